Source: an optimization exercise on an open RTL-to-GDS flow (aim: a short achievable clock period and few clock cycles). Production flows keep margins and buffers that such runs may drop. RTL that was checked went through simulation tests only; none was proved equivalent to the original. Order is by start time. A run may have started before the one above it ended, and the first run may already hold edits. Not every run is shown, and edits may drop behaviour that the tests do not exercise. The RTL of run 9 was laid out without a check of its function. Power figures rest on the tool's default switching activity, not on a simulated workload.

**design.v**
```verilog
`default_nettype none
package dma_pkg;
   localparam int NUM_CPUS        = 2;
   localparam int NUM_CH          = 4;
   localparam int ADDR_W          = 22;
   localparam int WORD_W          = 64;
   localparam int HALF_W          = 16;
   localparam int A_W             = 24;
   localparam int HALVES_PER_WORD = 4;
   localparam logic [9:0] OP_WRITE_CA  = 10'o0010;
   localparam logic [9:0] OP_WRITE_CL  = 10'o0011;
   localparam logic [6:0] OP_CHAN_READ = 7'o033;
   localparam int CH_SEL_BASE = 8;
   typedef logic [1:0] ch_idx_t;
   typedef union packed {
      struct packed {
         logic [9:0] op;
         logic [5:0] fld;
      } wr;
      struct packed {
         logic [6:0] op;
         logic [2:0] i;
         logic [5:0] jk;     
      } rd;
   } instr_u;
   typedef struct packed {
      instr_u         instr;
      logic           mon_mode;
      logic           vld;
      logic [A_W-1:0] aj;
      logic [A_W-1:0] ak;
   } cpu_req_t;
   typedef enum logic [1:0] {NONE, WR_CA, WR_CL, RD} cpu_op_e;
   typedef struct packed {
      cpu_op_e           kind;
      logic              is_int;
      ch_idx_t           ch;
      logic              chan_ok;
      logic [ADDR_W-1:0] val;
   } cpu_op_t;
   typedef struct packed {
      logic              req;
      logic              wr;
      logic [ADDR_W-1:0] addr;
      logic [WORD_W-1:0] data;
   } mem_req_t;
   localparam int CPU_REQ_W = 16 + 1 + 1 + 2*A_W;       
   localparam int CPU_OP_W  = 2 + 1 + 2 + 1 + ADDR_W;   
endpackage
`default_nettype wire
`timescale 1ns/1ps
`default_nettype none
module chan_rx #(
   parameter int DEPTH = 4
) (
   input  wire         clk,
   input  wire         rst,
   input  wire [15:0]  i_data,
   input  wire         i_vld,
   output logic        o_rdy,
   input  wire         i_pop,
   output logic        o_avail,
   output logic [63:0] o_head
);
   localparam int PW = $clog2(DEPTH);
   logic [15:0]      h_q;
   logic             take_q;
   logic [47:0]      asm_q;
   logic [1:0]       hc;
   logic [63:0]      fifo [DEPTH];
   logic [PW-1:0]    wp, rp;
   logic [PW:0]      cnt, cnt_n;
   logic             push;
   assign push    = take_q && (hc == 2'd3);
   assign cnt_n   = cnt + (PW+1)'(push) - (PW+1)'(i_pop);
   assign o_avail = (cnt != '0);
   assign o_head  = fifo[rp];
   always_ff @(posedge clk)
   begin
      h_q <= i_data;
      if (take_q)
         asm_q <= {asm_q[31:0], h_q};
      if (push)
         fifo[wp] <= {asm_q, h_q};
   end
   always_ff @(posedge clk)
   begin
      if (rst)
      begin
         take_q <= 1'b0;
         hc     <= '0;
         wp     <= '0;
         rp     <= '0;
         cnt    <= '0;
         o_rdy  <= 1'b0;
      end
      else
      begin
         take_q <= i_vld && o_rdy;
         if (take_q)
            hc <= hc + 2'd1;
         if (push)
            wp <= wp + PW'(1);
         if (i_pop)
            rp <= rp + PW'(1);
         cnt   <= cnt_n;
         o_rdy <= (cnt_n + (PW+1)'(2) <= (PW+1)'(DEPTH));
      end
   end
endmodule
`default_nettype wire
`timescale 1ns/1ps
`default_nettype none
module chan_tx #(
   parameter int DEPTH = 4
) (
   input  wire         clk,
   input  wire         rst,
   input  wire         i_wr,
   input  wire [63:0]  i_word,
   output logic        o_load,
   output logic [15:0] o_data,
   output logic        o_vld,
   input  wire         i_rdy
);
   localparam int PW = $clog2(DEPTH);
   logic [63:0]      sreg;
   logic [1:0]       hc;
   logic [63:0]      fifo [DEPTH];
   logic [PW-1:0]    wp, rp;
   logic [PW:0]      cnt;
   logic             sent;
   assign o_data = sreg[63:48];    
   assign sent   = o_vld && i_rdy;
   assign o_load = (!o_vld || (sent && hc == 2'd3)) && (cnt != '0);
   always_ff @(posedge clk)
   begin
      if (i_wr)
         fifo[wp] <= i_word;
      if (o_load)
         sreg <= fifo[rp];
      else if (sent)
         sreg <= {sreg[47:0], 16'h0};
   end
   always_ff @(posedge clk)
   begin
      if (rst)
      begin
         o_vld <= 1'b0;
         hc    <= '0;
         wp    <= '0;
         rp    <= '0;
         cnt   <= '0;
      end
      else
      begin
         if (o_load)
         begin
            o_vld <= 1'b1;
            hc    <= '0;
            rp    <= rp + PW'(1);
         end
         else if (sent)
         begin
            hc <= hc + 2'd1;
            if (hc == 2'd3)
               o_vld <= 1'b0;
         end
         if (i_wr)
            wp <= wp + PW'(1);
         cnt <= cnt + (PW+1)'(i_wr) - (PW+1)'(o_load);
      end
   end
endmodule
`default_nettype wire
`timescale 1ns/1ps
`default_nettype none
module io_dma #(
   parameter int DI = 4,    
   parameter int DO = 4     
) (
   input  wire         clk,
   input  wire         rst,
   input  wire [15:0]  cpu0_instr,
   input  wire         cpu0_mon,
   input  wire         cpu0_vld,
   input  wire [23:0]  cpu0_aj,
   input  wire [23:0]  cpu0_ak,
   output logic [23:0] cpu0_ai,
   input  wire [15:0]  cpu1_instr,
   input  wire         cpu1_mon,
   input  wire         cpu1_vld,
   input  wire [23:0]  cpu1_aj,
   input  wire [23:0]  cpu1_ak,
   output logic [23:0] cpu1_ai,
   input  wire [15:0]  in0_data,
   input  wire [15:0]  in1_data,
   input  wire [1:0]   in_vld,
   output wire [1:0]   in_rdy,
   output wire [15:0]  out0_data,
   output wire [15:0]  out1_data,
   output wire [1:0]   out_vld,
   input  wire [1:0]   out_rdy,
   output logic        mem_req,
   output logic        mem_wr,
   output logic [21:0] mem_addr,
   output logic [63:0] mem_wdata,
   input  wire         mem_ack,
   input  wire [63:0]  mem_rdata
);
   localparam int OW = $clog2(DO) + 1;
   logic [1:0]        q_wca, q_wcl, q_rd, q_ok, q_int;
   logic [1:0][1:0]   q_ch;
   logic [1:0][21:0]  q_val;
   always_ff @(posedge clk)
   begin
      q_wca[0] <= !rst && cpu0_vld && cpu0_mon && (cpu0_instr[15:6] == 10'o0010);
      q_wcl[0] <= !rst && cpu0_vld && cpu0_mon && (cpu0_instr[15:6] == 10'o0011);
      q_rd[0]  <= !rst && cpu0_vld && cpu0_mon && (cpu0_instr[15:9] == 7'o033);
      q_ok[0]  <= (cpu0_aj[23:2] == 22'd2);
      q_ch[0]  <= cpu0_aj[1:0];
      q_val[0] <= cpu0_ak[21:0];
      q_int[0] <= (cpu0_instr[5:0] == 6'd0);
      q_wca[1] <= !rst && cpu1_vld && cpu1_mon && (cpu1_instr[15:6] == 10'o0010);
      q_wcl[1] <= !rst && cpu1_vld && cpu1_mon && (cpu1_instr[15:6] == 10'o0011);
      q_rd[1]  <= !rst && cpu1_vld && cpu1_mon && (cpu1_instr[15:9] == 7'o033);
      q_ok[1]  <= (cpu1_aj[23:2] == 22'd2);
      q_ch[1]  <= cpu1_aj[1:0];
      q_val[1] <= cpu1_ak[21:0];
      q_int[1] <= (cpu1_instr[5:0] == 6'd0);
   end
   logic        win;
   logic        s_wca, s_wcl, s_rd, s_ok, s_int;
   logic [1:0]  s_ch;
   logic [21:0] s_val;
   assign win   = !(q_wca[0] || q_wcl[0] || q_rd[0]);
   assign s_wca = q_wca[win];
   assign s_wcl = q_wcl[win];
   assign s_rd  = q_rd[win];
   assign s_ok  = q_ok[win];
   assign s_int = q_int[win];
   assign s_ch  = q_ch[win];
   assign s_val = q_val[win];
   logic [3:0][21:0] ca;       
   logic [3:0][21:0] cap1;     
   logic [3:0][21:0] cl;
   logic [3:0]       more;     
   logic [3:0]       intp;     
   logic [3:0][OW-1:0] res;    
   logic             any_int;
   logic [1:0]       int_idx;
   always_comb
   begin
      any_int = |intp;
      int_idx = 2'd0;
      for (int i = 3; i >= 0; i--)
         if (intp[i])
            int_idx = 2'(i);
   end
   logic [1:0]       rx_avail, rx_pop, tx_load, tx_wr;
   logic [1:0][63:0] rx_head;
   logic [63:0]      rd_q;
   logic             rv_q;
   logic             rch_q;
   chan_rx #(.DEPTH(DI)) u_rx0 (.clk(clk), .rst(rst), .i_data(in0_data), .i_vld(in_vld[0]),
      .o_rdy(in_rdy[0]), .i_pop(rx_pop[0]), .o_avail(rx_avail[0]), .o_head(rx_head[0]));
   chan_rx #(.DEPTH(DI)) u_rx1 (.clk(clk), .rst(rst), .i_data(in1_data), .i_vld(in_vld[1]),
      .o_rdy(in_rdy[1]), .i_pop(rx_pop[1]), .o_avail(rx_avail[1]), .o_head(rx_head[1]));
   assign tx_wr[0] = rv_q && !rch_q;
   assign tx_wr[1] = rv_q &&  rch_q;
   chan_tx #(.DEPTH(DO)) u_tx0 (.clk(clk), .rst(rst), .i_wr(tx_wr[0]), .i_word(rd_q),
      .o_load(tx_load[0]), .o_data(out0_data), .o_vld(out_vld[0]), .i_rdy(out_rdy[0]));
   chan_tx #(.DEPTH(DO)) u_tx1 (.clk(clk), .rst(rst), .i_wr(tx_wr[1]), .i_word(rd_q),
      .o_load(tx_load[1]), .o_data(out1_data), .o_vld(out_vld[1]), .i_rdy(out_rdy[1]));
   logic [3:0]  elig;
   logic [1:0]  last_g;
   logic [1:0]  gnt;
   logic        gnt_any;
   logic [1:0]  sv;            
   logic        wptr, rptr;
   logic [1:0]        s_wr_q, s_last_q;
   logic [1:0][1:0]   s_ch_q;
   logic [1:0][21:0]  s_addr_q;
   logic [1:0][63:0]  s_data_q;
   logic        push;
   assign elig[0] = more[0] && rx_avail[0];
   assign elig[2] = more[2] && rx_avail[1];
   assign elig[1] = more[1] && (res[1] != OW'(DO));
   assign elig[3] = more[3] && (res[3] != OW'(DO));
   always_comb
   begin
      logic [1:0] idx;
      gnt_any = |elig;
      gnt     = 2'd0;
      for (int k = 4; k >= 1; k--)
      begin
         idx = last_g + 2'(k);
         if (elig[idx])
            gnt = idx;
      end
   end
   assign push      = gnt_any && !sv[wptr];
   assign rx_pop[0] = push && (gnt == 2'd0);
   assign rx_pop[1] = push && (gnt == 2'd2);
   logic [1:0] m_ch;
   logic       m_last;
   logic       load;
   logic       ack;
   assign ack  = mem_req && mem_ack;
   assign load = !mem_req || mem_ack;
   always_ff @(posedge clk)
   begin
      rd_q  <= mem_rdata;
      rch_q <= m_ch[1];
      if (load)
      begin
         mem_wr    <= s_wr_q[rptr];
         mem_addr  <= s_addr_q[rptr];
         mem_wdata <= s_data_q[rptr];
         m_ch      <= s_ch_q[rptr];
         m_last    <= s_last_q[rptr];
      end
      if (push)
      begin
         s_wr_q[wptr]   <= !gnt[0];
         s_addr_q[wptr] <= ca[gnt];
         s_data_q[wptr] <= rx_head[gnt[1]];
         s_ch_q[wptr]   <= gnt;
         s_last_q[wptr] <= (cap1[gnt] == cl[gnt]);
      end
   end
   always_ff @(posedge clk)
   begin
      if (rst)
      begin
         mem_req <= 1'b0;
         rv_q    <= 1'b0;
         sv      <= '0;
         wptr    <= 1'b0;
         rptr    <= 1'b0;
         last_g  <= 2'd3;
         intp    <= '0;
         more    <= '0;
         res     <= '0;
         for (int i = 0; i < 4; i++)
         begin
            ca[i]   <= '0;
            cap1[i] <= 22'd1;
            cl[i]   <= '0;
         end
         cpu0_ai <= '0;
         cpu1_ai <= '0;
      end
      else
      begin
         rv_q <= ack && !mem_wr;
         if (load)
         begin
            mem_req <= sv[rptr];
            if (sv[rptr])
            begin
               sv[rptr] <= 1'b0;
               rptr     <= !rptr;
            end
         end
         if (push)
         begin
            sv[wptr] <= 1'b1;
            wptr     <= !wptr;
            last_g   <= gnt;
            ca[gnt]   <= cap1[gnt];
            cap1[gnt] <= cap1[gnt] + 22'd1;
            more[gnt] <= (cap1[gnt] != cl[gnt]);
         end
         for (int p = 0; p < 2; p++)
            res[2*p+1] <= res[2*p+1] + OW'(push && gnt == 2'(2*p+1)) - OW'(tx_load[p]);
         for (int i = 0; i < 4; i++)
            if ((ack && m_last && m_ch == 2'(i)) ||
                (intp[i] && !(s_rd && s_int && int_idx == 2'(i))))
               intp[i] <= 1'b1;
            else
               intp[i] <= 1'b0;
         if (s_ok && s_wca)
         begin
            ca[s_ch]   <= s_val;
            cap1[s_ch] <= s_val + 22'd1;
            more[s_ch] <= (s_val != cl[s_ch]);
         end
         if (s_ok && s_wcl)
            cl[s_ch] <= s_val;
         if (s_rd)
         begin
            if (s_int)
            begin
               if (!win) cpu0_ai <= any_int ? 24'(8 + int_idx) : 24'd0;
               else      cpu1_ai <= any_int ? 24'(8 + int_idx) : 24'd0;
            end
            else
            begin
               if (!win) cpu0_ai <= s_ok ? {2'b00, ca[s_ch]} : 24'd0;
               else      cpu1_ai <= s_ok ? {2'b00, ca[s_ch]} : 24'd0;
            end
         end
      end
   end
endmodule
`default_nettype wire
```
**run.sh**
```bash
#!/bin/bash
# synth_recipe.tcl (not shown) runs the flow's synth.tcl, then flattens the netlist and writes it again
# the make line also repeats each setting of config.mk as NAME=value (left out here)
make -C /OpenROAD-flow-scripts/flow DESIGN_CONFIG=/design/flow/config.mk WORK_HOME=/design/flow/orfs CLKGATE_MAP_FILE= SYNTH_SCRIPT=/design/flow/synth_recipe.tcl finish
```
**config.mk**
```make
export PLATFORM = sky130hd
export DESIGN_NAME = io_dma
export DESIGN_NICKNAME = io_dma
export VERILOG_FILES = /design/flow/design.v
export SDC_FILE = /design/flow/constraint.sdc
export NUM_CORES = 4
export LEC_CHECK = 0
export CAP_MARGIN = 20
export CORE_MARGIN = 2
export CORE_UTILIZATION = 40
export SLEW_MARGIN = 20
```
**constraint.sdc**
```tcl
create_clock -name core_clock -period 6.0 [get_ports {clk}]
set_input_delay 1.2000 -clock core_clock [delete_from_list [all_inputs] [get_ports {clk}]]
set_output_delay 1.2000 -clock core_clock [all_outputs]
set_load 0.01 [all_outputs]
```
==> flow_summary.ini, run 1 <==
[routing]
routed_wl_um = 304000
via_per_inst = 5.87
drt_iter0_drc = 6762
postRouteAntennaNets = 0
avgRoutedWirePerCell_um = 31.7
vias = 56400
drc = 0
first_pass_iters = 7

[placed_design]
placed_area_sq_um = 93200
place_ws_ns = 0.969
gp_congestion = 1.06
port_buffers = 398
dp_hpwl_um = 206000

[synth]
synth_seq_cells = 2053
netlist_area_sq_um = 83800
yosys_warnings = 3
synthSimpleGateAreaFrac = 0.0876
synth_fa_ha_area_frac = 0.00830
synthTopCellsByArea = edfxtp_1, dfxtp_1, mux4_2
synth_top_cell_area_share = 0.544
synthFlopType = edfxtp_1
synth_top_area_cell = edfxtp_1
syn_avg_cell_area_sq_um = 14.0
synth_compound_area_frac = 0.0873
synth_comb_area_leader = multiplexers
synth-xor-area-share = 0.0128
synth-edff-count = 1518
synth.distinct_cells = 108
ys_seq_area_frac = 0.672
syn_inst = 5974
ys_async_sr_fraction = 0
synthMuxAreaShare = 0.108

[clock_tree]
cts.reportedPaths.clkPinSlew_ns = 0.07
tritoncts = built
cts_resized = 0
cts-root-buf = clkbuf_16
clockBufferDepth = 3
post_cts_buffers = 0
cts_hold_buf = 0
clkLatencyLatePin_ns = 0.91
clkSinkCount = 2053
htreeDepth = 4
cts_buffers = 213

[power_and_ir_drop]
p_int_mw = 25.7
p_sw_mw = 8.27
pwr-share-clk = 0.401
pwr-share-comb = 0.107
ir_drop_uv = 314
p_leak_nw = 33.4
p_seq_frac = 0.491
powerDensity_nw_per_um2 = 338
switching_share = 0.244

[final_layout]
area_growth_pct = 20.0
final_cell_mix = edfxtp_1, nand2_1, dfxtp_1
layout_commonest_cell = edfxtp_1
fin_util = 0.481
final_area_sq_um = 101000
fin_nets = 6881
post_route_cells_drive_above_1_share = 0.201

[global_routing]
grt_pass1_vias = 54800
track_usage = 0.281
grt_pass1_wl_um = 423000
grt_max_degree = 126
grt_overflow = 0
antenna_found_initial = 16

[sta]
setup_slack_ns = 0.825
skew_ns = 0.0903
setup_viol = 0
fmax_mhz = 193
post-route-period-util = 0.863
hold_viol = 0
tightest_slew_ns = 1.18
drv_slew = 0
fin_crit_ns = 5.18
rsz0062_at_grt = false
max_slew_margin = 0.203
final.setup.tns_ns = 0
whs_ns = 0.461

[run]
cap_violations = 0

[run_status]
status = complete, no violations

[floorplanning]
die_w_um = 462
die_h_um = 462
start_util = 0.401
placementRows = 168
core-area_sq_um = 209000
pin_count = 407
die_area_sq_um = 213000

[setup_path]
crit_slowest_cell = nor4bb_1
cp_top_family = compound AO/OA/AOI/OAI gates
cp-startpoint = res[10]
arrival_ns = 5.89
path_class = register to register
cp.buffers_inverters = 4
r2r-start = res[10]
max_stage_delay_ns = 0.49
crit_top_cell = buf_4
required_ns = 6.72
cp-start-kind = register
crit_chain = or3b_4 -> a22oi_2 -> o211ai_2 -> nor2_4 -> buf_4 -> inv_6 -> buf_4 -> a21oi_1 -> o21ai_1 -> nor4bb_1 -> nand2_1 -> xnor2_1 -> buf_4 -> mux2_2 -> mux2_2 -> a221o_1
cp_max_fo = 13
critPathCaptureType = register

[hold_path]
hp-class = register to register
worstHoldStart = u_rx0.asm_q[40]
final timing paths:
kind                            cells past startpoint           endpoint  slack (ns)
worst max register to register                     16           cap1[62]        0.82
worst max-delay path                               16           cap1[62]        0.82
worst min-delay path                                0  u_rx0.fifo[3][56]        0.46
worst min register to register                      0  u_rx0.fifo[3][56]        0.46
layer usage:
layer / vias up / share of wire / track usage
met2: 2944 / 0.45 / 0.429
met1: 28800 / 0.42 / 0.387
met4: 12 / 0.049 / 0.120
met5: - / 0.00029 / 0
met3: 669 / 0.087 / 0.0622
li1: 24000 / - / -
stage by stage:
step | instances | total power, mW
2_1_floorplan | 5977 | 19.2
3_3_place_gp | 9184 | 20.6
3_5_place_dp | 9184 | 20.7
4_1_cts | 9589 | 34.3
5_1_grt | 9590 | 35.1
6_report | 9599 | 34.0
layout make-up:
| class | instances | area (sq um) |
|---|---|---|
| well taps | 2805 | 3510 |
| clock buffers | 282 | 5880 |
| flip-flops and latches | 2053 | 56300 |
| clock inverters | 123 | 1460 |
| inverters | 61 | 239 |
| multi-input cells | 3444 | 25700 |
| diodes | 10 | 25.0 |
| fillers | 18200 | 108000 |
| repair buffers | 821 | 7390 |
cells in the mapped netlist (all sizes together) (50+ instances only):
library cell and n:
nor3 102, and2 58, a21oi 279, nor2 449
nand3 89, nand2 726, and3 82, xnor2 75
a31oi 74, o22ai 56, a22oi 173, clkbuf 287
o21ai 169, mux2i 50, inv 56, dfxtp 535
buf 132, mux4 278, edfxtp 1518, mux2 204
power by group through the flow:
stage / logic, mW / registers (mW) / clock network [mW]
after floorplan: 2.58 / 16.6 / 0
after global placement: 3.64 / 17.0 / 0
after detailed placement: 3.65 / 17.0 / 0
after CTS: 3.68 / 16.7 / 13.9
after global routing: 3.88 / 16.8 / 14.4
final: 3.64 / 16.7 / 13.6
worst reg2reg max path: stages (launching register included):
cell,delay (ns)
dfxtp_1,0.35
or3b_4,0.44
a22oi_2,0.25
o211ai_2,0.33
nor2_4,0.27
buf_4,0.25
inv_6,0.12
buf_4,0.23
a21oi_1,0.40
o21ai_1,0.22
nor4bb_1,0.49
nand2_1,0.15
xnor2_1,0.18
buf_4,0.19
mux2_2,0.42
mux2_2,0.39
a221o_1,0.36
flip-flops by register name, indices dropped and copies added (netlist names), 6 cells and up, named ones only:
name and cells:
res 6, q_val 44, cap1 88, u_rx0.fifo 256
mem_wdata 64, u_tx1.fifo 256, u_tx1.sreg 64, cpu1_ai 22
cpu0_ai 22, u_tx0.fifo 256, cl 88, u_rx1.asm_q 48
u_rx0.asm_q 48, u_rx0.h_q 16, u_tx0.sreg 64, u_rx1.fifo 256
rd_q 64, ca 88, mem_addr 22, u_rx1.h_q 16
cells by family (layout without fill, tap and decap cells):
kind of cell               after synthesis  count (layout)
DFF                                   2053            2053
and+or+nand+nor                       1655            1655
AOI/OAI and AO/OA                     1083            1083
muxes                                  532             532
buffers and inverters                  480            1287
xor gates and xnor gates               118             118
adders and majority gates               52              52
other                                    1              14
Testbench counts, summed over its fixed seeds: cycles 3,228.
==> run 2, diff against run 1 <==
--- a/design.v
+++ b/design.v
@@ -243,5 +243,5 @@
    assign s_val = q_val[win];
    logic [3:0][21:0] ca;       
-   logic [3:0][21:0] cap1;     
+   logic [3:0][21:0] clm1;     
    logic [3:0][21:0] cl;
    logic [3:0]       more;     
@@ -275,6 +275,7 @@
    logic [3:0]  elig;
    logic [1:0]  last_g;
-   logic [1:0]  gnt;
-   logic        gnt_any;
+   logic [3:0]  gsel;          
+   logic [3:0]  g_q;           
+   logic        g_v;
    logic [1:0]  sv;            
    logic        wptr, rptr;
@@ -284,4 +285,8 @@
    logic [1:0][63:0]  s_data_q;
    logic        push;
+   logic [1:0]  g_idx;
+   logic [21:0] g_addr;
+   logic        g_last;
+   logic [3:0]  lastf;
    assign elig[0] = more[0] && rx_avail[0];
    assign elig[2] = more[2] && rx_avail[1];
@@ -291,16 +296,27 @@
    begin
       logic [1:0] idx;
-      gnt_any = |elig;
-      gnt     = 2'd0;
+      gsel = '0;
       for (int k = 4; k >= 1; k--)
       begin
          idx = last_g + 2'(k);
          if (elig[idx])
-            gnt = idx;
+            gsel = 4'b0001 << idx;
       end
    end
-   assign push      = gnt_any && !sv[wptr];
-   assign rx_pop[0] = push && (gnt == 2'd0);
-   assign rx_pop[1] = push && (gnt == 2'd2);
+   always_comb
+   begin
+      g_addr = '0;
+      g_last = 1'b0;
+      for (int k = 0; k < 4; k++)
+      begin
+         lastf[k] = (ca[k] == clm1[k]);
+         g_addr   = g_addr | ({22{g_q[k]}} & ca[k]);
+         g_last   = g_last | (g_q[k] & lastf[k]);
+      end
+      g_idx = {g_q[3] | g_q[2], g_q[3] | g_q[1]};
+   end
+   assign push      = g_v && !sv[wptr];
+   assign rx_pop[0] = push && g_q[0];
+   assign rx_pop[1] = push && g_q[2];
    logic [1:0] m_ch;
    logic       m_last;
@@ -323,10 +339,12 @@
       if (push)
       begin
-         s_wr_q[wptr]   <= !gnt[0];
-         s_addr_q[wptr] <= ca[gnt];
-         s_data_q[wptr] <= rx_head[gnt[1]];
-         s_ch_q[wptr]   <= gnt;
-         s_last_q[wptr] <= (cap1[gnt] == cl[gnt]);
+         s_wr_q[wptr]   <= g_q[0] | g_q[2];
+         s_addr_q[wptr] <= g_addr;
+         s_data_q[wptr] <= g_q[2] ? rx_head[1] : rx_head[0];
+         s_ch_q[wptr]   <= g_idx;
+         s_last_q[wptr] <= g_last;
       end
+      for (int i = 0; i < 4; i++)
+         clm1[i] <= cl[i] - 22'd1;
    end
    always_ff @(posedge clk)
@@ -340,4 +358,6 @@
          rptr    <= 1'b0;
          last_g  <= 2'd3;
+         g_v     <= 1'b0;
+         g_q     <= '0;
          intp    <= '0;
          more    <= '0;
@@ -346,5 +366,4 @@
          begin
             ca[i]   <= '0;
-            cap1[i] <= 22'd1;
             cl[i]   <= '0;
          end
@@ -364,15 +383,25 @@
             end
          end
+         if (!g_v)
+         begin
+            g_v <= |elig;
+            g_q <= gsel;
+         end
+         else if (push)
+            g_v <= 1'b0;
          if (push)
          begin
             sv[wptr] <= 1'b1;
             wptr     <= !wptr;
-            last_g   <= gnt;
-            ca[gnt]   <= cap1[gnt];
-            cap1[gnt] <= cap1[gnt] + 22'd1;
-            more[gnt] <= (cap1[gnt] != cl[gnt]);
+            last_g   <= g_idx;
+            for (int i = 0; i < 4; i++)
+               if (g_q[i])
+               begin
+                  ca[i]   <= ca[i] + 22'd1;
+                  more[i] <= !lastf[i];
+               end
          end
          for (int p = 0; p < 2; p++)
-            res[2*p+1] <= res[2*p+1] + OW'(push && gnt == 2'(2*p+1)) - OW'(tx_load[p]);
+            res[2*p+1] <= res[2*p+1] + OW'(push && g_q[2*p+1]) - OW'(tx_load[p]);
          for (int i = 0; i < 4; i++)
             if ((ack && m_last && m_ch == 2'(i)) ||
@@ -384,5 +413,4 @@
          begin
             ca[s_ch]   <= s_val;
-            cap1[s_ch] <= s_val + 22'd1;
             more[s_ch] <= (s_val != cl[s_ch]);
          end
--- a/config.mk
+++ b/config.mk
@@ -6,6 +6,8 @@
 export NUM_CORES = 4
 export LEC_CHECK = 0
+export ABC_CLOCK_PERIOD_IN_PS = 3500
 export CAP_MARGIN = 20
 export CORE_MARGIN = 2
 export CORE_UTILIZATION = 40
+export SETUP_SLACK_MARGIN = 2.0
 export SLEW_MARGIN = 20
==> flow_summary.ini, run 2 <==
[setup_path]
cp_max_fo = 52
cp-start-kind = register
r2r-start = q_rd[0]
arrival_ns = 4.61
required_ns = 6.70
critPathCaptureType = register
cp-startpoint = q_rd[0]
path_class = register to register

[power_and_ir_drop]
ir_drop_uv = 319
pwr-share-clk = 0.398
total_power_mw = 32.8
pwr-share-comb = 0.096
switching_share = 0.232
p_int_mw = 25.2
p_seq_frac = 0.506
p_sw_mw = 7.60
p_leak_nw = 30.6
powerDensity_nw_per_um2 = 352

[floorplanning]
pin_count = 407
core-area_sq_um = 197000
placementRows = 163
die_h_um = 449
die_w_um = 449
start_util = 0.402
die_area_sq_um = 201000

[hold_path]
worstHoldStart = u_rx0.o_rdy
hp-class = register to register

[sta]
setup_viol = 0
final.setup.tns_ns = 0
drv_slew = 0
post-route-period-util = 0.653
setup_slack_ns = 2.08
hold_viol = 0
max_slew_margin = 0.193
rsz0062_at_grt = false
whs_ns = 0.455
skew_ns = 0.0593
fin_crit_ns = 3.92
tightest_slew_ns = 1.21
fmax_mhz = 255

[run_status]
status = complete, no violations

[synth]
synth_commonest_cells = edfxtp_1, dfxtp_1, nor2_1, mux4_2, mux2_2
synthFlopType = edfxtp_1
syn_avg_cell_area_sq_um = 16.4
synth_most_common_cell = edfxtp_1
synth-edff-count = 1518
yosys_warnings = 3
synthTopCellsByArea = edfxtp_1, dfxtp_1, mux4_2
synth_top_area_cell = edfxtp_1
synth_seq_cells = 2058
netlist_area_sq_um = 79100
ys_async_sr_fraction = 0
synth_top_cell_area_share = 0.576
synth.distinct_cells = 69
ys_seq_area_frac = 0.713
syn_inst = 4814

[global_routing]
antenna_found_initial = 13
grt_overflow = 0
track_usage = 0.206
grt_pass1_vias = 43000
grt_max_degree = 110
grt_pass1_wl_um = 306000

[final_layout]
final-seq-area_sq_um = 56400
layout_commonest_cell = edfxtp_1
final_cell_mix = edfxtp_1, dfxtp_1, nor2_1
post_route_cells_drive_above_1_share = 0.192
fin_nets = 5499
fin_util = 0.472
final_area_sq_um = 93000
stdcell_count = 8034
n_fill_cell = 16900
multi_input_area_sq_um = 21400
area_growth_pct = 17.5

[clock_tree]
cts_hold_buf = 0
cts_resized = 3
cts.reportedPaths.clkPinSlew_ns = 0.06
tritoncts = built
htreeDepth = 4
clkLatencyLatePin_ns = 0.86
cts-root-buf = clkbuf_16
post_cts_buffers = 0
clkSinkCount = 2058
cts_buffers = 208
clockBufferDepth = 3

[routing]
drt_iter0_drc = 4673
vias = 43500
postRouteAntennaNets = 0
routed_wl_um = 211000
first_pass_iters = 9
via_per_inst = 5.42
drc = 0
avgRoutedWirePerCell_um = 26.3

[run]
cap_violations = 0

[placed_design]
port_buffers = 398
placed_area_sq_um = 85900
dp_hpwl_um = 136000
placed_cells = 7635
gp_congestion = 0.979
place_ws_ns = 1.64
run 2: cell types whose count changed after synthesis, sizes merged, moves of 33 or more:
cell,before,now
nor4,25,58
o21ai,169,25
xnor2,75,130
and3,82,43
xor2,43,173
nor2,449,403
a21oi,279,99
clkbuf,287,186
a31oi,74,1
mux2,204,265
nor3,102,55
nand2,726,156
run 2: path summary, 6_finish.rpt:
check	to	slack, ns	depth (start not counted)
worst max-delay path	more[1]	2.08	9
worst min-delay path	u_rx0.take_q	0.46	2
worst max register to register	more[1]	2.08	9
worst min register to register	u_rx0.take_q	0.46	2
run 2: routing by layer:
| metal | GRT usage | vias to the layer above | routed length (um) |
|---|---|---|---|
| met5 | 0 | - | 0 |
| met2 | 0.329 | 1700 | 99400 |
| met3 | 0.0450 | 348 | 15300 |
| li1 | - | 19200 | - |
| met4 | 0.0660 | 0 | 6520 |
| met1 | 0.282 | 22200 | 90100 |
run 2: area by class of cell:
| cell class | count | area share |
|---|---|---|
| sequential | 2058 | 0.607 |
| multi-input combinational | 2398 | 0.230 |
| clock buffer | 274 | 0.0609 |
| timing repair buffer | 486 | 0.0504 |
| tap | 2640 | 0.0355 |
| clock inverter | 116 | 0.0139 |
| inverter | 56 | 0.00226 |
| antenna | 6 | 0.000161 |
run 2: cells by family after synthesis:
kind of cell	Yosys count	share of synthesized area
buffers and inverters	361	0.0205
AO/OA/AOI/OAI	438	0.0384
AND/OR/NAND/NOR	989	0.0603
XOR/XNOR	303	0.0335
other	1	0.0000474
flip-flops	2058	0.713
adder cells (fa/ha/maj)	56	0.00942
multiplexers	608	0.125
run 2: power groups by stage:
stage               Clock (mW)  Sequential (mW)  Combinational, mW
floorplan                    0             16.6               2.33
finish                    13.0             16.6               3.15
global placement             0             16.9               3.16
global route              13.9             16.7               3.39
detailed placement           0             16.9               3.19
CTS                       13.3             16.6               3.21
run 2: critical path: stages, from the launching register on:
cell     delay [ns]
dfxtp_4        0.51
or4b_4         0.75
nand2_8        0.26
buf_6          0.45
mux2i_1        0.55
xnor2_1        0.19
nand4_1        0.10
o21ai_0        0.20
nor4b_4        0.58
o32ai_1        0.16
Testbench counts for the RTL of run 2, summed over its fixed seeds: cycles 3,237.
==> run 3, diff against run 2 <==
--- a/config.mk
+++ b/config.mk
@@ -6,8 +6,8 @@
 export NUM_CORES = 4
 export LEC_CHECK = 0
-export ABC_CLOCK_PERIOD_IN_PS = 3500
+export ABC_CLOCK_PERIOD_IN_PS = 2500
 export CAP_MARGIN = 20
 export CORE_MARGIN = 2
 export CORE_UTILIZATION = 40
-export SETUP_SLACK_MARGIN = 2.0
+export SETUP_SLACK_MARGIN = 3.5
 export SLEW_MARGIN = 20
==> flow_summary.ini, run 3 <==
[run]
cap_violations = 0

[setup_path]
r2r-start = q_rd[0]
r2r_cells = 11
ff2ff_setup_slack_ns = 2.81
required_ns = 6.71
path_class = register to register
arrival_ns = 3.89
cp-startpoint = q_rd[0]
cp_max_fo = 11
timing.rr.end = more[3]
cp-start-kind = register
critPathCaptureType = register

[synth]
synthFlopType = edfxtp_1
syn_avg_cell_area_sq_um = 16.4
ys_async_sr_fraction = 0
syn_inst = 4814
synth_most_common_cell = edfxtp_1
synth-edff-count = 1518
synth_seq_cells = 2058
synth_top_cell_area_share = 0.576
synth_top_area_cell = edfxtp_1
netlist_area_sq_um = 79100
synth.distinct_cells = 69
synthTopCellsByArea = edfxtp_1, dfxtp_1, mux4_2
yosys_warnings = 3
synth_commonest_cells = edfxtp_1, dfxtp_1, nor2_1, mux4_2, mux2_2
ys_seq_area_frac = 0.713

[sta]
rsz0062_at_grt = true
setup_viol = 0
fin_crit_ns = 3.19
max_slew_margin = 0.155
skew_ns = 0.0823
drv_slew = 0
fmax_mhz = 314
post-route-period-util = 0.531
hold_viol = 0
final.setup.tns_ns = 0
tightest_slew_ns = 1.27

[power_and_ir_drop]
total_power_mw = 33.4
powerDensity_nw_per_um2 = 339
p_leak_nw = 32.9
ir_drop_uv = 297

[routing]
drc = 0
vias = 45900
dr_wl_met2_um = 108000
via_per_inst = 5.52
drt-met1-wl_um = 94800
routed_wl_um = 231000
drt_iter0_drc = 4958
first_pass_iters = 8
wl_met3_um = 18100
avgRoutedWirePerCell_um = 27.8
top_layer_used = met4
postRouteAntennaNets = 0

[floorplanning]
die_area_sq_um = 201000
placementRows = 163
die_w_um = 449
start_util = 0.402
core-area_sq_um = 197000
die_h_um = 449
pin_count = 407

[placed_design]
dp_hpwl_um = 135000
gp_congestion = 0.958
placed_area_sq_um = 86200
port_buffers = 398

[global_routing]
track_usage = 0.221
grt_pass1_wl_um = 324000
grt_pass1_vias = 45000
grt_overflow = 0
grt_max_degree = 89
antenna_found_initial = 11

[clock_tree]
clockBufferDepth = 3
cts_hold_buf = 0
cts_buffers = 212
htreeDepth = 4
cts.reportedPaths.clkPinSlew_ns = 0.06
clkLatencyLatePin_ns = 0.88
cts-root-buf = clkbuf_16
tritoncts = built
clkSinkCount = 2058

[run_status]
status = complete, no violations

[hold_path]
hold_end = u_rx0.asm_q[6]
worstHoldStart = u_rx0.h_q[6]
hp-class = register to register
whs_path_depth = 0

[final_layout]
fin_nets = 5766
final_area_sq_um = 98700
area_growth_pct = 24.7
post_route_cells_drive_above_1_share = 0.331
layout_commonest_cell = edfxtp_1
final_cell_mix = edfxtp_1, dfxtp_1, nor2_1
n_fill_cell = 16400
## run 3: logic make-up after synthesis
logic type,share of synthesized area
flip-flops,0.713
AND/OR/NAND/NOR,0.0603
XOR/XNOR,0.0335
adder cells (fa/ha/maj),0.00942
buffers and inverters,0.0205
multiplexers,0.125
AO/OA/AOI/OAI,0.0384
other,0.0000474
## run 3: cell type report
class | count | area [sq um] | area share
antenna | 9 | 22.5 | 0.000228
timing repair inverter | 2 | 46.3 | 0.000469
timing repair buffer | 721 | 7280 | 0.0737
inverter | 56 | 263 | 0.00266
tap | 2640 | 3300 | 0.0335
clock buffer | 290 | 5800 | 0.0588
sequential | 2058 | 56500 | 0.573
clock inverter | 113 | 1210 | 0.0123
multi-input combinational | 2424 | 24200 | 0.246
## run 3: per-layer routing
| metal | global-route usage | up-vias |
|---|---|---|
| met4 | 0.0915 | 0 |
| met3 | 0.0444 | 471 |
| met2 | 0.349 | 2046 |
| met5 | 0 | - |
| li1 | - | 19800 |
| met1 | 0.300 | 23600 |
## run 3: worst max-delay path by stage
| stage | end | slack, ns |
|---|---|---|
| after floorplan | ca[38] | 2.79 |
| after global placement | ca[19] | 1.54 |
| after detailed placement | ca[19] | 1.47 |
| after CTS | more[2] | 2.97 |
| after global routing | more[3] | 2.82 |
| final | more[3] | 2.81 |
## run 3: repair_timing
action / in CTS / in global routing
resized for setup: 1164 / 324
gates cloned: 34 / 8
hold endpoints to repair: 0 / 0
endpoints found under the setup margin: 1113 / 536
pin swaps: 113 / 158
setup buffers: 120 / 114
## run 3: through the flow
step,util,setup slack [ns],cells,hold WS [ns]
2_1_floorplan,-,2.79,4817,0.403
3_3_place_gp,0.438,1.54,7623,0.462
3_5_place_dp,0.438,1.47,7623,0.462
4_1_cts,0.488,2.97,8180,0.476
5_1_grt,0.501,2.82,8306,0.487
6_report,0.501,2.81,8313,0.469
## run 3: power by group
group,internal [mW],leakage (nW),switching (mW)
Clock,7.50,3.39,5.66
Combinational,1.85,11.2,1.84
Sequential,16.1,18.4,0.473
Total,25.5,32.9,7.97
## run 3: critical path, stage by stage (launching register included)
cell     delay, ns
dfxtp_4       0.38
buf_12        0.13
or4b_4        0.55
buf_8         0.21
nand2_4       0.20
mux2i_2       0.38
xnor2_1       0.17
nand4_1       0.26
o21ai_2       0.22
nor4b_4       0.23
buf_6         0.18
o32ai_2       0.08
==> run 4, diff against run 3 <==
--- a/design.v
+++ b/design.v
@@ -72,4 +72,5 @@
    logic [PW:0]      cnt, cnt_n;
    logic             push;
+   logic             rdy_i;    
    assign push    = take_q && (hc == 2'd3);
    assign cnt_n   = cnt + (PW+1)'(push) - (PW+1)'(i_pop);
@@ -94,8 +95,9 @@
          cnt    <= '0;
          o_rdy  <= 1'b0;
+         rdy_i  <= 1'b0;
       end
       else
       begin
-         take_q <= i_vld && o_rdy;
+         take_q <= i_vld && rdy_i;
          if (take_q)
             hc <= hc + 2'd1;
@@ -106,4 +108,5 @@
          cnt   <= cnt_n;
          o_rdy <= (cnt_n + (PW+1)'(2) <= (PW+1)'(DEPTH));
+         rdy_i <= (cnt + (PW+1)'(push) + (PW+1)'(2) <= (PW+1)'(DEPTH) + (PW+1)'(i_pop));
       end
    end
@@ -131,7 +134,8 @@
    logic [PW:0]      cnt;
    logic             sent;
+   logic             busy;     
    assign o_data = sreg[63:48];    
-   assign sent   = o_vld && i_rdy;
-   assign o_load = (!o_vld || (sent && hc == 2'd3)) && (cnt != '0);
+   assign sent   = busy && i_rdy;
+   assign o_load = (!busy || (sent && hc == 2'd3)) && (cnt != '0);
    always_ff @(posedge clk)
    begin
@@ -148,4 +152,5 @@
       begin
          o_vld <= 1'b0;
+         busy  <= 1'b0;
          hc    <= '0;
          wp    <= '0;
@@ -155,7 +160,8 @@
       else
       begin
+         o_vld <= (o_vld && !(i_rdy && hc == 2'd3)) || (cnt != '0);
          if (o_load)
          begin
-            o_vld <= 1'b1;
+            busy  <= 1'b1;
             hc    <= '0;
             rp    <= rp + PW'(1);
@@ -165,5 +171,5 @@
             hc <= hc + 2'd1;
             if (hc == 2'd3)
-               o_vld <= 1'b0;
+               busy <= 1'b0;
          end
          if (i_wr)
@@ -323,6 +329,7 @@
    logic       load;
    logic       ack;
-   assign ack  = mem_req && mem_ack;
-   assign load = !mem_req || mem_ack;
+   logic m_busy, m_isw;
+   assign ack  = m_busy && mem_ack;
+   assign load = !m_busy || mem_ack;
    always_ff @(posedge clk)
    begin
@@ -332,4 +339,5 @@
       begin
          mem_wr    <= s_wr_q[rptr];
+         m_isw     <= s_wr_q[rptr];
          mem_addr  <= s_addr_q[rptr];
          mem_wdata <= s_data_q[rptr];
@@ -353,4 +361,5 @@
       begin
          mem_req <= 1'b0;
+         m_busy  <= 1'b0;
          rv_q    <= 1'b0;
          sv      <= '0;
@@ -373,8 +382,9 @@
       else
       begin
-         rv_q <= ack && !mem_wr;
+         rv_q <= ack && !m_isw;
+         mem_req <= sv[rptr] || (mem_req && !mem_ack);
          if (load)
          begin
-            mem_req <= sv[rptr];
+            m_busy <= sv[rptr];
             if (sv[rptr])
             begin
==> flow_summary.ini, run 4 <==
[power_and_ir_drop]
p_int_mw = 25.4
p_seq_frac = 0.499
pwr-share-comb = 0.114
pwr-share-clk = 0.387
p_leak_nw = 33.3
ir_drop_uv = 285
switching_share = 0.240
powerDensity_nw_per_um2 = 338
p_sw_mw = 8.03

[synth]
synth.distinct_cells = 71
synthTopCellsByArea = edfxtp_1, dfxtp_1, mux4_2
ys_async_sr_fraction = 0
synth_top_cell_area_share = 0.572
synthFlopType = edfxtp_1
netlist_area_sq_um = 79600
synth_commonest_cells = edfxtp_1, dfxtp_1, nor2_1, nand2_1, mux4_2
synth_most_common_cell = edfxtp_1
syn_avg_cell_area_sq_um = 15.9
syn_inst = 4994
synth_top_area_cell = edfxtp_1
yosys_warnings = 3
ys_seq_area_frac = 0.710
synth-edff-count = 1518
synth_seq_cells = 2063

[final_layout]
fin_util = 0.501
post_route_cells_drive_above_1_share = 0.311
final_cell_mix = edfxtp_1, dfxtp_1, nor2_1
layout_commonest_cell = edfxtp_1
area_growth_pct = 24.4
fin_nets = 5950

[global_routing]
track_usage = 0.222
antenna_found_initial = 15
grt_pass1_vias = 45800
grt_overflow = 0
grt_pass1_wl_um = 328000
grt_max_degree = 97

[setup_path]
path_class = register to register
cp-start-kind = register
required_ns = 6.72
critPathCaptureType = register
cp_max_fo = 6
r2r_cells = 12
timing.rr.end = more[1]
arrival_ns = 3.83
ff2ff_setup_slack_ns = 2.88
r2r-start = q_wcl[0]

[hold_path]
worstHoldStart = u_tx1.o_vld
hp-class = register to register
hold_end = u_tx1.o_vld
whs_path_depth = 2

[clock_tree]
cts_buffers = 208
cts_hold_buf = 0
cts-root-buf = clkbuf_16
htreeDepth = 4
clkSinkCount = 2063
clockBufferDepth = 3
cts.reportedPaths.clkPinSlew_ns = 0.06
clkLatencyLatePin_ns = 0.87
tritoncts = built

[routing]
vias = 46800
avgRoutedWirePerCell_um = 27.4
first_pass_iters = 7
drc = 0
postRouteAntennaNets = 0
drt_iter0_drc = 5043
via_per_inst = 5.52
routed_wl_um = 232000

[placed_design]
port_buffers = 398
gp_congestion = 0.946
dp_hpwl_um = 139000

[sta]
tightest_slew_ns = 1.29
hold_viol = 0
post-route-period-util = 0.519
fin_crit_ns = 3.12
fmax_mhz = 321
drv_slew = 0
final.setup.tns_ns = 0
rsz0062_at_grt = true
max_slew_margin = 0.143
skew_ns = 0.0666
setup_viol = 0

[floorplanning]
placementRows = 163
die_w_um = 450
pin_count = 407
core-area_sq_um = 198000
die_h_um = 450
start_util = 0.403
die_area_sq_um = 203000

[run_status]
status = complete, no violations

[run]
cap_violations = 0
-- run 4: cell families (layout without fill, tap and decap cells) --
family,Yosys count,after routing,share of synthesized area
buffers and inverters,372,1188,0.0202
adder cells (fa/ha/maj),65,65,0.0106
XOR/XNOR,309,309,0.0340
AND/OR/NAND/NOR,1178,1193,0.0678
other,1,10,0.0000471
AO/OA/AOI/OAI,427,429,0.0371
multiplexers,579,579,0.121
flip-flops,2063,2063,0.710
-- run 4: layout make-up --
cell class	instances	area (sq um)
Antenna cell	6	15.0
Clock buffer	284	5730
Clock inverter	106	1160
Fill cell	16300	98600
Inverter	67	304
Multi-Input combinational cell	2579	24500
Sequential cell	2063	56600
Tap cell	2640	3300
Timing Repair Buffer	727	7380
Timing Repair inverter	4	52.6
-- run 4: how the worst max path moves through the flow --
| stage | from | to | slack (ns) | cells after the start |
|---|---|---|---|---|
| after CTS | q_wcl[0] | more[1] | 2.97 | 13 |
| final | q_wcl[0] | more[1] | 2.88 | 12 |
| after detailed placement | q_rd[0] | more[3] | 1.79 | 9 |
| after global routing | q_wcl[0] | more[1] | 2.84 | 12 |
| after global placement | q_rd[0] | more[2] | 1.79 | 9 |
| after floorplan | out_rdy[1] | res[11] | 3.04 | 12 |
-- run 4: through the flow --
step	hold slack, ns	worst slack, ns	power [mW]	area (sq um)	cells
after floorplan	0.407	3.04	19.3	80800	4997
after global placement	0.445	1.79	20.5	87100	7812
after detailed placement	0.448	1.79	20.6	87100	7813
after CTS	0.466	2.97	33.7	97300	8409
after global routing	0.483	2.84	34.6	99000	8472
final	0.464	2.88	33.5	99000	8476
-- run 4: critical path, stage by stage (launching register included) --
cell     delay (ns)
dfxtp_2        0.32
buf_6          0.12
buf_12         0.12
or4b_4         0.52
nand2_8        0.12
buf_6          0.13
mux2i_1        0.31
mux2i_1        0.14
xnor2_1        0.14
or4_4          0.58
o31ai_4        0.24
buf_6          0.17
o21ai_1        0.06
-- run 4: what timing repair did --
item / in CTS / in global routing
setup buffers: 182 / 52
setup endpoints to repair: 1096 / 591
pin swaps: 125 / 150
gates cloned: 24 / 8
gates resized for setup: 1161 / 253
-- run 4: per-layer routing --
layer,global-route usage,wire (um),up-vias
met1,0.292,92900,24000
met4,0.102,12100,0
met2,0.360,111000,1959
met3,0.0390,16200,560
li1,-,-,20200
met5,0,0,-
-- run 4: power groups by stage --
stage	logic, mW	registers, mW	clock network, mW
floorplan	2.68	16.7	0
global placement	3.50	17.0	0
detailed placement	3.53	17.0	0
CTS	3.78	16.7	13.2
global route	4.08	16.8	13.7
finish	3.82	16.7	12.9
Testbench counts for the RTL of run 4, summed over its fixed seeds: cycles 3,237.
==> run 5, diff against run 4 <==
--- a/design.v
+++ b/design.v
@@ -216,36 +216,28 @@
 );
    localparam int OW = $clog2(DO) + 1;
-   logic [1:0]        q_wca, q_wcl, q_rd, q_ok, q_int;
-   logic [1:0][1:0]   q_ch;
-   logic [1:0][21:0]  q_val;
-   always_ff @(posedge clk)
-   begin
-      q_wca[0] <= !rst && cpu0_vld && cpu0_mon && (cpu0_instr[15:6] == 10'o0010);
-      q_wcl[0] <= !rst && cpu0_vld && cpu0_mon && (cpu0_instr[15:6] == 10'o0011);
-      q_rd[0]  <= !rst && cpu0_vld && cpu0_mon && (cpu0_instr[15:9] == 7'o033);
-      q_ok[0]  <= (cpu0_aj[23:2] == 22'd2);
-      q_ch[0]  <= cpu0_aj[1:0];
-      q_val[0] <= cpu0_ak[21:0];
-      q_int[0] <= (cpu0_instr[5:0] == 6'd0);
-      q_wca[1] <= !rst && cpu1_vld && cpu1_mon && (cpu1_instr[15:6] == 10'o0010);
-      q_wcl[1] <= !rst && cpu1_vld && cpu1_mon && (cpu1_instr[15:6] == 10'o0011);
-      q_rd[1]  <= !rst && cpu1_vld && cpu1_mon && (cpu1_instr[15:9] == 7'o033);
-      q_ok[1]  <= (cpu1_aj[23:2] == 22'd2);
-      q_ch[1]  <= cpu1_aj[1:0];
-      q_val[1] <= cpu1_ak[21:0];
-      q_int[1] <= (cpu1_instr[5:0] == 6'd0);
-   end
+   logic        d0_wca, d0_wcl, d0_rd, d0_any;
+   logic        d1_wca, d1_wcl, d1_rd;
    logic        win;
    logic        s_wca, s_wcl, s_rd, s_ok, s_int;
    logic [1:0]  s_ch;
    logic [21:0] s_val;
-   assign win   = !(q_wca[0] || q_wcl[0] || q_rd[0]);
-   assign s_wca = q_wca[win];
-   assign s_wcl = q_wcl[win];
-   assign s_rd  = q_rd[win];
-   assign s_ok  = q_ok[win];
-   assign s_int = q_int[win];
-   assign s_ch  = q_ch[win];
-   assign s_val = q_val[win];
+   assign d0_wca = cpu0_vld && cpu0_mon && (cpu0_instr[15:6] == 10'o0010);
+   assign d0_wcl = cpu0_vld && cpu0_mon && (cpu0_instr[15:6] == 10'o0011);
+   assign d0_rd  = cpu0_vld && cpu0_mon && (cpu0_instr[15:9] == 7'o033);
+   assign d1_wca = cpu1_vld && cpu1_mon && (cpu1_instr[15:6] == 10'o0010);
+   assign d1_wcl = cpu1_vld && cpu1_mon && (cpu1_instr[15:6] == 10'o0011);
+   assign d1_rd  = cpu1_vld && cpu1_mon && (cpu1_instr[15:9] == 7'o033);
+   assign d0_any = d0_wca || d0_wcl || d0_rd;
+   always_ff @(posedge clk)
+   begin
+      win   <= !d0_any;
+      s_wca <= !rst && (d0_any ? d0_wca : d1_wca);
+      s_wcl <= !rst && (d0_any ? d0_wcl : d1_wcl);
+      s_rd  <= !rst && (d0_any ? d0_rd  : d1_rd);
+      s_ok  <= d0_any ? (cpu0_aj[23:2] == 22'd2) : (cpu1_aj[23:2] == 22'd2);
+      s_ch  <= d0_any ? cpu0_aj[1:0] : cpu1_aj[1:0];
+      s_int <= d0_any ? (cpu0_instr[5:0] == 6'd0) : (cpu1_instr[5:0] == 6'd0);
+      s_val <= d0_any ? cpu0_ak[21:0] : cpu1_ak[21:0];
+   end
    logic [3:0][21:0] ca;       
    logic [3:0][21:0] clm1;     
@@ -302,9 +294,11 @@
    begin
       logic [1:0] idx;
+      logic [3:0] em;
+      em = ((elig & 4'b1010) != '0) ? (elig & 4'b1010) : elig;
       gsel = '0;
       for (int k = 4; k >= 1; k--)
       begin
          idx = last_g + 2'(k);
-         if (elig[idx])
+         if (em[idx])
             gsel = 4'b0001 << idx;
       end
@@ -420,11 +414,14 @@
             else
                intp[i] <= 1'b0;
-         if (s_ok && s_wca)
+         for (int i = 0; i < 4; i++)
          begin
-            ca[s_ch]   <= s_val;
-            more[s_ch] <= (s_val != cl[s_ch]);
+            if (s_ok && s_wca && s_ch == 2'(i))
+            begin
+               ca[i]   <= s_val;
+               more[i] <= (s_val != cl[i]);
+            end
+            if (s_ok && s_wcl && s_ch == 2'(i))
+               cl[i] <= s_val;
          end
-         if (s_ok && s_wcl)
-            cl[s_ch] <= s_val;
          if (s_rd)
          begin
==> flow_summary.ini, run 5 <==
[synth]
syn_avg_cell_area_sq_um = 16.0
synthFlopType = edfxtp_1
synth_seq_cells = 2035
synth_commonest_cells = edfxtp_1, nand2_1, dfxtp_1, mux4_2, mux2_2
synth.distinct_cells = 61
yosys_warnings = 3
synthTopCellsByArea = edfxtp_1, dfxtp_1, mux4_2
synth_top_area_cell = edfxtp_1
synth_most_common_cell = edfxtp_1
synth-edff-count = 1518
synth_top_cell_area_share = 0.586
ys_seq_area_frac = 0.719
netlist_area_sq_um = 77800
syn_inst = 4848
ys_async_sr_fraction = 0

[setup_path]
crit_slowest_cell = edfxtp_1
path_class = register to primary output
crit_chain = buf_6
cp.buffers_inverters = 1
arrival_ns = 1.52
cp_top_family = flip-flops
max_stage_delay_ns = 0.49
cp_max_fo = 1
critPathCaptureType = primary output
cp-start-kind = register
required_ns = 4.80

[clock_tree]
cts-root-buf = clkbuf_16
cts_buffers = 204
cts.reportedPaths.clkPinSlew_ns = 0.06
cts_hold_buf = 0
clkLatencyLatePin_ns = 0.86
htreeDepth = 4
clockBufferDepth = 3
clkSinkCount = 2035
tritoncts = built

[placed_design]
dp_hpwl_um = 121000
gp_congestion = 0.892
placed_area_sq_um = 84700
place_ws_ns = 1.98
port_buffers = 398

[sta]
rsz0062_at_grt = true
tightest_slew_ns = 1.11
hold_viol = 0
fmax_mhz = 368
post-route-period-util = 0.453
whs_ns = 0.422
skew_ns = 0.0524
drv_slew = 0
final.setup.tns_ns = 0
setup_viol = 0
max_slew_margin = 0.261
fin_crit_ns = 2.72
setup_slack_ns = 3.28

[floorplanning]
placementRows = 161
start_util = 0.403
die_h_um = 445
pin_count = 407
die_area_sq_um = 198000
die_w_um = 445
core-area_sq_um = 193000

[power_and_ir_drop]
powerDensity_nw_per_um2 = 362
p_leak_nw = 30.5
ir_drop_uv = 281

[final_layout]
layout_commonest_cell = edfxtp_1
fin_util = 0.477
final_area_sq_um = 92000
post_route_cells_drive_above_1_share = 0.230
n_fill_cell = 16300
final-seq-area_sq_um = 56000
multi_input_area_sq_um = 20700
area_growth_pct = 18.2
final_cell_mix = edfxtp_1, nand2_1, dfxtp_1
fin_nets = 5553

[hold_path]
hp-class = register to register

[run_status]
status = complete, no violations

[routing]
via_per_inst = 5.27
drc = 0
postRouteAntennaNets = 0
first_pass_iters = 5
drt_iter0_drc = 3890
vias = 42000
routed_wl_um = 197000
avgRoutedWirePerCell_um = 24.7

[global_routing]
track_usage = 0.197
grt_pass1_vias = 42000
grt_pass1_wl_um = 287000
antenna_found_initial = 10
grt_max_degree = 137
grt_overflow = 0

[run]
cap_violations = 0
run 5: cells by family (layout without fill, tap and decap cells):
| kind of cell | after synthesis | after routing | share of synthesized area |
|---|---|---|---|
| flip-flops | 2035 | 2035 | 0.719 |
| AND/OR/NAND/NOR | 1154 | 1155 | 0.0684 |
| multiplexers | 503 | 503 | 0.113 |
| buffers and inverters | 383 | 974 | 0.0206 |
| AO/OA/AOI/OAI | 358 | 358 | 0.0295 |
| XOR/XNOR | 358 | 358 | 0.0403 |
| adder cells (fa/ha/maj) | 56 | 56 | 0.00939 |
| other | 1 | 7 | 0.0000482 |
run 5: path summary, 6_finish.rpt:
path         slack, ns            end          start  cells past startpoint
max               3.28  mem_wdata[18]  mem_wdata[18]                      1
min               0.42   u_rx0.take_q    u_rx0.rdy_i                      2
max reg2reg       3.57       register         g_q[2]                      4
min reg2reg       0.42   u_rx0.take_q    u_rx0.rdy_i                      2
run 5: power breakdown:
group,internal [mW],switching [mW]
clock network,7.87,5.48
logic,1.77,1.64
registers,16.0,0.557
run 5: through the flow:
| stage | std cells | power, mW |
|---|---|---|
| floorplan | 4851 | 19.0 |
| global placement | 7546 | 20.2 |
| detailed placement | 7548 | 20.3 |
| CTS | 7953 | 33.6 |
| global route | 7971 | 34.4 |
| finish | 7972 | 33.3 |
run 5: cell type report:
| cell class | count | area share |
|---|---|---|
| sequential | 2035 | 0.609 |
| multi-input combinational | 2434 | 0.225 |
| clock buffer | 286 | 0.0632 |
| timing repair buffer | 512 | 0.0495 |
| tap | 2526 | 0.0344 |
| clock inverter | 101 | 0.0148 |
| inverter | 75 | 0.00335 |
| antenna | 3 | 0.0000816 |
run 5: metal layers:
metal | share of wire | GRT usage | wire (um)
met1 | 0.42 | 0.263 | 83400
met2 | 0.50 | 0.327 | 97700
met3 | 0.050 | 0.0293 | 9780
met4 | 0.032 | 0.0685 | 6360
met5 | 0.00016 | 0 | 31
run 5: timing repair:
item,CTS,global route
setup buffers,17,15
pin swaps,2,2
cloned,1,0
gates resized for setup,857,32
endpoints found under the setup margin,723,378
Testbench counts for the RTL of run 5, summed over its fixed seeds: cycles 3,224.
==> run 6, diff against run 5 <==
--- a/design.v
+++ b/design.v
@@ -142,5 +142,7 @@
       if (i_wr)
          fifo[wp] <= i_word;
-      if (o_load)
+      if (rst)
+         sreg <= '0;    
+      else if (o_load)
          sreg <= fifo[rp];
       else if (sent)
@@ -330,10 +332,19 @@
       rd_q  <= mem_rdata;
       rch_q <= m_ch[1];
-      if (load)
+      if (rst)
+      begin
+         mem_wr    <= 1'b0;
+         mem_addr  <= '0;
+         mem_wdata <= '0;
+      end
+      else if (load)
       begin
          mem_wr    <= s_wr_q[rptr];
-         m_isw     <= s_wr_q[rptr];
          mem_addr  <= s_addr_q[rptr];
          mem_wdata <= s_data_q[rptr];
+      end
+      if (load)
+      begin
+         m_isw     <= s_wr_q[rptr];
          m_ch      <= s_ch_q[rptr];
          m_last    <= s_last_q[rptr];
--- a/config.mk
+++ b/config.mk
@@ -6,8 +6,10 @@
 export NUM_CORES = 4
 export LEC_CHECK = 0
-export ABC_CLOCK_PERIOD_IN_PS = 2500
+export ABC_CLOCK_PERIOD_IN_PS = 2000
 export CAP_MARGIN = 20
 export CORE_MARGIN = 2
-export CORE_UTILIZATION = 40
-export SETUP_SLACK_MARGIN = 3.5
+export CORE_UTILIZATION = 55
+export CTS_CLUSTER_DIAMETER = 120
+export CTS_CLUSTER_SIZE = 22
+export SETUP_SLACK_MARGIN = 4.0
 export SLEW_MARGIN = 20
==> flow_summary.ini, run 6 <==
[clock_tree]
cts-root-buf = clkbuf_16
cts_buffers = 102
htreeDepth = 3
tritoncts = built
cts.reportedPaths.clkPinSlew_ns = 0.10
clockBufferDepth = 3
clkLatencyLatePin_ns = 0.77
clkSinkCount = 2036
cts_hold_buf = 0

[setup_path]
path_class = register to primary output
cp_top_family = flip-flops
arrival_ns = 1.31
cp.buffers_inverters = 1
crit_slowest_cell = dfxtp_4
required_ns = 4.80
ff2ff_setup_slack_ns = 3.78
crit_chain = buf_6
cp-start-kind = register
cp_max_fo = 1
max_stage_delay_ns = 0.42
critPathCaptureType = primary output

[floorplanning]
die_area_sq_um = 145000
core-area_sq_um = 141000
start_util = 0.554
die_h_um = 381
placementRows = 138
pin_count = 407
die_w_um = 381

[final_layout]
post_route_cells_drive_above_1_share = 0.244
final_cell_mix = edfxtp_1, nand2_1, dfxtp_1
layout_commonest_cell = edfxtp_1
final_area_sq_um = 92000
n_fill_cell = 10300
fin_nets = 6209
stdcell_count = 7893
area_growth_pct = 17.6

[routing]
drt_iter0_drc = 4533
via_per_inst = 6.07
routed_wl_um = 224000
avgRoutedWirePerCell_um = 28.3
first_pass_iters = 6
drc = 0
postRouteAntennaNets = 0
vias = 47900

[sta]
setup_viol = 0
rsz0062_at_grt = true
skew_ns = 0.0427
hold_viol = 0
drv_slew = 0
max_slew_margin = 0.382
fmax_mhz = 398
fin_crit_ns = 2.51
final.setup.tns_ns = 0
post-route-period-util = 0.419
tightest_slew_ns = 0.927

[synth]
synth-edff-count = 1304
syn_avg_cell_area_sq_um = 14.3
synth_commonest_cells = edfxtp_1, dfxtp_1, nand2_1, nor2_1, mux4_2
netlist_area_sq_um = 78300
synth_top_area_cell = edfxtp_1
synth_most_common_cell = edfxtp_1
synthTopCellsByArea = edfxtp_1, dfxtp_1, mux4_2
ys_async_sr_fraction = 0
ys_seq_area_frac = 0.687
synthFlopType = edfxtp_1
synth_top_cell_area_share = 0.500
synth_seq_cells = 2036
syn_inst = 5484
yosys_warnings = 3
synth.distinct_cells = 78

[run_status]
status = complete, no violations

[placed_design]
placed_area_sq_um = 84100
placed_cells = 7463
dp_hpwl_um = 129000
port_buffers = 398
gp_congestion = 0.918

[power_and_ir_drop]
powerDensity_nw_per_um2 = 305
ir_drop_uv = 284
p_leak_nw = 30.5

[global_routing]
grt_overflow = 0
grt_pass1_vias = 45200
grt_max_degree = 132
antenna_found_initial = 5
track_usage = 0.297
grt_pass1_wl_um = 316000

[hold_path]
hp-class = register to register

[run]
cap_violations = 0
==> run 6: changes by cell type in the layout (fill, tap and decap cells not counted), sizes merged, moves of 70 or more <==
cell / previous run / this run
nand3: 46 / 162
mux2: 212 / 33
nor2: 203 / 389
mux2i: 13 / 95
buf: 283 / 473
edfxtp: 1518 / 1304
nand2: 562 / 701
clkbuf: 286 / 186
a211oi: 90 / 160
a311oi: 11 / 116
dfxtp: 517 / 732
==> run 6: path summary, 6_finish.rpt <==
kind | start | depth (start not counted) | endpoint
max | u_rx0.o_rdy | 1 | in_rdy[0]
max reg2reg | wptr | 7 | ca[10]
min reg2reg | m_isw | 1 | rv_q
min | m_isw | 1 | rv_q
==> run 6: final cells by class <==
type,instances,area [sq um],share of cell area
Sequential cell,2036,54300,0.590
Timing Repair Buffer,702,7470,0.0811
Clock inverter,7,139,0.00151
Inverter,83,387,0.00420
Timing Repair inverter,2,17.5,0.000190
Antenna cell,1,2.50,0.0000272
Tap cell,1890,2360,0.0257
Clock buffer,181,2870,0.0312
Multi-Input combinational cell,2991,24500,0.266
==> run 6: routing by layer <==
metal / track usage / wire length, um / vias to the layer above
met3: 0.0409 / 16100 / 336
met1: 0.430 / 94200 / 24500
li1: - / - / 21100
met5: 0 / 0 / -
met4: 0.0936 / 8560 / 0
met2: 0.471 / 105000 / 1958
==> run 6: report_power, final <==
part,switching [mW],internal (mW)
Sequential,0.510,15.4
Clock,4.43,3.30
Combinational,2.43,1.98
Total,7.38,20.7
==> run 6: cells by family after synthesis <==
group,after synthesis,share of synthesized area
xor+xnor,348,0.0389
flops,2036,0.687
buf+inv,481,0.0255
simple gates,1574,0.0906
fa+ha+maj,56,0.00933
mux,406,0.0970
compound gates,582,0.0511
other cells,1,0.0000479
==> run 6: timing repair <==
| item | CTS | global route |
|---|---|---|
| pin swaps | 76 | 105 |
| gates cloned | 23 | 7 |
| gates resized for setup | 1420 | 227 |
| setup endpoints to repair | 1801 | 943 |
| setup buffers | 115 | 96 |
==> run 6: metrics by stage <==
step / setup slack [ns] / utilization / hold WS [ns] / power, mW
2_1_floorplan: 2.88 / - / 0.385 / 18.5
3_3_place_gp: 2.16 / 0.595 / 0.395 / 19.7
3_5_place_dp: 2.11 / 0.595 / 0.403 / 19.8
4_1_cts: 3.45 / 0.637 / 0.415 / 27.9
5_1_grt: 3.44 / 0.651 / 0.430 / 28.9
6_report: 3.49 / 0.651 / 0.410 / 28.0
Testbench counts for the RTL of run 6, summed over its fixed seeds: cycles 3,224.
==> run 7, diff against run 6 <==
--- a/config.mk
+++ b/config.mk
@@ -10,6 +10,4 @@
 export CORE_MARGIN = 2
 export CORE_UTILIZATION = 55
-export CTS_CLUSTER_DIAMETER = 120
-export CTS_CLUSTER_SIZE = 22
 export SETUP_SLACK_MARGIN = 4.0
 export SLEW_MARGIN = 20
==> flow_summary.ini, run 7 <==
[sta]
tightest_slew_ns = 1.11
setup_viol = 0
max_slew_margin = 0.259
skew_ns = 0.0368
post-route-period-util = 0.426
hold_viol = 0
rsz0062_at_grt = true
fmax_mhz = 392
drv_slew = 0
fin_crit_ns = 2.55
final.setup.tns_ns = 0

[floorplanning]
placementRows = 138
start_util = 0.554
core-area_sq_um = 141000
pin_count = 407
die_w_um = 381
die_area_sq_um = 145000
die_h_um = 381

[clock_tree]
cts_hold_buf = 0
clkSinkCount = 2036
cts.reportedPaths.clkPinSlew_ns = 0.06
tritoncts = built
cts-root-buf = clkbuf_16
clkLatencyLatePin_ns = 0.83
cts_buffers = 202
clockBufferDepth = 3
htreeDepth = 4

[run]
cap_violations = 0

[synth]
syn_avg_cell_area_sq_um = 14.3
synth.distinct_cells = 78
synth_top_area_cell = edfxtp_1
yosys_warnings = 3
synth_most_common_cell = edfxtp_1
synth-edff-count = 1304
ys_seq_area_frac = 0.687
synth_top_cell_area_share = 0.500
synth_seq_cells = 2036
netlist_area_sq_um = 78300
ys_async_sr_fraction = 0
synthTopCellsByArea = edfxtp_1, dfxtp_1, mux4_2
synth_commonest_cells = edfxtp_1, dfxtp_1, nand2_1, nor2_1, mux4_2
synthFlopType = edfxtp_1
syn_inst = 5484

[final_layout]
fin_nets = 6308
final_cell_mix = edfxtp_1, nand2_1, dfxtp_1
post_route_cells_drive_above_1_share = 0.262
final_area_sq_um = 95400
area_growth_pct = 21.8
layout_commonest_cell = edfxtp_1
fin_util = 0.674

[setup_path]
r2r_cells = 5
arrival_ns = 1.35
max_stage_delay_ns = 0.41
critPathCaptureType = primary output
path_depth = 1
cp_top_family = flip-flops
crit_slowest_cell = dfxtp_4
required_ns = 4.80
cp_max_fo = 1
cp.buffers_inverters = 1
cp-start-kind = register
crit_chain = buf_6
path_class = register to primary output

[routing]
vias = 48600
postRouteAntennaNets = 0
drt_iter0_drc = 4927
drc = 0
first_pass_iters = 5
via_per_inst = 6.00
routed_wl_um = 226000
avgRoutedWirePerCell_um = 27.9

[global_routing]
track_usage = 0.303
grt_pass1_wl_um = 321000
antenna_found_initial = 7
grt_overflow = 0
grt_max_degree = 132
grt_pass1_vias = 46300

[hold_path]
hp-class = register to register
whs_path_depth = 1

[run_status]
status = complete, no violations

[power_and_ir_drop]
p_leak_nw = 32.2
ir_drop_uv = 387
powerDensity_nw_per_um2 = 343

[placed_design]
dp_hpwl_um = 129000
port_buffers = 398
gp_congestion = 0.918
placed_area_sq_um = 84100
[run 7: final timing paths]
kind	from	slack (ns)	to
worst max-delay path	u_rx0.o_rdy	3.45	in_rdy[0]
worst min-delay path	m_isw	0.40	rv_q
worst max register to register	cl[10]	3.83	clm1[20]
worst min register to register	m_isw	0.40	rv_q
[run 7: logic make-up (layout without fill, tap and decap cells)]
kind of cell	after synthesis	count (layout)	synth area share
compound gates	582	584	0.0511
xor+xnor	348	348	0.0389
fa+ha+maj	56	56	0.00933
buf+inv	481	1167	0.0255
flops	2036	2036	0.687
mux	406	406	0.0970
other cells	1	7	0.0000479
simple gates	1574	1594	0.0906
[run 7: power breakdown]
part	total (mW)	leakage, nW	internal [mW]	switching (mW)
combinational	4.26	11.1	1.92	2.34
sequential	15.9	17.9	15.4	0.509
clock	12.6	3.23	7.24	5.34
[run 7: stage by stage]
stage                     hold WS (ns)  worst slack [ns]  total power, mW  instances
after detailed placement         0.403              2.11             19.8       7463
after floorplan                  0.385              2.88             18.5       5487
after global routing             0.423              3.41             33.8       8087
after CTS                        0.409              3.40             32.8       7979
final                            0.404              3.45             32.8       8088
after global placement           0.395              2.16             19.7       7463
[run 7: area by class of cell]
| type | instances | area [sq um] |
|---|---|---|
| flip-flops and latches | 2036 | 54300 |
| fillers | 9952 | 46000 |
| multi-input cells | 2992 | 24400 |
| repair buffers | 700 | 7330 |
| clock buffers | 286 | 5680 |
| well taps | 1890 | 2360 |
| clock inverters | 96 | 946 |
| inverters | 83 | 374 |
| repair inverters | 2 | 17.5 |
| diodes | 3 | 7.51 |
[run 7: routing by layer]
metal / part of all wire / track usage / vias up / routed length (um)
met1: 0.42 / 0.430 / 24700 / 94300
met5: 0 / 0 / - / 0
met3: 0.077 / 0.0495 / 365 / 17300
li1: - / - / 21400 / -
met4: 0.039 / 0.114 / 0 / 8920
met2: 0.47 / 0.476 / 2097 / 105000
[run 7: what timing repair did]
item	CTS	global route
endpoints found under the setup margin	1806	882
pin swaps	63	101
gates resized for setup	1404	197
setup buffers	111	99
gates cloned	23	7
==> run 8, diff against run 7 <==
--- a/design.v
+++ b/design.v
@@ -64,6 +64,5 @@
 );
    localparam int PW = $clog2(DEPTH);
-   logic [15:0]      h_q;
-   logic             take_q;
+   logic             take;
    logic [47:0]      asm_q;
    logic [1:0]       hc;
@@ -73,5 +72,6 @@
    logic             push;
    logic             rdy_i;    
-   assign push    = take_q && (hc == 2'd3);
+   assign take    = i_vld && rdy_i;
+   assign push    = take && (hc == 2'd3);
    assign cnt_n   = cnt + (PW+1)'(push) - (PW+1)'(i_pop);
    assign o_avail = (cnt != '0);
@@ -79,9 +79,8 @@
    always_ff @(posedge clk)
    begin
-      h_q <= i_data;
-      if (take_q)
-         asm_q <= {asm_q[31:0], h_q};
+      if (take)
+         asm_q <= {asm_q[31:0], i_data};
       if (push)
-         fifo[wp] <= {asm_q, h_q};
+         fifo[wp] <= {asm_q, i_data};
    end
    always_ff @(posedge clk)
@@ -89,5 +88,4 @@
       if (rst)
       begin
-         take_q <= 1'b0;
          hc     <= '0;
          wp     <= '0;
@@ -99,6 +97,5 @@
       else
       begin
-         take_q <= i_vld && rdy_i;
-         if (take_q)
+         if (take)
             hc <= hc + 2'd1;
          if (push)
@@ -107,6 +104,6 @@
             rp <= rp + PW'(1);
          cnt   <= cnt_n;
-         o_rdy <= (cnt_n + (PW+1)'(2) <= (PW+1)'(DEPTH));
-         rdy_i <= (cnt + (PW+1)'(push) + (PW+1)'(2) <= (PW+1)'(DEPTH) + (PW+1)'(i_pop));
+         o_rdy <= (cnt_n < (PW+1)'(DEPTH));
+         rdy_i <= (cnt_n < (PW+1)'(DEPTH));
       end
    end
@@ -221,7 +218,8 @@
    logic        d1_wca, d1_wcl, d1_rd;
    logic        win;
-   logic        s_wca, s_wcl, s_rd, s_ok, s_int;
+   logic        s_rd, s_ok, s_int;
+   logic [3:0]  e_wca, e_wcl;    
+   logic [21:0] e_val;
    logic [1:0]  s_ch;
-   logic [21:0] s_val;
    assign d0_wca = cpu0_vld && cpu0_mon && (cpu0_instr[15:6] == 10'o0010);
    assign d0_wcl = cpu0_vld && cpu0_mon && (cpu0_instr[15:6] == 10'o0011);
@@ -231,14 +229,18 @@
    assign d1_rd  = cpu1_vld && cpu1_mon && (cpu1_instr[15:9] == 7'o033);
    assign d0_any = d0_wca || d0_wcl || d0_rd;
+   assign e_val  = d0_any ? cpu0_ak[21:0] : cpu1_ak[21:0];
+   always_comb
+      for (int i = 0; i < 4; i++)
+      begin
+         e_wca[i] = d0_any ? (d0_wca && cpu0_aj == 24'(8 + i)) : (d1_wca && cpu1_aj == 24'(8 + i));
+         e_wcl[i] = d0_any ? (d0_wcl && cpu0_aj == 24'(8 + i)) : (d1_wcl && cpu1_aj == 24'(8 + i));
+      end
    always_ff @(posedge clk)
    begin
       win   <= !d0_any;
-      s_wca <= !rst && (d0_any ? d0_wca : d1_wca);
-      s_wcl <= !rst && (d0_any ? d0_wcl : d1_wcl);
       s_rd  <= !rst && (d0_any ? d0_rd  : d1_rd);
       s_ok  <= d0_any ? (cpu0_aj[23:2] == 22'd2) : (cpu1_aj[23:2] == 22'd2);
       s_ch  <= d0_any ? cpu0_aj[1:0] : cpu1_aj[1:0];
       s_int <= d0_any ? (cpu0_instr[5:0] == 6'd0) : (cpu1_instr[5:0] == 6'd0);
-      s_val <= d0_any ? cpu0_ak[21:0] : cpu1_ak[21:0];
    end
    logic [3:0][21:0] ca;       
@@ -285,4 +287,6 @@
    logic [1:0][63:0]  s_data_q;
    logic        push;
+   logic        g_byp, issue;
+   logic        m_busy, m_isw;    
    logic [1:0]  g_idx;
    logic [21:0] g_addr;
@@ -318,12 +322,13 @@
       g_idx = {g_q[3] | g_q[2], g_q[3] | g_q[1]};
    end
-   assign push      = g_v && !sv[wptr];
-   assign rx_pop[0] = push && g_q[0];
-   assign rx_pop[1] = push && g_q[2];
+   assign g_byp     = g_v && !m_busy && !sv[rptr];
+   assign push      = g_v && !g_byp && !sv[wptr];
+   assign issue     = g_byp || push;
+   assign rx_pop[0] = issue && g_q[0];
+   assign rx_pop[1] = issue && g_q[2];
    logic [1:0] m_ch;
    logic       m_last;
    logic       load;
    logic       ack;
-   logic m_busy, m_isw;
    assign ack  = m_busy && mem_ack;
    assign load = !m_busy || mem_ack;
@@ -338,4 +343,10 @@
          mem_wdata <= '0;
       end
+      else if (g_byp)
+      begin
+         mem_wr    <= g_q[0] | g_q[2];
+         mem_addr  <= g_addr;
+         mem_wdata <= g_q[2] ? rx_head[1] : rx_head[0];
+      end
       else if (load)
       begin
@@ -344,5 +355,11 @@
          mem_wdata <= s_data_q[rptr];
       end
-      if (load)
+      if (g_byp)
+      begin
+         m_isw     <= g_q[0] | g_q[2];
+         m_ch      <= g_idx;
+         m_last    <= g_last;
+      end
+      else if (load)
       begin
          m_isw     <= s_wr_q[rptr];
@@ -388,8 +405,8 @@
       begin
          rv_q <= ack && !m_isw;
-         mem_req <= sv[rptr] || (mem_req && !mem_ack);
+         mem_req <= sv[rptr] || g_byp || (mem_req && !mem_ack);
          if (load)
          begin
-            m_busy <= sv[rptr];
+            m_busy <= sv[rptr] || g_byp;
             if (sv[rptr])
             begin
@@ -403,5 +420,5 @@
             g_q <= gsel;
          end
-         else if (push)
+         else if (issue)
             g_v <= 1'b0;
          if (push)
@@ -409,4 +426,7 @@
             sv[wptr] <= 1'b1;
             wptr     <= !wptr;
+         end
+         if (issue)
+         begin
             last_g   <= g_idx;
             for (int i = 0; i < 4; i++)
@@ -418,5 +438,5 @@
          end
          for (int p = 0; p < 2; p++)
-            res[2*p+1] <= res[2*p+1] + OW'(push && g_q[2*p+1]) - OW'(tx_load[p]);
+            res[2*p+1] <= res[2*p+1] + OW'(issue && g_q[2*p+1]) - OW'(tx_load[p]);
          for (int i = 0; i < 4; i++)
             if ((ack && m_last && m_ch == 2'(i)) ||
@@ -427,11 +447,11 @@
          for (int i = 0; i < 4; i++)
          begin
-            if (s_ok && s_wca && s_ch == 2'(i))
+            if (e_wca[i])
             begin
-               ca[i]   <= s_val;
-               more[i] <= (s_val != cl[i]);
+               ca[i]   <= e_val;
+               more[i] <= (e_val != cl[i]);
             end
-            if (s_ok && s_wcl && s_ch == 2'(i))
-               cl[i] <= s_val;
+            if (e_wcl[i])
+               cl[i] <= e_val;
          end
          if (s_rd)
==> flow_summary.ini, run 8 <==
[synth]
syn_inst = 5426
synth_top_cell_area_share = 0.506
synth_top_area_cell = edfxtp_1
synth.distinct_cells = 75
synth_most_common_cell = edfxtp_1
yosys_warnings = 3
synthFlopType = edfxtp_1
synth_seq_cells = 1976
netlist_area_sq_um = 77400
syn_avg_cell_area_sq_um = 14.3
synthTopCellsByArea = edfxtp_1, dfxtp_1, mux4_2
ys_seq_area_frac = 0.679
synth_commonest_cells = edfxtp_1, dfxtp_1, nand2_1, nor2_1, mux4_2
synth-edff-count = 1304
ys_async_sr_fraction = 0

[final_layout]
final_cell_mix = edfxtp_1, nand2_1, dfxtp_1
post_route_cells_drive_above_1_share = 0.364
n_fill_cell = 8701
area_growth_pct = 32.8
layout_commonest_cell = edfxtp_1
fin_nets = 6596

[routing]
drt_iter0_drc = 6354
vias = 52000
via_per_inst = 6.22
drc = 0
postRouteAntennaNets = 0
avgRoutedWirePerCell_um = 30.4
first_pass_iters = 6
routed_wl_um = 254000

[sta]
hold_viol = 0
max_slew_margin = 0.289
post-route-period-util = 0.488
skew_ns = 0.0520
fmax_mhz = 341
final.setup.tns_ns = 0
whs_ns = 0.428
setup_viol = 0
rsz0062_at_grt = true
fin_crit_ns = 2.93
tightest_slew_ns = 1.07
drv_slew = 0

[setup_path]
cp.buffers_inverters = 4
max_stage_delay_ns = 0.29
path_class = primary input to register
cp_top_family = simple AND/OR/NAND/NOR gates
crit_top_cell = buf_4
required_ns = 6.63
critPathCaptureType = register
crit_chain = buf_8 -> nor4b_4 -> nand3_2 -> a21o_4 -> buf_16 -> mux2i_4 -> buf_4 -> buf_4 -> xnor2_1 -> nand4_1 -> nor3_2 -> a311oi_1
cp-start-kind = primary input
arrival_ns = 3.56
cp-startpoint = cpu0_instr[15]
r2r-start = g_q[1]
crit_slowest_cell = a21o_4
cp_max_fo = 7

[hold_path]
worstHoldStart = m_isw
hp-class = register to register

[floorplanning]
die_w_um = 379
die_h_um = 379
start_util = 0.554
pin_count = 407
placementRows = 137
core-area_sq_um = 140000
die_area_sq_um = 144000

[global_routing]
antenna_found_initial = 9
grt_pass1_wl_um = 349000
grt_max_degree = 143
grt_overflow = 0
grt_pass1_vias = 49100
track_usage = 0.340

[power_and_ir_drop]
ir_drop_uv = 282
p_leak_nw = 35.5
powerDensity_nw_per_um2 = 310

[clock_tree]
clkSinkCount = 1976
tritoncts = built
clockBufferDepth = 3
cts.reportedPaths.clkPinSlew_ns = 0.06
clkLatencyLatePin_ns = 0.83
cts_buffers = 196
htreeDepth = 4
cts-root-buf = clkbuf_16

[placed_design]
gp_congestion = 0.923
port_buffers = 398
dp_hpwl_um = 133000

[run]
cap_violations = 0

[run_status]
status = complete, no violations
run 8: cell types whose count changed after synthesis, moves of 50 or more:
cell      delta
a21oi_1     -54
a221oi_1    +52
dfxtp_1     -60
nand2_1    -119
nor2_1     +119
xor2_1      +50
run 8: cells by family after synthesis:
kind of cell             share of synthesized area
XOR/XNOR                                    0.0409
AO/OA/AOI/OAI                               0.0589
AND/OR/NAND/NOR                             0.0888
multiplexers                                0.0973
buffers and inverters                       0.0259
flip-flops                                   0.679
adder cells (fa/ha/maj)                    0.00866
other                                    0.0000484
run 8: cell type report:
cell class | count | area, sq um | share of cell area
Timing Repair Buffer | 1055 | 13400 | 0.131
Sequential cell | 1976 | 53100 | 0.516
Clock buffer | 282 | 5470 | 0.0532
Timing Repair inverter | 2 | 16.3 | 0.000158
Tap cell | 1876 | 2350 | 0.0228
Inverter | 67 | 314 | 0.00305
Multi-Input combinational cell | 3013 | 27200 | 0.265
Antenna cell | 8 | 20.0 | 0.000195
Clock inverter | 86 | 895 | 0.00870
run 8: through the flow:
step           total power [mW]   util  std cells  instance area (sq um)  setup slack, ns
2_1_floorplan              18.2      -       5429                  78800             2.80
6_report                   31.9  0.736       8365                 103000             3.07
3_3_place_gp               19.2  0.600       7409                  83800             1.58
3_5_place_dp               19.2  0.600       7409                  83800             1.55
5_1_grt                    32.9  0.736       8359                 103000             3.03
4_1_cts                    31.7  0.709       8204                  99100             3.27
run 8: timing repair:
action | CTS | global route
setup buffers | 319 | 134
gates resized for setup | 1943 | 501
endpoints found under the setup margin | 1929 | 926
gates cloned | 108 | 19
pin swaps | 249 | 204
hold buffers | 0 | 0
run 8: layer usage:
layer	track usage	vias to the layer above	share of wire
li1	-	22100	-
met1	0.489	26600	0.40
met2	0.513	2752	0.46
met3	0.0691	540	0.098
met4	0.133	6	0.047
met5	0	-	0.00017
run 8: path summary, 6_finish.rpt:
check | to | slack [ns] | depth (start not counted)
setup / recovery | more[2] | 3.07 | 12
hold / removal | rv_q | 0.43 | 1
setup reg to reg | ca[43] | 3.40 | 8
hold reg to reg | rv_q | 0.43 | 1
run 8: power breakdown:
part / leakage [nW] / switching, mW / internal (mW)
sequential: 17.4 / 0.490 / 15.0
clock: 3.10 / 5.31 / 6.86
combinational: 15.0 / 2.37 / 1.87
total: 35.5 / 8.17 / 23.7
Testbench counts for the RTL of run 8, summed over its fixed seeds: cycles 3,210.
==> run 9, diff against run 8 <==
--- a/design.v
+++ b/design.v
@@ -182,6 +182,6 @@
 `default_nettype none
 module io_dma #(
-   parameter int DI = 4,    
-   parameter int DO = 4     
+   parameter int DI = 2,    
+   parameter int DO = 2     
 ) (
    input  wire         clk,
@@ -301,5 +301,5 @@
       logic [1:0] idx;
       logic [3:0] em;
-      em = ((elig & 4'b1010) != '0) ? (elig & 4'b1010) : elig;
+      em = elig;
       gsel = '0;
       for (int k = 4; k >= 1; k--)
==> flow_summary.ini, run 9 <==
[synth]
ys_seq_area_frac = 0.638
synth.distinct_cells = 66
synthFlopType = edfxtp_1
synth_most_common_cell = edfxtp_1
netlist_area_sq_um = 57800
synth_seq_cells = 1446
syn_inst = 4750
synth_top_area_cell = edfxtp_1
yosys_warnings = 3
synth-edff-count = 792
syn_avg_cell_area_sq_um = 12.2
synth_top_cell_area_share = 0.411
ys_async_sr_fraction = 0
synth_commonest_cells = edfxtp_1, dfxtp_1, nor2_1, nand2_1, a211oi_1
synthTopCellsByArea = edfxtp_1, dfxtp_1, a211oi_1

[routing]
first_pass_iters = 6
wl_met3_um = 15100
postRouteAntennaNets = 0
via_per_inst = 6.05
top_layer_used = met5
vias = 41700
drt_iter0_drc = 4027
avgRoutedWirePerCell_um = 26.4
drt-met1-wl_um = 74800
routed_wl_um = 182000
drc = 0
dr_wl_met2_um = 85100

[setup_path]
cp.buffers_inverters = 4
critPathCaptureType = register
required_ns = 6.61
r2r_cells = 8
cp_max_fo = 4
max_stage_delay_ns = 0.54
cp-start-kind = primary input
r2r-start = ca[2]
ff2ff_setup_slack_ns = 3.51
cp_top_family = simple AND/OR/NAND/NOR gates
arrival_ns = 3.76
crit_chain = buf_6 -> or4_4 -> o21ai_4 -> buf_6 -> nand2b_4 -> buf_4 -> mux2i_4 -> buf_4 -> xor2_1 -> nand4_1 -> nor4_4 -> a311oi_1
timing.rr.end = ca[20]
path_class = primary input to register
crit_slowest_cell = or4_4

[clock_tree]
cts-root-buf = clkbuf_16
clkLatencyLatePin_ns = 0.76
clockBufferDepth = 3
cts_buffers = 151
clkSinkCount = 1446
tritoncts = built
cts_hold_buf = 0
htreeDepth = 4
cts.reportedPaths.clkPinSlew_ns = 0.06

[sta]
skew_ns = 0.0254
drv_slew = 0
final.setup.tns_ns = 0
fmax_mhz = 318
fin_crit_ns = 3.15
hold_viol = 0
rsz0062_at_grt = true
tightest_slew_ns = 0.889
max_slew_margin = 0.407
post-route-period-util = 0.524
setup_viol = 0

[global_routing]
grt_overflow = 0
antenna_found_initial = 8
grt_pass1_wl_um = 257000
grt_max_degree = 111
grt_pass1_vias = 39600
track_usage = 0.321

[hold_path]
hp-class = register to register
whs_path_depth = 0
hold_end = u_rx0.fifo[1][48]
worstHoldStart = u_rx0.asm_q[32]

[floorplanning]
start_util = 0.556
die_w_um = 328
placementRows = 118
core-area_sq_um = 104000
pin_count = 407
die_area_sq_um = 108000
die_h_um = 328

[final_layout]
final-seq-area_sq_um = 37300
final_cell_mix = edfxtp_1, dfxtp_1, nand2_1
area_growth_pct = 30.8
fin_nets = 5649
multi_input_area_sq_um = 21900
layout_commonest_cell = edfxtp_1
n_fill_cell = 6979
post_route_cells_drive_above_1_share = 0.286

[power_and_ir_drop]
ir_drop_uv = 307
p_leak_nw = 26.5
powerDensity_nw_per_um2 = 312
total_power_mw = 23.6

[placed_design]
dp_hpwl_um = 99300
port_buffers = 398
gp_congestion = 0.926

[run]
cap_violations = 0

[run_status]
status = complete, no violations
## run 9: cell types whose count changed in the layout (fill, tap and decap cells not counted), sizes merged, moves of 28 or more
cell / change
mux4: -254
nor2b: +157
nor2: -88
edfxtp: -512
a31oi: +33
clkinv: -28
mux2i: +93
clkbuf: -47
nand2: -188
buf: -229
nand3: -37
a21oi: +48
a211oi: +162
## run 9: power by group
part	switching, mW	leakage, nW	internal (mW)
clock	3.86	2.42	5.51
sequential	0.481	12.6	11.0
combinational	1.64	11.4	1.16
## run 9: how the worst max path moves through the flow
stage | startpoint | end | slack, ns | cells after the start
final | cpu0_instr[12] | more[0] | 2.85 | 12
after global routing | cpu0_instr[12] | more[3] | 2.83 | 12
after CTS | cpu0_instr[8] | more[0] | 3.08 | 12
after detailed placement | cpu0_instr[7] | more[0] | 1.11 | 10
after global placement | cpu0_instr[7] | more[0] | 1.14 | 10
after floorplan | cpu0_instr[7] | more[3] | 2.73 | 11
## run 9: worst reg2reg max path: stages, from the launching register on
cell and delay (ns):
dfxtp_1 0.51, and3_1 0.25, and3_1 0.23, nand4_1 0.25
nor3_2 0.47, nand3_1 0.16, xnor2_1 0.29, nor2_4 0.07
a211oi_2 0.18
## run 9: per-stage QoR
stage                util  std cells  setup slack (ns)  hold WS [ns]  area, sq um
finish              0.727       6896              2.85         0.444        75600
global route        0.727       6894              2.83         0.451        75600
CTS                 0.701       6753              3.08         0.441        72900
detailed placement  0.612       6222              1.11         0.430        63600
global placement    0.612       6222              1.14         0.423        63600
floorplan               -       4753              2.73         0.389        59500
## run 9: layout make-up
cell class | count | share of cell area
flip-flops and latches | 1446 | 0.493
multi-input cells | 2902 | 0.290
clock buffers | 225 | 0.0587
clock inverters | 53 | 0.00713
inverters | 47 | 0.00286
well taps | 1380 | 0.0228
diodes | 5 | 0.000165
repair buffers | 838 | 0.125
## run 9: layer usage
layer	up-vias	track usage
li1	18700	-
met1	20700	0.440
met2	1905	0.511
met3	408	0.0615
met4	8	0.116
met5	-	0
## run 9: timing repair
action / in CTS / in global routing
endpoints found under the hold margin: 0 / 0
endpoints found under the setup margin: 1433 / 679
gates resized for setup: 1475 / 310
cloned: 38 / 26
pin swaps: 94 / 104
setup buffers: 215 / 111
## run 9: cell families (layout without fill, tap and decap cells)
logic type                 after synthesis  after routing  synth area share
AOI/OAI and AO/OA                      858            873             0.106
adders and majority gates               28             28           0.00606
muxes                                  238            238            0.0496
DFF                                   1446           1446             0.638
and+or+nand+nor                       1386           1399             0.112
other                                    1              9         0.0000649
xor gates and xnor gates               360            360            0.0547
buffers and inverters                  433           1163            0.0333
==> run 10, diff against run 9 <==
--- a/design.v
+++ b/design.v
@@ -182,5 +182,5 @@
 `default_nettype none
 module io_dma #(
-   parameter int DI = 2,    
+   parameter int DI = 4,    
    parameter int DO = 2     
 ) (
@@ -221,4 +221,6 @@
    logic [3:0]  e_wca, e_wcl;    
    logic [21:0] e_val;
+   logic [3:0]  e_neq;           
+   logic [3:0][21:0] cl;
    logic [1:0]  s_ch;
    assign d0_wca = cpu0_vld && cpu0_mon && (cpu0_instr[15:6] == 10'o0010);
@@ -235,4 +237,5 @@
          e_wca[i] = d0_any ? (d0_wca && cpu0_aj == 24'(8 + i)) : (d1_wca && cpu1_aj == 24'(8 + i));
          e_wcl[i] = d0_any ? (d0_wcl && cpu0_aj == 24'(8 + i)) : (d1_wcl && cpu1_aj == 24'(8 + i));
+         e_neq[i] = d0_any ? (cpu0_ak[21:0] != cl[i]) : (cpu1_ak[21:0] != cl[i]);
       end
    always_ff @(posedge clk)
@@ -246,5 +249,4 @@
    logic [3:0][21:0] ca;       
    logic [3:0][21:0] clm1;     
-   logic [3:0][21:0] cl;
    logic [3:0]       more;     
    logic [3:0]       intp;     
@@ -301,5 +303,5 @@
       logic [1:0] idx;
       logic [3:0] em;
-      em = elig;
+      em = ((elig & 4'b1010) != '0) ? (elig & 4'b1010) : elig;
       gsel = '0;
       for (int k = 4; k >= 1; k--)
@@ -450,5 +452,5 @@
             begin
                ca[i]   <= e_val;
-               more[i] <= (e_val != cl[i]);
+               more[i] <= e_neq[i];
             end
             if (e_wcl[i])
--- a/config.mk
+++ b/config.mk
@@ -9,5 +9,7 @@
 export CAP_MARGIN = 20
 export CORE_MARGIN = 2
-export CORE_UTILIZATION = 55
+export CORE_UTILIZATION = 65
+export CTS_CLUSTER_DIAMETER = 120
+export CTS_CLUSTER_SIZE = 22
 export SETUP_SLACK_MARGIN = 4.0
 export SLEW_MARGIN = 20
==> flow_summary.ini, run 10 <==
[run_status]
status = complete, no violations

[setup_path]
cp_max_fo = 5
r2r_cells = 10
r2r-start = wptr
crit_end = ca[20]
ff2ff_setup_slack_ns = 3.27
cp-startpoint = cpu0_aj[18]
critPathCaptureType = register
cp-start-kind = primary input
timing.rr.end = ca[21]
path_class = primary input to register
arrival_ns = 3.83
required_ns = 6.60

[sta]
final.setup.tns_ns = 0
whs_ns = 0.451
setup_viol = 0
fmax_mhz = 310
tightest_slew_ns = 1.05
hold_viol = 0
skew_ns = 0.0400
fin_crit_ns = 3.23
max_slew_margin = 0.300
post-route-period-util = 0.538
drv_slew = 0
rsz0062_at_grt = true

[synth]
syn_inst = 5139
synthTopCellsByArea = edfxtp_1, dfxtp_1, mux4_2
synth_top_area_cell = edfxtp_1
synth.distinct_cells = 70
synth_commonest_cells = edfxtp_1, dfxtp_1, nand2_1, nor2_1, a211oi_1
syn_avg_cell_area_sq_um = 13.2
ys_seq_area_frac = 0.659
ys_async_sr_fraction = 0
synth_top_cell_area_share = 0.463
yosys_warnings = 3
synth_seq_cells = 1710
synthFlopType = edfxtp_1
synth-edff-count = 1048
synth_most_common_cell = edfxtp_1
netlist_area_sq_um = 67900

[floorplanning]
start_util = 0.655
die_area_sq_um = 107000
die_h_um = 327
pin_count = 407
core-area_sq_um = 104000
placementRows = 118
die_w_um = 327

[clock_tree]
cts_hold_buf = 0
clockBufferDepth = 3
htreeDepth = 3
tritoncts = built
cts-root-buf = clkbuf_16
cts_buffers = 87
clkSinkCount = 1710
cts.reportedPaths.clkPinSlew_ns = 0.10
clkLatencyLatePin_ns = 0.73

[routing]
vias = 49600
drt_iter0_drc = 7541
routed_wl_um = 236000
drc = 0
avgRoutedWirePerCell_um = 32.2
postRouteAntennaNets = 0
first_pass_iters = 9
via_per_inst = 6.78

[placed_design]
port_buffers = 398
gp_congestion = 0.945
dp_hpwl_um = 114000

[global_routing]
grt_pass1_wl_um = 311000
antenna_found_initial = 12
grt_overflow = 0
grt_pass1_vias = 46000
grt_max_degree = 138
track_usage = 0.398

[run]
cap_violations = 0

[power_and_ir_drop]
p_leak_nw = 30.2
ir_drop_uv = 311
powerDensity_nw_per_um2 = 268

[final_layout]
post_route_cells_drive_above_1_share = 0.318
final_cell_mix = edfxtp_1, nand2_1, dfxtp_1
fin_nets = 6139
area_growth_pct = 28.0
layout_commonest_cell = edfxtp_1

[hold_path]
hp-class = register to register
[run 10: logic make-up after synthesis]
| group | count (synthesis) | share of synthesized area |
|---|---|---|
| fa+ha+maj | 38 | 0.00722 |
| other cells | 1 | 0.0000552 |
| simple gates | 1543 | 0.103 |
| xor+xnor | 357 | 0.0464 |
| flops | 1710 | 0.659 |
| mux | 303 | 0.0753 |
| compound gates | 717 | 0.0785 |
| buf+inv | 470 | 0.0305 |
[run 10: final cells by class]
type | count | area, sq um
sequential | 1710 | 45100
multi-input combinational | 3018 | 25200
fill | 5032 | 16700
timing repair buffer | 981 | 12000
clock buffer | 148 | 2410
tap | 1380 | 1730
inverter | 66 | 319
clock inverter | 7 | 98.8
timing repair inverter | 2 | 20.0
antenna | 6 | 15.0
[run 10: what timing repair did]
| item | CTS | global route |
|---|---|---|
| pin swaps | 182 | 137 |
| cloned | 99 | 39 |
| gates resized for setup | 1702 | 404 |
| endpoints found under the setup margin | 1701 | 906 |
| setup buffers | 294 | 123 |
[run 10: how the worst min path moves through the flow]
stage / start / end / cells after the start
after CTS: m_isw / rv_q / 1
after global routing: m_isw / rv_q / 1
after global placement: m_isw / rv_q / 1
final: m_isw / rv_q / 1
after floorplan: m_isw / rv_q / 1
after detailed placement: m_isw / rv_q / 1
[run 10: where the power goes]
group / internal (mW) / total, mW / leakage [nW] / switching [mW]
clock network: 2.78 / 6.58 / 1.19 / 3.80
logic: 1.46 / 3.26 / 14.1 / 1.80
registers: 12.9 / 13.4 / 14.9 / 0.486
[run 10: layer usage]
metal  share of wire  wire length, um  global-route usage
met5         0.00035               83                   0
met4           0.091            21500               0.266
met3            0.12            29500              0.0791
met2            0.45           105000               0.604
met1            0.34            79700               0.528
[run 10: stage by stage]
stage,instances,instance area (sq um),util,setup slack (ns),total power [mW]
CTS,7150,83400,0.805,2.93,22.7
global placement,6602,73800,0.712,1.09,15.9
finish,7318,86900,0.839,2.77,23.3
detailed placement,6602,73800,0.712,1.04,16.0
global route,7314,86900,0.838,2.74,23.8
floorplan,5142,69800,-,2.68,15.3
[run 10: critical path: stages]
cell           delay [ns]
dlygate4sd2_1        0.24
nor4_2               0.28
nand4_1              0.28
nor4_4               0.23
and3b_2              0.33
buf_6                0.13
buf_6                0.16
nand2_8              0.10
o31ai_4              0.15
buf_6                0.18
buf_6                0.12
nor2_1               0.08
a211oi_1             0.34
Testbench counts for the RTL of run 10, summed over its fixed seeds: cycles 3,211.
==> run 11, diff against run 10 <==
--- a/design.v
+++ b/design.v
@@ -219,7 +219,6 @@
    logic        win;
    logic        s_rd, s_ok, s_int;
-   logic [3:0]  e_wca, e_wcl;    
-   logic [21:0] e_val;
-   logic [3:0]  e_neq;           
+   logic        s_wca, s_wcl;
+   logic [21:0] s_val;
    logic [3:0][21:0] cl;
    logic [1:0]  s_ch;
@@ -231,16 +230,11 @@
    assign d1_rd  = cpu1_vld && cpu1_mon && (cpu1_instr[15:9] == 7'o033);
    assign d0_any = d0_wca || d0_wcl || d0_rd;
-   assign e_val  = d0_any ? cpu0_ak[21:0] : cpu1_ak[21:0];
-   always_comb
-      for (int i = 0; i < 4; i++)
-      begin
-         e_wca[i] = d0_any ? (d0_wca && cpu0_aj == 24'(8 + i)) : (d1_wca && cpu1_aj == 24'(8 + i));
-         e_wcl[i] = d0_any ? (d0_wcl && cpu0_aj == 24'(8 + i)) : (d1_wcl && cpu1_aj == 24'(8 + i));
-         e_neq[i] = d0_any ? (cpu0_ak[21:0] != cl[i]) : (cpu1_ak[21:0] != cl[i]);
-      end
    always_ff @(posedge clk)
    begin
       win   <= !d0_any;
       s_rd  <= !rst && (d0_any ? d0_rd  : d1_rd);
+      s_wca <= !rst && (d0_any ? d0_wca : d1_wca);
+      s_wcl <= !rst && (d0_any ? d0_wcl : d1_wcl);
+      s_val <= d0_any ? cpu0_ak[21:0] : cpu1_ak[21:0];
       s_ok  <= d0_any ? (cpu0_aj[23:2] == 22'd2) : (cpu1_aj[23:2] == 22'd2);
       s_ch  <= d0_any ? cpu0_aj[1:0] : cpu1_aj[1:0];
@@ -449,11 +443,11 @@
          for (int i = 0; i < 4; i++)
          begin
-            if (e_wca[i])
+            if (s_ok && s_wca && s_ch == 2'(i))
             begin
-               ca[i]   <= e_val;
-               more[i] <= e_neq[i];
+               ca[i]   <= s_val;
+               more[i] <= (s_val != cl[i]);
             end
-            if (e_wcl[i])
-               cl[i] <= e_val;
+            if (s_ok && s_wcl && s_ch == 2'(i))
+               cl[i] <= s_val;
          end
          if (s_rd)
==> flow_summary.ini, run 11 <==
[setup_path]
cp-start-kind = register
critPathCaptureType = primary output
cp_max_fo = 2
required_ns = 4.80
path_class = register to primary output
crit_slowest_cell = dfxtp_2
cp.buffers_inverters = 1
crit_chain = buf_6
arrival_ns = 1.42
max_stage_delay_ns = 0.49
cp_top_family = flip-flops

[routing]
via_per_inst = 6.74
drt_iter0_drc = 6910
vias = 48900
first_pass_iters = 8
avgRoutedWirePerCell_um = 31.0
drc = 0
postRouteAntennaNets = 0
routed_wl_um = 225000

[global_routing]
gr-usage-met3 = 0.0799
grt_max_degree = 150
track_usage = 0.387
antenna_found_initial = 8
grt_pass1_vias = 45800
use_met2 = 0.612
met1_usage = 0.503
grt_busiest_layer = met2
grt_pass1_wl_um = 304000
grt_overflow = 0

[sta]
hold_viol = 0
tightest_slew_ns = 1.13
skew_ns = 0.0275
final.setup.tns_ns = 0
setup_viol = 0
max_slew_margin = 0.247
rsz0062_at_grt = true
fmax_mhz = 382
fin_crit_ns = 2.62
drv_slew = 0
post-route-period-util = 0.437

[run_status]
status = complete, no violations

[synth]
synth_commonest_cells = edfxtp_1, dfxtp_1, nand2_1, nor2_1, clkbuf_1
synth_seq_cells = 1734
synthFlopType = edfxtp_1
syn_avg_cell_area_sq_um = 13.1
netlist_area_sq_um = 68300
synth-edff-count = 1048
yosys_warnings = 3
ys_async_sr_fraction = 0
synthTopCellsByArea = edfxtp_1, dfxtp_1, mux4_2
synth.distinct_cells = 71
synth_top_cell_area_share = 0.461
ys_seq_area_frac = 0.662
synth_top_area_cell = edfxtp_1
synth_most_common_cell = edfxtp_1
syn_inst = 5225

[placed_design]
port_buffers = 398
gp_congestion = 0.939
dp_hpwl_um = 113000

[clock_tree]
cts_hold_buf = 0
cts-root-buf = clkbuf_16
htreeDepth = 3
cts_buffers = 88
clockBufferDepth = 3
clkSinkCount = 1734
cts.reportedPaths.clkPinSlew_ns = 0.11
clkLatencyLatePin_ns = 0.73
tritoncts = built

[final_layout]
fin_util = 0.814
final_cell_mix = edfxtp_1, nand2_1, dfxtp_1
layout_commonest_cell = edfxtp_1
fin_nets = 6080
post_route_cells_drive_above_1_share = 0.287
area_growth_pct = 23.8
n_fill_cell = 5545

[floorplanning]
placementRows = 118
die_h_um = 328
die_area_sq_um = 108000
start_util = 0.658
die_w_um = 328
core-area_sq_um = 104000
pin_count = 407

[run]
cap_violations = 0

[hold_path]
hp-class = register to register

[power_and_ir_drop]
ir_drop_uv = 400
p_leak_nw = 28.5
powerDensity_nw_per_um2 = 271
total_power_mw = 22.9
-- run 11: cell types whose count changed in the layout (fill, tap and decap cells not counted), sizes merged, moves of 24 or more --
cell	before	now
clkbuf	187	163
nor2	458	383
mux2	5	47
nand2	558	647
buf	721	619
a311oi	101	126
xnor2	127	219
clkdlybuf4s50	167	210
a211oi	284	160
dfxtp	662	686
xor2	230	113
a21oi	103	187
-- run 11: path summary, 6_finish.rpt --
path,slack [ns],from,endpoint,cells past startpoint
worst max-delay path,3.38,mem_addr[16],mem_addr[16],1
worst min-delay path,0.41,m_isw,rv_q,1
worst max register to register,3.48,rptr,u_rx1.o_rdy,13
worst min register to register,0.41,m_isw,rv_q,1
-- run 11: cells by family after synthesis --
| logic type | count (synthesis) | share of synthesized area |
|---|---|---|
| fa+ha+maj | 38 | 0.00719 |
| other cells | 1 | 0.0000549 |
| flops | 1734 | 0.662 |
| buf+inv | 483 | 0.0293 |
| simple gates | 1571 | 0.105 |
| xor+xnor | 332 | 0.0426 |
| compound gates | 739 | 0.0770 |
| mux | 327 | 0.0763 |
-- run 11: metrics by stage --
step	hold WS [ns]	cells	instance area (sq um)	setup WS, ns
after floorplan	0.389	5228	69400	2.83
after global placement	0.399	6690	73800	2.05
after detailed placement	0.402	6690	73800	2.03
after CTS	0.413	7115	82000	3.54
after global routing	0.458	7252	84500	3.37
final	0.415	7255	84500	3.38
-- run 11: cell type report --
| class | count | area, sq um | area share |
|---|---|---|---|
| Clock inverter | 6 | 82.6 | 0.000977 |
| Timing Repair inverter | 3 | 21.3 | 0.000252 |
| Antenna cell | 4 | 10.0 | 0.000118 |
| Multi-Input combinational cell | 3042 | 24400 | 0.288 |
| Timing Repair Buffer | 859 | 9800 | 0.116 |
| Inverter | 79 | 358 | 0.00424 |
| Clock buffer | 148 | 2450 | 0.0290 |
| Sequential cell | 1734 | 45700 | 0.541 |
| Tap cell | 1380 | 1730 | 0.0204 |
-- run 11: layer usage --
metal / wire length (um) / vias to the layer above
met2: 104000 / 3680
met4: 16100 / 4
met5: 27 / -
li1: - / 20300
met1: 78900 / 24000
met3: 25300 / 841
-- run 11: power breakdown --
group	total [mW]	switching [mW]	internal, mW	leakage, nW
clock	6.67	3.84	2.83	1.21
sequential	13.6	0.499	13.1	15.2
combinational	2.65	1.50	1.15	12.1
total	22.9	5.84	17.1	28.5
-- run 11: timing repair --
action	CTS	global route
resized for setup	1665	300
pin swaps	179	225
setup buffers	214	121
setup endpoints to repair	1774	925
gates cloned	57	15
Testbench counts for the RTL of run 11, summed over its fixed seeds: cycles 3,225.
==> run 12, diff against run 11 <==
--- a/design.v
+++ b/design.v
@@ -65,5 +65,4 @@
    localparam int PW = $clog2(DEPTH);
    logic             take;
-   logic [47:0]      asm_q;
    logic [1:0]       hc;
    logic [63:0]      fifo [DEPTH];
@@ -80,7 +79,5 @@
    begin
       if (take)
-         asm_q <= {asm_q[31:0], i_data};
-      if (push)
-         fifo[wp] <= {asm_q, i_data};
+         fifo[wp][63 - 16*hc -: 16] <= i_data;
    end
    always_ff @(posedge clk)
@@ -242,5 +239,5 @@
    end
    logic [3:0][21:0] ca;       
-   logic [3:0][21:0] clm1;     
+   logic [3:0]       lastf;    
    logic [3:0]       more;     
    logic [3:0]       intp;     
@@ -258,16 +255,11 @@
    logic [1:0]       rx_avail, rx_pop, tx_load, tx_wr;
    logic [1:0][63:0] rx_head;
-   logic [63:0]      rd_q;
-   logic             rv_q;
-   logic             rch_q;
    chan_rx #(.DEPTH(DI)) u_rx0 (.clk(clk), .rst(rst), .i_data(in0_data), .i_vld(in_vld[0]),
       .o_rdy(in_rdy[0]), .i_pop(rx_pop[0]), .o_avail(rx_avail[0]), .o_head(rx_head[0]));
    chan_rx #(.DEPTH(DI)) u_rx1 (.clk(clk), .rst(rst), .i_data(in1_data), .i_vld(in_vld[1]),
       .o_rdy(in_rdy[1]), .i_pop(rx_pop[1]), .o_avail(rx_avail[1]), .o_head(rx_head[1]));
-   assign tx_wr[0] = rv_q && !rch_q;
-   assign tx_wr[1] = rv_q &&  rch_q;
-   chan_tx #(.DEPTH(DO)) u_tx0 (.clk(clk), .rst(rst), .i_wr(tx_wr[0]), .i_word(rd_q),
+   chan_tx #(.DEPTH(DO)) u_tx0 (.clk(clk), .rst(rst), .i_wr(tx_wr[0]), .i_word(mem_rdata),
       .o_load(tx_load[0]), .o_data(out0_data), .o_vld(out_vld[0]), .i_rdy(out_rdy[0]));
-   chan_tx #(.DEPTH(DO)) u_tx1 (.clk(clk), .rst(rst), .i_wr(tx_wr[1]), .i_word(rd_q),
+   chan_tx #(.DEPTH(DO)) u_tx1 (.clk(clk), .rst(rst), .i_wr(tx_wr[1]), .i_word(mem_rdata),
       .o_load(tx_load[1]), .o_data(out1_data), .o_vld(out_vld[1]), .i_rdy(out_rdy[1]));
    logic [3:0]  elig;
@@ -288,5 +280,4 @@
    logic [21:0] g_addr;
    logic        g_last;
-   logic [3:0]  lastf;
    assign elig[0] = more[0] && rx_avail[0];
    assign elig[2] = more[2] && rx_avail[1];
@@ -312,5 +303,4 @@
       for (int k = 0; k < 4; k++)
       begin
-         lastf[k] = (ca[k] == clm1[k]);
          g_addr   = g_addr | ({22{g_q[k]}} & ca[k]);
          g_last   = g_last | (g_q[k] & lastf[k]);
@@ -329,8 +319,8 @@
    assign ack  = m_busy && mem_ack;
    assign load = !m_busy || mem_ack;
+   assign tx_wr[0] = ack && !m_isw && !m_ch[1];
+   assign tx_wr[1] = ack && !m_isw &&  m_ch[1];
    always_ff @(posedge clk)
    begin
-      rd_q  <= mem_rdata;
-      rch_q <= m_ch[1];
       if (rst)
       begin
@@ -372,5 +362,5 @@
       end
       for (int i = 0; i < 4; i++)
-         clm1[i] <= cl[i] - 22'd1;
+         lastf[i] <= (ca[i] + 22'd1 == cl[i]);
    end
    always_ff @(posedge clk)
@@ -380,5 +370,4 @@
          mem_req <= 1'b0;
          m_busy  <= 1'b0;
-         rv_q    <= 1'b0;
          sv      <= '0;
          wptr    <= 1'b0;
@@ -400,5 +389,4 @@
       else
       begin
-         rv_q <= ack && !m_isw;
          mem_req <= sv[rptr] || g_byp || (mem_req && !mem_ack);
          if (load)
--- a/config.mk
+++ b/config.mk
@@ -9,5 +9,5 @@
 export CAP_MARGIN = 20
 export CORE_MARGIN = 2
-export CORE_UTILIZATION = 65
+export CORE_UTILIZATION = 55
 export CTS_CLUSTER_DIAMETER = 120
 export CTS_CLUSTER_SIZE = 22
==> flow_summary.ini, run 12 <==
[clock_tree]
clkSinkCount = 1488
htreeDepth = 3
tritoncts = built
clockBufferDepth = 3
cts.reportedPaths.clkPinSlew_ns = 0.09
clkLatencyLatePin_ns = 0.71
cts_hold_buf = 0
cts_buffers = 77
cts-root-buf = clkbuf_16

[synth]
ys_async_sr_fraction = 0
syn_avg_cell_area_sq_um = 12.5
syn_inst = 5107
synth-edff-count = 952
synthTopCellsByArea = edfxtp_1, dfxtp_1, mux4_2
synth_top_area_cell = edfxtp_1
netlist_area_sq_um = 63800
synthFlopType = edfxtp_1
synth.distinct_cells = 91
ys_seq_area_frac = 0.617
synth_most_common_cell = edfxtp_1
synth_commonest_cells = edfxtp_1, dfxtp_1, nand2_1, nor2_1, clkbuf_1
synth_top_cell_area_share = 0.448
yosys_warnings = 3
synth_seq_cells = 1488

[power_and_ir_drop]
switching_share = 0.269
p_leak_nw = 27.8
total_power_mw = 20.8
pwr-share-clk = 0.284
pwr-share-comb = 0.153
p_int_mw = 15.2
p_seq_frac = 0.564
p_sw_mw = 5.59
ir_drop_uv = 282
powerDensity_nw_per_um2 = 255

[sta]
rsz0062_at_grt = true
post-route-period-util = 0.419
skew_ns = 0.0389
final.setup.tns_ns = 0
max_slew_margin = 0.341
setup_viol = 0
fmax_mhz = 398
drv_slew = 0
fin_crit_ns = 2.51
setup_slack_ns = 3.49
tightest_slew_ns = 0.987
hold_viol = 0

[hold_path]
hp-class = register to register
hold_end = mem_wdata[13]
worstHoldStart = mem_wdata[13]
whs_path_depth = 2

[setup_path]
cp_max_fo = 3
required_ns = 6.60
arrival_ns = 3.11
critPathCaptureType = register
timing.rr.end = u_rx0.o_rdy
cp-start-kind = register
r2r-start = rptr
path_class = register to register
r2r_cells = 13
ff2ff_setup_slack_ns = 3.49

[routing]
vias = 46400
drc = 0
via_per_inst = 6.36
routed_wl_um = 207000
first_pass_iters = 5
drt_iter0_drc = 4804
avgRoutedWirePerCell_um = 28.4
postRouteAntennaNets = 0

[final_layout]
n_fill_cell = 7846
post_route_cells_drive_above_1_share = 0.321
fin_nets = 5987
final_cell_mix = edfxtp_1, nand2_1, buf_4
stdcell_count = 7286
fin_util = 0.710
layout_commonest_cell = edfxtp_1
area_growth_pct = 27.7
final-seq-area_sq_um = 39900
multi_input_area_sq_um = 26000

[placed_design]
port_buffers = 398
place_ws_ns = 1.97
dp_hpwl_um = 115000
placed_cells = 6636
gp_congestion = 0.932

[run]
cap_violations = 0

[global_routing]
grt_max_degree = 155
track_usage = 0.336
antenna_found_initial = 12
grt_overflow = 0
grt_pass1_wl_um = 293000
grt_pass1_vias = 43000

[floorplanning]
die_h_um = 345
core-area_sq_um = 115000
die_area_sq_um = 119000
start_util = 0.556
placementRows = 124
die_w_um = 345
pin_count = 407

[run_status]
status = complete, no violations
## run 12: changes by cell type after synthesis, sizes merged, moves of 21 or more
cell,change
mux2,+45
nand2,-167
xor2,-45
dfxtp,-150
and2,+36
o21ai,+26
edfxtp,-96
and3,+117
inv,-23
a21oi,+22
nand3,+21
buf,+40
## run 12: worst max path at each step
stage	from	end	slack (ns)	depth (start not counted)
CTS	rptr	u_rx0.o_rdy	3.50	13
global route	rptr	u_rx1.o_rdy	3.42	13
global placement	mem_ack	mem_wdata[29]	1.96	8
finish	rptr	u_rx0.o_rdy	3.49	13
floorplan	rptr	register	2.89	7
detailed placement	mem_ack	mem_wdata[33]	1.97	8
## run 12: timing repair
action	CTS	global route
gates resized for setup	1609	389
setup buffers	272	161
endpoints found under the setup margin	2009	1236
pin swaps	182	159
gates cloned	67	9
endpoints found under the hold margin	0	0
## run 12: cells by family after synthesis
logic type / share of synthesized area
other: 0.0000588
AND/OR/NAND/NOR: 0.121
AO/OA/AOI/OAI: 0.0898
flip-flops: 0.617
adder cells (fa/ha/maj): 0.00808
XOR/XNOR: 0.0393
buffers and inverters: 0.0341
multiplexers: 0.0909
## run 12: per-stage QoR
step           hold slack (ns)  cell area [sq um]
2_1_floorplan            0.437              65100
3_3_place_gp             0.442              69200
3_5_place_dp             0.444              69200
4_1_cts                  0.464              78200
5_1_grt                  0.487              81400
6_report                 0.457              81400
## run 12: critical path, cell delays in order, from the launching register on
cell and delay [ns]:
dfxtp_4 0.36, mux2_4 0.31, o21bai_4 0.13, buf_12 0.15, nand3_4 0.11, inv_8 0.13, ha_4 0.20, inv_2 0.06
ha_4 0.12, inv_2 0.03, fa_2 0.34, xor2_2 0.16, xnor2_2 0.14, and2_1 0.15
## run 12: power groups by stage
stage          logic, mW  registers [mW]  clock network, mW
2_1_floorplan       2.27            11.7                  0
3_3_place_gp        2.72            12.0                  0
3_5_place_dp        2.77            12.0                  0
4_1_cts             3.05            11.7               5.95
5_1_grt             3.46            11.8               6.30
6_report            3.17            11.7               5.90
## run 12: layer usage
| metal | track usage | share of wire | vias up |
|---|---|---|---|
| li1 | - | - | 20200 |
| met1 | 0.464 | 0.39 | 23400 |
| met2 | 0.535 | 0.47 | 2271 |
| met3 | 0.0515 | 0.087 | 423 |
| met4 | 0.140 | 0.050 | 6 |
| met5 | 0 | 0.00013 | - |
## run 12: layout make-up
type / instances / area share
Inverter: 57 / 0.00361
Multi-Input combinational cell: 3143 / 0.319
Timing Repair inverter: 3 / 0.000400
Clock inverter: 3 / 0.000676
Timing Repair Buffer: 942 / 0.136
Clock buffer: 135 / 0.0274
Sequential cell: 1488 / 0.490
Antenna cell: 3 / 0.0000922
Tap cell: 1512 / 0.0232
Testbench counts for the RTL of run 12, summed over its fixed seeds: cycles 3,217.
==> run 13, diff against run 12 <==
--- a/design.v
+++ b/design.v
@@ -123,4 +123,5 @@
    localparam int PW = $clog2(DEPTH);
    logic [63:0]      sreg;
+   logic [15:0]      top_s;    
    logic [1:0]       hc;
    logic [63:0]      fifo [DEPTH];
@@ -137,9 +138,21 @@
          fifo[wp] <= i_word;
       if (rst)
-         sreg <= '0;    
+         sreg[63:48] <= '0;    
       else if (o_load)
-         sreg <= fifo[rp];
+         sreg[63:48] <= fifo[rp][63:48];
       else if (sent)
-         sreg <= {sreg[47:0], 16'h0};
+         sreg[63:48] <= sreg[47:32];
+      else
+         sreg[63:48] <= top_s;
+      if (o_load)
+      begin
+         sreg[47:0] <= fifo[rp][47:0];
+         top_s      <= fifo[rp][63:48];
+      end
+      else if (sent)
+      begin
+         sreg[47:0] <= {sreg[31:0], 16'h0};
+         top_s      <= sreg[47:32];
+      end
    end
    always_ff @(posedge clk)
@@ -156,5 +169,5 @@
       else
       begin
-         o_vld <= (o_vld && !(i_rdy && hc == 2'd3)) || (cnt != '0);
+         o_vld <= (busy && !(i_rdy && hc == 2'd3)) || (cnt != '0);
          if (o_load)
          begin
@@ -244,4 +257,5 @@
    logic [3:0][OW-1:0] res;    
    logic             any_int;
+   logic [23:0]      rd_res;
    logic [1:0]       int_idx;
    always_comb
@@ -253,4 +267,11 @@
             int_idx = 2'(i);
    end
+   always_comb
+   begin
+      if (s_int)
+         rd_res = any_int ? 24'(8 + int_idx) : 24'd0;
+      else
+         rd_res = s_ok ? {2'b00, ca[s_ch]} : 24'd0;
+   end
    logic [1:0]       rx_avail, rx_pop, tx_load, tx_wr;
    logic [1:0][63:0] rx_head;
@@ -313,4 +334,6 @@
    assign rx_pop[0] = issue && g_q[0];
    assign rx_pop[1] = issue && g_q[2];
+   logic [21:0] m_addr_s;
+   logic [63:0] m_wdata_s;
    logic [1:0] m_ch;
    logic       m_last;
@@ -341,4 +364,20 @@
          mem_wdata <= s_data_q[rptr];
       end
+      else
+      begin
+         mem_wr    <= m_isw;
+         mem_addr  <= m_addr_s;
+         mem_wdata <= m_wdata_s;
+      end
+      if (g_byp)
+      begin
+         m_addr_s  <= g_addr;
+         m_wdata_s <= g_q[2] ? rx_head[1] : rx_head[0];
+      end
+      else if (load)
+      begin
+         m_addr_s  <= s_addr_q[rptr];
+         m_wdata_s <= s_data_q[rptr];
+      end
       if (g_byp)
       begin
@@ -389,5 +428,5 @@
       else
       begin
-         mem_req <= sv[rptr] || g_byp || (mem_req && !mem_ack);
+         mem_req <= sv[rptr] || g_byp || (m_busy && !mem_ack);
          if (load)
          begin
@@ -439,17 +478,6 @@
                cl[i] <= s_val;
          end
-         if (s_rd)
-         begin
-            if (s_int)
-            begin
-               if (!win) cpu0_ai <= any_int ? 24'(8 + int_idx) : 24'd0;
-               else      cpu1_ai <= any_int ? 24'(8 + int_idx) : 24'd0;
-            end
-            else
-            begin
-               if (!win) cpu0_ai <= s_ok ? {2'b00, ca[s_ch]} : 24'd0;
-               else      cpu1_ai <= s_ok ? {2'b00, ca[s_ch]} : 24'd0;
-            end
-         end
+         cpu0_ai <= win ? 24'd0 : rd_res;
+         cpu1_ai <= win ? rd_res : 24'd0;
       end
    end
==> flow_summary.ini, run 13 <==
[floorplanning]
die_h_um = 350
pin_count = 407
die_area_sq_um = 122000
core-area_sq_um = 118000
placementRows = 126
start_util = 0.556
die_w_um = 350

[clock_tree]
tritoncts = built
cts.reportedPaths.clkPinSlew_ns = 0.10
clockBufferDepth = 3
clkLatencyLatePin_ns = 0.71
cts-root-buf = clkbuf_16
cts_buffers = 82
htreeDepth = 3
clkSinkCount = 1606
cts_hold_buf = 0

[setup_path]
cp-start-kind = register
cp_top_family = buffers and inverters
crit_slowest_cell = dfxtp_1
cp_max_fo = 5
path_class = register to register
ff2ff_setup_slack_ns = 3.50
required_ns = 6.61
crit_top_cell = buf_6
arrival_ns = 3.11
critPathCaptureType = register
max_stage_delay_ns = 0.41
cp.buffers_inverters = 8
crit_chain = mux2i_2 -> o21bai_4 -> buf_12 -> buf_6 -> buf_8 -> buf_6 -> buf_6 -> buf_6 -> nand3_4 -> inv_8 -> buf_12 -> nand4_1 -> xor2_1 -> a211oi_1

[routing]
via_per_inst = 6.03
routed_wl_um = 195000
drt_iter0_drc = 4786
postRouteAntennaNets = 0
avgRoutedWirePerCell_um = 27.0
first_pass_iters = 6
drc = 0
vias = 43600

[final_layout]
layout_commonest_cell = edfxtp_1
fin_util = 0.690
area_growth_pct = 24.2
post_route_cells_drive_above_1_share = 0.287
final_cell_mix = edfxtp_1, nand2_1, dfxtp_1
fin_nets = 5821

[sta]
tightest_slew_ns = 1.07
setup_viol = 0
hold_viol = 0
max_slew_margin = 0.287
post-route-period-util = 0.416
drv_slew = 0
final.setup.tns_ns = 0
rsz0062_at_grt = true
skew_ns = 0.0316
fmax_mhz = 400
fin_crit_ns = 2.50

[synth]
synth-edff-count = 1047
synth.distinct_cells = 81
ys_seq_area_frac = 0.648
synth_commonest_cells = edfxtp_1, dfxtp_1, nand2_1, nor2_1, mux2i_1
yosys_warnings = 3
synthFlopType = edfxtp_1
synth_top_area_cell = edfxtp_1
synthTopCellsByArea = edfxtp_1, dfxtp_1, mux4_2
netlist_area_sq_um = 65800
ys_async_sr_fraction = 0
synth_seq_cells = 1606
synth_top_cell_area_share = 0.478
syn_avg_cell_area_sq_um = 13.2
syn_inst = 4989
synth_most_common_cell = edfxtp_1

[power_and_ir_drop]
pwr-share-clk = 0.279
switching_share = 0.256
powerDensity_nw_per_um2 = 273
p_leak_nw = 28.1
p_seq_frac = 0.581
ir_drop_uv = 294
pwr-share-comb = 0.140
p_int_mw = 16.6
p_sw_mw = 5.72

[global_routing]
grt_overflow = 0
grt_pass1_wl_um = 273000
antenna_found_initial = 26
grt_max_degree = 132
track_usage = 0.305
grt_pass1_vias = 40500

[run_status]
status = complete, no violations

[placed_design]
gp_congestion = 0.919
dp_hpwl_um = 108000
port_buffers = 398

[hold_path]
hp-class = register to register

[run]
cap_violations = 0
run 13: cell types whose count changed in the layout (fill, tap and decap cells not counted), moves of 55 or more:
cell	before	now
a311oi_1	106	10
dfxtp_1	271	373
buf_4	323	203
nand2_1	458	387
buf_2	1	77
nand3_1	140	36
edfxtp_1	952	1047
dfxtp_2	167	109
mux2i_1	136	293
o21ai_2	9	64
o21ai_1	6	94
a221oi_2	73	3
run 13: cell families after synthesis:
family / count (synthesis) / synth area share
DFF: 1606 / 0.648
and+or+nand+nor: 1422 / 0.105
buffers and inverters: 457 / 0.0292
adders and majority gates: 41 / 0.00799
xor gates and xnor gates: 292 / 0.0389
muxes: 536 / 0.112
AOI/OAI and AO/OA: 634 / 0.0591
other: 1 / 0.0000570
run 13: metal layers:
metal / up-vias / global-route usage / share of wire
li1: 19300 / - / -
met1: 22000 / 0.453 / 0.43
met2: 1870 / 0.464 / 0.46
met3: 309 / 0.0513 / 0.087
met4: 20 / 0.0886 / 0.031
met5: - / 0 / 0.00058
run 13: area by class of cell:
cell class,instances,area [sq um]
flip-flops and latches,1606,43100
clock buffers,143,2340
fillers,8297,36700
inverters,68,343
multi-input cells,2950,24300
diodes,13,32.5
clock inverters,4,63.8
well taps,1600,2000
repair inverters,3,33.8
repair buffers,835,9580
run 13: tightest hold or removal path, cell delays in order, from the launching register on:
cell and delay, ns:
dfxtp_1 0.35, nand2_1 0.06, a21oi_1 0.05
run 13: final timing paths:
| path | endpoint | cells after the start | start |
|---|---|---|---|
| setup reg to reg | ca[80] | 14 | wptr |
| hold reg to reg | cl[3] | 2 | cl[3] |
| hold / removal | cl[3] | 2 | cl[3] |
| setup / recovery | ca[80] | 14 | wptr |
run 13: power by group through the flow:
| stage | clock (mW) | sequential (mW) | combinational [mW] |
|---|---|---|---|
| 3_3_place_gp | 0 | 13.2 | 2.73 |
| 5_1_grt | 6.70 | 13.0 | 3.37 |
| 3_5_place_dp | 0 | 13.2 | 2.80 |
| 4_1_cts | 6.33 | 13.0 | 3.02 |
| 6_report | 6.24 | 13.0 | 3.12 |
| 2_1_floorplan | 0 | 13.0 | 2.16 |
run 13: stage by stage:
| step | area, sq um | std cells | hold WS [ns] | setup slack [ns] | total power [mW] |
|---|---|---|---|---|---|
| 2_1_floorplan | 67200 | 4992 | 0.467 | 3.09 | 15.2 |
| 3_3_place_gp | 71400 | 6664 | 0.479 | 1.80 | 16.0 |
| 3_5_place_dp | 71400 | 6665 | 0.487 | 1.77 | 16.0 |
| 4_1_cts | 78900 | 7113 | 0.499 | 3.52 | 22.3 |
| 5_1_grt | 81700 | 7213 | 0.519 | 3.40 | 23.1 |
| 6_report | 81700 | 7222 | 0.499 | 3.50 | 22.3 |
run 13: timing repair:
| item | 4_1_cts | 5_1_grt |
|---|---|---|
| resized for setup | 1439 | 392 |
| gates cloned | 50 | 25 |
| endpoints found under the setup margin | 2052 | 1025 |
| setup buffers | 251 | 71 |
| pin swaps | 133 | 130 |
Testbench counts for the RTL of run 13, summed over its fixed seeds: cycles 3,217.
==> run 14, diff against run 13 <==
--- a/design.v
+++ b/design.v
@@ -330,6 +330,6 @@
    end
    assign g_byp     = g_v && !m_busy && !sv[rptr];
-   assign push      = g_v && !g_byp && !sv[wptr];
-   assign issue     = g_byp || push;
+   assign push      = g_v && !g_byp;
+   assign issue     = g_v;
    assign rx_pop[0] = issue && g_q[0];
    assign rx_pop[1] = issue && g_q[2];
@@ -440,5 +440,5 @@
          if (!g_v)
          begin
-            g_v <= |elig;
+            g_v <= |elig && (sv != 2'b11);
             g_q <= gsel;
          end
==> flow_summary.ini, run 14 <==
[sta]
hold_viol = 0
drv_slew = 0
post-route-period-util = 0.405
fin_crit_ns = 2.43
skew_ns = 0.0291
fmax_mhz = 411
max_slew_margin = 0.381
tightest_slew_ns = 0.925
rsz0062_at_grt = true
setup_viol = 0
final.setup.tns_ns = 0

[power_and_ir_drop]
total_power_mw = 22.1
p_leak_nw = 27.6
powerDensity_nw_per_um2 = 281
ir_drop_uv = 301

[setup_path]
crit_chain = buf_6
max_stage_delay_ns = 0.42
cp_top_family = flip-flops
required_ns = 4.80
cp_max_fo = 2
cp.buffers_inverters = 1
critPathCaptureType = primary output
arrival_ns = 1.23
path_class = register to primary output
cp-start-kind = register
crit_slowest_cell = dfxtp_4

[clock_tree]
cts_hold_buf = 0
clkSinkCount = 1606
clkLatencyLatePin_ns = 0.71
cts_buffers = 82
tritoncts = built
cts-root-buf = clkbuf_16
cts.reportedPaths.clkPinSlew_ns = 0.09
clockBufferDepth = 3
htreeDepth = 3

[synth]
synth_seq_cells = 1606
synth_most_common_cell = edfxtp_1
synthTopCellsByArea = edfxtp_1, dfxtp_1, mux4_2
syn_avg_cell_area_sq_um = 13.2
synthFlopType = edfxtp_1
yosys_warnings = 3
syn_inst = 4959
synth_top_area_cell = edfxtp_1
ys_async_sr_fraction = 0
synth.distinct_cells = 87
synth_top_cell_area_share = 0.479
netlist_area_sq_um = 65700
synth_commonest_cells = edfxtp_1, dfxtp_1, nand2_1, nor2_1, mux2i_1
synth-edff-count = 1047
ys_seq_area_frac = 0.649

[floorplanning]
die_area_sq_um = 122000
pin_count = 407
die_h_um = 350
start_util = 0.555
die_w_um = 350
core-area_sq_um = 118000
placementRows = 126

[routing]
routed_wl_um = 179000
avgRoutedWirePerCell_um = 25.5
drt_iter0_drc = 4079
via_per_inst = 5.91
vias = 41500
drc = 0
postRouteAntennaNets = 0
first_pass_iters = 6

[final_layout]
fin_nets = 5687
final_cell_mix = edfxtp_1, nand2_1, dfxtp_1
area_growth_pct = 19.9
final_area_sq_um = 78800
n_fill_cell = 8634
layout_commonest_cell = edfxtp_1
post_route_cells_drive_above_1_share = 0.261

[global_routing]
grt_overflow = 0
grt_pass1_vias = 39200
track_usage = 0.283
antenna_found_initial = 28
grt_pass1_wl_um = 256000
grt_max_degree = 145

[hold_path]
hp-class = register to register

[placed_design]
port_buffers = 398
gp_congestion = 0.883
placed_area_sq_um = 71200
dp_hpwl_um = 105000

[run_status]
status = complete, no violations

[run]
cap_violations = 0
[run 14: cell count changes after synthesis, sizes merged, moves of 12 or more]
cell    before  now
a311oi      15   27
o21ai      205  218
clkbuf     262  247
xnor2      215  185
and4        18    2
nand2      454  484
xor2        77  110
[run 14: repair_timing]
item | in CTS | in global routing
pin swaps | 54 | 60
setup endpoints to repair | 2165 | 796
resized for setup | 1288 | 354
gates cloned | 24 | 8
setup buffers | 167 | 79
hold endpoints to repair | 0 | 0
[run 14: cells by family (layout without fill, tap and decap cells)]
group	after synthesis	in the layout	synth area share
other	1	7	0.0000571
AOI/OAI and AO/OA	621	621	0.0570
adders and majority gates	41	41	0.00800
buffers and inverters	432	939	0.0293
muxes	533	533	0.112
xor gates and xnor gates	295	295	0.0393
DFF	1606	1606	0.649
and+or+nand+nor	1430	1437	0.106
[run 14: path summary, 6_finish.rpt]
check | from | to | slack, ns | cells after the start
max | u_rx0.o_rdy | in_rdy[0] | 3.57 | 1
min | cl[23] | cl[23] | 0.50 | 2
max reg2reg | ca[24] | lastf[1] | 3.71 | 7
min reg2reg | cl[23] | cl[23] | 0.50 | 2
[run 14: cell type report]
cell class | count | area, sq um | area share
sequential | 1606 | 43100 | 0.547
multi-input combinational | 2931 | 23300 | 0.296
timing repair buffer | 731 | 7800 | 0.0991
clock buffer | 143 | 2300 | 0.0292
tap | 1536 | 1920 | 0.0244
inverter | 59 | 278 | 0.00353
clock inverter | 5 | 70.1 | 0.000889
timing repair inverter | 1 | 11.3 | 0.000143
antenna | 3 | 7.51 | 0.0000953
[run 14: worst reg2reg max path, stage by stage, from the launching register on]
cell and delay [ns]:
dfxtp_4 0.45, nand3_4 0.13, nor3_4 0.30, nand2_2 0.16, xor2_1 0.16, o221ai_1 0.14
or4_4 0.51, nor4_4 0.32
[run 14: per-layer routing]
layer,vias up,track usage,share of wire
met5,-,0,0.00055
met4,14,0.0654,0.025
met3,229,0.0413,0.075
met2,1418,0.437,0.46
met1,20900,0.427,0.44
li1,18900,-,-
[run 14: report_power, final]
part | internal [mW] | switching, mW | total [mW]
clock network | 2.65 | 3.47 | 6.12
logic | 1.31 | 1.71 | 3.03
registers | 12.6 | 0.390 | 13.0
[run 14: through the flow]
step | instances | util | setup slack (ns) | hold WS (ns)
after floorplan | 4962 | - | 3.08 | 0.467
after global placement | 6586 | 0.602 | 1.57 | 0.482
after detailed placement | 6586 | 0.602 | 1.54 | 0.487
after CTS | 6925 | 0.648 | 3.52 | 0.500
after global routing | 7012 | 0.666 | 3.51 | 0.517
final | 7015 | 0.666 | 3.57 | 0.501
Testbench counts for the RTL of run 14, summed over its fixed seeds: cycles 3,219.
==> run 15, diff against run 14 <==
--- a/config.mk
+++ b/config.mk
@@ -6,5 +6,5 @@
 export NUM_CORES = 4
 export LEC_CHECK = 0
-export ABC_CLOCK_PERIOD_IN_PS = 2000
+export ABC_CLOCK_PERIOD_IN_PS = 1500
 export CAP_MARGIN = 20
 export CORE_MARGIN = 2
@@ -12,4 +12,4 @@
 export CTS_CLUSTER_DIAMETER = 120
 export CTS_CLUSTER_SIZE = 22
-export SETUP_SLACK_MARGIN = 4.0
+export SETUP_SLACK_MARGIN = 5.0
 export SLEW_MARGIN = 20
==> flow_summary.ini, run 15 <==
[setup_path]
max_stage_delay_ns = 0.43
path_class = register to primary output
cp.buffers_inverters = 1
arrival_ns = 1.26
cp-startpoint = u_rx1.o_rdy
cp-start-kind = register
crit_slowest_cell = dfxtp_4
cp_top_family = flip-flops
r2r-start = ca[7]
critPathCaptureType = primary output
required_ns = 4.80
cp_max_fo = 3
crit_chain = buf_6

[floorplanning]
core-area_sq_um = 118000
die_h_um = 350
pin_count = 407
placementRows = 126
die_area_sq_um = 122000
start_util = 0.555
die_w_um = 350

[clock_tree]
cts_hold_buf = 0
tritoncts = built
clkSinkCount = 1606
clockBufferDepth = 3
cts-root-buf = clkbuf_16
cts_buffers = 82
clkLatencyLatePin_ns = 0.72
htreeDepth = 3
cts.reportedPaths.clkPinSlew_ns = 0.10

[placed_design]
gp_congestion = 0.935
dp_hpwl_um = 108000
port_buffers = 398

[power_and_ir_drop]
p_leak_nw = 34.2
ir_drop_uv = 277
total_power_mw = 25.8
powerDensity_nw_per_um2 = 269

[routing]
via_per_inst = 6.43
drt_iter0_drc = 6435
routed_wl_um = 249000
vias = 49600
first_pass_iters = 6
postRouteAntennaNets = 0
drc = 0
avgRoutedWirePerCell_um = 32.4

[final_layout]
fin_nets = 6376
area_growth_pct = 46.0
post_route_cells_drive_above_1_share = 0.500
layout_commonest_cell = edfxtp_1
final_cell_mix = edfxtp_1, buf_6, dfxtp_1

[synth]
syn_avg_cell_area_sq_um = 13.2
synth_top_cell_area_share = 0.479
ys_async_sr_fraction = 0
synth_seq_cells = 1606
synth_most_common_cell = edfxtp_1
synth_top_area_cell = edfxtp_1
synthFlopType = edfxtp_1
synth-edff-count = 1047
synth_commonest_cells = edfxtp_1, dfxtp_1, nand2_1, nor2_1, mux2i_1
syn_inst = 4959
netlist_area_sq_um = 65700
ys_seq_area_frac = 0.649
synthTopCellsByArea = edfxtp_1, dfxtp_1, mux4_2
synth.distinct_cells = 87
yosys_warnings = 3

[global_routing]
grt_max_degree = 52
antenna_found_initial = 20
track_usage = 0.385
grt_overflow = 0
grt_pass1_wl_um = 336000
grt_pass1_vias = 46600

[hold_path]
hp-class = register to register
worstHoldStart = s_val[0]

[sta]
setup_viol = 0
final.setup.tns_ns = 0
post-route-period-util = 0.411
drv_slew = 0
rsz0062_at_grt = true
whs_ns = 0.505
tightest_slew_ns = 0.713
max_slew_margin = 0.524
skew_ns = 0.0354
hold_viol = 0
fmax_mhz = 406
fin_crit_ns = 2.46

[run]
cap_violations = 0

[run_status]
status = complete, no violations
run 15: cell counts after synthesis:
Identical to the previous run, type by type.
run 15: kinds of logic after synthesis:
| kind of cell | synth area share |
|---|---|
| compound gates | 0.0570 |
| xor+xnor | 0.0393 |
| fa+ha+maj | 0.00800 |
| buf+inv | 0.0293 |
| flops | 0.649 |
| mux | 0.112 |
| other cells | 0.0000571 |
| simple gates | 0.106 |
run 15: path summary, 6_finish.rpt:
check | end | slack [ns] | cells after the start
min reg2reg | cl[22] | 0.51 | 2
max reg2reg | lastf[0] | 3.60 | 6
max | in_rdy[1] | 3.54 | 1
min | cl[22] | 0.51 | 2
run 15: final cells by class:
cell class              count  area (sq um)
flip-flops and latches   1606         43300
multi-input cells        2978         28500
fillers                  6151         22400
repair buffers           1372         19400
clock buffers             145          2350
well taps                1536          1920
inverters                  59           298
clock inverters             4          63.8
repair inverters            2          32.5
diodes                      5          12.5
run 15: per-layer routing:
layer / global-route usage / vias up / wire length (um)
met1: 0.536 / 24800 / 92700
met4: 0.156 / 26 / 13900
met2: 0.584 / 3417 / 112000
met3: 0.0920 / 806 / 30500
met5: 0 / - / 180
li1: - / 20500 / -
run 15: per-stage QoR:
step,worst slack [ns],utilization,cells,instance area [sq um]
2_1_floorplan,3.08,-,4962,69800
3_3_place_gp,1.65,0.616,6578,72800
3_5_place_dp,1.65,0.616,6578,72800
4_1_cts,3.53,0.775,7532,91600
5_1_grt,3.50,0.811,7703,95800
6_report,3.54,0.811,7707,95900
run 15: where the power goes:
group          internal (mW)  switching [mW]  leakage, nW  total (mW)
registers               12.6           0.524         14.4        13.1
logic                   3.15            3.14         18.7        6.29
clock network           2.70            3.64         1.15        6.34
run 15: timing repair:
action                                  in CTS  in global routing
cloned                                     228                 14
gates resized for setup                   2662                723
setup buffers                              577                156
endpoints found under the setup margin    2821               2715
pin swaps                                  333                314
==> run 16, diff against run 15 <==
==> config.mk (replaced) <==
export PLATFORM = sky130hd
export DESIGN_NAME = io_dma
export DESIGN_NICKNAME = io_dma
export VERILOG_FILES = /design/flow/design.v
export SDC_FILE = /design/flow/constraint.sdc
export NUM_CORES = 4
export LEC_CHECK = 0
export ABC_CLOCK_PERIOD_IN_PS = 2000
export CAP_MARGIN = 20
export CORE_MARGIN = 2
export CORE_UTILIZATION = 55
export CTS_CLUSTER_DIAMETER = 100
export CTS_CLUSTER_SIZE = 26
export SETUP_SLACK_MARGIN = 4.0
export SLEW_MARGIN = 20
==> flow_summary.ini, run 16 <==
[run_status]
status = complete, no violations

[final_layout]
post_route_cells_drive_above_1_share = 0.262
layout_commonest_cell = edfxtp_1
fin_nets = 5673
area_growth_pct = 19.6
final_area_sq_um = 78500
n_fill_cell = 8709
final_cell_mix = edfxtp_1, nand2_1, dfxtp_1

[synth]
synth.distinct_cells = 87
netlist_area_sq_um = 65700
ys_seq_area_frac = 0.649
syn_inst = 4959
synth_top_cell_area_share = 0.479
syn_avg_cell_area_sq_um = 13.2
synthFlopType = edfxtp_1
synth_top_area_cell = edfxtp_1
synth_most_common_cell = edfxtp_1
ys_async_sr_fraction = 0
synth_commonest_cells = edfxtp_1, dfxtp_1, nand2_1, nor2_1, mux2i_1
synthTopCellsByArea = edfxtp_1, dfxtp_1, mux4_2
synth_seq_cells = 1606
yosys_warnings = 3
synth-edff-count = 1047

[placed_design]
place_ws_ns = 1.54
dp_hpwl_um = 105000
port_buffers = 398
placed_area_sq_um = 71200
gp_congestion = 0.883

[clock_tree]
clkLatencyLatePin_ns = 0.71
clkSinkCount = 1606
cts.reportedPaths.clkPinSlew_ns = 0.10
htreeDepth = 3
cts_buffers = 72
cts-root-buf = clkbuf_16
clockBufferDepth = 3
cts_hold_buf = 0
tritoncts = built

[sta]
tightest_slew_ns = 0.914
max_slew_margin = 0.389
setup_viol = 0
post-route-period-util = 0.409
rsz0062_at_grt = true
skew_ns = 0.0250
fin_crit_ns = 2.45
hold_viol = 0
drv_slew = 0
setup_slack_ns = 3.55
fmax_mhz = 407
final.setup.tns_ns = 0

[setup_path]
cp_max_fo = 2
crit_slowest_cell = dfxtp_4
max_stage_delay_ns = 0.43
critPathCaptureType = primary output
cp_top_family = flip-flops
cp-start-kind = register
path_class = register to primary output
arrival_ns = 1.25
cp.buffers_inverters = 1
required_ns = 4.80
crit_chain = buf_6

[floorplanning]
die_w_um = 350
core-area_sq_um = 118000
die_h_um = 350
start_util = 0.555
pin_count = 407
placementRows = 126
die_area_sq_um = 122000

[global_routing]
track_usage = 0.283
grt_overflow = 0
grt_pass1_vias = 39000
met1_usage = 0.428
grt_pass1_wl_um = 256000
antenna_found_initial = 25
gr-usage-met3 = 0.0383
grt_busiest_layer = met2
use_met2 = 0.432
grt_max_degree = 145

[routing]
vias = 41300
via_per_inst = 5.91
first_pass_iters = 7
drt_iter0_drc = 3856
avgRoutedWirePerCell_um = 25.7
drc = 0
postRouteAntennaNets = 0
routed_wl_um = 179000

[power_and_ir_drop]
p_leak_nw = 27.4
ir_drop_uv = 262
powerDensity_nw_per_um2 = 279

[hold_path]
hp-class = register to register

[run]
cap_violations = 0
## run 16: routing by layer
metal | up-vias | share of wire
met5 | - | 0.00049
met2 | 1462 | 0.46
li1 | 18900 | -
met3 | 223 | 0.072
met1 | 20800 | 0.44
met4 | 14 | 0.027
## run 16: cell families (layout without fill, tap and decap cells)
group                    count (synthesis)  after routing  share of synthesized area
multiplexers                           533            533                      0.112
AO/OA/AOI/OAI                          621            621                     0.0570
AND/OR/NAND/NOR                       1430           1437                      0.106
buffers and inverters                  432            916                     0.0293
XOR/XNOR                               295            295                     0.0393
adder cells (fa/ha/maj)                 41             41                    0.00800
other                                    1             12                  0.0000571
flip-flops                            1606           1606                      0.649
## run 16: timing repair
item                                    in CTS  in global routing
resized for setup                         1275                357
hold endpoints to repair                     0                  0
endpoints found under the setup margin    2159                778
pin swaps                                   53                 66
setup buffers                              150                 88
gates cloned                                25                 11
## run 16: path summary, 6_finish.rpt
check,from,end,slack [ns],depth (start not counted)
max,u_rx0.o_rdy,in_rdy[0],3.55,1
min,cl[70],cl[70],0.50,2
max reg2reg,ca[24],lastf[1],3.71,7
min reg2reg,cl[70],cl[70],0.50,2
## run 16: cell type report
class,instances,area [sq um],area share
flip-flops and latches,1606,43100,0.549
repair inverters,1,11.3,0.000143
well taps,1536,1920,0.0245
clock buffers,120,2030,0.0259
inverters,59,274,0.00349
diodes,8,20.0,0.000255
multi-input cells,2931,23300,0.297
repair buffers,727,7770,0.0990
clock inverters,9,115,0.00147
## run 16: stage by stage
step | std cells | hold WS, ns | power (mW) | utilization
floorplan | 4962 | 0.467 | 15.2 | -
CTS | 6890 | 0.501 | 21.9 | 0.645
global placement | 6586 | 0.482 | 15.9 | 0.602
finish | 6997 | 0.503 | 21.9 | 0.664
global route | 6990 | 0.519 | 22.6 | 0.664
detailed placement | 6586 | 0.487 | 16.0 | 0.602
## run 16: report_power, final
| part | internal, mW | switching (mW) |
|---|---|---|
| Combinational | 1.32 | 1.73 |
| Sequential | 12.6 | 0.387 |
| Clock | 2.39 | 3.44 |
| Total | 16.3 | 5.56 |
==> run 17, diff against run 16 <==
--- a/design.v
+++ b/design.v
@@ -101,5 +101,5 @@
             rp <= rp + PW'(1);
          cnt   <= cnt_n;
-         o_rdy <= (cnt_n < (PW+1)'(DEPTH));
+         o_rdy <= (cnt_n != (PW+1)'(DEPTH));
          rdy_i <= (cnt_n < (PW+1)'(DEPTH));
       end
--- a/config.mk
+++ b/config.mk
@@ -10,6 +10,6 @@
 export CORE_MARGIN = 2
 export CORE_UTILIZATION = 55
-export CTS_CLUSTER_DIAMETER = 100
-export CTS_CLUSTER_SIZE = 26
+export CTS_CLUSTER_DIAMETER = 120
+export CTS_CLUSTER_SIZE = 22
 export SETUP_SLACK_MARGIN = 4.0
 export SLEW_MARGIN = 20
==> flow_summary.ini, run 17 <==
[synth]
synthTopCellsByArea = edfxtp_1, dfxtp_1, mux4_2
yosys_warnings = 3
synth-edff-count = 1047
synth_commonest_cells = edfxtp_1, dfxtp_1, nand2_1, nor2_1, mux2i_1
synth-xor-area-share = 0.0391
synth_most_common_cell = edfxtp_1
synthMuxAreaShare = 0.112
synth_top_area_cell = edfxtp_1
syn_inst = 5012
syn_avg_cell_area_sq_um = 13.1
synth.distinct_cells = 75
synthFlopType = edfxtp_1
synth_seq_cells = 1608
ys_seq_area_frac = 0.648
synth_top_cell_area_share = 0.478
synth_compound_area_frac = 0.0580
synth_comb_area_leader = multiplexers
ys_async_sr_fraction = 0
synth_fa_ha_area_frac = 0.00783
synthSimpleGateAreaFrac = 0.106
netlist_area_sq_um = 65800

[setup_path]
max_stage_delay_ns = 0.41
critPathCaptureType = primary output
cp.buffers_inverters = 1
cp_top_family = flip-flops
required_ns = 4.80
cp-start-kind = register
cp_max_fo = 1
crit_chain = buf_6
arrival_ns = 1.23
path_class = register to primary output
crit_slowest_cell = dfxtp_4

[sta]
final.setup.tns_ns = 0
drv_slew = 0
hold_viol = 0
post-route-period-util = 0.404
setup_viol = 0
max_slew_margin = 0.318
skew_ns = 0.0289
rsz0062_at_grt = true
tightest_slew_ns = 1.02
fin_crit_ns = 2.43
fmax_mhz = 412

[clock_tree]
cts-root-buf = clkbuf_16
cts_hold_buf = 0
htreeDepth = 3
tritoncts = built
cts_buffers = 83
clkLatencyLatePin_ns = 0.71
cts.reportedPaths.clkPinSlew_ns = 0.09
clkSinkCount = 1608
clockBufferDepth = 3

[routing]
vias = 42300
postRouteAntennaNets = 0
drt_iter0_drc = 4459
first_pass_iters = 5
via_per_inst = 5.95
drc = 0
avgRoutedWirePerCell_um = 25.8
routed_wl_um = 183000

[final_layout]
area_growth_pct = 20.0
layout_commonest_cell = edfxtp_1
n_fill_cell = 8699
post_route_cells_drive_above_1_share = 0.257
final_cell_mix = edfxtp_1, nand2_1, dfxtp_1
final-seq-area_sq_um = 43100
multi_input_area_sq_um = 23600
fin_nets = 5714
fin_util = 0.667

[hold_path]
hp-class = register to register

[floorplanning]
pin_count = 407
die_area_sq_um = 122000
core-area_sq_um = 118000
die_h_um = 350
die_w_um = 350
placementRows = 126
start_util = 0.556

[run]
cap_violations = 0

[power_and_ir_drop]
ir_drop_uv = 250
p_leak_nw = 27.3
powerDensity_nw_per_um2 = 282

[global_routing]
grt_max_degree = 114
grt_pass1_vias = 39500
grt_pass1_wl_um = 262000
track_usage = 0.290
antenna_found_initial = 35
grt_overflow = 0

[placed_design]
dp_hpwl_um = 106000
gp_congestion = 0.917
port_buffers = 398

[run_status]
status = complete, no violations
-- run 17: cell types whose count changed after synthesis, sizes merged, moves of 7 or more --
cell and change:
nor2 +10, buf +11, or3 -8, a21oi +8
nand4 +7, nor3 +8, and4 +10, nand2 +13
o21ai -8, nand3 -12, clkbuf +8
-- run 17: per-layer routing --
metal  track usage  routed length (um)
met1         0.437               79900
met2         0.435               82600
met3        0.0460               15300
met4        0.0859                5240
met5             0                 147
-- run 17: area by class of cell --
class / count / share of cell area
Sequential cell: 1608 / 0.546
Multi-Input combinational cell: 2967 / 0.299
Timing Repair Buffer: 719 / 0.0952
Clock buffer: 142 / 0.0294
Tap cell: 1600 / 0.0254
Inverter: 60 / 0.00360
Clock inverter: 7 / 0.00165
Antenna cell: 5 / 0.000158
-- run 17: cells by family (layout without fill, tap and decap cells) --
logic type / Yosys count / after routing
fa+ha+maj: 40 / 40
flops: 1608 / 1608
mux: 537 / 537
xor+xnor: 294 / 294
simple gates: 1446 / 1458
other cells: 1 / 9
buf+inv: 452 / 928
compound gates: 634 / 634
-- run 17: timing repair --
item                       4_1_cts  5_1_grt
pin swaps                       57       48
setup endpoints to repair     2002      980
cloned                          31        8
setup buffers                  164       65
gates resized for setup       1329      313
-- run 17: worst paths after layout --
kind	from	to	slack [ns]	cells after the start
worst max-delay path	u_tx0.sreg[53]	out0_data[5]	3.57	1
worst min-delay path	cl[44]	cl[44]	0.50	2
worst max register to register	ca[50]	lastf[2]	3.79	7
worst min register to register	cl[44]	cl[44]	0.50	2
-- run 17: through the flow --
| step | setup slack, ns | power, mW | cell area (sq um) | instances | hold WS (ns) |
|---|---|---|---|---|---|
| after global placement | 1.88 | 16.0 | 71400 | 6686 | 0.481 |
| final | 3.57 | 22.3 | 79000 | 7108 | 0.502 |
| after detailed placement | 1.85 | 16.0 | 71400 | 6686 | 0.487 |
| after CTS | 3.52 | 22.3 | 77100 | 7030 | 0.501 |
| after global routing | 3.52 | 23.1 | 79000 | 7105 | 0.531 |
| after floorplan | 3.10 | 15.2 | 67200 | 5015 | 0.468 |
-- run 17: where the power goes --
part	switching, mW	internal, mW
clock	3.54	2.69
sequential	0.348	12.6
combinational	1.75	1.34
total	5.64	16.7
Testbench counts for the RTL of run 17, summed over its fixed seeds: cycles 3,219.
==> run 18, diff against run 17 <==
--- a/design.v
+++ b/design.v
@@ -192,5 +192,5 @@
 `default_nettype none
 module io_dma #(
-   parameter int DI = 4,    
+   parameter int DI = 2,    
    parameter int DO = 2     
 ) (
@@ -308,11 +308,9 @@
    begin
       logic [1:0] idx;
-      logic [3:0] em;
-      em = ((elig & 4'b1010) != '0) ? (elig & 4'b1010) : elig;
       gsel = '0;
       for (int k = 4; k >= 1; k--)
       begin
          idx = last_g + 2'(k);
-         if (em[idx])
+         if (elig[idx])
             gsel = 4'b0001 << idx;
       end
==> flow_summary.ini, run 18 <==
[floorplanning]
die_area_sq_um = 104000
placementRows = 116
start_util = 0.556
die_w_um = 322
die_h_um = 322
core-area_sq_um = 100000
pin_count = 407

[synth]
synth.distinct_cells = 83
yosys_warnings = 3
synthTopCellsByArea = edfxtp_1, dfxtp_1, mux2i_1
ys_async_sr_fraction = 0
synthFlopType = edfxtp_1
synth_commonest_cells = edfxtp_1, dfxtp_1, nand2_1, mux2i_1, nor2_1
synth_top_cell_area_share = 0.426
synth_seq_cells = 1344
netlist_area_sq_um = 55800
synth_most_common_cell = edfxtp_1
synth_top_area_cell = edfxtp_1
syn_avg_cell_area_sq_um = 11.8
synth-edff-count = 791
ys_seq_area_frac = 0.624
syn_inst = 4740

[setup_path]
r2r_cells = 7
cp_max_fo = 1
r2r-start = ca[57]
cp-start-kind = register
max_stage_delay_ns = 0.40
crit_chain = buf_6
cp.buffers_inverters = 1
timing.rr.end = lastf[2]
critPathCaptureType = primary output
crit_slowest_cell = dfxtp_4
ff2ff_setup_slack_ns = 3.67
path_class = register to primary output
required_ns = 4.80
arrival_ns = 1.18
cp_top_family = flip-flops

[routing]
routed_wl_um = 159000
vias = 38100
drt_iter0_drc = 3910
drc = 0
postRouteAntennaNets = 0
avgRoutedWirePerCell_um = 24.3
first_pass_iters = 5
via_per_inst = 5.82

[global_routing]
grt_max_degree = 143
antenna_found_initial = 7
grt_pass1_vias = 35700
grt_overflow = 0
grt_pass1_wl_um = 230000
track_usage = 0.297

[final_layout]
post_route_cells_drive_above_1_share = 0.196
area_growth_pct = 19.8
stdcell_count = 6545
layout_commonest_cell = edfxtp_1
final_area_sq_um = 66800
fin_util = 0.666
fin_nets = 5396
final_cell_mix = edfxtp_1, nand2_1, mux2i_1
n_fill_cell = 7652

[placed_design]
dp_hpwl_um = 92500
place_ws_ns = 1.59
placed_area_sq_um = 61000
port_buffers = 398
gp_congestion = 0.900
placed_cells = 6175

[sta]
fin_crit_ns = 2.38
skew_ns = 0.0404
rsz0062_at_grt = true
hold_viol = 0
whs_ns = 0.499
tightest_slew_ns = 0.941
setup_slack_ns = 3.62
fmax_mhz = 421
max_slew_margin = 0.372
post-route-period-util = 0.396
final.setup.tns_ns = 0
drv_slew = 0
setup_viol = 0

[power_and_ir_drop]
ir_drop_uv = 275
total_power_mw = 19.2
powerDensity_nw_per_um2 = 288
p_leak_nw = 23.5

[clock_tree]
cts_hold_buf = 0
clkLatencyLatePin_ns = 0.68
cts-root-buf = clkbuf_16
cts_buffers = 71
htreeDepth = 3
cts.reportedPaths.clkPinSlew_ns = 0.09
clkSinkCount = 1344
tritoncts = built
clockBufferDepth = 3

[hold_path]
hold_end = cl[87]
worstHoldStart = cl[87]
whs_path_depth = 2
hp-class = register to register

[run]
cap_violations = 0

[run_status]
status = complete, no violations
[run 18: cell types whose count changed in the layout (fill, tap and decap cells not counted), sizes merged, moves of 12 or more]
cell and delta:
and3 -25, nor2b +66, edfxtp -256, xor2 -13, nand3 +12, a211oi +58, mux4 -127, a21oi +62
o21ai +13, mux2 -64, mux2i +64, buf -42, clkbuf -20
[run 18: layout make-up]
type / instances / area, sq um / area share
clock inverters: 4 / 53.8 / 0.000805
flip-flops and latches: 1344 / 35200 / 0.527
inverters: 49 / 244 / 0.00365
clock buffers: 123 / 2050 / 0.0306
diodes: 3 / 7.51 / 0.000112
repair buffers: 673 / 6830 / 0.102
multi-input cells: 2991 / 20700 / 0.310
well taps: 1357 / 1700 / 0.0254
repair inverters: 1 / 8.76 / 0.000131
[run 18: timing repair]
| action | 4_1_cts | 5_1_grt |
|---|---|---|
| pin swaps | 72 | 47 |
| gates cloned | 21 | 7 |
| setup buffers | 136 | 76 |
| endpoints found under the setup margin | 1704 | 537 |
| gates resized for setup | 1182 | 183 |
[run 18: where the power goes]
part           total [mW]  internal, mW  switching [mW]
clock network        5.32          2.36            2.96
logic                2.94          1.23            1.70
registers            11.0          10.6           0.388
[run 18: cells by family after synthesis]
logic type	Yosys count	synth area share
buffers and inverters	428	0.0328
other	1	0.0000672
adder cells (fa/ha/maj)	30	0.00673
AO/OA/AOI/OAI	751	0.0815
AND/OR/NAND/NOR	1485	0.130
flip-flops	1344	0.624
multiplexers	410	0.0793
XOR/XNOR	291	0.0457
[run 18: metal layers]
layer,vias up,GRT usage,wire (um)
met1,18800,0.420,67800
met5,-,0,52
met4,8,0.0885,4910
met3,242,0.0456,11700
li1,17700,-,-
met2,1364,0.475,74800
[run 18: worst max path at each step]
stage                 from               end  slack, ns  cells past startpoint
2_1_floorplan      mem_ack  u_tx0.fifo[0][0]       3.09                      4
3_3_place_gp    out_rdy[0]      u_tx0.cnt[1]       1.63                     11
3_5_place_dp    out_rdy[0]      u_tx0.cnt[1]       1.59                     11
4_1_cts        u_rx0.o_rdy         in_rdy[0]       3.58                      1
5_1_grt             ca[57]          lastf[2]       3.54                      7
6_report       u_rx0.o_rdy         in_rdy[0]       3.62                      1
Testbench counts for the RTL of run 18, summed over its fixed seeds: cycles 3,221.
==> run 19, diff against run 18 <==
--- a/design.v
+++ b/design.v
@@ -332,6 +332,4 @@
    assign rx_pop[0] = issue && g_q[0];
    assign rx_pop[1] = issue && g_q[2];
-   logic [21:0] m_addr_s;
-   logic [63:0] m_wdata_s;
    logic [1:0] m_ch;
    logic       m_last;
@@ -363,19 +361,5 @@
       end
       else
-      begin
          mem_wr    <= m_isw;
-         mem_addr  <= m_addr_s;
-         mem_wdata <= m_wdata_s;
-      end
-      if (g_byp)
-      begin
-         m_addr_s  <= g_addr;
-         m_wdata_s <= g_q[2] ? rx_head[1] : rx_head[0];
-      end
-      else if (load)
-      begin
-         m_addr_s  <= s_addr_q[rptr];
-         m_wdata_s <= s_data_q[rptr];
-      end
       if (g_byp)
       begin
==> flow_summary.ini, run 19 <==
[synth]
synthTopCellsByArea = edfxtp_1, dfxtp_1, mux2i_1
synthMuxAreaShare = 0.0814
synth_seq_cells = 1258
synth_compound_area_frac = 0.0872
syn_avg_cell_area_sq_um = 11.9
synth_most_common_cell = edfxtp_1
synth_top_cell_area_share = 0.445
synth_top_area_cell = edfxtp_1
synth-edff-count = 791
ys_seq_area_frac = 0.620
synth_commonest_cells = edfxtp_1, dfxtp_1, nand2_1, nor2_1, mux2i_1
synthFlopType = edfxtp_1
ys_async_sr_fraction = 0
netlist_area_sq_um = 53400
yosys_warnings = 3
synth.distinct_cells = 79
syn_inst = 4485
synth_fa_ha_area_frac = 0.00703
synth_comb_area_leader = simple AND/OR/NAND/NOR gates
synthSimpleGateAreaFrac = 0.123
synth-xor-area-share = 0.0484

[power_and_ir_drop]
powerDensity_nw_per_um2 = 283
switching_share = 0.265
p_leak_nw = 23.1
p_seq_frac = 0.562
pwr-share-comb = 0.164
total_power_mw = 18.5
p_int_mw = 13.6
pwr-share-clk = 0.273
p_sw_mw = 4.90
ir_drop_uv = 268

[placed_design]
place_ws_ns = 1.66
dp_hpwl_um = 92400
placed_area_sq_um = 58600
port_buffers = 398
gp_congestion = 0.906

[global_routing]
antenna_found_initial = 14
grt_overflow = 0
track_usage = 0.308
grt_pass1_vias = 35200
grt_max_degree = 109
grt_pass1_wl_um = 228000

[sta]
drv_slew = 0
hold_viol = 0
final.setup.tns_ns = 0
setup_viol = 0
rsz0062_at_grt = true
tightest_slew_ns = 0.793
post-route-period-util = 0.396
setup_slack_ns = 3.62
fin_crit_ns = 2.38
max_slew_margin = 0.471
skew_ns = 0.0352
fmax_mhz = 421

[routing]
drt_iter0_drc = 3675
via_per_inst = 5.99
avgRoutedWirePerCell_um = 25.5
vias = 37500
routed_wl_um = 159000
postRouteAntennaNets = 0
drc = 0
first_pass_iters = 6

[clock_tree]
cts.reportedPaths.clkPinSlew_ns = 0.09
cts_hold_buf = 0
clkSinkCount = 1258
htreeDepth = 3
clkLatencyLatePin_ns = 0.68
clockBufferDepth = 3
cts-root-buf = clkbuf_16
tritoncts = built
cts_buffers = 67

[setup_path]
critPathCaptureType = primary output
cp_top_family = flip-flops
arrival_ns = 1.18
path_class = register to primary output
required_ns = 4.80
cp-startpoint = mem_addr[0]
max_stage_delay_ns = 0.39
cp.buffers_inverters = 1
crit_slowest_cell = dfxtp_4
cp-start-kind = register
crit_chain = buf_6
r2r-start = ca[45]
cp_max_fo = 2

[run_status]
status = complete, no violations

[hold_path]
worstHoldStart = mem_wdata[31]
hp-class = register to register

[final_layout]
area_growth_pct = 22.1
final_area_sq_um = 65300
post_route_cells_drive_above_1_share = 0.221
final_cell_mix = edfxtp_1, nand2_1, nor2_1
layout_commonest_cell = edfxtp_1
fin_nets = 5189
fin_util = 0.677

[floorplanning]
pin_count = 407
start_util = 0.554
die_area_sq_um = 99600
die_h_um = 316
placementRows = 114
core-area_sq_um = 96400
die_w_um = 316

[run]
cap_violations = 0
[run 19: power groups by stage]
stage	Clock [mW]	Combinational, mW	Sequential, mW
after floorplan	0	2.14	10.4
after global placement	0	2.66	10.6
after detailed placement	0	2.72	10.6
after CTS	5.12	2.98	10.4
after global routing	5.42	3.29	10.5
final	5.05	3.04	10.4
[run 19: timing repair]
action,4_1_cts,5_1_grt
resized for setup,1310,183
pin swaps,69,62
setup buffers,142,92
setup endpoints to repair,1648,719
cloned,23,14
[run 19: stage by stage]
step / std cells / hold slack, ns
2_1_floorplan: 4488 / 0.460
3_3_place_gp: 5860 / 0.437
3_5_place_dp: 5860 / 0.444
4_1_cts: 6144 / 0.461
5_1_grt: 6252 / 0.470
6_report: 6253 / 0.459
[run 19: final cells by class]
cell class / instances / area [sq um]
inverters: 43 / 250
clock inverters: 7 / 109
fillers: 7317 / 31200
repair inverters: 3 / 33.8
flip-flops and latches: 1258 / 33600
well taps: 1276 / 1600
repair buffers: 718 / 7640
multi-input cells: 2833 / 20200
diodes: 3 / 7.51
clock buffers: 112 / 1880
[run 19: logic make-up (layout without fill, tap and decap cells)]
family | after synthesis | after routing
AO/OA/AOI/OAI | 721 | 721
other | 1 | 7
buffers and inverters | 408 | 883
adder cells (fa/ha/maj) | 30 | 30
multiplexers | 403 | 403
flip-flops | 1258 | 1258
AND/OR/NAND/NOR | 1369 | 1380
XOR/XNOR | 295 | 295
[run 19: final timing paths]
check	to	cells past startpoint	slack, ns
hold reg to reg	mem_wdata[31]	2	0.46
hold / removal	mem_wdata[31]	2	0.46
setup reg to reg	lastf[2]	8	3.69
setup / recovery	mem_addr[0]	1	3.62
[run 19: layer usage]
metal	global-route usage	share of wire	up-vias
met5	0	0.00071	-
met4	0.111	0.040	18
met3	0.0500	0.076	310
met2	0.512	0.48	1490
met1	0.410	0.40	18600
li1	-	-	17100
Testbench counts for the RTL of run 19, summed over its fixed seeds: cycles 3,221.
==> run 20, diff against run 19 <==
--- a/design.v
+++ b/design.v
@@ -123,5 +123,4 @@
    localparam int PW = $clog2(DEPTH);
    logic [63:0]      sreg;
-   logic [15:0]      top_s;    
    logic [1:0]       hc;
    logic [63:0]      fifo [DEPTH];
@@ -138,21 +137,9 @@
          fifo[wp] <= i_word;
       if (rst)
-         sreg[63:48] <= '0;    
+         sreg <= '0;    
       else if (o_load)
-         sreg[63:48] <= fifo[rp][63:48];
+         sreg <= fifo[rp];
       else if (sent)
-         sreg[63:48] <= sreg[47:32];
-      else
-         sreg[63:48] <= top_s;
-      if (o_load)
-      begin
-         sreg[47:0] <= fifo[rp][47:0];
-         top_s      <= fifo[rp][63:48];
-      end
-      else if (sent)
-      begin
-         sreg[47:0] <= {sreg[31:0], 16'h0};
-         top_s      <= sreg[47:32];
-      end
+         sreg <= {sreg[47:0], 16'h0};
    end
    always_ff @(posedge clk)
==> flow_summary.ini, run 20 <==
[floorplanning]
core-area_sq_um = 96300
die_h_um = 315
die_area_sq_um = 99200
pin_count = 407
placementRows = 114
start_util = 0.552
die_w_um = 315

[synth]
netlist_area_sq_um = 53200
synth.distinct_cells = 77
synth_compound_area_frac = 0.115
synth_top_cell_area_share = 0.392
synth-edff-count = 695
synth_top_area_cell = edfxtp_1
ys_async_sr_fraction = 0
synth_seq_cells = 1226
synth-xor-area-share = 0.0481
syn_avg_cell_area_sq_um = 11.1
synth_comb_area_leader = simple AND/OR/NAND/NOR gates
synth_commonest_cells = edfxtp_1, dfxtp_1, nand2_1, nor2_1, clkbuf_1
synthSimpleGateAreaFrac = 0.147
synthFlopType = edfxtp_1
synth_fa_ha_area_frac = 0.00706
synth_most_common_cell = edfxtp_1
yosys_warnings = 3
ys_seq_area_frac = 0.592
synthTopCellsByArea = edfxtp_1, dfxtp_1, mux2i_1
synthMuxAreaShare = 0.0524
syn_inst = 4798

[sta]
rsz0062_at_grt = true
skew_ns = 0.0366
tightest_slew_ns = 0.972
hold_viol = 0
whs_ns = 0.460
final.setup.tns_ns = 0
setup_viol = 0
fmax_mhz = 409
post-route-period-util = 0.407
drv_slew = 0
fin_crit_ns = 2.44
max_slew_margin = 0.351

[clock_tree]
clkSinkCount = 1226
cts-root-buf = clkbuf_16
clockBufferDepth = 3
cts_hold_buf = 0
htreeDepth = 2
cts_buffers = 61
clkLatencyLatePin_ns = 0.73
cts.reportedPaths.clkPinSlew_ns = 0.10
tritoncts = built

[run]
cap_violations = 0

[global_routing]
grt_pass1_wl_um = 242000
antenna_found_initial = 6
grt_pass1_vias = 37300
grt_overflow = 0
track_usage = 0.325
grt_max_degree = 90

[routing]
via_per_inst = 6.19
first_pass_iters = 6
avgRoutedWirePerCell_um = 26.0
postRouteAntennaNets = 0
drt_iter0_drc = 4259
vias = 40300
drc = 0
routed_wl_um = 169000

[final_layout]
fin_nets = 5444
post_route_cells_drive_above_1_share = 0.223
final_cell_mix = edfxtp_1, nand2_1, nor2_1
layout_commonest_cell = edfxtp_1
fin_util = 0.678
final_area_sq_um = 65300
n_fill_cell = 7259
area_growth_pct = 22.8

[setup_path]
cp_max_fo = 2
ff2ff_setup_slack_ns = 3.72
cp.buffers_inverters = 1
arrival_ns = 1.24
max_stage_delay_ns = 0.40
crit_chain = buf_6
cp_top_family = flip-flops
required_ns = 4.80
crit_slowest_cell = dfxtp_4
critPathCaptureType = primary output
cp-start-kind = register
path_class = register to primary output

[placed_design]
port_buffers = 398
gp_congestion = 0.935
dp_hpwl_um = 98200
placed_area_sq_um = 58400

[hold_path]
hp-class = register to register

[power_and_ir_drop]
ir_drop_uv = 362
powerDensity_nw_per_um2 = 271
p_leak_nw = 22.5

[run_status]
status = complete, no violations
-- run 20: cell types whose count changed after synthesis, sizes merged, moves of 66 or more --
cell	delta
nand3	+105
a211oi	+116
clkbuf	+107
nand2	+93
mux2i	-160
edfxtp	-96
a311oi	+82
nor2b	+66
-- run 20: path summary, 6_finish.rpt --
kind                               startpoint       endpoint  cells after the start
worst max-delay path            mem_wdata[63]  mem_wdata[63]                      1
worst min register to register  mem_wdata[12]  mem_wdata[12]                      2
worst min-delay path            mem_wdata[12]  mem_wdata[12]                      2
worst max register to register         ca[66]       lastf[3]                      7
-- run 20: power breakdown --
group	leakage, nW	total [mW]	internal [mW]	switching [mW]
sequential	10.9	9.76	9.32	0.441
combinational	10.7	3.21	1.39	1.82
clock	0.845	4.70	1.99	2.72
-- run 20: stage by stage --
step	instances	setup WS [ns]	power (mW)
2_1_floorplan	4801	3.10	11.7
3_5_place_dp	6100	2.32	12.5
3_3_place_gp	6100	2.30	12.4
6_report	6504	3.56	17.7
5_1_grt	6504	3.54	18.2
4_1_cts	6400	3.52	17.6
-- run 20: layout make-up --
type / count / area (sq um) / share of cell area
Clock buffer: 108 / 1750 / 0.0267
Inverter: 47 / 220 / 0.00337
Antenna cell: 2 / 5.00 / 0.0000766
Sequential cell: 1226 / 32000 / 0.490
Tap cell: 1276 / 1600 / 0.0244
Multi-Input combinational cell: 3093 / 21300 / 0.327
Timing Repair Buffer: 750 / 8340 / 0.128
Clock inverter: 2 / 38.8 / 0.000594
-- run 20: cells by family (layout without fill, tap and decap cells) --
logic type / after synthesis / after routing
compound gates: 886 / 887
other cells: 1 / 6
xor+xnor: 292 / 292
mux: 245 / 245
buf+inv: 489 / 907
flops: 1226 / 1226
fa+ha+maj: 30 / 30
simple gates: 1629 / 1635
-- run 20: per-layer routing --
metal	share of wire	global-route usage
met4	0.038	0.114
met1	0.41	0.457
met5	0.000094	0
met3	0.083	0.0458
met2	0.47	0.517
-- run 20: tightest hold or removal path, delay by kind of cell (launching register included) --
kind            cells  cell delay (ns)
flops               1             0.33
compound gates      1             0.05
simple gates        1             0.05
-- run 20: timing repair --
action	4_1_cts	5_1_grt
endpoints found under the setup margin	1449	801
setup buffers	168	79
gates resized for setup	1310	198
pin swaps	64	66
cloned	22	23
Testbench counts for the RTL of run 20, summed over its fixed seeds: cycles 3,221.

what the ideal ports hide:
How much do the figures lean on ideal ports? The routed layouts below were timed once more, with nothing changed but the port constraints.
Step 1, drivers: a clkbuf_16 drives clk and a buf_2 each remaining input, both assumed.
Step 2 adds t to the input delays and takes it off the output delays; t is the mean of the earliest and latest rising clock arrival at the registers after step 1. Input paths then give back, and output paths get back, about the clock's delay inside the block.
a / b / c = no drivers / after step 1 / after step 2; a / b = the first two.
| run | t, ns | setup WS [ns] | hold slack, ns | worst setup path at the end |
|---|---|---|---|---|
| run 1 | 0.964 | 0.825 / 0.825 / 0.825 | 0.461 / 0.461 / 0.461 | register to register |
| run 2 | 0.919 | 2.084 / 2.084 / 1.947 | 0.455 / 0.455 / 0.455 | input to register |
| run 3 | 0.929 | 2.814 / 2.814 / 2.603 | 0.469 / 0.469 / 0.469 | input to register |
| run 4 | 0.929 | 2.884 / 2.883 / 2.576 | 0.464 / 0.464 / 0.464 | input to register |
| run 5 | 0.917 | 3.283 / 3.196 / 2.610 | 0.422 / 0.422 / 0.422 | input to register |
| run 6 | 0.834 | 3.487 / 3.405 / 2.992 | 0.410 / 0.410 / 0.410 | input to register |
| run 7 | 0.891 | 3.446 / 3.365 / 2.909 | 0.404 / 0.404 / 0.404 | input to register |
| run 8 | 0.891 | 3.071 / 3.112 / 2.222 | 0.428 / 0.428 / 0.428 | input to register |
| run 9 | 0.816 | 2.853 / 2.885 / 2.069 | 0.444 / 0.444 / 0.444 | input to register |
| run 10 | 0.788 | 2.769 / 2.827 / 2.039 | 0.451 / 0.451 / 0.451 | input to register |
| run 11 | 0.800 | 3.380 / 3.300 / 2.732 | 0.415 / 0.415 / 0.415 | input to register |
| run 12 | 0.766 | 3.487 / 3.481 / 3.174 | 0.457 / 0.457 / 0.457 | input to register |
| run 13 | 0.776 | 3.502 / 3.471 / 3.091 | 0.499 / 0.499 / 0.499 | input to register |
| run 14 | 0.766 | 3.568 / 3.493 / 3.107 | 0.501 / 0.501 / 0.501 | input to register |
| run 15 | 0.791 | 3.536 / 3.452 / 3.077 | 0.505 / 0.505 / 0.505 | input to register |
| run 16 | 0.772 | 3.545 / 3.469 / 3.192 | 0.503 / 0.503 / 0.503 | input to register |
| run 17 | 0.775 | 3.573 / 3.494 / 3.108 | 0.502 / 0.502 / 0.502 | input to register |
| run 18 | 0.732 | 3.624 / 3.550 / 3.116 | 0.499 / 0.499 / 0.499 | input to register |
| run 19 | 0.730 | 3.622 / 3.554 / 3.066 | 0.459 / 0.459 / 0.459 | input to register |
| run 20 | 0.785 | 3.557 / 3.486 / 3.104 | 0.460 / 0.460 / 0.460 | input to register |
After both steps every run listed still meets setup and hold. For run 8, which loses most, drivers alone change the setup slack by +0.041 ns; drivers and shift together by -0.849 ns.
